Context: an optimization exercise on an open-source flow, tuned for small area, a short achievable clock period and few clock cycles per item. The choices shown serve that exercise and are no tape-out recipe.
The RTL was checked by simulation tests, not by an equivalence proof against the original design.
Order is by start time. A run may have started before the one above it ended, and the first run may already hold edits.
Some runs may be left out. An edit can pass the tests and still lose a function that they never use.
No activity file was given, so power comes from the tool's default toggle rates.

[design.v]
package mbt_pkg;
  localparam int IN_CNT  = 4;
  localparam int HID_W   = 4;
  localparam int HID_D   = 3;
  localparam int OUT_CNT = 3;
  localparam int FEAT_N  = 4;
  localparam int SCORE_N = 3;
  localparam int MAX_FI = (IN_CNT > HID_W) ? IN_CNT : HID_W;
  localparam int MAX_N  = (MAX_FI > OUT_CNT) ? MAX_FI : OUT_CNT;
  localparam int HBASE   = HID_W * (IN_CNT + 1);
  localparam int HSTRIDE = HID_W * (HID_W + 1);
  localparam int W_TOTAL = HBASE + (HID_D - 1) * HSTRIDE + OUT_CNT * (HID_W + 1);
  localparam int WA_W   = $clog2(W_TOTAL);
  localparam int LAY_W  = $clog2(HID_D + 2);
  localparam int NRN_W  = (MAX_N > 1) ? $clog2(MAX_N) : 1;
  localparam int TAP_W  = $clog2(MAX_FI + 1);
  localparam int ACT_N  = (HID_D + 2) * MAX_N;
  localparam int ACT_IW = $clog2(ACT_N);
  localparam int DLT_N  = (HID_D + 1) * MAX_N;
  localparam int DLT_IW = $clog2(DLT_N);
  localparam int W_W   = 16;
  localparam int ACT_W = 17;
  localparam int Q_W   = 11;
  localparam int LR_W  = 11;
  localparam int MA_W  = 28;
  localparam int MB_W  = 17;
  localparam int PR_W  = MA_W + MB_W;
  localparam int ONE_Q10 = 1024;
  localparam logic [LR_W-1:0] LR_RESET = 11'd51;
  localparam logic [1:0] OP_TRAIN = 2'd1;
  localparam logic [1:0] OP_WRITE = 2'd2;
endpackage
import mbt_pkg::*;
module mlp_backprop_trainer_top (
  input  logic                      clk,
  input  logic                      rst_n,
  input  logic                      in_valid,
  output logic                      in_ready,
  input  logic [1:0]                in_action,
  input  logic signed [15:0]        in_feature_a,
  input  logic signed [15:0]        in_feature_b,
  input  logic signed [15:0]        in_feature_c,
  input  logic signed [15:0]        in_feature_d,
  input  logic [10:0]               in_target_a,
  input  logic [10:0]               in_target_b,
  input  logic [10:0]               in_target_c,
  input  logic [6:0]                in_weight_index,
  input  logic signed [15:0]        in_weight_value,
  output logic                      out_valid,
  input  logic                      out_ready,
  output logic [10:0]               out_score_a,
  output logic [10:0]               out_score_b,
  output logic [10:0]               out_score_c,
  input  logic                      cfg_wr_en,
  input  logic [mbt_pkg::LR_W-1:0]  cfg_wr_data
);
  function automatic logic [Q_W-1:0] sig_lut(input logic [7:0] idx);
    logic [Q_W-1:0] r;
    case (idx)
      8'd0: r = 11'd0;
      8'd1: r = 11'd0;
      8'd2: r = 11'd0;
      8'd3: r = 11'd0;
      8'd4: r = 11'd0;
      8'd5: r = 11'd0;
      8'd6: r = 11'd0;
      8'd7: r = 11'd1;
      8'd8: r = 11'd1;
      8'd9: r = 11'd1;
      8'd10: r = 11'd1;
      8'd11: r = 11'd1;
      8'd12: r = 11'd1;
      8'd13: r = 11'd1;
      8'd14: r = 11'd1;
      8'd15: r = 11'd1;
      8'd16: r = 11'd1;
      8'd17: r = 11'd1;
      8'd18: r = 11'd1;
      8'd19: r = 11'd1;
      8'd20: r = 11'd1;
      8'd21: r = 11'd1;
      8'd22: r = 11'd1;
      8'd23: r = 11'd1;
      8'd24: r = 11'd2;
      8'd25: r = 11'd2;
      8'd26: r = 11'd2;
      8'd27: r = 11'd2;
      8'd28: r = 11'd2;
      8'd29: r = 11'd2;
      8'd30: r = 11'd2;
      8'd31: r = 11'd2;
      8'd32: r = 11'd3;
      8'd33: r = 11'd3;
      8'd34: r = 11'd3;
      8'd35: r = 11'd3;
      8'd36: r = 11'd3;
      8'd37: r = 11'd3;
      8'd38: r = 11'd4;
      8'd39: r = 11'd4;
      8'd40: r = 11'd4;
      8'd41: r = 11'd4;
      8'd42: r = 11'd5;
      8'd43: r = 11'd5;
      8'd44: r = 11'd5;
      8'd45: r = 11'd6;
      8'd46: r = 11'd6;
      8'd47: r = 11'd6;
      8'd48: r = 11'd7;
      8'd49: r = 11'd7;
      8'd50: r = 11'd8;
      8'd51: r = 11'd8;
      8'd52: r = 11'd9;
      8'd53: r = 11'd9;
      8'd54: r = 11'd10;
      8'd55: r = 11'd11;
      8'd56: r = 11'd11;
      8'd57: r = 11'd12;
      8'd58: r = 11'd13;
      8'd59: r = 11'd14;
      8'd60: r = 11'd14;
      8'd61: r = 11'd15;
      8'd62: r = 11'd16;
      8'd63: r = 11'd17;
      8'd64: r = 11'd18;
      8'd65: r = 11'd20;
      8'd66: r = 11'd21;
      8'd67: r = 11'd22;
      8'd68: r = 11'd24;
      8'd69: r = 11'd25;
      8'd70: r = 11'd27;
      8'd71: r = 11'd28;
      8'd72: r = 11'd30;
      8'd73: r = 11'd32;
      8'd74: r = 11'd34;
      8'd75: r = 11'd36;
      8'd76: r = 11'd38;
      8'd77: r = 11'd41;
      8'd78: r = 11'd43;
      8'd79: r = 11'd46;
      8'd80: r = 11'd49;
      8'd81: r = 11'd52;
      8'd82: r = 11'd55;
      8'd83: r = 11'd58;
      8'd84: r = 11'd62;
      8'd85: r = 11'd65;
      8'd86: r = 11'd69;
      8'd87: r = 11'd73;
      8'd88: r = 11'd78;
      8'd89: r = 11'd82;
      8'd90: r = 11'd87;
      8'd91: r = 11'd92;
      8'd92: r = 11'd98;
      8'd93: r = 11'd103;
      8'd94: r = 11'd109;
      8'd95: r = 11'd116;
      8'd96: r = 11'd122;
      8'd97: r = 11'd129;
      8'd98: r = 11'd136;
      8'd99: r = 11'd144;
      8'd100: r = 11'd152;
      8'd101: r = 11'd160;
      8'd102: r = 11'd168;
      8'd103: r = 11'd177;
      8'd104: r = 11'd187;
      8'd105: r = 11'd197;
      8'd106: r = 11'd207;
      8'd107: r = 11'd217;
      8'd108: r = 11'd228;
      8'd109: r = 11'd239;
      8'd110: r = 11'd251;
      8'd111: r = 11'd263;
      8'd112: r = 11'd275;
      8'd113: r = 11'd288;
      8'd114: r = 11'd301;
      8'd115: r = 11'd315;
      8'd116: r = 11'd329;
      8'd117: r = 11'd343;
      8'd118: r = 11'd357;
      8'd119: r = 11'd372;
      8'd120: r = 11'd387;
      8'd121: r = 11'd402;
      8'd122: r = 11'd417;
      8'd123: r = 11'd433;
      8'd124: r = 11'd448;
      8'd125: r = 11'd464;
      8'd126: r = 11'd480;
      8'd127: r = 11'd496;
      8'd128: r = 11'd512;
      8'd129: r = 11'd528;
      8'd130: r = 11'd544;
      8'd131: r = 11'd560;
      8'd132: r = 11'd576;
      8'd133: r = 11'd591;
      8'd134: r = 11'd607;
      8'd135: r = 11'd622;
      8'd136: r = 11'd637;
      8'd137: r = 11'd652;
      8'd138: r = 11'd667;
      8'd139: r = 11'd681;
      8'd140: r = 11'd695;
      8'd141: r = 11'd709;
      8'd142: r = 11'd723;
      8'd143: r = 11'd736;
      8'd144: r = 11'd749;
      8'd145: r = 11'd761;
      8'd146: r = 11'd773;
      8'd147: r = 11'd785;
      8'd148: r = 11'd796;
      8'd149: r = 11'd807;
      8'd150: r = 11'd817;
      8'd151: r = 11'd827;
      8'd152: r = 11'd837;
      8'd153: r = 11'd847;
      8'd154: r = 11'd856;
      8'd155: r = 11'd864;
      8'd156: r = 11'd872;
      8'd157: r = 11'd880;
      8'd158: r = 11'd888;
      8'd159: r = 11'd895;
      8'd160: r = 11'd902;
      8'd161: r = 11'd908;
      8'd162: r = 11'd915;
      8'd163: r = 11'd921;
      8'd164: r = 11'd926;
      8'd165: r = 11'd932;
      8'd166: r = 11'd937;
      8'd167: r = 11'd942;
      8'd168: r = 11'd946;
      8'd169: r = 11'd951;
      8'd170: r = 11'd955;
      8'd171: r = 11'd959;
      8'd172: r = 11'd962;
      8'd173: r = 11'd966;
      8'd174: r = 11'd969;
      8'd175: r = 11'd972;
      8'd176: r = 11'd975;
      8'd177: r = 11'd978;
      8'd178: r = 11'd981;
      8'd179: r = 11'd983;
      8'd180: r = 11'd986;
      8'd181: r = 11'd988;
      8'd182: r = 11'd990;
      8'd183: r = 11'd992;
      8'd184: r = 11'd994;
      8'd185: r = 11'd996;
      8'd186: r = 11'd997;
      8'd187: r = 11'd999;
      8'd188: r = 11'd1000;
      8'd189: r = 11'd1002;
      8'd190: r = 11'd1003;
      8'd191: r = 11'd1004;
      8'd192: r = 11'd1006;
      8'd193: r = 11'd1007;
      8'd194: r = 11'd1008;
      8'd195: r = 11'd1009;
      8'd196: r = 11'd1010;
      8'd197: r = 11'd1010;
      8'd198: r = 11'd1011;
      8'd199: r = 11'd1012;
      8'd200: r = 11'd1013;
      8'd201: r = 11'd1013;
      8'd202: r = 11'd1014;
      8'd203: r = 11'd1015;
      8'd204: r = 11'd1015;
      8'd205: r = 11'd1016;
      8'd206: r = 11'd1016;
      8'd207: r = 11'd1017;
      8'd208: r = 11'd1017;
      8'd209: r = 11'd1018;
      8'd210: r = 11'd1018;
      8'd211: r = 11'd1018;
      8'd212: r = 11'd1019;
      8'd213: r = 11'd1019;
      8'd214: r = 11'd1019;
      8'd215: r = 11'd1020;
      8'd216: r = 11'd1020;
      8'd217: r = 11'd1020;
      8'd218: r = 11'd1020;
      8'd219: r = 11'd1021;
      8'd220: r = 11'd1021;
      8'd221: r = 11'd1021;
      8'd222: r = 11'd1021;
      8'd223: r = 11'd1021;
      8'd224: r = 11'd1021;
      8'd225: r = 11'd1022;
      8'd226: r = 11'd1022;
      8'd227: r = 11'd1022;
      8'd228: r = 11'd1022;
      8'd229: r = 11'd1022;
      8'd230: r = 11'd1022;
      8'd231: r = 11'd1022;
      8'd232: r = 11'd1022;
      8'd233: r = 11'd1023;
      8'd234: r = 11'd1023;
      8'd235: r = 11'd1023;
      8'd236: r = 11'd1023;
      8'd237: r = 11'd1023;
      8'd238: r = 11'd1023;
      8'd239: r = 11'd1023;
      8'd240: r = 11'd1023;
      8'd241: r = 11'd1023;
      8'd242: r = 11'd1023;
      8'd243: r = 11'd1023;
      8'd244: r = 11'd1023;
      8'd245: r = 11'd1023;
      8'd246: r = 11'd1023;
      8'd247: r = 11'd1023;
      8'd248: r = 11'd1023;
      8'd249: r = 11'd1023;
      8'd250: r = 11'd1024;
      8'd251: r = 11'd1024;
      8'd252: r = 11'd1024;
      8'd253: r = 11'd1024;
      8'd254: r = 11'd1024;
      8'd255: r = 11'd1024;
      default: r = '0;
    endcase
    sig_lut = r;
  endfunction
  function automatic logic signed [W_W-1:0] sat16(input logic signed [PR_W:0] v);
    logic signed [W_W-1:0] r;
    if (v > $signed((PR_W+1)'(32767))) begin
      r = 16'sh7FFF;
    end else if (v < -$signed((PR_W+1)'(32768))) begin
      r = 16'sh8000;
    end else begin
      r = v[W_W-1:0];
    end
    sat16 = r;
  endfunction
  function automatic logic signed [W_W-1:0] rnd10_sat(input logic signed [PR_W-1:0] v);
    logic signed [PR_W:0] t;
    t = $signed({v[PR_W-1], v}) + $signed((PR_W+1)'(512));
    t = t >>> 10;
    rnd10_sat = sat16(t);
  endfunction
  function automatic logic [Q_W-1:0] sig_q10(input logic signed [W_W-1:0] z);
    logic [W_W-1:0] u;
    logic [Q_W-1:0] r;
    u = W_W'(z + 16'sd8192);
    if (z < -16'sd8192) begin
      r = sig_lut(8'd0);
    end else if (z >= 16'sd8192) begin
      r = Q_W'(ONE_Q10);
    end else begin
      r = sig_lut(u[13:6]);
    end
    sig_q10 = r;
  endfunction
  typedef enum logic [13:0] {
    S_IDLE   = 14'b00000000000001,
    S_F_RD   = 14'b00000000000010,
    S_F_MAC  = 14'b00000000000100,
    S_F_ACT  = 14'b00000000001000,
    S_O_D1   = 14'b00000000010000,
    S_O_D2   = 14'b00000000100000,
    S_H_RD   = 14'b00000001000000,
    S_H_MAC  = 14'b00000010000000,
    S_H_D1   = 14'b00000100000000,
    S_H_D2   = 14'b00001000000000,
    S_U_RD   = 14'b00010000000000,
    S_U_MUL  = 14'b00100000000000,
    S_U_WR   = 14'b01000000000000,
    S_FINISH = 14'b10000000000000
  } state_t;
  state_t                   state_r, state_nxt;
  logic [LR_W-1:0]          lr_r;
  logic [1:0]               op_r;
  logic [Q_W-1:0]           tgt_r [SCORE_N];
  logic [LAY_W-1:0]         lay_r;
  logic [NRN_W-1:0]         nrn_r;
  logic [TAP_W-1:0]         tap_r;
  logic [WA_W-1:0]          waddr_r;
  logic signed [PR_W-1:0]   acc_r;
  logic signed [W_W-1:0]    deriv_r;
  logic signed [W_W-1:0]    err_r;
  logic signed [MA_W-1:0]   step_r;
  logic signed [PR_W-1:0]   prod_r;
  logic signed [ACT_W-1:0]  act_r [ACT_N];
  logic signed [W_W-1:0]    dlt_r [DLT_N];
  logic signed [W_W-1:0]    mem [W_TOTAL];
  logic                     vld_r [W_TOTAL];
  logic signed [W_W-1:0]    rd_data_r;
  logic                     rd_vld_r;
  logic                     out_valid_r;
  logic [Q_W-1:0]           score_r [SCORE_N];
  logic                     accept;
  logic signed [W_W-1:0]    feat [FEAT_N];
  logic [Q_W-1:0]           tgt_in [SCORE_N];
  logic [TAP_W-1:0]         fan_in;
  logic [NRN_W-1:0]         last_nrn;
  logic [TAP_W-1:0]         last_k;
  logic                     tap_end;
  logic signed [W_W-1:0]    wgt;
  logic [LAY_W-1:0]         act_lay;
  logic [NRN_W-1:0]         act_n;
  logic [ACT_IW-1:0]        act_idx;
  logic signed [ACT_W-1:0]  act_rd;
  logic [DLT_IW-1:0]        dlt_idx;
  logic signed [W_W-1:0]    dlt_rd;
  logic [WA_W-1:0]          rd_addr;
  logic                     mem_we;
  logic [WA_W-1:0]          mem_wa;
  logic signed [W_W-1:0]    mem_wd;
  logic signed [MA_W-1:0]   mul_a;
  logic signed [MB_W-1:0]   mul_b;
  logic signed [PR_W-1:0]   prod;
  logic signed [W_W-1:0]    z_net;
  logic signed [W_W-1:0]    tgt_k;
  logic signed [PR_W:0]     upd_t;
  logic signed [PR_W:0]     upd_sum;
  logic                     out_free;
  assign accept   = in_valid && in_ready;
  assign in_ready = (state_r == S_IDLE);
  assign out_free = !out_valid_r || out_ready;
  assign feat[0] = in_feature_a;
  assign feat[1] = in_feature_b;
  assign feat[2] = in_feature_c;
  assign feat[3] = in_feature_d;
  assign tgt_in[0] = in_target_a;
  assign tgt_in[1] = in_target_b;
  assign tgt_in[2] = in_target_c;
  assign fan_in   = (lay_r == '0) ? TAP_W'(IN_CNT) : TAP_W'(HID_W);
  assign last_nrn = (lay_r == LAY_W'(HID_D)) ? NRN_W'(OUT_CNT - 1) : NRN_W'(HID_W - 1);
  assign last_k   = (lay_r == LAY_W'(HID_D - 1)) ? TAP_W'(OUT_CNT - 1) : TAP_W'(HID_W - 1);
  assign tap_end  = (tap_r == fan_in);
  assign wgt = rd_vld_r ? rd_data_r : '0;
  always_comb begin
    if (state_r == S_O_D1 || state_r == S_O_D2 || state_r == S_H_D1) begin
      act_lay = LAY_W'(lay_r + 1'b1);
      act_n   = nrn_r;
    end else begin
      act_lay = lay_r;
      act_n   = NRN_W'(tap_r);
    end
  end
  assign act_idx = ACT_IW'(int'(act_lay) * MAX_N + int'(act_n));
  assign act_rd  = act_r[act_idx];
  assign dlt_idx = (state_r == S_H_MAC) ?
                   DLT_IW'((int'(lay_r) + 1) * MAX_N + int'(tap_r)) :
                   DLT_IW'(int'(lay_r) * MAX_N + int'(nrn_r));
  assign dlt_rd  = dlt_r[dlt_idx];
  assign rd_addr = (state_r == S_H_RD) ?
                   WA_W'(HBASE + int'(lay_r) * HSTRIDE + int'(tap_r) * (HID_W + 1)
                         + int'(nrn_r)) :
                   waddr_r;
  assign tgt_k = (int'(nrn_r) < SCORE_N) ? $signed({5'b0, tgt_r[nrn_r]}) : act_rd[W_W-1:0];
  always_comb begin
    case (state_r)
      S_F_MAC: begin
        mul_a = MA_W'(wgt);
        mul_b = tap_end ? MB_W'(ONE_Q10) : act_rd;
      end
      S_O_D1, S_H_D1: begin
        mul_a = MA_W'(act_rd);
        mul_b = MB_W'($signed(ACT_W'(ONE_Q10)) - act_rd);
      end
      S_O_D2: begin
        mul_a = MA_W'(tgt_k) - MA_W'(act_rd);
        mul_b = MB_W'(deriv_r);
      end
      S_H_MAC: begin
        mul_a = MA_W'(dlt_rd);
        mul_b = MB_W'(wgt);
      end
      S_H_D2: begin
        mul_a = MA_W'(err_r);
        mul_b = MB_W'(deriv_r);
      end
      S_U_RD: begin
        mul_a = MA_W'($signed({1'b0, lr_r}));
        mul_b = MB_W'(dlt_rd);
      end
      S_U_MUL: begin
        mul_a = step_r;
        mul_b = tap_end ? MB_W'(ONE_Q10) : act_rd;
      end
      default: begin
        mul_a = '0;
        mul_b = '0;
      end
    endcase
  end
  assign prod = mul_a * mul_b;
  assign z_net = rnd10_sat(acc_r);
  assign upd_t   = ($signed({prod_r[PR_W-1], prod_r}) + $signed((PR_W+1)'(524288))) >>> 20;
  assign upd_sum = upd_t + (PR_W+1)'(wgt);
  always_comb begin
    if (state_r == S_U_WR) begin
      mem_we = 1'b1;
      mem_wa = waddr_r;
      mem_wd = sat16(upd_sum);
    end else begin
      mem_we = accept && (in_action == OP_WRITE) && (32'(in_weight_index) < W_TOTAL);
      mem_wa = WA_W'(in_weight_index);
      mem_wd = in_weight_value;
    end
  end
  always_ff @(posedge clk) begin
    if (mem_we) begin
      mem[mem_wa] <= mem_wd;
    end
    rd_data_r <= mem[rd_addr];
    rd_vld_r  <= vld_r[rd_addr];
  end
  always_ff @(posedge clk) begin
    if (!rst_n) begin
      for (int k = 0; k < W_TOTAL; k++) vld_r[k] <= 1'b0;
    end else if (mem_we) begin
      vld_r[mem_wa] <= 1'b1;
    end
  end
  always_comb begin
    state_nxt = state_r;
    case (state_r)
      S_IDLE: begin
        if (accept) begin
          state_nxt = (in_action == OP_WRITE) ? S_FINISH : S_F_RD;
        end
      end
      S_F_RD:  state_nxt = S_F_MAC;
      S_F_MAC: state_nxt = tap_end ? S_F_ACT : S_F_RD;
      S_F_ACT: begin
        if (nrn_r == last_nrn && lay_r == LAY_W'(HID_D)) begin
          state_nxt = (op_r == OP_TRAIN) ? S_O_D1 : S_FINISH;
        end else begin
          state_nxt = S_F_RD;
        end
      end
      S_O_D1: state_nxt = S_O_D2;
      S_O_D2: state_nxt = (nrn_r == NRN_W'(OUT_CNT - 1)) ? S_H_RD : S_O_D1;
      S_H_RD: state_nxt = S_H_MAC;
      S_H_MAC: state_nxt = (tap_r == last_k) ? S_H_D1 : S_H_RD;
      S_H_D1: state_nxt = S_H_D2;
      S_H_D2: begin
        if (nrn_r == NRN_W'(HID_W - 1) && lay_r == '0) begin
          state_nxt = S_U_RD;
        end else begin
          state_nxt = S_H_RD;
        end
      end
      S_U_RD:  state_nxt = S_U_MUL;
      S_U_MUL: state_nxt = S_U_WR;
      S_U_WR: begin
        if (tap_end && nrn_r == last_nrn && lay_r == LAY_W'(HID_D)) begin
          state_nxt = S_FINISH;
        end else begin
          state_nxt = S_U_RD;
        end
      end
      S_FINISH: state_nxt = out_free ? S_IDLE : S_FINISH;
      default: state_nxt = S_IDLE;
    endcase
  end
  always_ff @(posedge clk) begin
    if (!rst_n) begin
      state_r     <= S_IDLE;
      lr_r        <= LR_RESET;
      out_valid_r <= 1'b0;
    end else begin
      state_r <= state_nxt;
      if (cfg_wr_en) begin
        lr_r <= cfg_wr_data;
      end
      if (state_r == S_FINISH && out_free) begin
        out_valid_r <= 1'b1;
      end else if (out_ready) begin
        out_valid_r <= 1'b0;
      end
    end
  end
  always_ff @(posedge clk) begin
    case (state_r)
      S_IDLE: begin
        if (accept) begin
          op_r    <= in_action;
          lay_r   <= '0;
          nrn_r   <= '0;
          tap_r   <= '0;
          waddr_r <= '0;
          acc_r   <= '0;
          for (int k = 0; k < SCORE_N; k++) tgt_r[k] <= tgt_in[k];
          for (int i = 0; i < IN_CNT; i++) begin
            act_r[i] <= (i < FEAT_N) ? ACT_W'(feat[i < FEAT_N ? i : 0]) : '0;
          end
        end
      end
      S_F_MAC: begin
        acc_r   <= acc_r + prod;
        waddr_r <= WA_W'(waddr_r + 1'b1);
        if (!tap_end) begin
          tap_r <= TAP_W'(tap_r + 1'b1);
        end
      end
      S_F_ACT: begin
        act_r[ACT_IW'((int'(lay_r) + 1) * MAX_N + int'(nrn_r))] <=
          $signed({6'b0, sig_q10(z_net)});
        acc_r <= '0;
        tap_r <= '0;
        if (nrn_r == last_nrn) begin
          nrn_r <= '0;
          if (lay_r != LAY_W'(HID_D)) begin
            lay_r <= LAY_W'(lay_r + 1'b1);
          end
        end else begin
          nrn_r <= NRN_W'(nrn_r + 1'b1);
        end
      end
      S_O_D1: deriv_r <= rnd10_sat(prod);
      S_O_D2: begin
        dlt_r[DLT_IW'(HID_D * MAX_N + int'(nrn_r))] <= rnd10_sat(prod);
        if (nrn_r == NRN_W'(OUT_CNT - 1)) begin
          nrn_r <= '0;
          tap_r <= '0;
          acc_r <= '0;
          lay_r <= LAY_W'(HID_D - 1);
        end else begin
          nrn_r <= NRN_W'(nrn_r + 1'b1);
        end
      end
      S_H_MAC: begin
        acc_r <= acc_r + prod;
        tap_r <= TAP_W'(tap_r + 1'b1);
      end
      S_H_D1: begin
        err_r   <= z_net;
        deriv_r <= rnd10_sat(prod);
        acc_r   <= '0;
        tap_r   <= '0;
      end
      S_H_D2: begin
        dlt_r[DLT_IW'(int'(lay_r) * MAX_N + int'(nrn_r))] <= rnd10_sat(prod);
        if (nrn_r == NRN_W'(HID_W - 1)) begin
          nrn_r <= '0;
          if (lay_r == '0) begin
            waddr_r <= '0;
          end else begin
            lay_r <= LAY_W'(lay_r - 1'b1);
          end
        end else begin
          nrn_r <= NRN_W'(nrn_r + 1'b1);
        end
      end
      S_U_RD:  step_r <= prod[MA_W-1:0];
      S_U_MUL: prod_r <= prod;
      S_U_WR: begin
        waddr_r <= WA_W'(waddr_r + 1'b1);
        if (tap_end) begin
          tap_r <= '0;
          if (nrn_r == last_nrn) begin
            nrn_r <= '0;
            if (lay_r != LAY_W'(HID_D)) begin
              lay_r <= LAY_W'(lay_r + 1'b1);
            end
          end else begin
            nrn_r <= NRN_W'(nrn_r + 1'b1);
          end
        end else begin
          tap_r <= TAP_W'(tap_r + 1'b1);
        end
      end
      S_FINISH: begin
        if (out_free) begin
          for (int k = 0; k < SCORE_N; k++) begin
            if (op_r != OP_WRITE && k < OUT_CNT) begin
              score_r[k] <= act_r[(HID_D + 1) * MAX_N + ((k < OUT_CNT) ? k : 0)][Q_W-1:0];
            end else begin
              score_r[k] <= '0;
            end
          end
        end
      end
      default: begin
      end
    endcase
  end
  assign out_valid   = out_valid_r;
  assign out_score_a = score_r[0];
  assign out_score_b = score_r[1];
  assign out_score_c = score_r[2];
endmodule
[run.sh]
#!/bin/bash
# synth_recipe.tcl (not shown) runs the flow's synth.tcl, then flattens the netlist and writes it again
# the make line also repeats each setting of config.mk as NAME=value (left out here)
make -C /OpenROAD-flow-scripts/flow DESIGN_CONFIG=/design/flow/config.mk WORK_HOME=/design/flow/orfs CLKGATE_MAP_FILE= SYNTH_SCRIPT=/design/flow/synth_recipe.tcl finish
[config.mk]
export PLATFORM = sky130hd
export DESIGN_NAME = mlp_backprop_trainer_top
export DESIGN_NICKNAME = mlp_backprop_trainer_top
export VERILOG_FILES = /design/flow/design.v
export SDC_FILE = /design/flow/constraint.sdc
export NUM_CORES = 4
export LEC_CHECK = 0
export CAP_MARGIN = 20
export CORE_MARGIN = 2
export CORE_UTILIZATION = 45
export SLEW_MARGIN = 20
[constraint.sdc]
create_clock -name core_clock -period 16.0 [get_ports {clk}]
set_input_delay 3.2000 -clock core_clock [delete_from_list [all_inputs] [get_ports {clk}]]
set_output_delay 3.2000 -clock core_clock [all_outputs]
set_load 0.01 [all_outputs]
==> metrics.md, run 1 <==
| Metric | Value |
|---|---|
| Outcome | `timing/DRC/antenna clean` |
| Inserted Clock Buffers | `209` |
| R2r setup slk | `0.83 ns` |
| Die width | `500.6 um` |
| Mapped Avg Cell Area | `around 11 um^2` |
| Synth Register Bits | `2081` |
| Pre-antenna DRT Iters | `9` |
| Tot Pwr | `approximately 16 mW` |
| Crit-path max cell delay | `0.76 ns` |
| Initial antenna violation count | `9` |
| Tightest Pin Transition | `between 1 and 1.5 ns` |
| Clock Latency Late Sink | `0.88 ns` |
| Die area | `approximately 250000 um^2` |
| Cell count after placement | `roughly 13000` |
| Detailed Route Iter0 Violations | `8579` |
| Clock Skew | `roughly 0.062 ns` |
| Setup violators final | `0` |
| Main synth FF type | `edfxtp_1` |
| Die H | `approximately 500 um` |
| Slew HR | `roughly a fifth` |
| Distinct cells, synth | `roughly 110` |
| Sw Ratio | `35.89%` |
| Post-CTS Hold Buffers | `0` |
| Rows | `182` |
| RePlAce Congestion | `0.9513` |
| Syn Inst Count | `10200` |
| Reg2reg end | `dlt_r[14][8]` |
| Int Pwr | `10.38 mW` |
| Post-Route Setup TNS | `0 ns` |
| Logic pwr share | `between 30% and 40%` |
| Cell type with the largest total area after synthesis | `edfxtp_1` |
| Clock network power share | `between 30% and 40%` |
| Final Max Slew Viols | `0` |
| Seq/Total Area, Yosys | `54.59%` |
| Fmax | `65.91 MHz` |
| Deepest clock path buffer count | `3` |
| Crit path top cell by count | `fa_1` |
| Ys Warns | `5` |
| Proportion of layout cells with a drive suffix above 1 | `9.358%` |
| Top fanout value on the critical path | `15` |
| Vias per inst | `5.905` |
| CP startpoint kind | `flop` |
| Final setup margin | `between 0.8 and 0.9 ns` |
| Largest net degree at the start of global routing | `around 160` |
| Hold endpoint | `act_r[1][13]` |
| Final Net Count | `around 11000` |
| Residual DRC | `0` |
| Filler instances | `about 22000` |
| Post-DRT Antenna Nets | `0` |
| Vias in the first global route | `approximately 80000` |
| Crit path max-delay cell type | `nor4_1` |
| Vias post-DR | `between 80000 and 90000` |
| P_leak | `between 40 and 50 nW` |
| Post-Syn Nets | `11030` |
| Final Hold Fails | `0` |
| Worst vdd ir | `0.1008 mV` |
| Final non-filler cell total | `13740` |
| Worst hold path class | `flop to flop` |
| Sw Pwr | `5.811 mW` |
| CP Capture Type | `flop` |
| TritonCTS clock tree | `built` |
| Hold path startpoint | `act_r[1][13]` |
| Final Cycle Share | `94.82%` |
| WS Path Type | `flop to flop` |
| Htree depth | `4` |
| Sequential group share of total power | `38.8%` |
| DP Worst Slack | `0.5266 ns` |
| WP data arrival | `about 16 ns` |
| Synth top area cells | `edfxtp_1 (51%), fa_1 (8.5%), nand2_1 (7.1%), dfxtp_1 (3.4%), nand3_1 (2.8%)` |
| Worst Hold Depth | `2` |
| I/O pins | `173` |
| DP HPWL | `232.9 mm` |
| Synth cell count leaders | `nand2_1 (2108), edfxtp_1 (1890), nor2_1 (721)` |
| GRT overflow | `0` |
| Port bufs | `172` |
| Area growth syn-to-layout | `12.40%` |
| Minimum clock period | `between 15 and 20 ns` |
| Number of synthesized flops with an enable pin | `1890` |
| Core area | `245500 um^2` |
| Count leader, synth | `nand2_1` |
| Top-area cell type share of the netlist area | `roughly half` |
| Final WL | `353.2 mm` |
| MaxCap Viol Count | `0` |
| RSZ-0062 raised after global routing | `false` |
| R2R cell count | `47` |
| Root buffer cell | `clkbuf_16` |
| Synthesized cell area | `111000 um^2` |
| Critical R2R Launch | `state_r[3]` |
| Average wire per standard cell | `25.70 um` |
| Global-route wire length before repair | `between 500 and 600 mm` |
| Req. time, crit path | `between 15 and 20 ns` |
| Post-synthesis async set-or-reset flop share | `0%` |
| Gr usage total | `27.83%` |
| Pwr dens | `129.8 nW/um^2` |
| Initial Util | `45.21%` |
| DP Area | `117500 um^2` |
| Final Cell Area | `roughly 120000 um^2` |
| Clock transition at the registers of the reported paths | `about 0.060 ns` |
| Sink Count | `approximately 2100` |
[critical path, delay by kind of cell, from the launching register on]
kind                     cells  cell delay (ns)
AND/OR/NAND/NOR             12             3.70
adder cells (fa/ha/maj)      8             3.62
buffers and inverters       10             1.99
XOR/XNOR                     2             0.74
flip-flops                   1             0.37
AO/OA/AOI/OAI               15             4.42
[final cells by class]
cell class	count	area, um^2	share of cell area [%]
multi-input combinational	6913	46380	37.19
tap	3220	4029	3.230
clock inverter	93	1044	0.8366
timing repair buffer	529	4544	3.643
clock buffer	297	5873	4.709
antenna	8	20.02	0.01605
inverter	602	2263	1.815
sequential	2081	60580	48.57
[sequential cells by signal (all words and copies together), names as in the netlist, 16 cells and up]
name       count
deriv_r       16
mem         1200
act_r        240
vld_r        128
dlt_r        256
rd_data_r     16
score_r       33
prod_r        26
step_r        28
tgt_r         33
err_r         16
acc_r         45
[worst max-delay path by stage]
| stage | startpoint | endpoint | slack, ns |
|---|---|---|---|
| 6_report | state_r[3] | dlt_r[14][8] | 0.83 |
| 5_1_grt | state_r[3] | dlt_r[14][1] | 0.02 |
| 4_1_cts | state_r[3] | dlt_r[14][8] | 0.46 |
| 3_5_place_dp | state_r[3] | dlt_r[11][13] | 0.53 |
| 3_3_place_gp | state_r[3] | dlt_r[2][1] | 0.85 |
| 2_1_floorplan | state_r[3] | deriv_r[2] | 2.43 |
[layout by cell type (no fill, tap or decap), drive strengths merged, types with 140 or more instances in the layout]
cell	count
clkdlybuf4s50	172
buf	350
fa	469
xnor2	140
nand3	632
ha	228
a31oi	182
and3	225
edfxtp	1890
inv	604
o21ai	262
a21oi	231
nand2	2108
a311oi	172
dfxtp	191
nor2	731
a211oi	158
clkbuf	304
[cell families (layout without fill, tap and decap cells)]
kind of cell | Yosys count | after routing | synth area share (%)
and+or+nand+nor | 4334 | 4334 | 17.47
DFF | 2081 | 2081 | 54.59
adders and majority gates | 697 | 697 | 11.03
xor gates and xnor gates | 210 | 210 | 1.664
AOI/OAI and AO/OA | 1604 | 1604 | 10.19
muxes | 68 | 68 | 0.8591
buffers and inverters | 1203 | 1521 | 4.203
other | 0 | 8 | 0
[metal layers]
layer | global-route usage (%) | up-vias | wire, um
met3 | 4.405 | 687 | 26660
met2 | 45.00 | 3322 | 166000
li1 | - | 36400 | -
met4 | 11.93 | 8 | 16580
met1 | 37.25 | 40740 | 143900
met5 | 0 | - | 57
[per-stage QoR]
stage,hold WS (ns),utilization [%]
floorplan,0.4191,-
global placement,0.4302,47.88
detailed placement,0.4355,47.88
CTS,0.4484,50.70
global route,0.4669,50.81
finish,0.4471,50.81
[repair_timing]
| item | in CTS | in global routing |
|---|---|---|
| setup buffers | 0 | 12 |
| endpoints found under the setup margin | 0 | 220 |
| resized for setup | 0 | 5 |
| hold endpoints to repair | 0 | 0 |
[power groups by stage]
| stage | clock network [mW] | logic, mW | registers, mW |
|---|---|---|---|
| after global routing | 5.21 | 5.31 | 6.30 |
| after CTS | 5.00 | 4.88 | 6.29 |
| after detailed placement | 0 | 4.86 | 6.40 |
| final | 4.95 | 4.96 | 6.29 |
| after floorplan | 0 | 3.08 | 6.33 |
| after global placement | 0 | 4.84 | 6.40 |
Testbench counts, summed over its fixed seeds: cycles 393,226, items 1,560.
==> run 2, diff against run 1 <==
==> design.v (replaced) <==
package mbt_pkg;
  localparam int IN_CNT  = 4;
  localparam int HID_W   = 4;
  localparam int HID_D   = 3;
  localparam int OUT_CNT = 3;
  localparam int FEAT_N  = 4;
  localparam int SCORE_N = 3;
  localparam int MAX_FI = (IN_CNT > HID_W) ? IN_CNT : HID_W;
  localparam int MAX_N  = (MAX_FI > OUT_CNT) ? MAX_FI : OUT_CNT;
  localparam int HBASE   = HID_W * (IN_CNT + 1);
  localparam int HSTRIDE = HID_W * (HID_W + 1);
  localparam int W_TOTAL = HBASE + (HID_D - 1) * HSTRIDE + OUT_CNT * (HID_W + 1);
  localparam int WA_W   = $clog2(W_TOTAL);
  localparam int LAY_W  = $clog2(HID_D + 2);
  localparam int NRN_W  = (MAX_N > 1) ? $clog2(MAX_N) : 1;
  localparam int TAP_W  = $clog2(MAX_FI + 1);
  localparam int ACT_N  = (HID_D + 2) * MAX_N;
  localparam int ACT_IW = $clog2(ACT_N);
  localparam int DLT_N  = (HID_D + 1) * MAX_N;
  localparam int DLT_IW = $clog2(DLT_N);
  localparam int W_W   = 16;
  localparam int ACT_W = 17;
  localparam int Q_W   = 11;
  localparam int LR_W  = 11;
  localparam int MA_W  = 28;
  localparam int MB_W  = 17;
  localparam int PR_W  = MA_W + MB_W;
  localparam int ONE_Q10 = 1024;
  localparam logic [LR_W-1:0] LR_RESET = 11'd51;
  localparam logic [1:0] OP_TRAIN = 2'd1;
  localparam logic [1:0] OP_WRITE = 2'd2;
endpackage
import mbt_pkg::*;
module mlp_backprop_trainer_top (
  input  logic                      clk,
  input  logic                      rst_n,
  input  logic                      in_valid,
  output logic                      in_ready,
  input  logic [1:0]                in_action,
  input  logic signed [15:0]        in_feature_a,
  input  logic signed [15:0]        in_feature_b,
  input  logic signed [15:0]        in_feature_c,
  input  logic signed [15:0]        in_feature_d,
  input  logic [10:0]               in_target_a,
  input  logic [10:0]               in_target_b,
  input  logic [10:0]               in_target_c,
  input  logic [6:0]                in_weight_index,
  input  logic signed [15:0]        in_weight_value,
  output logic                      out_valid,
  input  logic                      out_ready,
  output logic [10:0]               out_score_a,
  output logic [10:0]               out_score_b,
  output logic [10:0]               out_score_c,
  input  logic                      cfg_wr_en,
  input  logic [mbt_pkg::LR_W-1:0]  cfg_wr_data
);
  function automatic logic [10:0] sig_y_lut(input logic [7:0] idx);
    logic [10:0] r;
    case (idx)
      8'd0: r = 11'd0;
      8'd1: r = 11'd0;
      8'd2: r = 11'd0;
      8'd3: r = 11'd0;
      8'd4: r = 11'd0;
      8'd5: r = 11'd0;
      8'd6: r = 11'd0;
      8'd7: r = 11'd1;
      8'd8: r = 11'd1;
      8'd9: r = 11'd1;
      8'd10: r = 11'd1;
      8'd11: r = 11'd1;
      8'd12: r = 11'd1;
      8'd13: r = 11'd1;
      8'd14: r = 11'd1;
      8'd15: r = 11'd1;
      8'd16: r = 11'd1;
      8'd17: r = 11'd1;
      8'd18: r = 11'd1;
      8'd19: r = 11'd1;
      8'd20: r = 11'd1;
      8'd21: r = 11'd1;
      8'd22: r = 11'd1;
      8'd23: r = 11'd1;
      8'd24: r = 11'd2;
      8'd25: r = 11'd2;
      8'd26: r = 11'd2;
      8'd27: r = 11'd2;
      8'd28: r = 11'd2;
      8'd29: r = 11'd2;
      8'd30: r = 11'd2;
      8'd31: r = 11'd2;
      8'd32: r = 11'd3;
      8'd33: r = 11'd3;
      8'd34: r = 11'd3;
      8'd35: r = 11'd3;
      8'd36: r = 11'd3;
      8'd37: r = 11'd3;
      8'd38: r = 11'd4;
      8'd39: r = 11'd4;
      8'd40: r = 11'd4;
      8'd41: r = 11'd4;
      8'd42: r = 11'd5;
      8'd43: r = 11'd5;
      8'd44: r = 11'd5;
      8'd45: r = 11'd6;
      8'd46: r = 11'd6;
      8'd47: r = 11'd6;
      8'd48: r = 11'd7;
      8'd49: r = 11'd7;
      8'd50: r = 11'd8;
      8'd51: r = 11'd8;
      8'd52: r = 11'd9;
      8'd53: r = 11'd9;
      8'd54: r = 11'd10;
      8'd55: r = 11'd11;
      8'd56: r = 11'd11;
      8'd57: r = 11'd12;
      8'd58: r = 11'd13;
      8'd59: r = 11'd14;
      8'd60: r = 11'd14;
      8'd61: r = 11'd15;
      8'd62: r = 11'd16;
      8'd63: r = 11'd17;
      8'd64: r = 11'd18;
      8'd65: r = 11'd20;
      8'd66: r = 11'd21;
      8'd67: r = 11'd22;
      8'd68: r = 11'd24;
      8'd69: r = 11'd25;
      8'd70: r = 11'd27;
      8'd71: r = 11'd28;
      8'd72: r = 11'd30;
      8'd73: r = 11'd32;
      8'd74: r = 11'd34;
      8'd75: r = 11'd36;
      8'd76: r = 11'd38;
      8'd77: r = 11'd41;
      8'd78: r = 11'd43;
      8'd79: r = 11'd46;
      8'd80: r = 11'd49;
      8'd81: r = 11'd52;
      8'd82: r = 11'd55;
      8'd83: r = 11'd58;
      8'd84: r = 11'd62;
      8'd85: r = 11'd65;
      8'd86: r = 11'd69;
      8'd87: r = 11'd73;
      8'd88: r = 11'd78;
      8'd89: r = 11'd82;
      8'd90: r = 11'd87;
      8'd91: r = 11'd92;
      8'd92: r = 11'd98;
      8'd93: r = 11'd103;
      8'd94: r = 11'd109;
      8'd95: r = 11'd116;
      8'd96: r = 11'd122;
      8'd97: r = 11'd129;
      8'd98: r = 11'd136;
      8'd99: r = 11'd144;
      8'd100: r = 11'd152;
      8'd101: r = 11'd160;
      8'd102: r = 11'd168;
      8'd103: r = 11'd177;
      8'd104: r = 11'd187;
      8'd105: r = 11'd197;
      8'd106: r = 11'd207;
      8'd107: r = 11'd217;
      8'd108: r = 11'd228;
      8'd109: r = 11'd239;
      8'd110: r = 11'd251;
      8'd111: r = 11'd263;
      8'd112: r = 11'd275;
      8'd113: r = 11'd288;
      8'd114: r = 11'd301;
      8'd115: r = 11'd315;
      8'd116: r = 11'd329;
      8'd117: r = 11'd343;
      8'd118: r = 11'd357;
      8'd119: r = 11'd372;
      8'd120: r = 11'd387;
      8'd121: r = 11'd402;
      8'd122: r = 11'd417;
      8'd123: r = 11'd433;
      8'd124: r = 11'd448;
      8'd125: r = 11'd464;
      8'd126: r = 11'd480;
      8'd127: r = 11'd496;
      8'd128: r = 11'd512;
      8'd129: r = 11'd528;
      8'd130: r = 11'd544;
      8'd131: r = 11'd560;
      8'd132: r = 11'd576;
      8'd133: r = 11'd591;
      8'd134: r = 11'd607;
      8'd135: r = 11'd622;
      8'd136: r = 11'd637;
      8'd137: r = 11'd652;
      8'd138: r = 11'd667;
      8'd139: r = 11'd681;
      8'd140: r = 11'd695;
      8'd141: r = 11'd709;
      8'd142: r = 11'd723;
      8'd143: r = 11'd736;
      8'd144: r = 11'd749;
      8'd145: r = 11'd761;
      8'd146: r = 11'd773;
      8'd147: r = 11'd785;
      8'd148: r = 11'd796;
      8'd149: r = 11'd807;
      8'd150: r = 11'd817;
      8'd151: r = 11'd827;
      8'd152: r = 11'd837;
      8'd153: r = 11'd847;
      8'd154: r = 11'd856;
      8'd155: r = 11'd864;
      8'd156: r = 11'd872;
      8'd157: r = 11'd880;
      8'd158: r = 11'd888;
      8'd159: r = 11'd895;
      8'd160: r = 11'd902;
      8'd161: r = 11'd908;
      8'd162: r = 11'd915;
      8'd163: r = 11'd921;
      8'd164: r = 11'd926;
      8'd165: r = 11'd932;
      8'd166: r = 11'd937;
      8'd167: r = 11'd942;
      8'd168: r = 11'd946;
      8'd169: r = 11'd951;
      8'd170: r = 11'd955;
      8'd171: r = 11'd959;
      8'd172: r = 11'd962;
      8'd173: r = 11'd966;
      8'd174: r = 11'd969;
      8'd175: r = 11'd972;
      8'd176: r = 11'd975;
      8'd177: r = 11'd978;
      8'd178: r = 11'd981;
      8'd179: r = 11'd983;
      8'd180: r = 11'd986;
      8'd181: r = 11'd988;
      8'd182: r = 11'd990;
      8'd183: r = 11'd992;
      8'd184: r = 11'd994;
      8'd185: r = 11'd996;
      8'd186: r = 11'd997;
      8'd187: r = 11'd999;
      8'd188: r = 11'd1000;
      8'd189: r = 11'd1002;
      8'd190: r = 11'd1003;
      8'd191: r = 11'd1004;
      8'd192: r = 11'd1006;
      8'd193: r = 11'd1007;
      8'd194: r = 11'd1008;
      8'd195: r = 11'd1009;
      8'd196: r = 11'd1010;
      8'd197: r = 11'd1010;
      8'd198: r = 11'd1011;
      8'd199: r = 11'd1012;
      8'd200: r = 11'd1013;
      8'd201: r = 11'd1013;
      8'd202: r = 11'd1014;
      8'd203: r = 11'd1015;
      8'd204: r = 11'd1015;
      8'd205: r = 11'd1016;
      8'd206: r = 11'd1016;
      8'd207: r = 11'd1017;
      8'd208: r = 11'd1017;
      8'd209: r = 11'd1018;
      8'd210: r = 11'd1018;
      8'd211: r = 11'd1018;
      8'd212: r = 11'd1019;
      8'd213: r = 11'd1019;
      8'd214: r = 11'd1019;
      8'd215: r = 11'd1020;
      8'd216: r = 11'd1020;
      8'd217: r = 11'd1020;
      8'd218: r = 11'd1020;
      8'd219: r = 11'd1021;
      8'd220: r = 11'd1021;
      8'd221: r = 11'd1021;
      8'd222: r = 11'd1021;
      8'd223: r = 11'd1021;
      8'd224: r = 11'd1021;
      8'd225: r = 11'd1022;
      8'd226: r = 11'd1022;
      8'd227: r = 11'd1022;
      8'd228: r = 11'd1022;
      8'd229: r = 11'd1022;
      8'd230: r = 11'd1022;
      8'd231: r = 11'd1022;
      8'd232: r = 11'd1022;
      8'd233: r = 11'd1023;
      8'd234: r = 11'd1023;
      8'd235: r = 11'd1023;
      8'd236: r = 11'd1023;
      8'd237: r = 11'd1023;
      8'd238: r = 11'd1023;
      8'd239: r = 11'd1023;
      8'd240: r = 11'd1023;
      8'd241: r = 11'd1023;
      8'd242: r = 11'd1023;
      8'd243: r = 11'd1023;
      8'd244: r = 11'd1023;
      8'd245: r = 11'd1023;
      8'd246: r = 11'd1023;
      8'd247: r = 11'd1023;
      8'd248: r = 11'd1023;
      8'd249: r = 11'd1023;
      8'd250: r = 11'd1024;
      8'd251: r = 11'd1024;
      8'd252: r = 11'd1024;
      8'd253: r = 11'd1024;
      8'd254: r = 11'd1024;
      8'd255: r = 11'd1024;
      default: r = '0;
    endcase
    sig_y_lut = r;
  endfunction
  function automatic logic [8:0] sig_d_lut(input logic [7:0] idx);
    logic [8:0] r;
    case (idx)
      8'd0: r = 9'd0;
      8'd1: r = 9'd0;
      8'd2: r = 9'd0;
      8'd3: r = 9'd0;
      8'd4: r = 9'd0;
      8'd5: r = 9'd0;
      8'd6: r = 9'd0;
      8'd7: r = 9'd1;
      8'd8: r = 9'd1;
      8'd9: r = 9'd1;
      8'd10: r = 9'd1;
      8'd11: r = 9'd1;
      8'd12: r = 9'd1;
      8'd13: r = 9'd1;
      8'd14: r = 9'd1;
      8'd15: r = 9'd1;
      8'd16: r = 9'd1;
      8'd17: r = 9'd1;
      8'd18: r = 9'd1;
      8'd19: r = 9'd1;
      8'd20: r = 9'd1;
      8'd21: r = 9'd1;
      8'd22: r = 9'd1;
      8'd23: r = 9'd1;
      8'd24: r = 9'd2;
      8'd25: r = 9'd2;
      8'd26: r = 9'd2;
      8'd27: r = 9'd2;
      8'd28: r = 9'd2;
      8'd29: r = 9'd2;
      8'd30: r = 9'd2;
      8'd31: r = 9'd2;
      8'd32: r = 9'd3;
      8'd33: r = 9'd3;
      8'd34: r = 9'd3;
      8'd35: r = 9'd3;
      8'd36: r = 9'd3;
      8'd37: r = 9'd3;
      8'd38: r = 9'd4;
      8'd39: r = 9'd4;
      8'd40: r = 9'd4;
      8'd41: r = 9'd4;
      8'd42: r = 9'd5;
      8'd43: r = 9'd5;
      8'd44: r = 9'd5;
      8'd45: r = 9'd6;
      8'd46: r = 9'd6;
      8'd47: r = 9'd6;
      8'd48: r = 9'd7;
      8'd49: r = 9'd7;
      8'd50: r = 9'd8;
      8'd51: r = 9'd8;
      8'd52: r = 9'd9;
      8'd53: r = 9'd9;
      8'd54: r = 9'd10;
      8'd55: r = 9'd11;
      8'd56: r = 9'd11;
      8'd57: r = 9'd12;
      8'd58: r = 9'd13;
      8'd59: r = 9'd14;
      8'd60: r = 9'd14;
      8'd61: r = 9'd15;
      8'd62: r = 9'd16;
      8'd63: r = 9'd17;
      8'd64: r = 9'd18;
      8'd65: r = 9'd20;
      8'd66: r = 9'd21;
      8'd67: r = 9'd22;
      8'd68: r = 9'd23;
      8'd69: r = 9'd24;
      8'd70: r = 9'd26;
      8'd71: r = 9'd27;
      8'd72: r = 9'd29;
      8'd73: r = 9'd31;
      8'd74: r = 9'd33;
      8'd75: r = 9'd35;
      8'd76: r = 9'd37;
      8'd77: r = 9'd39;
      8'd78: r = 9'd41;
      8'd79: r = 9'd44;
      8'd80: r = 9'd47;
      8'd81: r = 9'd49;
      8'd82: r = 9'd52;
      8'd83: r = 9'd55;
      8'd84: r = 9'd58;
      8'd85: r = 9'd61;
      8'd86: r = 9'd64;
      8'd87: r = 9'd68;
      8'd88: r = 9'd72;
      8'd89: r = 9'd75;
      8'd90: r = 9'd80;
      8'd91: r = 9'd84;
      8'd92: r = 9'd89;
      8'd93: r = 9'd93;
      8'd94: r = 9'd97;
      8'd95: r = 9'd103;
      8'd96: r = 9'd107;
      8'd97: r = 9'd113;
      8'd98: r = 9'd118;
      8'd99: r = 9'd124;
      8'd100: r = 9'd129;
      8'd101: r = 9'd135;
      8'd102: r = 9'd140;
      8'd103: r = 9'd146;
      8'd104: r = 9'd153;
      8'd105: r = 9'd159;
      8'd106: r = 9'd165;
      8'd107: r = 9'd171;
      8'd108: r = 9'd177;
      8'd109: r = 9'd183;
      8'd110: r = 9'd189;
      8'd111: r = 9'd195;
      8'd112: r = 9'd201;
      8'd113: r = 9'd207;
      8'd114: r = 9'd213;
      8'd115: r = 9'd218;
      8'd116: r = 9'd223;
      8'd117: r = 9'd228;
      8'd118: r = 9'd233;
      8'd119: r = 9'd237;
      8'd120: r = 9'd241;
      8'd121: r = 9'd244;
      8'd122: r = 9'd247;
      8'd123: r = 9'd250;
      8'd124: r = 9'd252;
      8'd125: r = 9'd254;
      8'd126: r = 9'd255;
      8'd127: r = 9'd256;
      8'd128: r = 9'd256;
      8'd129: r = 9'd256;
      8'd130: r = 9'd255;
      8'd131: r = 9'd254;
      8'd132: r = 9'd252;
      8'd133: r = 9'd250;
      8'd134: r = 9'd247;
      8'd135: r = 9'd244;
      8'd136: r = 9'd241;
      8'd137: r = 9'd237;
      8'd138: r = 9'd233;
      8'd139: r = 9'd228;
      8'd140: r = 9'd223;
      8'd141: r = 9'd218;
      8'd142: r = 9'd213;
      8'd143: r = 9'd207;
      8'd144: r = 9'd201;
      8'd145: r = 9'd195;
      8'd146: r = 9'd189;
      8'd147: r = 9'd183;
      8'd148: r = 9'd177;
      8'd149: r = 9'd171;
      8'd150: r = 9'd165;
      8'd151: r = 9'd159;
      8'd152: r = 9'd153;
      8'd153: r = 9'd146;
      8'd154: r = 9'd140;
      8'd155: r = 9'd135;
      8'd156: r = 9'd129;
      8'd157: r = 9'd124;
      8'd158: r = 9'd118;
      8'd159: r = 9'd113;
      8'd160: r = 9'd107;
      8'd161: r = 9'd103;
      8'd162: r = 9'd97;
      8'd163: r = 9'd93;
      8'd164: r = 9'd89;
      8'd165: r = 9'd84;
      8'd166: r = 9'd80;
      8'd167: r = 9'd75;
      8'd168: r = 9'd72;
      8'd169: r = 9'd68;
      8'd170: r = 9'd64;
      8'd171: r = 9'd61;
      8'd172: r = 9'd58;
      8'd173: r = 9'd55;
      8'd174: r = 9'd52;
      8'd175: r = 9'd49;
      8'd176: r = 9'd47;
      8'd177: r = 9'd44;
      8'd178: r = 9'd41;
      8'd179: r = 9'd39;
      8'd180: r = 9'd37;
      8'd181: r = 9'd35;
      8'd182: r = 9'd33;
      8'd183: r = 9'd31;
      8'd184: r = 9'd29;
      8'd185: r = 9'd27;
      8'd186: r = 9'd26;
      8'd187: r = 9'd24;
      8'd188: r = 9'd23;
      8'd189: r = 9'd22;
      8'd190: r = 9'd21;
      8'd191: r = 9'd20;
      8'd192: r = 9'd18;
      8'd193: r = 9'd17;
      8'd194: r = 9'd16;
      8'd195: r = 9'd15;
      8'd196: r = 9'd14;
      8'd197: r = 9'd14;
      8'd198: r = 9'd13;
      8'd199: r = 9'd12;
      8'd200: r = 9'd11;
      8'd201: r = 9'd11;
      8'd202: r = 9'd10;
      8'd203: r = 9'd9;
      8'd204: r = 9'd9;
      8'd205: r = 9'd8;
      8'd206: r = 9'd8;
      8'd207: r = 9'd7;
      8'd208: r = 9'd7;
      8'd209: r = 9'd6;
      8'd210: r = 9'd6;
      8'd211: r = 9'd6;
      8'd212: r = 9'd5;
      8'd213: r = 9'd5;
      8'd214: r = 9'd5;
      8'd215: r = 9'd4;
      8'd216: r = 9'd4;
      8'd217: r = 9'd4;
      8'd218: r = 9'd4;
      8'd219: r = 9'd3;
      8'd220: r = 9'd3;
      8'd221: r = 9'd3;
      8'd222: r = 9'd3;
      8'd223: r = 9'd3;
      8'd224: r = 9'd3;
      8'd225: r = 9'd2;
      8'd226: r = 9'd2;
      8'd227: r = 9'd2;
      8'd228: r = 9'd2;
      8'd229: r = 9'd2;
      8'd230: r = 9'd2;
      8'd231: r = 9'd2;
      8'd232: r = 9'd2;
      8'd233: r = 9'd1;
      8'd234: r = 9'd1;
      8'd235: r = 9'd1;
      8'd236: r = 9'd1;
      8'd237: r = 9'd1;
      8'd238: r = 9'd1;
      8'd239: r = 9'd1;
      8'd240: r = 9'd1;
      8'd241: r = 9'd1;
      8'd242: r = 9'd1;
      8'd243: r = 9'd1;
      8'd244: r = 9'd1;
      8'd245: r = 9'd1;
      8'd246: r = 9'd1;
      8'd247: r = 9'd1;
      8'd248: r = 9'd1;
      8'd249: r = 9'd1;
      8'd250: r = 9'd0;
      8'd251: r = 9'd0;
      8'd252: r = 9'd0;
      8'd253: r = 9'd0;
      8'd254: r = 9'd0;
      8'd255: r = 9'd0;
      default: r = '0;
    endcase
    sig_d_lut = r;
  endfunction
  function automatic logic [19:0] sig_slope(input logic signed [15:0] z);
    logic [15:0] u;
    logic [19:0] r;
    u = 16'(z + 16'sd8192);
    if (z < -16'sd8192) begin
      r = {sig_d_lut(8'd0), sig_y_lut(8'd0)};
    end else if (z >= 16'sd8192) begin
      r = {9'd0, 11'd1024};
    end else begin
      r = {sig_d_lut(u[13:6]), sig_y_lut(u[13:6])};
    end
    sig_slope = r;
  endfunction
  function automatic logic signed [15:0] sh10_sat34(input logic signed [33:0] v);
    logic signed [23:0] s;
    logic signed [15:0] r;
    s = 24'(v >>> 10);
    if (s > 24'sd32767)       r = 16'sh7FFF;
    else if (s < -24'sd32768) r = 16'sh8000;
    else                      r = s[15:0];
    sh10_sat34 = r;
  endfunction
  function automatic logic signed [15:0] sat24(input logic signed [23:0] s);
    logic signed [15:0] r;
    if (s > 24'sd32767)       r = 16'sh7FFF;
    else if (s < -24'sd32768) r = 16'sh8000;
    else                      r = s[15:0];
    sat24 = r;
  endfunction
  function automatic logic [85:0] csa43(input logic [42:0] x, input logic [42:0] y,
                                        input logic [42:0] z);
    logic [42:0] sm, cy;
    sm = x ^ y ^ z;
    cy = ((x & y) | (x & z) | (y & z)) << 1;
    csa43 = {cy, sm};
  endfunction
  localparam logic [2:0] OP_NOP  = 3'd0;
  localparam logic [2:0] OP_FWD  = 3'd1;
  localparam logic [2:0] OP_D3   = 3'd2;
  localparam logic [2:0] OP_EMAC = 3'd3;
  localparam logic [2:0] OP_STP  = 3'd4;
  localparam logic [2:0] OP_DM   = 3'd5;
  localparam logic [2:0] OP_UPD  = 3'd6;
  localparam logic [5:0] T_END_INF = 6'd19;
  localparam logic [5:0] T_END_TRN = 6'd53;
  typedef struct packed {
    logic [2:0] op;
    logic [1:0] lay;     
    logic [1:0] idx;     
    logic [3:0] row;     
    logic       first;   
    logic       last;    
  } ctl_t;
  function automatic logic [12:0] mk(input logic [2:0] op, input int lay, input int idx,
                                     input int row, input logic first, input logic last);
    mk = {op, 2'(lay), 2'(idx), 4'(row), first, last};
  endfunction
  function automatic ctl_t sched(input logic [5:0] t, input logic train);
    ctl_t c;
    c = mk(OP_NOP, 0, 0, 0, 1'b0, 1'b0);
    case (t)
      6'd0, 6'd1, 6'd2, 6'd3:     c = mk(OP_FWD, 0, int'(t),      int'(t),      1'b0, 1'b0);
      6'd5, 6'd6, 6'd7, 6'd8:     c = mk(OP_FWD, 1, int'(t) - 5,  int'(t) - 1,  1'b0, 1'b0);
      6'd10, 6'd11, 6'd12, 6'd13: c = mk(OP_FWD, 2, int'(t) - 10, int'(t) - 2,  1'b0, 1'b0);
      6'd15, 6'd16:               c = mk(OP_FWD, 3, int'(t) - 15, int'(t) - 3,  1'b0, 1'b0);
      6'd17:                      c = mk(OP_FWD, 3, 2,            14,           1'b0, 1'b1);
      default: begin
        if (train) begin
          case (t)
            6'd19:                  c = mk(OP_D3,   0, 0, 0, 1'b0, 1'b0);
            6'd21, 6'd22, 6'd23:    c = mk(OP_EMAC, 0, int'(t) - 21, int'(t) - 9,
                                           t == 6'd21, t == 6'd23);
            6'd24:                  c = mk(OP_STP,  3, 0, 0, 1'b0, 1'b0);
            6'd25:                  c = mk(OP_DM,   3, 0, 0, 1'b0, 1'b0);
            6'd26:                  c = mk(OP_UPD,  3, 0, 12, 1'b0, 1'b0);
            6'd27, 6'd28, 6'd29, 6'd30:
                                    c = mk(OP_EMAC, 0, int'(t) - 27, int'(t) - 19,
                                           t == 6'd27, t == 6'd30);
            6'd31:                  c = mk(OP_STP,  2, 0, 0, 1'b0, 1'b0);
            6'd32:                  c = mk(OP_DM,   2, 0, 0, 1'b0, 1'b0);
            6'd33:                  c = mk(OP_UPD,  3, 1, 13, 1'b0, 1'b0);
            6'd34, 6'd35, 6'd36, 6'd37:
                                    c = mk(OP_EMAC, 0, int'(t) - 34, int'(t) - 30,
                                           t == 6'd34, t == 6'd37);
            6'd38:                  c = mk(OP_STP,  1, 0, 0, 1'b0, 1'b0);
            6'd39:                  c = mk(OP_DM,   1, 0, 0, 1'b0, 1'b0);
            6'd40:                  c = mk(OP_UPD,  3, 2, 14, 1'b0, 1'b0);
            6'd41:                  c = mk(OP_STP,  0, 0, 0, 1'b0, 1'b0);
            6'd42:                  c = mk(OP_UPD,  2, 0, 8, 1'b0, 1'b0);
            6'd43, 6'd44, 6'd45, 6'd46:
                                    c = mk(OP_UPD,  0, int'(t) - 43, int'(t) - 43, 1'b0, 1'b0);
            6'd47, 6'd48, 6'd49:    c = mk(OP_UPD,  2, int'(t) - 46, int'(t) - 38, 1'b0, 1'b0);
            6'd50, 6'd51, 6'd52, 6'd53:
                                    c = mk(OP_UPD,  1, int'(t) - 50, int'(t) - 46, 1'b0, 1'b0);
            default: ;
          endcase
        end
      end
    endcase
    sched = c;
  endfunction
  logic              busy_r, train_r, in_ready_r, clear_r;
  logic [5:0]        t_r;
  ctl_t              ic_r, sc_r;
  logic [LR_W-1:0]   lr_r;
  logic [LR_W-1:0]   lr_item_q;         
  logic [4:0][14:0][15:0] W;             
  logic signed [15:0] wr_q  [5];        
  logic signed [15:0] ws_q  [5];        
  logic [42:0]        ps_q  [4];        
  logic [42:0]        pc_q  [4];
  logic signed [33:0] acc_q [4];
  logic signed [15:0] e_q   [4];
  logic signed [15:0] d_q   [4];
  logic signed [26:0] stp_q [4][4];     
  logic signed [15:0] a0_q  [4];
  logic [10:0]        a_q   [1:3][4];   
  logic [8:0]         slp_q [1:4][4];   
  logic signed [11:0] diff_q[3];
  logic [10:0]        tgt_q [3];
  logic [10:0]        res_q [2];
  logic signed [16:0] u4_q;
  logic               wr_v_r;
  logic [3:0]         wr_row_r;
  logic [2:0]         wr_lane_r;
  logic signed [15:0] wr_val_r;
  logic               out_valid_r, pend_v_r;
  logic [10:0]        out_q [3];
  logic [10:0]        pend_q[3];
  logic       accept, acc_item, acc_wr;
  logic [5:0] t_end;
  logic       cont;
  logic       busy_n, train_n;
  logic [5:0] t_n;
  ctl_t       ic_n, nxt_sched;
  assign accept   = in_valid && in_ready_r;
  assign acc_item = accept && (in_action != OP_WRITE);
  assign acc_wr   = accept && (in_action == OP_WRITE);
  assign t_end    = train_r ? T_END_TRN : T_END_INF;
  assign cont     = busy_r && (t_r != t_end);
  assign nxt_sched = sched(6'(t_r + 1'b1), train_r);
  always_comb begin
    busy_n  = busy_r;
    train_n = train_r;
    t_n     = 6'(t_r + 1'b1);
    if (acc_item) begin
      busy_n  = 1'b1;
      train_n = (in_action == OP_TRAIN);
      t_n     = '0;
    end else if (!cont) begin
      busy_n  = 1'b0;
    end
    if (acc_item)  ic_n = mk(OP_FWD, 0, 0, 0, 1'b0, 1'b0);
    else if (cont) ic_n = nxt_sched;
    else           ic_n = mk(OP_NOP, 0, 0, 0, 1'b0, 1'b0);
  end
  logic [3:0] pf_row;
  assign pf_row = cont ? nxt_sched.row : 4'd0;
  logic        push_r, push, out_free, pend_v_n;
  logic [10:0] y_fwd;
  logic [8:0]  slope_fwd;
  logic [10:0] pdata [3];
  assign push_r   = (sc_r.op == OP_FWD) && sc_r.last;
  assign push     = push_r || acc_wr;
  assign out_free = !out_valid_r || out_ready;
  assign pdata[0] = acc_wr ? 11'd0 : res_q[0];
  assign pdata[1] = acc_wr ? 11'd0 : res_q[1];
  assign pdata[2] = acc_wr ? 11'd0 : y_fwd;
  always_comb begin
    if (out_free) pend_v_n = pend_v_r && push;
    else          pend_v_n = pend_v_r || push;
  end
  logic wr_v_n, upd_s, ext_w;
  assign upd_s  = (sc_r.op == OP_UPD);
  assign ext_w  = wr_v_r && !upd_s;
  assign wr_v_n = acc_wr ? (in_weight_index < 7'd75) : (wr_v_r && upd_s);
  logic in_ready_n;
  always_comb begin
    logic window;
    if (acc_item)  window = 1'b0;
    else if (cont) window = (6'(t_r + 1'b1) == t_end);
    else           window = 1'b1;
    in_ready_n = window && !pend_v_n && !(wr_v_n && (ic_r.op == OP_UPD));
  end
  always_ff @(posedge clk) begin
    if (!rst_n) begin
      busy_r      <= 1'b0;
      train_r     <= 1'b0;
      t_r         <= '0;
      ic_r        <= mk(OP_NOP, 0, 0, 0, 1'b0, 1'b0);
      sc_r        <= mk(OP_NOP, 0, 0, 0, 1'b0, 1'b0);
      in_ready_r  <= 1'b0;
      out_valid_r <= 1'b0;
      pend_v_r    <= 1'b0;
      wr_v_r      <= 1'b0;
      lr_r        <= LR_RESET;
    end else begin
      busy_r     <= busy_n;
      train_r    <= train_n;
      t_r        <= t_n;
      ic_r       <= ic_n;
      sc_r       <= ic_r;
      in_ready_r <= in_ready_n;
      pend_v_r   <= pend_v_n;
      wr_v_r     <= wr_v_n;
      if (out_free) out_valid_r <= pend_v_r || push;
      if (cfg_wr_en) lr_r <= cfg_wr_data;
    end
  end
  always_ff @(posedge clk) begin
    clear_r <= !rst_n;
  end
  always_ff @(posedge clk) begin
    for (int k = 0; k < 3; k++) begin
      if (out_free) begin
        if (pend_v_r) out_q[k] <= pend_q[k];
        else if (push) out_q[k] <= pdata[k];
      end
      if (push && (pend_v_r || !out_free)) pend_q[k] <= pdata[k];
    end
  end
  always_ff @(posedge clk) begin
    if (in_ready_r) begin
      lr_item_q <= lr_r;
      a0_q[0]   <= in_feature_a;
      a0_q[1]   <= in_feature_b;
      a0_q[2]   <= in_feature_c;
      a0_q[3]   <= in_feature_d;
      tgt_q[0]  <= in_target_a;
      tgt_q[1]  <= in_target_b;
      tgt_q[2]  <= in_target_c;
      wr_row_r  <= 4'(in_weight_index / 7'd5);
      wr_lane_r <= 3'(in_weight_index % 7'd5);
      wr_val_r  <= in_weight_value;
    end
  end
  logic signed [15:0] upd_w [5];
  logic signed [15:0] wbus  [5];
  always_comb begin
    for (int j = 0; j < 5; j++) begin
      if (clear_r)    wbus[j] = '0;
      else if (upd_s) wbus[j] = upd_w[j];
      else            wbus[j] = wr_val_r;
    end
  end
  always_ff @(posedge clk) begin
    for (int j = 0; j < 5; j++) begin
      for (int r = 0; r < 15; r++) begin
        if (clear_r || (upd_s && sc_r.row == 4'(r)) ||
            (ext_w && wr_lane_r == 3'(j) && wr_row_r == 4'(r))) begin
          W[j][r] <= wbus[j];
        end
      end
    end
  end
  always_ff @(posedge clk) begin
    for (int j = 0; j < 5; j++) begin
      if (wr_v_r && wr_lane_r == 3'(j) && wr_row_r == pf_row) wr_q[j] <= wr_val_r;
      else wr_q[j] <= $signed(W[j][pf_row]);
      ws_q[j] <= wr_q[j];
    end
  end
  logic signed [26:0] stp_bc;
  logic signed [15:0] d_bc;
  assign stp_bc = stp_q[ic_r.lay][ic_r.idx];
  assign d_bc   = d_q[ic_r.idx];
  always_ff @(posedge clk) begin
    u4_q <= 17'((stp_bc + 27'sd512) >>> 10);
  end
  for (genvar j = 0; j < 4; j++) begin : g_lane
    logic signed [26:0] mul_a;
    logic signed [15:0] mul_b;
    logic signed [15:0] a_sel;
    logic [8:0]         slp_sel;
    logic signed [11:0] diff_j;
    logic [8:0]         slp4_j;
    assign diff_j = (j < 3) ? diff_q[(j < 3) ? j : 0] : 12'sd0;
    assign slp4_j = (j < 3) ? slp_q[4][j] : 9'd0;
    always_comb begin
      case (ic_r.lay)
        2'd0:    a_sel = a0_q[j];
        2'd1:    a_sel = $signed({5'b0, a_q[1][j]});
        2'd2:    a_sel = $signed({5'b0, a_q[2][j]});
        default: a_sel = $signed({5'b0, a_q[3][j]});
      endcase
      case (ic_r.lay)
        2'd1:    slp_sel = slp_q[1][j];
        2'd2:    slp_sel = slp_q[2][j];
        default: slp_sel = slp_q[3][j];
      endcase
      case (ic_r.op)
        OP_FWD: begin
          mul_a = 27'(wr_q[j]);
          mul_b = a_sel;
        end
        OP_EMAC: begin
          mul_a = 27'(wr_q[j]);
          mul_b = d_bc;
        end
        OP_D3: begin
          mul_a = 27'(diff_j);
          mul_b = $signed({7'b0, slp4_j});
        end
        OP_DM: begin
          mul_a = 27'(e_q[j]);
          mul_b = $signed({7'b0, slp_sel});
        end
        OP_STP: begin
          mul_a = 27'(d_q[j]);
          mul_b = $signed({5'b0, lr_item_q});
        end
        default: begin
          mul_a = stp_bc;
          mul_b = a_sel;
        end
      endcase
    end
    logic [42:0] mul_s, mul_c;
    mbt_bmul u_mul (.a(mul_a), .b(mul_b), .s(mul_s), .c(mul_c));
    always_ff @(posedge clk) begin
      ps_q[j] <= mul_s;
      pc_q[j] <= mul_c;
    end
    logic signed [33:0] acc_v;
    logic signed [23:0] upd_s24;
    logic [42:0]        acc_cs_s, acc_cs_c;
    logic signed [42:0] prod;
    logic [33:0]        prod_r;
    assign {acc_cs_c, acc_cs_s} = csa43(43'(sc_r.first ? 34'sd512 : acc_q[j]), ps_q[j], pc_q[j]);
    assign acc_v   = 34'(acc_cs_s[33:0] + acc_cs_c[33:0]);
    assign prod    = $signed(ps_q[j] + pc_q[j]);
    assign prod_r  = 34'(ps_q[j][33:0] + pc_q[j][33:0] + 34'd512);
    assign upd_s24 = 24'(ws_q[j]) + 24'(prod >>> 20) + 24'(prod[19]);
    assign upd_w[j] = sat24(upd_s24);
    always_ff @(posedge clk) begin
      case (sc_r.op)
        OP_D3, OP_DM: d_q[j] <= sh10_sat34(prod_r);
        OP_EMAC: begin
          acc_q[j] <= acc_v;
          if (sc_r.last) e_q[j] <= sh10_sat34(acc_v);
        end
        OP_STP: stp_q[sc_r.lay][j] <= prod[26:0];
        default: ;
      endcase
    end
  end
  assign upd_w[4] = sat24(24'(ws_q[4]) + 24'(u4_q));
  logic signed [34:0] fsum;
  logic signed [15:0] z_fwd;
  logic [19:0]        ss_fwd;
  logic [42:0] f1 [6];
  logic [42:0] f2 [4];
  logic [42:0] f3 [3];
  logic [42:0] f4 [2];
  assign {f1[1], f1[0]} = csa43(ps_q[0], pc_q[0], ps_q[1]);
  assign {f1[3], f1[2]} = csa43(pc_q[1], ps_q[2], pc_q[2]);
  assign {f1[5], f1[4]} = csa43(ps_q[3], pc_q[3], 43'($signed({ws_q[4], 10'd512})));
  assign {f2[1], f2[0]} = csa43(f1[0], f1[1], f1[2]);
  assign {f2[3], f2[2]} = csa43(f1[3], f1[4], f1[5]);
  assign {f3[1], f3[0]} = csa43(f2[0], f2[1], f2[2]);
  assign f3[2] = f2[3];
  assign {f4[1], f4[0]} = csa43(f3[0], f3[1], f3[2]);
  assign fsum = 35'(f4[0][34:0] + f4[1][34:0]);
  assign z_fwd     = sh10_sat34(fsum[33:0]);
  assign ss_fwd    = sig_slope(z_fwd);
  assign y_fwd     = ss_fwd[10:0];
  assign slope_fwd = ss_fwd[19:11];
  always_ff @(posedge clk) begin
    if (sc_r.op == OP_FWD) begin
      case (sc_r.lay)
        2'd0: begin a_q[1][sc_r.idx] <= y_fwd; slp_q[1][sc_r.idx] <= slope_fwd; end
        2'd1: begin a_q[2][sc_r.idx] <= y_fwd; slp_q[2][sc_r.idx] <= slope_fwd; end
        2'd2: begin a_q[3][sc_r.idx] <= y_fwd; slp_q[3][sc_r.idx] <= slope_fwd; end
        default: begin
          if (sc_r.idx != 2'd3) begin
            slp_q[4][sc_r.idx] <= slope_fwd;
            diff_q[sc_r.idx]   <= $signed({1'b0, tgt_q[sc_r.idx]}) - $signed({1'b0, y_fwd});
          end
          if (sc_r.idx < 2'd2) res_q[sc_r.idx[0]] <= y_fwd;
        end
      endcase
    end
  end
  assign in_ready    = in_ready_r;
  assign out_valid   = out_valid_r;
  assign out_score_a = out_q[0];
  assign out_score_b = out_q[1];
  assign out_score_c = out_q[2];
endmodule
module mbt_bmul (
  input  logic signed [26:0] a,
  input  logic signed [15:0] b,
  output logic [42:0]        s,
  output logic [42:0]        c
);
  localparam logic [42:0] SIGN_K = 43'h55558000000;
  logic [42:0] r [9];
  logic [42:0] l1 [6];
  logic [42:0] l2 [4];
  logic [42:0] l3 [3];
  function automatic logic [85:0] csa(input logic [42:0] x, input logic [42:0] y,
                                      input logic [42:0] z);
    logic [42:0] sm, cy;
    sm = x ^ y ^ z;
    cy = ((x & y) | (x & z) | (y & z)) << 1;
    csa = {cy, sm};
  endfunction
  always_comb begin
    logic [42:0] corr;
    corr = '0;
    for (int i = 0; i < 8; i++) begin
      logic b0, b1, b2, neg, one, two;
      logic [27:0] x, y;
      b0 = (i == 0) ? 1'b0 : b[(i == 0) ? 0 : 2 * i - 1];
      b1 = b[2 * i];
      b2 = b[2 * i + 1];
      neg = b2 & ~(b1 & b0);
      one = b1 ^ b0;
      two = (b2 & ~b1 & ~b0) | (~b2 & b1 & b0);
      x = one ? {a[26], a} : (two ? {a, 1'b0} : 28'd0);
      y = neg ? ~x : x;
      r[i] = 43'({~y[27], y[26:0]}) << (2 * i);
      corr[2 * i] = neg;
    end
    r[8] = SIGN_K | corr;
    {l1[1], l1[0]} = csa(r[0], r[1], r[2]);
    {l1[3], l1[2]} = csa(r[3], r[4], r[5]);
    {l1[5], l1[4]} = csa(r[6], r[7], r[8]);
    {l2[1], l2[0]} = csa(l1[0], l1[1], l1[2]);
    {l2[3], l2[2]} = csa(l1[3], l1[4], l1[5]);
    {l3[1], l3[0]} = csa(l2[0], l2[1], l2[2]);
    l3[2] = l2[3];
    {c, s} = csa(l3[0], l3[1], l3[2]);
  end
endmodule
==> metrics.md, run 2 <==
| Metric | Value |
|---|---|
| Outcome | `timing/DRC/antenna clean` |
| WP data arrival | `13.58 ns (-2.15 ns)` |
| Final WL | `810.6 mm (+130%)` |
| R2R cell count | `39 (-17%)` |
| Crit path max-delay cell type | `a31oi_1` |
| Main synth FF type | `edfxtp_1` |
| Post-DRT Antenna Nets | `0 (unchanged)` |
| Reg2reg end | `diff_q[0][11]` |
| Top fanout value on the critical path | `16 (+1)` |
| Vias per inst | `6.316 (+7.0%)` |
| Final Max Slew Viols | `0 (unchanged)` |
| MaxCap Viol Count | `0 (unchanged)` |
| Proportion of layout cells with a drive suffix above 1 | `9.336% (-0.022 points)` |
| Cell count after placement | `21870 (+64%)` |
| Seq/Total Area, Yosys | `45.23% (-9.4 points)` |
| Worst Hold Depth | `0 (-2)` |
| Number of synthesized flops with an enable pin | `2418 (+28%)` |
| Final Net Count | `18840 (+69%)` |
| RePlAce Congestion | `1.071 (+13%)` |
| R2r setup slk | `3.12 ns (+2.30 ns)` |
| Cell type with the largest total area after synthesis | `edfxtp_1` |
| Synthesized cell area | `184900 um^2 (+67%)` |
| Fmax | `77.67 MHz (+18%)` |
| Mapped Avg Cell Area | `11.08 um^2 (+1.8%)` |
| CP Capture Type | `flop` |
| Post-CTS Hold Buffers | `0 (unchanged)` |
| Ys Warns | `24 (+19)` |
| Die area | `416100 um^2 (+66%)` |
| Synth cell count leaders | `edfxtp_1 (2418), inv_1 (1294), a21oi_1 (1276)` |
| DP HPWL | `612.1 mm (+160%)` |
| Met1 usage | `51.57% (+14 points)` |
| Max reg flops | `1200 (unchanged)` |
| Most common cell after layout, fill and taps aside | `edfxtp_1` |
| Synth top area cells | `edfxtp_1 (39%), fa_1 (11%), ha_1 (6.1%), dfxtp_1 (6.0%), xnor2_1 (4.4%)` |
| Count leader, synth | `edfxtp_1` |
| Global route hottest layer | `met2` |
| Distinct cells, synth | `110 (-0.90%)` |
| Root buffer cell | `clkbuf_16` |
| I/O pins | `173 (unchanged)` |
| DP Area | `195200 um^2 (+66%)` |
| Postcts setup bufs | `0 (unchanged)` |
| Residual DRC | `0 (unchanged)` |
| Resized Gates After CTS | `0 (unchanged)` |
| Filler instances | `36810 (+69%)` |
| Die width | `645.1 um (+29%)` |
| Deepest clock path buffer count | `4 (+1)` |
| Tightest Pin Transition | `1.367 ns (+0.1838 ns)` |
| Final non-filler cell total | `22590 (+64%)` |
| Initial antenna violation count | `151 (+142)` |
| Pre-antenna DRT Iters | `10 (+1)` |
| Final Hold Fails | `0 (unchanged)` |
| Core area | `409300 um^2 (+67%)` |
| Global-route wire length before repair | `1107 mm (+110%)` |
| M2 GR Usage | `53.17% (+8.2 points)` |
| Met3 Resource Use GR | `13.09% (+8.7 points)` |
| Htree depth | `5 (+1)` |
| Critical R2R Launch | `ps_q[2][16]` |
| Sink Count | `2969 (+43%)` |
| Minimum clock period | `12.88 ns (-2.296 ns)` |
| Post-Syn Nets | `18760 (+70%)` |
| RSZ-0062 raised after global routing | `false` |
| Top-area cell type share of the netlist area | `39.26% (-12 points)` |
| Hold endpoint | `ws_q[0][10]` |
| Top reg by flops | `W` |
| Worst hold path class | `flop to flop` |
| Largest net degree at the start of global routing | `128 (-18%)` |
| Vias post-DR | `142700 (+76%)` |
| Gr usage total | `38.24% (+10 points)` |
| Slew HR | `8.440% (-12 points)` |
| Vias in the first global route | `134100 (+69%)` |
| Initial Util | `45.18% (about the same)` |
| Area growth syn-to-layout | `11.70%` |
| Commonest cells after routing, fill and taps aside | `edfxtp_1 (2418), inv_1 (1293), a21oi_1 (1240)` |
| DP Worst Slack | `3.579 ns (+3.053 ns)` |
| Inserted Clock Buffers | `332 (+59%)` |
| Hold path startpoint | `wr_q[0][10]` |
| Biggest regs | `W: 1200 flops, stp_q: 432 flops, ps_q: 172 flops` |
| Final Cell Area | `206600 um^2 (+66%)` |
| WS Path Type | `flop to flop` |
| Clock Latency Late Sink | `1.00 ns (+0.12 ns)` |
| Die H | `645.1 um (+29%)` |
| CP startpoint kind | `flop` |
| Rows | `235 (+29%)` |
| Crit path top cell by count | `o21ai_0` |
| Average wire per standard cell | `35.88 um (+40%)` |
| Port bufs | `172 (unchanged)` |
| Clock transition at the registers of the reported paths | `0.08 ns (+0.02 ns)` |
| Clock Skew | `0.07851 ns (+0.01701 ns)` |
| Detailed Route Iter0 Violations | `20710 (+140%)` |
| TritonCTS clock tree | `built` |
| Post-Route Setup TNS | `0 ns (unchanged)` |
| Final Cycle Share | `80.47% (-14 points)` |
| Crit-path max cell delay | `1.11 ns (+0.35 ns)` |
| Syn Inst Count | `16690 (+64%)` |
| GRT overflow | `0 (unchanged)` |
| Setup violators final | `0 (unchanged)` |
| Post-synthesis async set-or-reset flop share | `0% (unchanged)` |
| Final setup margin | `3.124 ns (+2.296 ns)` |
| Synth Register Bits | `2969 (+43%)` |
| Req. time, crit path | `16.71 ns (+0.16 ns)` |
==> run 2: cell types whose count changed after synthesis, sizes merged, moves of 336 or more <==
cell / delta
a21oi: +1046
clkbuf: +353
dfxtp: +360
edfxtp: +528
fa: +565
ha: +675
inv: +704
nand2: -952
nand3: -369
nor3: +724
o21ai: +336
xnor2: +794
xor2: +358
==> run 2: worst max-delay path by stage <==
stage	start	endpoint	slack [ns]	cells after the start
2_1_floorplan	ps_q[2][19]	diff_q[0][11]	6.41	40
3_3_place_gp	ps_q[2][16]	diff_q[0][11]	3.50	39
3_5_place_dp	ps_q[2][16]	diff_q[0][11]	3.58	39
4_1_cts	ps_q[2][16]	diff_q[0][11]	3.54	39
5_1_grt	ps_q[2][16]	diff_q[0][11]	2.87	39
6_report	ps_q[2][16]	diff_q[0][11]	3.12	39
==> run 2: layer usage <==
layer	up-vias	routed length, um
met3	1569	104300
met4	110	55520
met1	71870	318400
li1	60210	-
met5	-	1034
met2	8952	331400
==> run 2: area by class of cell <==
cell class | instances | area [um^2] | area share (%)
clock inverter | 168 | 1836 | 0.8885
tap | 5451 | 6820 | 3.302
multi-input combinational | 11440 | 94130 | 45.57
antenna | 100 | 250.2 | 0.1211
inverter | 1307 | 4906 | 2.375
clock buffer | 440 | 9050 | 4.381
sequential | 2969 | 83660 | 40.50
timing repair buffer | 717 | 5926 | 2.868
==> run 2: stage by stage <==
step	hold WS, ns	utilization, %
2_1_floorplan	0.3096	-
3_3_place_gp	0.4154	47.68
3_5_place_dp	0.4189	47.69
4_1_cts	0.4239	50.35
5_1_grt	0.4188	50.43
6_report	0.4254	50.47
==> run 2: critical path: cells and delay by family, from the launching register on <==
family,cells,cell delay (ns)
compound gates,19,5.76
fa+ha+maj,7,3.82
flops,1,0.46
buf+inv,7,1.21
xor+xnor,1,0.21
simple gates,5,1.14
==> run 2: logic make-up after synthesis <==
kind of cell             count (synthesis)  synth area share, %
multiplexers                           259                2.450
AND/OR/NAND/NOR                       4058                10.36
flip-flops                            2969                45.23
adder cells (fa/ha/maj)               1937                17.30
XOR/XNOR                              1363                6.471
AO/OA/AOI/OAI                         3824                13.50
buffers and inverters                 2279                4.684
Testbench counts for the RTL of run 2, summed over its fixed seeds: cycles 42,436, items 1,560.
Power of run 2 is left out: the tool's default activity adds up to more than one toggle a clock period on the data nets, which glitch-free logic cannot reach.
==> run 3, diff against run 2 <==
--- a/design.v
+++ b/design.v
@@ -622,7 +622,7 @@
   localparam logic [2:0] OP_EMAC = 3'd3;
-  localparam logic [2:0] OP_STP  = 3'd4;
+  localparam logic [2:0] OP_QC   = 3'd4;
   localparam logic [2:0] OP_DM   = 3'd5;
   localparam logic [2:0] OP_UPD  = 3'd6;
-  localparam logic [5:0] T_END_INF = 6'd19;
-  localparam logic [5:0] T_END_TRN = 6'd53;
+  localparam logic [5:0] T_END_INF = 6'd20;
+  localparam logic [5:0] T_END_TRN = 6'd48;
   typedef struct packed {
@@ -644,6 +644,10 @@
       6'd0, 6'd1, 6'd2, 6'd3:     c = mk(OP_FWD, 0, int'(t),      int'(t),      1'b0, 1'b0);
-      6'd5, 6'd6, 6'd7, 6'd8:     c = mk(OP_FWD, 1, int'(t) - 5,  int'(t) - 1,  1'b0, 1'b0);
-      6'd10, 6'd11, 6'd12, 6'd13: c = mk(OP_FWD, 2, int'(t) - 10, int'(t) - 2,  1'b0, 1'b0);
-      6'd15, 6'd16:               c = mk(OP_FWD, 3, int'(t) - 15, int'(t) - 3,  1'b0, 1'b0);
-      6'd17:                      c = mk(OP_FWD, 3, 2,            14,           1'b0, 1'b1);
+      6'd4:                       c = mk(OP_QC,  0, 0, 0, 1'b0, 1'b0);
+      6'd6, 6'd7, 6'd8, 6'd9:     c = mk(OP_FWD, 1, int'(t) - 6,  int'(t) - 2,  1'b0, 1'b0);
+      6'd10:                      c = mk(OP_QC,  1, 0, 0, 1'b0, 1'b0);
+      6'd12, 6'd13, 6'd14, 6'd15: c = mk(OP_FWD, 2, int'(t) - 12, int'(t) - 4,  1'b0, 1'b0);
+      6'd16:                      c = mk(OP_QC,  2, 0, 0, 1'b0, 1'b0);
+      6'd18, 6'd19:               c = mk(OP_FWD, 3, int'(t) - 18, int'(t) - 6,  1'b0, 1'b0);
+      6'd20:                      c = mk(OP_FWD, 3, 2,            14,           1'b0, 1'b1);
+      6'd21:                      c = mk(OP_QC,  3, 0, 0, 1'b0, 1'b0);
       default: begin
@@ -651,27 +655,17 @@
           case (t)
-            6'd19:                  c = mk(OP_D3,   0, 0, 0, 1'b0, 1'b0);
-            6'd21, 6'd22, 6'd23:    c = mk(OP_EMAC, 0, int'(t) - 21, int'(t) - 9,
-                                           t == 6'd21, t == 6'd23);
-            6'd24:                  c = mk(OP_STP,  3, 0, 0, 1'b0, 1'b0);
-            6'd25:                  c = mk(OP_DM,   3, 0, 0, 1'b0, 1'b0);
-            6'd26:                  c = mk(OP_UPD,  3, 0, 12, 1'b0, 1'b0);
-            6'd27, 6'd28, 6'd29, 6'd30:
-                                    c = mk(OP_EMAC, 0, int'(t) - 27, int'(t) - 19,
-                                           t == 6'd27, t == 6'd30);
-            6'd31:                  c = mk(OP_STP,  2, 0, 0, 1'b0, 1'b0);
-            6'd32:                  c = mk(OP_DM,   2, 0, 0, 1'b0, 1'b0);
-            6'd33:                  c = mk(OP_UPD,  3, 1, 13, 1'b0, 1'b0);
-            6'd34, 6'd35, 6'd36, 6'd37:
-                                    c = mk(OP_EMAC, 0, int'(t) - 34, int'(t) - 30,
-                                           t == 6'd34, t == 6'd37);
-            6'd38:                  c = mk(OP_STP,  1, 0, 0, 1'b0, 1'b0);
-            6'd39:                  c = mk(OP_DM,   1, 0, 0, 1'b0, 1'b0);
-            6'd40:                  c = mk(OP_UPD,  3, 2, 14, 1'b0, 1'b0);
-            6'd41:                  c = mk(OP_STP,  0, 0, 0, 1'b0, 1'b0);
-            6'd42:                  c = mk(OP_UPD,  2, 0, 8, 1'b0, 1'b0);
+            6'd23, 6'd24, 6'd25:    c = mk(OP_EMAC, 3, int'(t) - 23, int'(t) - 11,
+                                           t == 6'd23, t == 6'd25);
+            6'd26, 6'd27, 6'd28:    c = mk(OP_UPD,  3, int'(t) - 26, int'(t) - 14, 1'b0, 1'b0);
+            6'd29, 6'd30, 6'd31, 6'd32:
+                                    c = mk(OP_EMAC, 2, int'(t) - 29, int'(t) - 21,
+                                           t == 6'd29, t == 6'd32);
+            6'd33, 6'd34, 6'd35:    c = mk(OP_UPD,  2, int'(t) - 33, int'(t) - 25, 1'b0, 1'b0);
+            6'd36, 6'd37, 6'd38, 6'd39:
+                                    c = mk(OP_EMAC, 1, int'(t) - 36, int'(t) - 32,
+                                           t == 6'd36, t == 6'd39);
+            6'd40:                  c = mk(OP_UPD,  2, 3, 11, 1'b0, 1'b0);
+            6'd41, 6'd42:           c = mk(OP_UPD,  1, int'(t) - 41, int'(t) - 37, 1'b0, 1'b0);
             6'd43, 6'd44, 6'd45, 6'd46:
                                     c = mk(OP_UPD,  0, int'(t) - 43, int'(t) - 43, 1'b0, 1'b0);
-            6'd47, 6'd48, 6'd49:    c = mk(OP_UPD,  2, int'(t) - 46, int'(t) - 38, 1'b0, 1'b0);
-            6'd50, 6'd51, 6'd52, 6'd53:
-                                    c = mk(OP_UPD,  1, int'(t) - 50, int'(t) - 46, 1'b0, 1'b0);
+            6'd47, 6'd48:           c = mk(OP_UPD,  1, int'(t) - 45, int'(t) - 41, 1'b0, 1'b0);
             default: ;
@@ -683,5 +677,30 @@
   endfunction
-  logic              busy_r, train_r, in_ready_r, clear_r;
+  typedef struct packed {
+    logic [7:0]  a;    
+    logic [6:0]  b;    
+    logic [3:0]  q;    
+    logic [15:0] d;    
+  } sel_t;
+  function automatic logic [1:0] dslot(input logic [1:0] l);
+    dslot = (l == 2'd0) ? 2'd3 : l;
+  endfunction
+  function automatic sel_t sel_of(input ctl_t c);
+    sel_t r;
+    r = '0;
+    case (c.op)
+      OP_FWD:  begin r.a[c.lay[0]] = 1'b1; r.b[0] = 1'b1; end
+      OP_EMAC: begin r.a[4] = 1'b1; r.b[0] = 1'b1; r.d[{dslot(c.lay), c.idx}] = 1'b1; end
+      OP_QC:   begin r.a[c.lay[0]] = 1'b1; r.b[5] = 1'b1; end
+      OP_UPD:  begin r.a[7] = 1'b1; r.q[c.lay] = 1'b1; r.b[6] = 1'b1; r.d[{dslot(c.lay), c.idx}] = 1'b1; end
+      default: ;
+    endcase
+    sel_of = r;
+  endfunction
+  logic              busy_r, train_r, in_ready_r, window_r, clear_r;
   logic [5:0]        t_r;
-  ctl_t              ic_r, sc_r;
+  ctl_t              ic_r, sc_r, s2_r;    
+  sel_t              sel_r;               
+  logic              du_v_r;              
+  logic [1:0]        du_lay_r;            
+  logic [3:0]        du3_r;               
   logic [LR_W-1:0]   lr_r;
@@ -695,6 +714,8 @@
   logic signed [15:0] e_q   [4];
-  logic signed [15:0] d_q   [4];
-  logic signed [26:0] stp_q [4][4];     
-  logic signed [15:0] a0_q  [4];
-  logic [10:0]        a_q   [1:3][4];   
+  logic [8:0]         dus_q [4];        
+  logic signed [15:0] d_q   [1:3][4];   
+  logic signed [26:0] q0_q  [4];        
+  logic [20:0]        q_q   [1:3][4];   
+  logic signed [15:0] ae_q  [4];        
+  logic [10:0]        ao_q  [4];        
   logic [8:0]         slp_q [1:4][4];   
@@ -703,3 +724,4 @@
   logic [10:0]        res_q [2];
-  logic signed [16:0] u4_q;
+  logic [27:0]        p4s_q, p4c_q;     
+  logic [1:0]         qlay_q;           
   logic               wr_v_r;
@@ -740,3 +762,3 @@
   assign pf_row = cont ? nxt_sched.row : 4'd0;
-  logic        push_r, push, out_free, pend_v_n;
+  logic        push_r, out_free, pend_v_n;
   logic [10:0] y_fwd;
@@ -744,11 +766,54 @@
   logic [10:0] pdata [3];
-  assign push_r   = (sc_r.op == OP_FWD) && sc_r.last;
-  assign push     = push_r || acc_wr;
+  assign push_r   = (s2_r.op == OP_FWD) && s2_r.last;
   assign out_free = !out_valid_r || out_ready;
-  assign pdata[0] = acc_wr ? 11'd0 : res_q[0];
-  assign pdata[1] = acc_wr ? 11'd0 : res_q[1];
-  assign pdata[2] = acc_wr ? 11'd0 : y_fwd;
+  assign pdata[0] = res_q[0];
+  assign pdata[1] = res_q[1];
+  assign pdata[2] = y_fwd;
+  logic [1:0] nif_r, nif_n;
+  logic pend_hold_r, out_valid_n, pend_hold_n;
+  logic out_ld_pend, out_ld_new, pend_ld, pend_new;
+  assign nif_n = 2'(nif_r + {1'b0, acc_item} - {1'b0, push_r});
   always_comb begin
-    if (out_free) pend_v_n = pend_v_r && push;
-    else          pend_v_n = pend_v_r || push;
+    out_ld_pend = 1'b0;
+    out_ld_new  = 1'b0;
+    pend_ld     = 1'b0;
+    pend_new    = 1'b0;
+    pend_v_n    = pend_v_r;
+    pend_hold_n = pend_hold_r;
+    out_valid_n = out_valid_r && !out_ready;
+    if (pend_v_r && pend_hold_r) begin
+      if (push_r) begin
+        out_ld_new  = 1'b1;
+        out_valid_n = 1'b1;
+        pend_hold_n = 1'b0;
+      end
+    end else if (pend_v_r) begin
+      if (out_free) begin
+        out_ld_pend = 1'b1;
+        out_valid_n = 1'b1;
+        pend_v_n    = push_r;
+        pend_ld     = push_r;
+        pend_new    = push_r;
+      end
+    end else begin
+      if (push_r && acc_wr) begin
+        out_ld_new  = 1'b1;
+        out_valid_n = 1'b1;
+        pend_ld     = 1'b1;
+        pend_v_n    = 1'b1;
+      end else if (push_r || (acc_wr && nif_r == 2'd0)) begin
+        if (out_free) begin
+          out_ld_new  = 1'b1;
+          out_valid_n = 1'b1;
+        end else begin
+          pend_ld  = 1'b1;
+          pend_new = push_r;
+          pend_v_n = 1'b1;
+        end
+      end else if (acc_wr) begin
+        pend_ld     = 1'b1;
+        pend_v_n    = 1'b1;
+        pend_hold_n = 1'b1;
+      end
+    end
   end
@@ -758,5 +823,4 @@
   assign wr_v_n = acc_wr ? (in_weight_index < 7'd75) : (wr_v_r && upd_s);
-  logic in_ready_n;
+  logic in_ready_n, window;
   always_comb begin
-    logic window;
     if (acc_item)  window = 1'b0;
@@ -764,3 +828,4 @@
     else           window = 1'b1;
-    in_ready_n = window && !pend_v_n && !(wr_v_n && (ic_r.op == OP_UPD));
+    in_ready_n = window && !(wr_v_n && (ic_r.op == OP_UPD))
+               && (3'(nif_n) + 3'(out_valid_n) + 3'(pend_v_n) <= 3'd1);
   end
@@ -772,6 +837,13 @@
       ic_r        <= mk(OP_NOP, 0, 0, 0, 1'b0, 1'b0);
+      sel_r       <= '0;
       sc_r        <= mk(OP_NOP, 0, 0, 0, 1'b0, 1'b0);
+      s2_r        <= mk(OP_NOP, 0, 0, 0, 1'b0, 1'b0);
+      du_v_r      <= 1'b0;
+      du3_r       <= '0;
       in_ready_r  <= 1'b0;
+      window_r    <= 1'b0;
       out_valid_r <= 1'b0;
       pend_v_r    <= 1'b0;
+      pend_hold_r <= 1'b0;
+      nif_r       <= '0;
       wr_v_r      <= 1'b0;
@@ -783,7 +855,15 @@
       ic_r       <= ic_n;
+      sel_r      <= sel_of(ic_n);
       sc_r       <= ic_r;
+      s2_r       <= sc_r;
+      du_v_r     <= (sc_r.op == OP_EMAC) && sc_r.last;
+      for (int k = 0; k < 4; k++)
+        du3_r[k] <= (s2_r.op == OP_FWD) && (s2_r.lay == 2'd3) && (s2_r.idx == 2'(k));
       in_ready_r <= in_ready_n;
+      window_r   <= window;
       pend_v_r   <= pend_v_n;
+      pend_hold_r <= pend_hold_n;
+      nif_r      <= nif_n;
       wr_v_r     <= wr_v_n;
-      if (out_free) out_valid_r <= pend_v_r || push;
+      out_valid_r <= out_valid_n;
       if (cfg_wr_en) lr_r <= cfg_wr_data;
@@ -792,3 +872,4 @@
   always_ff @(posedge clk) begin
-    clear_r <= !rst_n;
+    clear_r  <= !rst_n;
+    du_lay_r <= sc_r.lay - 2'd1;
   end
@@ -796,7 +877,5 @@
     for (int k = 0; k < 3; k++) begin
-      if (out_free) begin
-        if (pend_v_r) out_q[k] <= pend_q[k];
-        else if (push) out_q[k] <= pdata[k];
-      end
-      if (push && (pend_v_r || !out_free)) pend_q[k] <= pdata[k];
+      if (out_ld_pend)     out_q[k] <= pend_q[k];
+      else if (out_ld_new) out_q[k] <= push_r ? pdata[k] : 11'd0;
+      if (pend_ld)         pend_q[k] <= pend_new ? pdata[k] : 11'd0;
     end
@@ -805,7 +884,12 @@
     if (in_ready_r) begin
+      wr_row_r  <= 4'(in_weight_index / 7'd5);
+      wr_lane_r <= 3'(in_weight_index % 7'd5);
+      wr_val_r  <= in_weight_value;
+    end
+    if (window_r) begin
       lr_item_q <= lr_r;
-      a0_q[0]   <= in_feature_a;
-      a0_q[1]   <= in_feature_b;
-      a0_q[2]   <= in_feature_c;
-      a0_q[3]   <= in_feature_d;
+      ae_q[0]   <= in_feature_a;
+      ae_q[1]   <= in_feature_b;
+      ae_q[2]   <= in_feature_c;
+      ae_q[3]   <= in_feature_d;
       tgt_q[0]  <= in_target_a;
@@ -813,5 +897,2 @@
       tgt_q[2]  <= in_target_c;
-      wr_row_r  <= 4'(in_weight_index / 7'd5);
-      wr_lane_r <= 3'(in_weight_index % 7'd5);
-      wr_val_r  <= in_weight_value;
     end
@@ -844,8 +925,19 @@
   end
-  logic signed [26:0] stp_bc;
-  logic signed [15:0] d_bc;
-  assign stp_bc = stp_q[ic_r.lay][ic_r.idx];
-  assign d_bc   = d_q[ic_r.idx];
+  logic signed [15:0] d_bc, d_bc_n;
+  sel_t               sel_n;
+  always_comb begin
+    sel_n  = sel_of(ic_n);
+    d_bc_n = '0;
+    for (int k = 4; k < 16; k++) d_bc_n |= {16{sel_n.d[k]}} & d_q[k / 4][k % 4];
+  end
+  logic signed [15:0] d_bc_q;
+  always_ff @(posedge clk) begin
+    d_bc_q <= d_bc_n;
+  end
+  assign d_bc = d_bc_q;
+  logic [27:0] p4_s, p4_c;
+  mbt_pmul u_pmul (.a(d_bc), .b($signed({1'b0, lr_item_q})), .s(p4_s), .c(p4_c));
   always_ff @(posedge clk) begin
-    u4_q <= 17'((stp_bc + 27'sd512) >>> 10);
+    p4s_q <= p4_s;
+    p4c_q <= p4_c;
   end
@@ -854,46 +946,15 @@
     logic signed [15:0] mul_b;
-    logic signed [15:0] a_sel;
-    logic [8:0]         slp_sel;
-    logic signed [11:0] diff_j;
-    logic [8:0]         slp4_j;
-    assign diff_j = (j < 3) ? diff_q[(j < 3) ? j : 0] : 12'sd0;
-    assign slp4_j = (j < 3) ? slp_q[4][j] : 9'd0;
+    logic signed [26:0] q_sel;
     always_comb begin
-      case (ic_r.lay)
-        2'd0:    a_sel = a0_q[j];
-        2'd1:    a_sel = $signed({5'b0, a_q[1][j]});
-        2'd2:    a_sel = $signed({5'b0, a_q[2][j]});
-        default: a_sel = $signed({5'b0, a_q[3][j]});
-      endcase
-      case (ic_r.lay)
-        2'd1:    slp_sel = slp_q[1][j];
-        2'd2:    slp_sel = slp_q[2][j];
-        default: slp_sel = slp_q[3][j];
-      endcase
-      case (ic_r.op)
-        OP_FWD: begin
-          mul_a = 27'(wr_q[j]);
-          mul_b = a_sel;
-        end
-        OP_EMAC: begin
-          mul_a = 27'(wr_q[j]);
-          mul_b = d_bc;
-        end
-        OP_D3: begin
-          mul_a = 27'(diff_j);
-          mul_b = $signed({7'b0, slp4_j});
-        end
-        OP_DM: begin
-          mul_a = 27'(e_q[j]);
-          mul_b = $signed({7'b0, slp_sel});
-        end
-        OP_STP: begin
-          mul_a = 27'(d_q[j]);
-          mul_b = $signed({5'b0, lr_item_q});
-        end
-        default: begin
-          mul_a = stp_bc;
-          mul_b = a_sel;
-        end
-      endcase
+      q_sel = ({27{sel_r.q[0]}} & q0_q[j])
+            | ({27{sel_r.q[1]}} & 27'(q_q[1][j]))
+            | ({27{sel_r.q[2]}} & 27'(q_q[2][j]))
+            | ({27{sel_r.q[3]}} & 27'(q_q[3][j]));
+      mul_a = ({27{sel_r.a[0]}} & 27'(ae_q[j]))
+            | ({27{sel_r.a[1]}} & 27'(ao_q[j]))
+            | ({27{sel_r.a[4]}} & 27'(d_bc))
+            | ({27{sel_r.a[7]}} & q_sel);
+      mul_b = ({16{sel_r.b[0]}} & wr_q[j])
+            | ({16{sel_r.b[5]}} & {5'b0, lr_item_q})
+            | ({16{sel_r.b[6]}} & d_bc);
     end
@@ -908,3 +969,4 @@
     logic [42:0]        acc_cs_s, acc_cs_c;
-    logic signed [42:0] prod;
+    logic [26:0]        prod;
+    logic [42:0]        upd_cs_s, upd_cs_c, upd_t;
     logic [33:0]        prod_r;
@@ -912,5 +974,7 @@
     assign acc_v   = 34'(acc_cs_s[33:0] + acc_cs_c[33:0]);
-    assign prod    = $signed(ps_q[j] + pc_q[j]);
+    assign prod    = ps_q[j][26:0] + pc_q[j][26:0];
     assign prod_r  = 34'(ps_q[j][33:0] + pc_q[j][33:0] + 34'd512);
-    assign upd_s24 = 24'(ws_q[j]) + 24'(prod >>> 20) + 24'(prod[19]);
+    assign {upd_cs_c, upd_cs_s} = csa43(ps_q[j], pc_q[j], 43'($signed({ws_q[j], 20'h80000})));
+    assign upd_t   = upd_cs_s + upd_cs_c;
+    assign upd_s24 = 24'($signed(upd_t[42:20]));
     assign upd_w[j] = sat24(upd_s24);
@@ -918,8 +982,17 @@
       case (sc_r.op)
-        OP_D3, OP_DM: d_q[j] <= sh10_sat34(prod_r);
         OP_EMAC: begin
           acc_q[j] <= acc_v;
-          if (sc_r.last) e_q[j] <= sh10_sat34(acc_v);
+          if (sc_r.last) begin
+            e_q[j] <= sh10_sat34(acc_v);
+            case (sc_r.lay)
+              2'd3:    dus_q[j] <= slp_q[3][j];
+              2'd2:    dus_q[j] <= slp_q[2][j];
+              default: dus_q[j] <= slp_q[1][j];
+            endcase
+          end
+        end
+        OP_QC: begin
+          if (sc_r.lay == 2'd0) q0_q[j] <= prod[26:0];
+          else q_q[sc_r.lay][j] <= prod[20:0];
         end
-        OP_STP: stp_q[sc_r.lay][j] <= prod[26:0];
         default: ;
@@ -927,4 +1000,28 @@
     end
+    logic signed [15:0] du_x;
+    logic [8:0]         du_s;
+    logic [25:0]        du_s26, du_c26, du_t;
+    logic signed [15:0] du_d;
+    always_comb begin
+      if (du3_r[j]) begin
+        du_x = (j < 3) ? 16'(diff_q[(j < 3) ? j : 0]) : 16'sd0;
+        du_s = (j < 3) ? slp_q[4][j] : 9'd0;
+      end else begin
+        du_x = e_q[j];
+        du_s = dus_q[j];
+      end
+    end
+    mbt_dmul u_dmul (.a(du_x), .b($signed({1'b0, du_s})), .s(du_s26), .c(du_c26));
+    assign du_t = du_s26 + du_c26;
+    assign du_d = $signed(du_t[25:10]);
+    always_ff @(posedge clk) begin
+      if (du3_r[j])      d_q[3][j] <= du_d;
+      else if (du_v_r)   d_q[dslot(du_lay_r)][j] <= du_d;
+    end
   end
-  assign upd_w[4] = sat24(24'(ws_q[4]) + 24'(u4_q));
+  logic signed [27:0] upd4_t;
+  logic [42:0] upd4_cs_s, upd4_cs_c;
+  assign {upd4_cs_c, upd4_cs_s} = csa43(43'(p4s_q), 43'(p4c_q), 43'($signed({ws_q[4], 10'd512})));
+  assign upd4_t   = 28'(upd4_cs_s[27:0] + upd4_cs_c[27:0]);
+  assign upd_w[4] = sat24(24'(upd4_t >>> 10));
   logic signed [34:0] fsum;
@@ -945,3 +1042,7 @@
   assign fsum = 35'(f4[0][34:0] + f4[1][34:0]);
-  assign z_fwd     = sh10_sat34(fsum[33:0]);
+  logic signed [33:0] fsum_q;
+  always_ff @(posedge clk) begin
+    fsum_q <= fsum[33:0];
+  end
+  assign z_fwd     = sh10_sat34(fsum_q);
   assign ss_fwd    = sig_slope(z_fwd);
@@ -950,13 +1051,13 @@
   always_ff @(posedge clk) begin
-    if (sc_r.op == OP_FWD) begin
-      case (sc_r.lay)
-        2'd0: begin a_q[1][sc_r.idx] <= y_fwd; slp_q[1][sc_r.idx] <= slope_fwd; end
-        2'd1: begin a_q[2][sc_r.idx] <= y_fwd; slp_q[2][sc_r.idx] <= slope_fwd; end
-        2'd2: begin a_q[3][sc_r.idx] <= y_fwd; slp_q[3][sc_r.idx] <= slope_fwd; end
+    if (s2_r.op == OP_FWD) begin
+      case (s2_r.lay)
+        2'd0: begin ao_q[s2_r.idx] <= y_fwd; slp_q[1][s2_r.idx] <= slope_fwd; end
+        2'd1: begin ae_q[s2_r.idx] <= 16'(y_fwd); slp_q[2][s2_r.idx] <= slope_fwd; end
+        2'd2: begin ao_q[s2_r.idx] <= y_fwd; slp_q[3][s2_r.idx] <= slope_fwd; end
         default: begin
-          if (sc_r.idx != 2'd3) begin
-            slp_q[4][sc_r.idx] <= slope_fwd;
-            diff_q[sc_r.idx]   <= $signed({1'b0, tgt_q[sc_r.idx]}) - $signed({1'b0, y_fwd});
+          if (s2_r.idx != 2'd3) begin
+            slp_q[4][s2_r.idx] <= slope_fwd;
+            diff_q[s2_r.idx]   <= $signed({1'b0, tgt_q[s2_r.idx]}) - $signed({1'b0, y_fwd});
           end
-          if (sc_r.idx < 2'd2) res_q[sc_r.idx[0]] <= y_fwd;
+          if (s2_r.idx < 2'd2) res_q[s2_r.idx[0]] <= y_fwd;
         end
@@ -979,5 +1080,2 @@
   logic [42:0] r [9];
-  logic [42:0] l1 [6];
-  logic [42:0] l2 [4];
-  logic [42:0] l3 [3];
   function automatic logic [85:0] csa(input logic [42:0] x, input logic [42:0] y,
@@ -1007,11 +1105,111 @@
     r[8] = SIGN_K | corr;
-    {l1[1], l1[0]} = csa(r[0], r[1], r[2]);
-    {l1[3], l1[2]} = csa(r[3], r[4], r[5]);
-    {l1[5], l1[4]} = csa(r[6], r[7], r[8]);
-    {l2[1], l2[0]} = csa(l1[0], l1[1], l1[2]);
-    {l2[3], l2[2]} = csa(l1[3], l1[4], l1[5]);
-    {l3[1], l3[0]} = csa(l2[0], l2[1], l2[2]);
-    l3[2] = l2[3];
-    {c, s} = csa(l3[0], l3[1], l3[2]);
   end
+  logic [42:0] t0_0s, t0_0c;
+  logic [42:0] t0_1s, t0_1c;
+  logic [42:0] t0_2s, t0_2c;
+  logic [42:0] t1_0s, t1_0c;
+  logic [42:0] t1_1s, t1_1c;
+  logic [42:0] t2_0s, t2_0c;
+  logic [42:0] t3_0s, t3_0c;
+  assign {t0_0c, t0_0s} = csa(r[0], r[1], r[2]);
+  assign {t0_1c, t0_1s} = csa(r[3], r[4], r[5]);
+  assign {t0_2c, t0_2s} = csa(r[6], r[7], r[8]);
+  assign {t1_0c, t1_0s} = csa(t0_0s, t0_0c, t0_1s);
+  assign {t1_1c, t1_1s} = csa(t0_1c, t0_2s, t0_2c);
+  assign {t2_0c, t2_0s} = csa(t1_0s, t1_0c, t1_1s);
+  assign {t3_0c, t3_0s} = csa(t2_0s, t2_0c, t1_1c);
+  assign s = t3_0s;
+  assign c = t3_0c;
+endmodule
+module mbt_dmul (
+  input  logic signed [15:0] a,
+  input  logic signed [9:0] b,
+  output logic [25:0]        s,
+  output logic [25:0]        c
+);
+  localparam logic [25:0] SIGN_K = 26'h2ab0200;
+  logic [25:0] r [6];
+  function automatic logic [51:0] csa(input logic [25:0] x, input logic [25:0] y,
+                                      input logic [25:0] z);
+    logic [25:0] sm, cy;
+    sm = x ^ y ^ z;
+    cy = ((x & y) | (x & z) | (y & z)) << 1;
+    csa = {cy, sm};
+  endfunction
+  always_comb begin
+    logic [25:0] corr;
+    corr = '0;
+    for (int i = 0; i < 5; i++) begin
+      logic b0, b1, b2, neg, one, two;
+      logic [16:0] x, y;
+      b0 = (i == 0) ? 1'b0 : b[(i == 0) ? 0 : 2 * i - 1];
+      b1 = b[2 * i];
+      b2 = b[2 * i + 1];
+      neg = b2 & ~(b1 & b0);
+      one = b1 ^ b0;
+      two = (b2 & ~b1 & ~b0) | (~b2 & b1 & b0);
+      x = one ? {a[15], a} : (two ? {a, 1'b0} : 17'd0);
+      y = neg ? ~x : x;
+      r[i] = 26'({~y[16], y[15:0]}) << (2 * i);
+      corr[2 * i] = neg;
+    end
+    r[5] = SIGN_K | corr;
+  end
+  logic [25:0] t0_0s, t0_0c;
+  logic [25:0] t0_1s, t0_1c;
+  logic [25:0] t1_0s, t1_0c;
+  logic [25:0] t2_0s, t2_0c;
+  assign {t0_0c, t0_0s} = csa(r[0], r[1], r[2]);
+  assign {t0_1c, t0_1s} = csa(r[3], r[4], r[5]);
+  assign {t1_0c, t1_0s} = csa(t0_0s, t0_0c, t0_1s);
+  assign {t2_0c, t2_0s} = csa(t1_0s, t1_0c, t0_1c);
+  assign s = t2_0s;
+  assign c = t2_0c;
+endmodule
+module mbt_pmul (
+  input  logic signed [15:0] a,
+  input  logic signed [11:0] b,
+  output logic [27:0]        s,
+  output logic [27:0]        c
+);
+  localparam logic [27:0] SIGN_K = 28'haab0000;
+  logic [27:0] r [7];
+  function automatic logic [55:0] csa(input logic [27:0] x, input logic [27:0] y,
+                                      input logic [27:0] z);
+    logic [27:0] sm, cy;
+    sm = x ^ y ^ z;
+    cy = ((x & y) | (x & z) | (y & z)) << 1;
+    csa = {cy, sm};
+  endfunction
+  always_comb begin
+    logic [27:0] corr;
+    corr = '0;
+    for (int i = 0; i < 6; i++) begin
+      logic b0, b1, b2, neg, one, two;
+      logic [16:0] x, y;
+      b0 = (i == 0) ? 1'b0 : b[(i == 0) ? 0 : 2 * i - 1];
+      b1 = b[2 * i];
+      b2 = b[2 * i + 1];
+      neg = b2 & ~(b1 & b0);
+      one = b1 ^ b0;
+      two = (b2 & ~b1 & ~b0) | (~b2 & b1 & b0);
+      x = one ? {a[15], a} : (two ? {a, 1'b0} : 17'd0);
+      y = neg ? ~x : x;
+      r[i] = 28'({~y[16], y[15:0]}) << (2 * i);
+      corr[2 * i] = neg;
+    end
+    r[6] = SIGN_K | corr;
+  end
+  logic [27:0] t0_0s, t0_0c;
+  logic [27:0] t0_1s, t0_1c;
+  logic [27:0] t1_0s, t1_0c;
+  logic [27:0] t2_0s, t2_0c;
+  logic [27:0] t3_0s, t3_0c;
+  assign {t0_0c, t0_0s} = csa(r[0], r[1], r[2]);
+  assign {t0_1c, t0_1s} = csa(r[3], r[4], r[5]);
+  assign {t1_0c, t1_0s} = csa(t0_0s, t0_0c, t0_1s);
+  assign {t2_0c, t2_0s} = csa(t1_0s, t1_0c, t0_1c);
+  assign {t3_0c, t3_0s} = csa(t2_0s, t2_0c, r[6]);
+  assign s = t3_0s;
+  assign c = t3_0c;
 endmodule
==> flow/run.sh (new file) <==
#!/bin/bash
# Standard ORFS layout (standard.sh, unchanged synthesis), with repair_timing asked to
# leave a larger setup margin so that it shortens the paths the achieved period depends on.
# The clock period and every constraint stay the design's.
set -euo pipefail
MARGIN=${MARGIN:-10.5}
bash standard.sh SETUP_SLACK_MARGIN=$MARGIN finish > standard_flow.log 2>&1
==> standard.sh (new file) <==
#!/bin/bash
# synth_recipe.tcl (not shown) runs the flow's synth.tcl, then flattens the netlist and writes it again
# the make line also repeats each setting of config.mk as NAME=value (left out here)
make -C /OpenROAD-flow-scripts/flow DESIGN_CONFIG=/design/flow/config.mk WORK_HOME=/design/flow/orfs CLKGATE_MAP_FILE= SYNTH_SCRIPT=/design/flow/synth_recipe.tcl "${@:-finish}"
--- a/config.mk
+++ b/config.mk
@@ -9,3 +9,4 @@
 export CORE_MARGIN = 2
-export CORE_UTILIZATION = 45
+export CORE_UTILIZATION = 42
+export PLACE_DENSITY = 0.55
 export SLEW_MARGIN = 20
removed: run.sh
==> metrics.md, run 3 <==
| Metric | Value |
|---|---|
| Vias per inst | `5.920 (-6.3%)` |
| Clock Latency Late Sink | `1.00 ns (about the same)` |
| Most common cell after layout, fill and taps aside | `edfxtp_1` |
| Global-route wire length before repair | `1086 mm (-1.9%)` |
| WS Path Type | `flop to flop` |
| DP HPWL | `554.0 mm (-9.5%)` |
| RePlAce Congestion | `0.9638 (-10%)` |
| Initial Util | `42.13% (-3.1 points)` |
| Worst hold path class | `flop to flop` |
| Seq/Total Area, Yosys | `42.61% (-2.6 points)` |
| Final Hold Fails | `0 (unchanged)` |
| Rows | `254 (+8.1%)` |
| Clock Skew | `0.06378 ns (-0.01472 ns)` |
| Post-Syn Nets | `21550 (+15%)` |
| Biggest regs | `W: 1200 flops, q_q: 252 flops, d_q: 192 flops` |
| GRT overflow | `0 (unchanged)` |
| Minimum clock period | `5.899 ns (-6.977 ns)` |
| DP Area | `212000 um^2 (+8.6%)` |
| Fmax | `169.5 MHz (+120%)` |
| Initial antenna violation count | `36 (-76%)` |
| Cell count after placement | `25000 (+14%)` |
| CP startpoint kind | `flop` |
| Clock transition at the registers of the reported paths | `0.06 ns (-0.02 ns)` |
| Clock network power share | `21.4%` |
| Final non-filler cell total | `25980 (+15%)` |
| Root buffer cell | `clkbuf_16` |
| Distinct cells, synth | `118 (+7.3%)` |
| Gr usage total | `30.87% (-7.4 points)` |
| I/O pins | `173 (unchanged)` |
| Setup violators final | `0 (unchanged)` |
| Synthesized cell area | `201400 um^2 (+8.9%)` |
| Main synth FF type | `edfxtp_1` |
| Largest net degree at the start of global routing | `143 (+12%)` |
| Final WL | `768.8 mm (-5.2%)` |
| Sink Count | `3075 (+3.6%)` |
| MaxCap Viol Count | `0 (unchanged)` |
| Sw Ratio | `43.66%` |
| Sequential group share of total power | `around 28%` |
| Post-Route Setup TNS | `0 ns (unchanged)` |
| Synth cell count leaders | `edfxtp_1 (2422), a21oi_1 (1879), inv_1 (1769)` |
| Logic pwr share | `between 50% and 60%` |
| Core area | `478000 um^2 (+17%)` |
| Mapped Avg Cell Area | `10.58 um^2 (-4.5%)` |
| Outcome | `timing/DRC/antenna clean` |
| Synth Register Bits | `3075 (+3.6%)` |
| Vias in the first global route | `146200 (+9.0%)` |
| Slew HR | `15.67% (+7.2 points)` |
| Int Pwr | `21.69 mW` |
| Average wire per standard cell | `29.59 um (-18%)` |
| Post-DRT Antenna Nets | `0 (unchanged)` |
| Detailed Route Iter0 Violations | `16990 (-18%)` |
| Syn Inst Count | `19020 (+14%)` |
| Worst vdd ir | `0.6927 mV` |
| Port bufs | `172 (unchanged)` |
| TritonCTS clock tree | `built` |
| Commonest cells after routing, fill and taps aside | `edfxtp_1 (2422), a21oi_1 (1735), inv_1 (1735)` |
| Req. time, crit path | `16.72 ns (about the same)` |
| Post-synthesis async set-or-reset flop share | `0% (unchanged)` |
| Final Cell Area | `231100 um^2 (+12%)` |
| Area growth syn-to-layout | `14.78%` |
| RSZ-0062 raised after global routing | `true` |
| Sw Pwr | `16.81 mW` |
| Final Cycle Share | `36.87% (-44 points)` |
| Deepest clock path buffer count | `4 (unchanged)` |
| Number of synthesized flops with an enable pin | `2422 (+0.17%)` |
| Area occupied by multi-input gates | `109300 um^2 (+16%)` |
| Proportion of layout cells with a drive suffix above 1 | `12.29% (+3.0 points)` |
| Filler instances | `43840 (+19%)` |
| Residual DRC | `0 (unchanged)` |
| Ys Warns | `25 (+4.2%)` |
| Inserted Clock Buffers | `352 (+6.0%)` |
| Post-CTS Hold Buffers | `0 (unchanged)` |
| CP Capture Type | `flop` |
| P_leak | `91.32 nW` |
| Cell type with the largest total area after synthesis | `edfxtp_1` |
| Pwr dens | `166.6 nW/um^2` |
| Count leader, synth | `edfxtp_1` |
| Htree depth | `5 (unchanged)` |
| Tightest Pin Transition | `1.264 ns (-0.1030 ns)` |
| Die area | `485000 um^2 (+17%)` |
| Final Net Count | `21800 (+16%)` |
| Top reg by flops | `W` |
| Final Max Slew Viols | `0 (unchanged)` |
| Pre-antenna DRT Iters | `6 (-4)` |
| WP data arrival | `6.62 ns (-6.96 ns)` |
| Max reg flops | `1200 (unchanged)` |
| Die width | `696.4 um (+8.0%)` |
| Vias post-DR | `153800 (+7.8%)` |
| Synth top area cells | `edfxtp_1 (36%), fa_1 (13%), ha_1 (6.7%), dfxtp_1 (6.5%), a21oi_1 (4.7%)` |
| Die H | `696.4 um (+8.0%)` |
| Top-area cell type share of the netlist area | `36.12% (-3.1 points)` |
| Top fanout value on the critical path | `6 (-10)` |
| Register area | `85970 um^2 (+2.8%)` |
## run 3: cell count changes after synthesis, sizes merged, moves of 118 or more
cell / previous run / this run
a21oi: 1277 / 1884
mux4: 151 / 0
xor2: 428 / 591
o22ai: 16 / 283
nor3: 803 / 980
o21ai: 598 / 863
inv: 1304 / 1774
mux2i: 68 / 204
o31ai: 152 / 34
fa: 1034 / 1301
ha: 903 / 1082
nor3b: 155 / 25
o221ai: 29 / 189
## run 3: final timing paths
| kind | start | endpoint | slack [ns] | cells past startpoint |
|---|---|---|---|---|
| max | du3_r[2] | d_q[2][11] | 10.10 | 24 |
| min | wr_q[4][10] | ws_q[4][10] | 0.33 | 0 |
| max reg2reg | du3_r[2] | d_q[2][11] | 10.10 | 24 |
| min reg2reg | wr_q[4][10] | ws_q[4][10] | 0.33 | 0 |
## run 3: worst max-delay path: stages (launching register included)
cell      delay (ns)
dfxtp_4         0.43
mux2_4          0.35
or3_4           0.40
a21oi_4         0.25
buf_4           0.19
a22oi_1         0.09
xnor2_1         0.16
fa_1            0.55
inv_1           0.05
fa_1            0.45
fa_1            0.49
inv_1           0.05
ha_1            0.27
o21ai_1         0.07
o21bai_2        0.21
a21oi_2         0.11
o21ai_2         0.23
a41o_4          0.28
o41ai_4         0.08
o2111a_2        0.29
buf_4           0.14
buf_6           0.11
buf_4           0.12
buf_6           0.11
xnor2_2         0.14
## run 3: kinds of logic (layout without fill, tap and decap cells)
| family | after synthesis | in the layout | share of synthesized area (%) |
|---|---|---|---|
| xor gates and xnor gates | 1472 | 1472 | 6.432 |
| muxes | 266 | 267 | 1.361 |
| buffers and inverters | 2909 | 3446 | 5.508 |
| AOI/OAI and AO/OA | 4796 | 4799 | 14.71 |
| and+or+nand+nor | 4121 | 4126 | 9.707 |
| other | 0 | 10 | 0 |
| DFF | 3075 | 3075 | 42.61 |
| adders and majority gates | 2385 | 2385 | 19.67 |
## run 3: layer usage
metal / vias to the layer above / part of all wire, % / global-route usage (%)
met4: 22 / 5.9 / 15.02
li1: 67850 / - / -
met5: - / 0.019 / 0
met3: 1490 / 8.7 / 5.292
met1: 77040 / 42 / 43.24
met2: 7416 / 43 / 46.38
## run 3: metrics by stage
| step | utilization [%] | hold WS (ns) | total power [mW] | worst slack, ns |
|---|---|---|---|---|
| 2_1_floorplan | - | 0.3096 | 21.59 | 10.19 |
| 3_3_place_gp | 44.33 | 0.3115 | 28.00 | 8.040 |
| 3_5_place_dp | 44.34 | 0.3128 | 28.01 | 8.102 |
| 4_1_cts | 47.74 | 0.3255 | 37.30 | 10.09 |
| 5_1_grt | 48.35 | 0.3292 | 40.62 | 9.904 |
| 6_report | 48.35 | 0.3252 | 38.50 | 10.10 |
## run 3: final cells by class
type	count	area share, %
repair buffers	1013	4.101
clock inverters	193	0.9079
flip-flops and latches	3075	37.20
clock buffers	457	4.120
diodes	10	0.01083
well taps	6400	3.465
inverters	1783	2.920
multi-input cells	13050	47.28
## run 3: power by group through the flow
| stage | clock network (mW) | logic (mW) | registers, mW |
|---|---|---|---|
| finish | 8.24 | 19.6 | 10.6 |
| global route | 8.64 | 21.3 | 10.7 |
| CTS | 8.34 | 18.3 | 10.6 |
| detailed placement | 0 | 17.2 | 10.8 |
| global placement | 0 | 17.2 | 10.8 |
| floorplan | 0 | 11.2 | 10.4 |
## run 3: what timing repair did
| action | in CTS | in global routing |
|---|---|---|
| setup buffers | 193 | 104 |
| cloned | 17 | 7 |
| pin swaps | 141 | 150 |
| setup endpoints to repair | 1358 | 1377 |
| resized for setup | 605 | 409 |
Testbench counts for the RTL of run 3, summed over its fixed seeds: cycles 39,236, items 1,560.
==> run 4, diff against run 3 <==
==> flow/run.sh (replaced) <==
#!/bin/bash
set -euo pipefail
MARGIN=${MARGIN:-11}
bash standard.sh SETUP_SLACK_MARGIN=$MARGIN finish > standard_flow.log 2>&1
--- a/config.mk
+++ b/config.mk
@@ -12 +12,2 @@
 export SLEW_MARGIN = 20
+export TNS_END_PERCENT = 0
==> metrics.md, run 4 <==
| Metric | Value |
|---|---|
| Root buffer cell | `clkbuf_16` |
| Gr usage total | `30.22% (-0.65 points)` |
| Post-DRT Antenna Nets | `0 (unchanged)` |
| Pre-antenna DRT Iters | `8 (+2)` |
| CP startpoint kind | `flop` |
| WP data arrival | `6.86 ns (+0.24 ns)` |
| Tot Pwr | `38.98 mW (+1.2%)` |
| Deepest clock path buffer count | `4 (unchanged)` |
| Synthesized cell area | `201400 um^2 (unchanged)` |
| Tightest Pin Transition | `1.304 ns (+0.04036 ns)` |
| Final non-filler cell total | `25790 (-0.75%)` |
| Top reg by flops | `W` |
| Cell type with the largest total area after synthesis | `edfxtp_1` |
| Critical path cell sequence | `fa_1 > fa_1 > inv_1 > fa_1 > inv_1 > fa_1 > ha_1 > a211oi_1 > nor3_1 > a21oi_1 > o31ai_4 > o41a_1 > a41o_1 > a21oi_1` |
| Synth Register Bits | `3075 (unchanged)` |
| Proportion of layout cells with a drive suffix above 1 | `9.742% (-2.5 points)` |
| Vias per inst | `5.884 (-0.62%)` |
| Die area | `485000 um^2 (unchanged)` |
| Post-CTS Hold Buffers | `0 (unchanged)` |
| Outcome | `timing/DRC/antenna clean` |
| Top-area cell type share of the netlist area | `36.12% (unchanged)` |
| Slew HR | `12.30% (-3.4 points)` |
| Distinct cells, synth | `118 (unchanged)` |
| Clock transition at the registers of the reported paths | `0.06 ns (about the same)` |
| Top fanout value on the critical path | `4 (-2)` |
| DP HPWL | `544.1 mm (-1.8%)` |
| Final core occ | `47.48% (-0.88 points)` |
| Number of synthesized flops with an enable pin | `2422 (unchanged)` |
| Final Net Count | `21590 (-0.93%)` |
| WS Path Type | `flop to flop` |
| Crit path max-delay cell type | `a21oi_1` |
| Global-route wire length before repair | `1065 mm (-1.9%)` |
| Seq/Total Area, Yosys | `42.61% (unchanged)` |
| I/O pins | `173 (unchanged)` |
| Most common cell after layout, fill and taps aside | `edfxtp_1` |
| Vias in the first global route | `144500 (-1.2%)` |
| Worst hold path class | `flop to flop` |
| RePlAce Congestion | `0.9764 (+1.3%)` |
| Final Max Slew Viols | `0 (unchanged)` |
| Rows | `254 (unchanged)` |
| Htree depth | `5 (unchanged)` |
| Cell count after placement | `24970 (-0.088%)` |
| Final Hold Fails | `0 (unchanged)` |
| Filler instances | `44160 (+0.71%)` |
| Fmax | `164.4 MHz (-3.0%)` |
| Ys Warns | `25 (unchanged)` |
| Area occupied by multi-input gates | `107300 um^2 (-1.8%)` |
| Register area | `85890 um^2 (about the same)` |
| Average wire per standard cell | `29.05 um (-1.8%)` |
| MaxCap Viol Count | `0 (unchanged)` |
| Commonest cells after routing, fill and taps aside | `edfxtp_1 (2422), a21oi_1 (1796), inv_1 (1758)` |
| Main synth FF type | `edfxtp_1` |
| Initial antenna violation count | `27 (-25%)` |
| Vias post-DR | `151700 (-1.4%)` |
| Biggest regs | `W: 1200 flops, q_q: 252 flops, d_q: 192 flops` |
| Area growth syn-to-layout | `12.69%` |
| Residual DRC | `0 (unchanged)` |
| Clock Skew | `0.08087 ns (+0.01709 ns)` |
| Pwr dens | `171.8 nW/um^2 (+3.1%)` |
| Core area | `478000 um^2 (unchanged)` |
| Worst vdd ir | `1.057 mV (+53%)` |
| Die H | `696.4 um (unchanged)` |
| Max reg flops | `1200 (unchanged)` |
| Largest net degree at the start of global routing | `142 (-0.70%)` |
| Initial Util | `42.13% (unchanged)` |
| Final WL | `749.0 mm (-2.6%)` |
| Post-Syn Nets | `21550 (unchanged)` |
| Synth top area cells | `edfxtp_1 (36%), fa_1 (13%), ha_1 (6.7%), dfxtp_1 (6.5%), a21oi_1 (4.7%)` |
| Clock Latency Late Sink | `1.03 ns (+0.03 ns)` |
| CP Capture Type | `flop` |
| Final Cycle Share | `38.02% (+1.2 points)` |
| Mapped Avg Cell Area | `10.58 um^2 (unchanged)` |
| Post-synthesis async set-or-reset flop share | `0% (unchanged)` |
| GRT overflow | `0 (unchanged)` |
| Req. time, crit path | `16.78 ns (+0.06 ns)` |
| Count leader, synth | `edfxtp_1` |
| RSZ-0062 raised after global routing | `true` |
| Synth cell count leaders | `edfxtp_1 (2422), a21oi_1 (1879), inv_1 (1769)` |
| P_leak | `89.71 nW (-1.8%)` |
| Die width | `696.4 um (unchanged)` |
| TritonCTS clock tree | `built` |
| Detailed Route Iter0 Violations | `17640 (+3.8%)` |
| Sink Count | `3075 (unchanged)` |
| Setup violators final | `0 (unchanged)` |
| Port bufs | `172 (unchanged)` |
| Crit path top cell by count | `fa_1` |
| Minimum clock period | `6.084 ns (+0.1845 ns)` |
| Post-Route Setup TNS | `0 ns (unchanged)` |
| Inserted Clock Buffers | `355 (+0.85%)` |
| Syn Inst Count | `19020 (unchanged)` |
| Crit-path max cell delay | `0.76 ns (+0.21 ns)` |
## run 4: cell families (layout without fill, tap and decap cells)
family                     after synthesis  after routing  synth area share, %
other                                    0             16                    0
and+or+nand+nor                       4121           4123                9.707
DFF                                   3075           3075                42.61
muxes                                  266            266                1.361
AOI/OAI and AO/OA                     4796           4797                14.71
buffers and inverters                 2909           3251                5.508
adders and majority gates             2385           2385                19.67
xor gates and xnor gates              1472           1472                6.432
## run 4: report_power, final
part	total, mW	internal, mW	switching, mW	leakage (nW)
sequential	10.6	9.82	0.824	28.6
combinational	20.0	6.81	13.2	55.4
clock	8.31	4.77	3.54	5.70
## run 4: layout make-up
cell class                      instances  area share, %
Antenna cell                           16        0.01764
Inverter                             1783          2.960
Clock buffer                          475          4.325
Multi-Input combinational cell      13040          47.27
Tap cell                             6400          3.529
Timing Repair Buffer                  813          3.220
Sequential cell                      3075          37.85
Clock inverter                        180         0.8326
## run 4: worst paths after layout
kind / cells after the start / to / start / slack, ns
worst max-delay path: 14 / fsum_q[29] / ws_q[4][10] / 9.92
worst min register to register: 0 / ws_q[4][0] / wr_q[4][0] / 0.32
worst max register to register: 14 / fsum_q[29] / ws_q[4][10] / 9.92
worst min-delay path: 0 / ws_q[4][0] / wr_q[4][0] / 0.32
## run 4: critical path, delay by kind of cell, from the launching register on
kind | cells | cell delay [ns]
flip-flops | 1 | 0.73
adder cells (fa/ha/maj) | 5 | 2.59
AND/OR/NAND/NOR | 1 | 0.12
AO/OA/AOI/OAI | 6 | 2.32
buffers and inverters | 2 | 0.10
## run 4: metal layers
metal,vias up,global-route usage (%),share of wire [%]
li1,67400,-,-
met1,75650,42.28,42
met2,7321,45.92,44
met3,1317,5.420,9.0
met4,14,13.32,5.4
met5,-,0,0.011
## run 4: timing repair
action | 4_1_cts | 5_1_grt
setup endpoints to repair | 2053 | 1977
setup buffers | 78 | 41
gates cloned | 14 | 2
gates resized for setup | 417 | 97
pin swaps | 64 | 58
## run 4: stage by stage
stage	area, um^2	setup slack (ns)	hold WS [ns]
2_1_floorplan	201400	8.816	0.3096
3_3_place_gp	211300	7.259	0.3102
3_5_place_dp	211400	7.225	0.3121
5_1_grt	226900	9.777	0.3277
6_report	226900	9.916	0.3239
4_1_cts	225900	10.04	0.3230
==> run 5, diff against run 4 <==
--- a/design.v
+++ b/design.v
@@ -713,4 +713,9 @@
   logic signed [33:0] acc_q [4];
-  logic signed [15:0] e_q   [4];
+  logic signed [15:0] dux_q [4];        
   logic [8:0]         dus_q [4];        
+  logic [25:0]        dds_q [4];        
+  logic [25:0]        ddc_q [4];
+  logic               du_vb_r;          
+  logic [1:0]         du_layb_r;
+  logic [3:0]         du3b_r;
   logic signed [15:0] d_q   [1:3][4];   
@@ -720,4 +725,3 @@
   logic [10:0]        ao_q  [4];        
-  logic [8:0]         slp_q [1:4][4];   
-  logic signed [11:0] diff_q[3];
+  logic [8:0]         slp_q [1:3][4];   
   logic [10:0]        tgt_q [3];
@@ -842,2 +846,4 @@
       du3_r       <= '0;
+      du_vb_r     <= 1'b0;
+      du3b_r      <= '0;
       in_ready_r  <= 1'b0;
@@ -859,2 +865,4 @@
       du_v_r     <= (sc_r.op == OP_EMAC) && sc_r.last;
+      du_vb_r    <= du_v_r;
+      du3b_r     <= du3_r;
       for (int k = 0; k < 4; k++)
@@ -874,2 +882,3 @@
     du_lay_r <= sc_r.lay - 2'd1;
+    du_layb_r <= du_lay_r;
   end
@@ -927,6 +936,21 @@
   sel_t               sel_n;
+  logic signed [15:0] du_d_w [4];
+  logic [15:0]        dw;
+  logic [3:0]         byp_l;
+  logic signed [15:0] d_st, d_du;
   always_comb begin
-    sel_n  = sel_of(ic_n);
-    d_bc_n = '0;
-    for (int k = 4; k < 16; k++) d_bc_n |= {16{sel_n.d[k]}} & d_q[k / 4][k % 4];
+    sel_n = sel_of(ic_n);
+    for (int k = 0; k < 16; k++) begin
+      dw[k] = (k / 4 != 0) && (du3b_r[k % 4] ? (k / 4 == 3)
+                                             : (du_vb_r && dslot(du_layb_r) == 2'(k / 4)));
+    end
+    byp_l = '0;
+    d_st  = '0;
+    d_du  = '0;
+    for (int k = 4; k < 16; k++) begin
+      byp_l[k % 4] |= sel_n.d[k] & dw[k];
+      d_st |= {16{sel_n.d[k]}} & d_q[k / 4][k % 4];
+    end
+    for (int k = 0; k < 4; k++) d_du |= {16{byp_l[k]}} & du_d_w[k];
+    d_bc_n = (|byp_l) ? d_du : d_st;
   end
@@ -984,10 +1008,2 @@
           acc_q[j] <= acc_v;
-          if (sc_r.last) begin
-            e_q[j] <= sh10_sat34(acc_v);
-            case (sc_r.lay)
-              2'd3:    dus_q[j] <= slp_q[3][j];
-              2'd2:    dus_q[j] <= slp_q[2][j];
-              default: dus_q[j] <= slp_q[1][j];
-            endcase
-          end
         end
@@ -1000,21 +1016,28 @@
     end
-    logic signed [15:0] du_x;
-    logic [8:0]         du_s;
+    always_ff @(posedge clk) begin
+      if (j < 3 && s2_r.op == OP_FWD && s2_r.lay == 2'd3 && s2_r.idx == 2'(j)) begin
+        dux_q[j] <= 16'($signed({1'b0, tgt_q[(j < 3) ? j : 0]}) - $signed({1'b0, y_fwd}));
+        dus_q[j] <= slope_fwd;
+      end else if (sc_r.op == OP_EMAC && sc_r.last) begin
+        dux_q[j] <= sh10_sat34(acc_v);
+        case (sc_r.lay)
+          2'd3:    dus_q[j] <= slp_q[3][j];
+          2'd2:    dus_q[j] <= slp_q[2][j];
+          default: dus_q[j] <= slp_q[1][j];
+        endcase
+      end
+    end
     logic [25:0]        du_s26, du_c26, du_t;
     logic signed [15:0] du_d;
-    always_comb begin
-      if (du3_r[j]) begin
-        du_x = (j < 3) ? 16'(diff_q[(j < 3) ? j : 0]) : 16'sd0;
-        du_s = (j < 3) ? slp_q[4][j] : 9'd0;
-      end else begin
-        du_x = e_q[j];
-        du_s = dus_q[j];
-      end
+    mbt_dmul u_dmul (.a(dux_q[j]), .b($signed({1'b0, dus_q[j]})), .s(du_s26), .c(du_c26));
+    always_ff @(posedge clk) begin
+      dds_q[j] <= du_s26;
+      ddc_q[j] <= du_c26;
     end
-    mbt_dmul u_dmul (.a(du_x), .b($signed({1'b0, du_s})), .s(du_s26), .c(du_c26));
-    assign du_t = du_s26 + du_c26;
+    assign du_t = dds_q[j] + ddc_q[j];
     assign du_d = $signed(du_t[25:10]);
+    assign du_d_w[j] = du_d;
     always_ff @(posedge clk) begin
-      if (du3_r[j])      d_q[3][j] <= du_d;
-      else if (du_v_r)   d_q[dslot(du_lay_r)][j] <= du_d;
+      if (du3b_r[j])      d_q[3][j] <= du_d;
+      else if (du_vb_r)   d_q[dslot(du_layb_r)][j] <= du_d;
     end
@@ -1057,6 +1080,2 @@
         default: begin
-          if (s2_r.idx != 2'd3) begin
-            slp_q[4][s2_r.idx] <= slope_fwd;
-            diff_q[s2_r.idx]   <= $signed({1'b0, tgt_q[s2_r.idx]}) - $signed({1'b0, y_fwd});
-          end
           if (s2_r.idx < 2'd2) res_q[s2_r.idx[0]] <= y_fwd;
==> metrics.md, run 5 <==
| Metric | Value |
|---|---|
| M2 GR Usage | `45.66% (-0.26 points)` |
| CP Capture Type | `flop` |
| Ys Warns | `49 (+96%)` |
| Root buffer cell | `clkbuf_16` |
| Final WL | `766.8 mm (+2.4%)` |
| Clock transition at the registers of the reported paths | `0.07 ns (about the same)` |
| Deepest clock path buffer count | `4 (unchanged)` |
| Die H | `702.5 um (+0.88%)` |
| Pwr dens | `168.6 nW/um^2 (-1.9%)` |
| Reg2reg end | `fsum_q[31]` |
| Detailed Route Iter0 Violations | `18500 (+4.8%)` |
| DP HPWL | `539.8 mm (-0.79%)` |
| Final Max Slew Viols | `0 (unchanged)` |
| TritonCTS clock tree | `built` |
| Family with the most delay on the worst path | `adder cells` |
| Global route hottest layer | `met2` |
| Global-route wire length before repair | `1082 mm (+1.6%)` |
| Synth Register Bits | `3203 (+4.2%)` |
| Final Net Count | `21960 (+1.7%)` |
| Critical R2R Launch | `pc_q[3][15]` |
| Initial Util | `42.18% (+0.050 points)` |
| Main synth FF type | `edfxtp_1` |
| Vias post-DR | `155500 (+2.5%)` |
| Cell type with the largest total area after synthesis | `edfxtp_1` |
| Synth cell count leaders | `edfxtp_1 (2359), a21oi_1 (1681), nand2_1 (1575)` |
| Worst hold path class | `flop to flop` |
| Biggest regs | `W: 1200 flops, q_q: 252 flops, d_q: 192 flops` |
| Top reg by flops | `W` |
| GRT overflow | `0 (unchanged)` |
| Inserted Clock Buffers | `359 (+1.1%)` |
| Sw Ratio | `44.49% (-0.61 points)` |
| Post-CTS Hold Buffers | `0 (unchanged)` |
| Rows | `256 (+0.79%)` |
| Int Pwr | `21.64 mW (+1.1%)` |
| Final Hold Fails | `0 (unchanged)` |
| Mapped Avg Cell Area | `10.52 um^2 (-0.63%)` |
| WS Path Type | `flop to flop` |
| Top-area cell type share of the netlist area | `34.56% (-1.6 points)` |
| Die width | `702.5 um (+0.88%)` |
| Setup violators final | `0 (unchanged)` |
| Largest net degree at the start of global routing | `149 (+4.9%)` |
| Clock Latency Late Sink | `1.06 ns (+0.03 ns)` |
| Core area | `485900 um^2 (+1.7%)` |
| Hold endpoint | `ws_q[4][14]` |
| Top fanout value on the critical path | `3 (-1)` |
| P_leak | `91.48 nW (+2.0%)` |
| Post-synthesis async set-or-reset flop share | `0% (unchanged)` |
| Post-Route Setup TNS | `0 ns (unchanged)` |
| Seq/Total Area, Yosys | `42.81% (+0.20 points)` |
| Vias in the first global route | `147700 (+2.3%)` |
| Crit path max-delay cell type | `fa_2` |
| Port bufs | `172 (unchanged)` |
| WP buf/inv | `4 (+2)` |
| Vias per inst | `5.930 (+0.79%)` |
| Post-Syn Nets | `22030 (+2.2%)` |
| Residual DRC | `0 (unchanged)` |
| Count leader, synth | `edfxtp_1` |
| Met1 usage | `41.05% (-1.2 points)` |
| Max reg flops | `1200 (unchanged)` |
| Sink Count | `3203 (+4.2%)` |
| Sw Pwr | `17.35 mW (-1.3%)` |
| Distinct cells, synth | `108 (-8.5%)` |
| Req. time, crit path | `16.85 ns (+0.07 ns)` |
| Logic pwr share | `49.6% (-1.8 points)` |
| Filler instances | `44540 (+0.87%)` |
| WP data arrival | `6.65 ns (-0.21 ns)` |
| Post-DRT Antenna Nets | `0 (unchanged)` |
| Tightest Pin Transition | `1.400 ns (+0.09515 ns)` |
| Tot Pwr | `38.99 mW (about the same)` |
| RePlAce Congestion | `0.9618 (-1.5%)` |
| Met3 Resource Use GR | `5.732% (+0.31 points)` |
| Proportion of layout cells with a drive suffix above 1 | `9.568% (-0.17 points)` |
| Clock network power share | `21.9% (+0.6 points)` |
| Gr usage total | `30.16% (-0.062 points)` |
| R2r setup slk | `10.20 ns (+0.28 ns)` |
| Number of synthesized flops with an enable pin | `2359 (-2.6%)` |
| Htree depth | `5 (unchanged)` |
| Average wire per standard cell | `29.25 um (+0.69%)` |
| Synth top area cells | `edfxtp_1 (35%), fa_1 (13%), dfxtp_1 (8.2%), ha_1 (6.7%), a21oi_1 (4.1%)` |
| Area growth syn-to-layout | `12.85%` |
| I/O pins | `173 (unchanged)` |
| Critical path cell sequence | `fa_2 > inv_2 > fa_2 > fa_1 > inv_1 > fa_1 > ha_4 > a21o_1 > a21o_1 > a211o_1 > nor3_4 > a21oi_4 > o21a_1 > o211a_1 > o21a_1 > nor4_2 > or4_1 > nand3_2 > buf_4 > buf_4 > a21oi_4` |
| RSZ-0062 raised after global routing | `true` |
| Worst Hold Depth | `0 (unchanged)` |
| Pre-antenna DRT Iters | `9 (+1)` |
| Crit-path max cell delay | `0.74 ns (-0.02 ns)` |
| MaxCap Viol Count | `0 (unchanged)` |
| Final Cycle Share | `36.25% (-1.8 points)` |
| Commonest cells after routing, fill and taps aside | `edfxtp_1 (2359), a21oi_1 (1617), nand2_1 (1563)` |
| Synthesized cell area | `204900 um^2 (+1.8%)` |
| Hold path startpoint | `wr_q[4][14]` |
| Outcome | `timing/DRC/antenna clean` |
| Syn Inst Count | `19490 (+2.4%)` |
| Clock Skew | `0.09828 ns (+0.01741 ns)` |
| Initial antenna violation count | `50 (+85%)` |
| CP startpoint kind | `flop` |
| Fmax | `172.4 MHz (+4.9%)` |
| Slew HR | `6.635% (-5.7 points)` |
| Final core occ | `47.60% (+0.12 points)` |
| Most common cell after layout, fill and taps aside | `edfxtp_1` |
| Die area | `493600 um^2 (+1.8%)` |
| Sequential group share of total power | `28.5% (+1.2 points)` |
| Worst vdd ir | `0.9377 mV (-11%)` |
| R2R cell count | `21 (+7)` |
| Minimum clock period | `5.800 ns (-0.2833 ns)` |
[run 5: changes by cell type in the layout (fill, tap and decap cells not counted), moves of 136 or more]
cell	change
nand2_1	+479
inv_1	-384
nor2_1	+332
a311oi_1	+238
a21oi_1	-179
o221ai_1	-178
o22ai_1	-166
dfxtp_1	+164
nand3_1	+136
[run 5: final cells by class]
cell class / instances / area, um^2 / share of cell area (%)
Sequential cell: 3203 / 87890 / 38.00
Clock inverter: 182 / 2071 / 0.8954
Tap cell: 6450 / 8070 / 3.489
Antenna cell: 32 / 80.08 / 0.03462
Inverter: 1402 / 5301 / 2.292
Timing Repair Buffer: 789 / 7581 / 3.278
Clock buffer: 490 / 9986 / 4.318
Multi-Input combinational cell: 13670 / 110300 / 47.69
[run 5: worst max path at each step]
stage	from	endpoint	slack, ns	cells past startpoint
5_1_grt	fsum_q[25]	dux_q[2][10]	10.08	31
3_3_place_gp	in_action[0]	d_bc_q[5]	7.46	17
4_1_cts	pc_q[3][15]	fsum_q[33]	10.14	22
2_1_floorplan	out_ready	pend_q[0][0]	9.08	5
6_report	pc_q[3][15]	fsum_q[31]	10.20	21
3_5_place_dp	in_action[0]	d_bc_q[5]	7.31	17
[run 5: logic make-up after synthesis]
group / count (synthesis) / synth area share [%]
compound gates: 4333 / 13.30
fa+ha+maj: 2404 / 19.45
buf+inv: 2621 / 4.834
mux: 352 / 1.770
simple gates: 5018 / 11.19
xor+xnor: 1554 / 6.652
flops: 3203 / 42.81
[run 5: power groups by stage]
| stage | clock [mW] | combinational [mW] | sequential (mW) |
|---|---|---|---|
| after global routing | 8.96 | 20.6 | 11.2 |
| final | 8.55 | 19.3 | 11.1 |
| after global placement | 0 | 16.5 | 11.2 |
| after floorplan | 0 | 10.1 | 10.8 |
| after CTS | 8.66 | 18.1 | 11.1 |
| after detailed placement | 0 | 16.6 | 11.2 |
[run 5: routing by layer]
layer / wire length, um / up-vias
li1: - / 68520
met1: 311400 / 77800
met2: 334100 / 7580
met3: 72250 / 1542
met4: 48770 / 24
met5: 207 / -
[run 5: worst reg2reg max path, stage by stage, from the launching register on]
cell and delay (ns):
dfxtp_4 0.35, fa_2 0.74, inv_2 0.07, fa_2 0.56, fa_1 0.41, inv_1 0.07
fa_1 0.44, ha_4 0.24, a21o_1 0.16, a21o_1 0.18, a211o_1 0.34, nor3_4 0.18
a21oi_4 0.11, o21a_1 0.24, o211a_1 0.25, o21a_1 0.24, nor4_2 0.16, or4_1 0.18
nand3_2 0.11, buf_4 0.16, buf_4 0.13, a21oi_4 0.32
[run 5: what timing repair did]
action                     4_1_cts  5_1_grt
setup buffers                   69       56
cloned                          13       13
setup endpoints to repair     1826     1744
resized for setup              362      204
pin swaps                       61       59
[run 5: through the flow]
| step | instance area, um^2 | hold WS [ns] | instances | worst slack [ns] |
|---|---|---|---|---|
| final | 231300 | 0.3174 | 26220 | 10.20 |
| after floorplan | 205000 | 0.3096 | 19490 | 9.082 |
| after global routing | 231200 | 0.3299 | 26180 | 10.08 |
| after global placement | 214800 | 0.3110 | 25350 | 7.462 |
| after detailed placement | 214900 | 0.3121 | 25350 | 7.306 |
| after CTS | 229400 | 0.3136 | 26110 | 10.14 |
Testbench counts for the RTL of run 5, summed over its fixed seeds: cycles 39,236, items 1,560.

==> re-timing with driven ports <==
In the flow no input, the clock included, has a driving cell. The finished layouts below were timed again as built, in two steps.
Step 1 assumes that a clkbuf_16 drives the clock port and a buf_2 every other input.
Step 2 also shifts input and output timing later by t, the mid clock arrival at the registers, as if the neighbouring blocks saw the same clock.
Slacks: ideal ports / drivers / drivers and shift; pairs: ideal ports / drivers.
run | shift t [ns] | setup slack, ns | worst hold slack (ns) | latest minus earliest clock arrival (ns) | worst data-port slew with drivers (ns)
run 1 | 0.943 | 0.828 / 0.828 / 0.828 | 0.447 / 0.447 / 0.447 | 0.062 / 0.061 | 0.18
run 2 | 1.071 | 3.124 / 3.124 / 3.124 | 0.425 / 0.425 / 0.425 | 0.079 / 0.078 | 0.12
run 3 | 1.086 | 10.101 / 10.101 / 9.575 | 0.325 / 0.325 / 0.325 | 0.066 / 0.065 | 0.07
run 4 | 1.110 | 9.916 / 9.916 / 9.013 | 0.324 / 0.324 / 0.324 | 0.083 / 0.083 | 0.06
run 5 | 1.123 | 10.200 / 10.200 / 9.204 | 0.317 / 0.317 / 0.317 | 0.126 / 0.127 | 0.05
After both steps setup and hold are still met in every run listed. The setup slack of run 5, which loses most, moves by 0.000 ns with the drivers and by -0.996 ns with both steps.
